From an optimization exercise on the open Yosys and OpenROAD flow, aimed at small area, a short achievable clock period and few clock cycles; shortcuts taken in it are not production practice.
Where RTL was checked, it was by simulation tests only, not by an equivalence proof against the original.
Runs are listed by start time; runs that overlapped did not see each other's results, and the first one shown may already differ from the original design.
The series may have gaps, and a smaller design here may also do less where the tests do not look.
Only the layout flow was run in run 3; the RTL was not checked for function there.

==> flow/design.v <==
`default_nettype none
package par_pkg;
	localparam int N_CORE = 4;
	localparam int IDX_WIDTH = 32;
	localparam int CNT_WIDTH = 12;
	localparam int SUM_WIDTH = 32;
	typedef enum logic [1:0] {
		IDLE,
		RUN,
		FINISH,
		RELEASE
	} fork_state_t;
endpackage
`default_nettype wire
`default_nettype none
package worker_pkg;
	localparam int MUL_WIDTH = 32;
	typedef enum logic [1:0] {
		IDLE,
		ASK,
		MULT
	} work_state_t;
endpackage
`default_nettype wire
`timescale 1ns/1ps
`default_nettype none
module fork_ctrl (
	input wire clk,
	input wire rst_n,
	input wire req,
	output logic ack,
	output logic [par_pkg::SUM_WIDTH-1:0] result,
	output logic issue_fork,
	output logic run,
	input wire drained,
	input wire [par_pkg::N_CORE-1:0] ending,
	input wire [par_pkg::N_CORE-1:0][par_pkg::SUM_WIDTH-1:0] part_sum
);
	par_pkg::fork_state_t state;
	logic [par_pkg::SUM_WIDTH-1:0] total;
	logic loop_done;
	always_comb begin
		logic [par_pkg::SUM_WIDTH-1:0] acc;
		acc = '0;
		for (int i = 0; i < par_pkg::N_CORE; i++) begin
			acc = acc + part_sum[i];
		end
		total = acc;
	end
	assign loop_done = (state == par_pkg::RUN) && !issue_fork && drained && (&ending);
	assign run = (state == par_pkg::RUN) && !drained;
	always_ff @(posedge clk or negedge rst_n) begin
		if (!rst_n) begin
			state <= par_pkg::IDLE;
			ack <= 1'b0;
			issue_fork <= 1'b0;
			result <= '0;
		end else begin
			issue_fork <= 1'b0;
			case (state)
				par_pkg::IDLE, par_pkg::RELEASE: begin
					if (req) begin
						state <= par_pkg::RUN;
						issue_fork <= 1'b1;
					end else begin
						state <= par_pkg::IDLE;
					end
				end
				par_pkg::RUN: begin
					if (loop_done) begin
						state <= par_pkg::FINISH;
						ack <= 1'b1;
						result <= total;
					end
				end
				par_pkg::FINISH: begin
					if (!req) begin
						state <= par_pkg::RELEASE;
						ack <= 1'b0;
					end
				end
				default: begin
					state <= par_pkg::IDLE;
					ack <= 1'b0;
				end
			endcase
		end
	end
endmodule
`default_nettype wire
`timescale 1ns/1ps
`default_nettype none
module index_alloc (
	input wire clk,
	input wire rst_n,
	input wire issue_fork,
	input wire signed [par_pkg::IDX_WIDTH-1:0] start,
	input wire signed [par_pkg::IDX_WIDTH-1:0] stride,
	input wire [par_pkg::CNT_WIDTH-1:0] count,
	input wire [par_pkg::N_CORE-1:0] idx_req,
	output logic [par_pkg::N_CORE-1:0] idx_gnt,
	output logic [par_pkg::N_CORE-1:0][par_pkg::IDX_WIDTH-1:0] idx_val,
	output logic drained
);
	logic signed [par_pkg::IDX_WIDTH-1:0] ctr;
	logic signed [par_pkg::IDX_WIDTH-1:0] strd;
	logic [par_pkg::CNT_WIDTH-1:0] remaining;
	logic [par_pkg::CNT_WIDTH-1:0] n_gnt;
	logic signed [par_pkg::IDX_WIDTH-1:0] step;
	always_comb begin
		logic [par_pkg::CNT_WIDTH-1:0] rank;
		logic signed [par_pkg::IDX_WIDTH-1:0] off;
		rank = '0;
		off = '0;
		for (int i = 0; i < par_pkg::N_CORE; i++) begin
			idx_gnt[i] = idx_req[i] && (rank < remaining);
			idx_val[i] = ctr + off;
			if (idx_gnt[i]) begin
				rank = rank + 1'b1;
				off = off + strd;
			end
		end
		n_gnt = rank;
		step = off;
	end
	assign drained = (remaining == '0);
	always_ff @(posedge clk or negedge rst_n) begin
		if (!rst_n) begin
			remaining <= '0;
		end else if (issue_fork) begin
			remaining <= count;
		end else begin
			remaining <= remaining - n_gnt;
		end
	end
	always_ff @(posedge clk) begin
		if (issue_fork) begin
			ctr <= start;
			strd <= stride;
		end else begin
			ctr <= ctr + step;
		end
	end
endmodule
`default_nettype wire
`timescale 1ns/1ps
`default_nettype none
module worker_core (
	input wire clk,
	input wire rst_n,
	input wire issue_fork,
	input wire run,
	output logic idx_req,
	input wire idx_gnt,
	input wire signed [par_pkg::IDX_WIDTH-1:0] idx_val,
	output logic ending,
	output logic [par_pkg::SUM_WIDTH-1:0] part_sum
);
	worker_pkg::work_state_t state;
	logic [worker_pkg::MUL_WIDTH-1:0] mag;
	logic [worker_pkg::MUL_WIDTH-1:0] mcand;
	logic [worker_pkg::MUL_WIDTH-1:0] mplier;
	logic [par_pkg::SUM_WIDTH-1:0] prod;
	logic [par_pkg::SUM_WIDTH-1:0] prod_next;
	logic mult_last;
	assign mag = idx_val[par_pkg::IDX_WIDTH-1] ? -idx_val : idx_val;
	assign prod_next = prod + (mplier[0] ? mcand : '0);
	assign mult_last = (mplier[worker_pkg::MUL_WIDTH-1:1] == '0);
	assign idx_req = (state == worker_pkg::ASK);
	assign ending = (state == worker_pkg::IDLE);
	always_ff @(posedge clk or negedge rst_n) begin
		if (!rst_n) begin
			state <= worker_pkg::IDLE;
		end else begin
			case (state)
				worker_pkg::IDLE: begin
					if (issue_fork) begin
						state <= worker_pkg::ASK;
					end
				end
				worker_pkg::ASK: begin
					if (idx_gnt) begin
						state <= worker_pkg::MULT;
					end else if (!run) begin
						state <= worker_pkg::IDLE;
					end
				end
				worker_pkg::MULT: begin
					if (mult_last) begin
						state <= run ? worker_pkg::ASK : worker_pkg::IDLE;
					end
				end
				default: begin
					state <= worker_pkg::IDLE;
				end
			endcase
		end
	end
	always_ff @(posedge clk or negedge rst_n) begin
		if (!rst_n) begin
			part_sum <= '0;
		end else if (issue_fork) begin
			part_sum <= '0;
		end else if (state == worker_pkg::MULT && mult_last) begin
			part_sum <= part_sum + prod_next;
		end
	end
	always_ff @(posedge clk) begin
		if (state == worker_pkg::ASK && idx_gnt) begin
			mcand <= mag;
			mplier <= mag;
			prod <= '0;
		end else if (state == worker_pkg::MULT) begin
			prod <= prod_next;
			mcand <= mcand << 1;
			mplier <= mplier >> 1;
		end
	end
endmodule
`default_nettype wire
`timescale 1ns/1ps
`default_nettype none
module par_loop_top (
	input wire clk,
	input wire rst_n,
	input wire req,
	input wire signed [par_pkg::IDX_WIDTH-1:0] start,
	input wire signed [par_pkg::IDX_WIDTH-1:0] stride,
	input wire [par_pkg::CNT_WIDTH-1:0] count,
	output logic ack,
	output logic [par_pkg::SUM_WIDTH-1:0] result
);
	logic issue_fork;
	logic run;
	logic drained;
	logic [par_pkg::N_CORE-1:0] ending;
	logic [par_pkg::N_CORE-1:0][par_pkg::SUM_WIDTH-1:0] part_sum;
	logic [par_pkg::N_CORE-1:0] idx_req;
	logic [par_pkg::N_CORE-1:0] idx_gnt;
	logic [par_pkg::N_CORE-1:0][par_pkg::IDX_WIDTH-1:0] idx_val;
	fork_ctrl fork_ctrl_i (
		.clk(clk),
		.rst_n(rst_n),
		.req(req),
		.ack(ack),
		.result(result),
		.issue_fork(issue_fork),
		.run(run),
		.drained(drained),
		.ending(ending),
		.part_sum(part_sum)
	);
	index_alloc index_alloc_i (
		.clk(clk),
		.rst_n(rst_n),
		.issue_fork(issue_fork),
		.start(start),
		.stride(stride),
		.count(count),
		.idx_req(idx_req),
		.idx_gnt(idx_gnt),
		.idx_val(idx_val),
		.drained(drained)
	);
	for (genvar i = 0; i < par_pkg::N_CORE; i++) begin : g_worker
		worker_core worker_i (
			.clk(clk),
			.rst_n(rst_n),
			.issue_fork(issue_fork),
			.run(run),
			.idx_req(idx_req[i]),
			.idx_gnt(idx_gnt[i]),
			.idx_val(idx_val[i]),
			.ending(ending[i]),
			.part_sum(part_sum[i])
		);
	end
endmodule
`default_nettype wire
==> flow/run.sh <==
#!/bin/bash
# synth_recipe.tcl (not shown) runs the flow's synth.tcl, then flattens the netlist and writes it again
# the make line also repeats each setting of config.mk as NAME=value (left out here)
make -C /OpenROAD-flow-scripts/flow DESIGN_CONFIG=/design/flow/config.mk WORK_HOME=/design/flow/orfs CLKGATE_MAP_FILE= SYNTH_SCRIPT=/design/flow/synth_recipe.tcl finish
==> flow/config.mk <==
export PLATFORM = sky130hd
export DESIGN_NAME = par_loop_top
export DESIGN_NICKNAME = par_loop_top
export VERILOG_FILES = /design/flow/design.v
export SDC_FILE = /design/flow/constraint.sdc
export NUM_CORES = 4
export LEC_CHECK = 0
export CAP_MARGIN = 20
export CORE_MARGIN = 2
export CORE_UTILIZATION = 40
export PLACE_DENSITY = 0.6
export SLEW_MARGIN = 20
==> flow/constraint.sdc <==
create_clock -name core_clock -period 10.0 [get_ports {clk}]
set_input_delay 2.0000 -clock core_clock [delete_from_list [all_inputs] [get_ports {clk}]]
set_output_delay 2.0000 -clock core_clock [all_outputs]
set_load 0.01 [all_outputs]
==> impl_metrics.yaml, run 1 <==
cts:
  cts_buffer_depth: 3
  post_cts_buffers: 0
  root_buffer: "clkbuf_16"
  path_clk_slew_ns: 0.06
  cts_max_level: 3
  clock_sinks: 632
  clk_latency_ns: 0.69
  cts_tree: "built"
  numCtsBuffers: 77
synth:
  synthCells: 6186
  avgSynthCellArea_um2: 8.55
  synthesis.area_um2: 52900
  synthFlopType: "edfxtp_1"
  ys_ff_latch: 632
  synth-edff-count: 288
  synth_xor_area_share_pct: 8.01
  synthAdderAreaFrac_pct: 14.6
  synth_comb_area_leader: "compound AO/OA/AOI/OAI gates"
  synth-simple-area-share_pct: 19.4
  ys_seq_area_share_pct: 31.1
  synth_compound_area_share_pct: 23.1
  synth.area.mux_share_pct: 0.892
  synth_nets: 6834
  synthArstFlopShare_pct: 29.1
  synth_cell_types: 88
  yosysWarnings: 3
sta:
  max_slew_margin_pct: 23.8
  slew_viol_final: 0
  rsz0062_at_grt: "no"
  min_period_over_period_pct: 91.7
  hold_viol_final: 0
  setup_viol: 0
  setup-tns-final_ns: 0
  finClkSkew_ns: 0.0279
  period_needed_ns: 9.17
  max_freq_mhz: 109
  worst_slew_pin_slew_ns: 1.13
final_layout:
  drive_above_1_share_pct: 4.66
  fin_util_pct: 44.6
  final_cells: 8037
  final_cell_area_um2: 58600
  fillers: 12815
  syn_to_final_growth_pct: 10.8
  layout.nets: 6866
  ff_latch_area_um2: 16500
  multi_input_area_um2: 35000
critical_path:
  cpMaxStageDelayCell: "o41ai_1"
  reg2reg_depth: 38
  crit_start: "index_alloc_i.remaining[7]"
  cp_data_arrival_time_ns: 9.72
  cp-end-kind: "flop"
  crit_type: "reg -> reg"
  path_common_cell: "a21oi_1"
  crit_fanout: 30
  rr_startpoint: "index_alloc_i.remaining[7]"
  cpPeakStageDelay_ns: 0.45
  startpoint_type: "flop"
  required_ns: 10.55
placement:
  port_buffers: 111
  finalWeightedCongestion: 0.947
  hpwl_mm: 132
  placed_area_um2: 55900
  dp.cells: 7893
grt:
  grt_pass1_wl_mm: 259
  grt_overflow_total: 0
  grt_max_degree: 138
  grt_pass1_vias: 42794
  antenna_found_initial: 5
  grt_usage_pct: 24.5
drt:
  routed_wl_mm: 170
  detail_route.drc_violations: 0
  route.antenna.remaining_nets: 0
  drt_iter0_drc: 3941
  firstDrtPassIters: 8
  via_per_inst: 5.73
  dr_total_vias: 46035
  wl_per_cell_um: 21.1
floorplanning:
  start_util_pct: 40.3
  core_um2: 131000
  std_cell_rows: 133
  dieWidth_um: 368
  die_area_um2: 135000
  pin_count: 112
  die_height_um: 368
worst_hold_path:
  min_from: "g_worker[1].worker_i.prod[3]"
  hold_path.class: "reg -> reg"
  hold_depth: 2
flow_run:
  cap_violations: 0
run_status:
  status: "finished clean"
per-stage QoR:
step | hold WS [ns] | setup slack [ns]
2_1_floorplan | 0.438 | 1.87
6_report | 0.461 | 0.825
3_5_place_dp | 0.450 | 0.650
4_1_cts | 0.460 | 0.593
3_3_place_gp | 0.446 | 0.719
5_1_grt | 0.471 | 0.0272
registers in the layout, indices dropped and copies added (netlist names), 2 cells and up:
signal                      flops
fork_ctrl_i.state               2
index_alloc_i.strd             32
index_alloc_i.remaining        12
g_worker.worker_i.mcand       128
g_worker.worker_i.part_sum    128
g_worker.worker_i.prod        128
index_alloc_i.ctr              32
g_worker.worker_i.mplier      128
fork_ctrl_i.result             32
g_worker.worker_i.state         8
cell usage after synthesis, drive strengths merged, types with 24 or more instances:
cell	n	area [µm²]
nand2	733	2750
a21oi	608	3050
ha	492	6160
o21ai	431	2160
nor2	419	1570
edfxtp	288	8650
xnor2	280	2460
a21o	219	1640
clkbuf	207	777
xor2	201	1780
and2	194	1210
dfrtp	184	4600
inv	182	683
nand3	170	851
dfxtp	160	3200
nor3	136	681
o21a	123	923
a22o	80	701
fa	77	1540
nor4	69	450
nor2b	65	407
nand2b	60	375
o21bai	60	450
and3	57	357
a31oi	53	332
or3	49	307
nand4	47	294
o31ai	44	330
a211oi	42	315
o211ai	41	308
or2	29	181
a21boi	26	195
mux2	25	282
or4	24	180
cells in the final DEF, fill, tap and decap left out, drive strengths merged, types with 53 or more instances in the layout:
cell type / count
nor3: 136
nor2: 419
and3: 57
a21oi: 608
and2: 194
o21bai: 60
a21o: 219
xor2: 201
nor4: 69
nand2b: 60
nand3: 170
nor2b: 65
dfxtp: 160
nand2: 733
ha: 492
xnor2: 280
fa: 77
edfxtp: 288
o21ai: 431
buf: 66
o21a: 123
inv: 188
a31oi: 53
clkdlybuf4s50: 110
a22o: 80
dfrtp: 184
clkbuf: 97
area by class of cell:
class	instances	area share, %
timing repair buffer	177	2.77
clock buffer	96	3.50
clock inverter	46	1.05
antenna	1	0.00427
inverter	182	1.17
multi-input combinational	5148	59.7
tap	1755	3.75
sequential	632	28.1
metal layers:
| metal | up-vias | part of all wire (%) | GRT usage, % |
|---|---|---|---|
| met3 | 251 | 5.7 | 3.15 |
| met2 | 1262 | 43 | 37.4 |
| li1 | 22670 | - | - |
| met4 | 0 | 4.4 | 10.7 |
| met5 | - | 0 | 0 |
| met1 | 21852 | 47 | 34.6 |
worst max-delay path, delay by kind of cell, from the launching register on:
| kind | cells | cell delay, ns |
|---|---|---|
| AOI/OAI and AO/OA | 22 | 5.01 |
| xor gates and xnor gates | 5 | 0.74 |
| adders and majority gates | 3 | 1.01 |
| buffers and inverters | 1 | 0.35 |
| DFF | 1 | 0.43 |
| muxes | 1 | 0.28 |
| and+or+nand+nor | 6 | 1.20 |
kinds of logic (layout without fill, tap and decap cells):
kind of cell	count (synthesis)	in the layout
AND/OR/NAND/NOR	2127	2127
AO/OA/AOI/OAI	1926	1926
XOR/XNOR	481	481
multiplexers	44	44
flip-flops	632	632
adder cells (fa/ha/maj)	569	569
buffers and inverters	406	501
other	1	2
path summary, 6_finish.rpt:
check / slack, ns / to
min: 0.46 / g_worker[1].worker_i.prod[3]
min reg2reg: 0.46 / g_worker[1].worker_i.prod[3]
max in group asynchronous: 7.20 / g_worker[1].worker_i.part_sum[17]
max reg2reg: 0.83 / index_alloc_i.ctr[31]
max: 0.83 / index_alloc_i.ctr[31]
min in group asynchronous: 1.41 / g_worker[3].worker_i.part_sum[12]
repair_timing:
item | in CTS | in global routing
hold buffers | 0 | 0
setup endpoints to repair | 0 | 2
endpoints found under the hold margin | 0 | 0
gates resized for setup | 0 | 2
Testbench counts, summed over its fixed seeds: cycles 107,652.
Power of run 1 is not shown: the default activity estimate is doubtful for this run.
==> run 2, diff against run 1 <==
==> flow/design.v (replaced) <==
`default_nettype none
package par_pkg;
	localparam int CNT_WIDTH = 12;
	localparam int W = 32;
endpackage
`default_nettype wire
`timescale 1ns/1ps
`default_nettype none
module par_loop_top (
	input wire clk,
	input wire rst_n,
	input wire req,
	input wire signed [31:0] start,
	input wire signed [31:0] stride,
	input wire [11:0] count,
	output logic ack,
	output logic [31:0] result
);
	localparam logic [3:0] S_L   = 4'd0;     
	localparam logic [3:0] S_SL0 = 4'd1;     
	localparam logic [3:0] S_SL1 = 4'd2;     
	localparam logic [3:0] S_SL2 = 4'd3;     
	localparam logic [3:0] S_DD0 = 4'd4;     
	localparam logic [3:0] S_DD1 = 4'd5;     
	localparam logic [3:0] S_DD2 = 4'd6;     
	localparam logic [3:0] S_M2  = 4'd7;     
	localparam logic [3:0] S_M3  = 4'd8;     
	localparam logic [3:0] S_M1  = 4'd9;     
	typedef enum logic [1:0] {IDLE, RUN, DONE} state_t;
	state_t state;
	logic [3:0] step;
	logic [31:0] sx, dx;
	logic [11:0] nx;
	logic [31:0] a, b;
	assign result = a;
	logic [6:0] bneg, bone, btwo;
	logic xa0, xa1, xa2, xd0, xd1, xd2;    
	logic isx, ia, ib, ib2;                
	logic jb2, jb4;                        
	logic dest_b;                          
	logic [31:0] xe, init;
	assign xe = ({32{xa0}} & a) | ({32{xd0}} & dx)
		| ({32{xa1}} & (a << 14)) | ({32{xd1}} & (dx << 14))
		| ({32{xa2}} & (a << 28)) | ({32{xd2}} & (dx << 28));
	assign init = ({32{isx}} & sx) | ({32{ia}} & a) | ({32{ib}} & b) | ({32{ib2}} & (b << 1));
	logic [31:0] init2;
	assign init2 = ({32{jb2}} & (b << 1)) | ({32{jb4}} & (b << 2)) | {19'b0, bneg[6], 12'b0};
	logic [6:0][31:0] pp;
	for (genvar i = 0; i < 7; i++) begin : g_pp
		logic [31:0] mag;
		assign mag = ({32{bone[i]}} & xe) | ({32{btwo[i]}} & (xe << 1));
		if (i == 0) begin : g_first
			assign pp[i] = mag ^ {32{bneg[i]}};
		end else begin : g_rest
			assign pp[i] = ((mag << (2 * i)) ^ ({32{bneg[i]}} << (2 * i))) | (32'(bneg[i - 1]) << (2 * i - 2));
		end
	end
	function automatic logic [63:0] csa(input logic [31:0] x, input logic [31:0] y, input logic [31:0] z);
		csa = {((x & y) | (x & z) | (y & z)) << 1, x ^ y ^ z};
	endfunction
	logic [31:0] r1a, r1b, r1c, r1d, r1e, r1f, r2a, r2b, r2c, r2d, r3a, r3b, sum0, sum1, f;
	assign {r1b, r1a} = csa(pp[0], pp[1], pp[2]);
	assign {r1d, r1c} = csa(pp[3], pp[4], pp[5]);
	assign {r1f, r1e} = csa(pp[6], init, init2);
	assign {r2b, r2a} = csa(r1a, r1b, r1c);
	assign {r2d, r2c} = csa(r1d, r1e, r1f);
	assign {r3b, r3a} = csa(r2a, r2b, r2c);
	assign {sum1, sum0} = csa(r3a, r3b, r2d);
	assign f = sum0 + sum1;
	logic [11:0] q3;
	logic [1:0] m3;
	logic [12:0][1:0] rr;
	assign rr[12] = 2'd0;
	for (genvar i = 11; i >= 0; i--) begin : g_div3
		assign q3[i] = rr[i + 1][1] | (rr[i + 1][0] & nx[i]);
		assign rr[i][1] = (rr[i + 1] == 2'd1 && !nx[i]) || (rr[i + 1] == 2'd2 && nx[i]);
		assign rr[i][0] = (rr[i + 1] == 2'd0 && nx[i]) || (rr[i + 1] == 2'd2 && !nx[i]);
	end
	assign m3 = rr[0];
	logic [12:0] fm1, fm2, fm3;
	always_comb begin
		if (nx[0]) begin
			fm1 = {1'b0, nx};
			fm2 = {2'b0, nx[11:1]};
		end else begin
			fm1 = {2'b0, nx[11:1]};
			fm2 = {1'b0, nx - 12'd1};
		end
		fm3 = {nx, 1'b0} - 13'd1;
		if (m3 == 2'd0) begin
			fm1 = nx[0] ? {1'b0, q3} : {2'b0, q3[11:1]};
		end else if (m3 == 2'd1) begin
			fm2 = nx[0] ? {2'b0, q3[11:1]} : {1'b0, q3};
		end else begin
			fm3 = {q3, 1'b1};
		end
	end
	logic s_w1, s_w2, d_w1, d_w2;
	assign s_w1 = !((sx[31:13] == '0) || (sx[31:13] == '1));
	assign s_w2 = !((sx[31:27] == '0) || (sx[31:27] == '1));
	assign d_w1 = !((dx[31:13] == '0) || (dx[31:13] == '1));
	assign d_w2 = !((dx[31:27] == '0) || (dx[31:27] == '1));
	logic [3:0] nstep;
	logic nlast;
	always_comb begin
		nstep = step + 4'd1;
		nlast = 1'b0;
		case (step)
			S_SL0: nstep = s_w1 ? S_SL1 : S_DD0;
			S_SL1: nstep = s_w2 ? S_SL2 : S_DD0;
			S_DD0: nstep = d_w1 ? S_DD1 : S_M2;
			S_DD1: nstep = d_w2 ? S_DD2 : S_M2;
			default: ;
		endcase
		if (step == S_M1) nlast = 1'b1;
	end
	logic [13:0] yw;
	logic ym1;
	always_comb begin
		ym1 = 1'b0;
		case (nstep)
			S_SL0: yw = sx[13:0];
			S_SL1: begin yw = sx[27:14]; ym1 = sx[13]; end
			S_SL2: begin yw = {{10{sx[31]}}, sx[31:28]}; ym1 = sx[27]; end
			S_DD0: yw = dx[13:0];
			S_DD1: begin yw = dx[27:14]; ym1 = dx[13]; end
			S_DD2: begin yw = {{10{dx[31]}}, dx[31:28]}; ym1 = dx[27]; end
			S_M2: yw = {1'b0, fm2};
			S_M3: yw = {1'b0, fm3};
			default: yw = {1'b0, fm1};
		endcase
		if (state != RUN) begin
			yw = {2'b0, count} - 14'd1;
			ym1 = 1'b0;
		end
	end
	logic [6:0] eneg, eone, etwo;
	always_comb begin
		logic [14:0] yy;
		yy = {yw, ym1};
		for (int i = 0; i < 7; i++) begin
			eneg[i] = yy[2 * i + 2];
			eone[i] = yy[2 * i + 1] ^ yy[2 * i];
			etwo[i] = (yy[2 * i + 2] & !yy[2 * i + 1] & !yy[2 * i]) | (!yy[2 * i + 2] & yy[2 * i + 1] & yy[2 * i]);
		end
	end
	logic [3:0] cstep;
	assign cstep = (state == RUN) ? nstep : S_L;
	always_ff @(posedge clk) begin
		sx <= start;
		dx <= stride;
		nx <= count;
		bneg <= eneg;
		bone <= eone;
		btwo <= etwo;
		xa0 <= (cstep == S_SL0) || (cstep == S_M2) || (cstep == S_M3) || (cstep == S_M1);
		xa1 <= (cstep == S_SL1);
		xa2 <= (cstep == S_SL2);
		xd0 <= (cstep == S_L) || (cstep == S_DD0);
		xd1 <= (cstep == S_DD1);
		xd2 <= (cstep == S_DD2);
		isx <= (cstep == S_L);
		ia <= (cstep == S_DD1) || (cstep == S_DD2);
		ib <= (cstep == S_SL1) || (cstep == S_SL2) || ((cstep == S_M3) && nx[0]);
		ib2 <= (cstep == S_M3) && !nx[0];
		jb2 <= (cstep == S_M3) && nx[0] && (m3 == 2'd0);
		jb4 <= (cstep == S_M3) && !nx[0] && (m3 == 2'd0);
		dest_b <= (cstep == S_SL0) || (cstep == S_SL1) || (cstep == S_SL2);
	end
	always_ff @(posedge clk) begin
		if (state == RUN) begin
			if (dest_b) b <= f;
			else a <= f;
		end
	end
	always_ff @(posedge clk or negedge rst_n) begin
		if (!rst_n) begin
			state <= IDLE;
			step <= S_L;
			ack <= 1'b0;
		end else begin
			case (state)
				IDLE: begin
					step <= S_L;
					if (req) state <= RUN;
				end
				RUN: begin
					step <= nstep;
					if (nlast) begin
						state <= DONE;
						ack <= 1'b1;
					end
				end
				DONE: begin
					if (!req) begin
						state <= IDLE;
						ack <= 1'b0;
					end
				end
				default: begin
					state <= IDLE;
					ack <= 1'b0;
				end
			endcase
		end
	end
endmodule
`default_nettype wire
--- a/flow/config.mk
+++ b/flow/config.mk
@@ -10,3 +10,4 @@
 export CORE_UTILIZATION = 40
 export PLACE_DENSITY = 0.6
+export SETUP_SLACK_MARGIN = 5
 export SLEW_MARGIN = 20
==> run 2 against run 1 <==
Net effect: die area fell by 63%; clock-buffer cell count shrank 78; critical path depth decreased by 14; largest cell class unchanged; critical endpoint is now a[30].
==> impl_metrics.yaml, run 2 <==
critical_path:
  cp_data_arrival_time_ns: 6.47
  rr_startpoint: "a[4]"
  required_ns: 10.20
  crit_family: "adder cells"
  cp-end-kind: "flop"
  crit_fanout: 9
  crit_chain: "a22o_4 > buf_4 > a22oi_2 > xor2_2 > fa_1 > fa_1 > inv_1 > fa_1 > inv_1 > fa_1 > inv_2 > ha_4 > o21a_1 > o21a_1 > o21a_1 > o211ai_1 > nor3b_4 > o21ai_2 > a211o_1 > o21ai_4 > nand4_1 > nand4b_1 > a21oi_2 > xnor2_2"
  critPathBufInv: 4
  path_common_cell: "fa_1"
  crit_start: "a[4]"
  startpoint_type: "flop"
  cpMaxStageDelayCell: "fa_1"
  cpPeakStageDelay_ns: 0.55
  crit_type: "reg -> reg"
grt:
  grt_overflow_total: 0
  grt_pass1_vias: 17862
  met1_usage_pct: 36.8
  antenna_found_initial: 0
  grtUsageMet3_pct: 6.15
  met2_usage_pct: 46.8
  grt_pass1_wl_mm: 110
  grt_max_degree: 35
  grt-busiest-layer: "met2"
  grt_usage_pct: 28.9
floorplanning:
  start_util_pct: 40.4
  die_area_um2: 49900
  die_height_um: 223
  std_cell_rows: 80
  pin_count: 112
  dieWidth_um: 223
  core_um2: 47600
synth:
  ys_seq_area_share_pct: 22.3
  yosys.area.top_type: "fa_1"
  synth_cell_types: 94
  synthArstFlopShare_pct: 3.87
  synth-edff-count: 64
  synthesis.area_um2: 19200
  synth_commonest_cells: "272 x a22oi_1, 216 x inv_1, 174 x fa_1, 144 x xnor2_1, 120 x nand2_1"
  yosysTopAreaCellShare_pct: 18.1
  synthFlopType: "dfxtp_1"
  synthAdderAreaFrac_pct: 22.7
  synthCells: 2090
  yosysWarnings: 1
  synth_compound_area_share_pct: 24.1
  synth_xor_area_share_pct: 11.5
  synth.area.mux_share_pct: 1.70
  synth_nets: 2413
  synth_comb_area_leader: "compound AO/OA/AOI/OAI gates"
  ys_ff_latch: 181
  yosys-top-cells-area: "fa_1 18%, dfxtp_1 11%, a22oi_1 11%"
  yosysMostFrequentCell: "a22oi_1"
  avgSynthCellArea_um2: 9.21
  synth-simple-area-share_pct: 9.84
placement:
  port_buffers: 111
  pre_cts_slack_ns: 3.17
  hpwl_mm: 51.7
  finalWeightedCongestion: 0.981
  placed_area_um2: 20900
sta:
  setup-tns-final_ns: 0
  setup_viol: 0
  hold_viol_final: 0
  period_needed_ns: 6.27
  final.setup.worst_slack_ns: 3.73
  max_slew_margin_pct: 29.7
  worst_slew_pin_slew_ns: 1.05
  finClkSkew_ns: 0.0255
  slew_viol_final: 0
  min_period_over_period_pct: 62.7
  max_freq_mhz: 160
  rsz0062_at_grt: "yes"
final_layout:
  final_common_cell: "a22oi_1"
  layout.nets: 2482
  fillers: 4482
  antenna_cells: 0
  syn_to_final_growth_pct: 18.5
  final_cell_area_um2: 22800
  final_cell_mix: "265 x a22oi_1, 211 x inv_1, 171 x fa_1"
  drive_above_1_share_pct: 13.9
cts:
  clock_sinks: 181
  root_buffer: "clkbuf_16"
  cts_tree: "built"
  path_clk_slew_ns: 0.08
  numCtsBuffers: 17
  cts_max_level: 4
  clk_latency_ns: 0.47
  cts_buffer_depth: 2
drt:
  route.antenna.remaining_nets: 0
  routed_wl_mm: 72.4
  detail_route.drc_violations: 0
  firstDrtPassIters: 6
  wl_per_cell_um: 26.0
  via_per_inst: 6.36
  drt_iter0_drc: 1977
  dr_total_vias: 17727
worst_hold_path:
  min_from: "ack"
  hold_path.class: "reg -> reg"
flow_run:
  cap_violations: 0
run_status:
  status: "finished clean"
## run 2: cell types whose count changed after synthesis, sizes merged, moves of 116 or more
cell	change
a21oi	-559
nand2	-613
ha	-422
and2	-187
nand3	-136
edfxtp	-224
a22oi	+265
o21a	-116
nor2	-342
o21ai	-394
a21o	-202
xnor2	-136
dfrtp	-177
## run 2: kinds of logic after synthesis
kind of cell | count (synthesis)
adders and majority gates | 245
AOI/OAI and AO/OA | 608
DFF | 181
xor gates and xnor gates | 253
buffers and inverters | 383
muxes | 30
and+or+nand+nor | 390
## run 2: layout make-up
cell class / count / area (µm²) / share of cell area, %
multi-input cells: 1526 / 14300 / 62.6
flip-flops and latches: 181 / 4320 / 19.0
repair buffers: 214 / 1970 / 8.65
inverters: 219 / 823 / 3.61
well taps: 615 / 769 / 3.38
clock buffers: 18 / 450 / 1.98
clock inverters: 14 / 199 / 0.873
## run 2: worst paths after layout
| kind | cells after the start | slack (ns) | end |
|---|---|---|---|
| setup / recovery | 24 | 3.73 | a[30] |
| hold / removal | 2 | 0.57 | ack |
| setup reg to reg | 24 | 3.73 | a[30] |
| hold reg to reg | 2 | 0.57 | ack |
| max in group asynchronous | 1 | 7.96 | step[2] |
| min in group asynchronous | 1 | 1.80 | step[1] |
## run 2: what timing repair did
| action | CTS | global route |
|---|---|---|
| setup buffers | 43 | 24 |
| hold buffers | 0 | 0 |
| resized for setup | 95 | 50 |
| setup endpoints to repair | 71 | 62 |
| pin swaps | 40 | 43 |
## run 2: tightest hold or removal path, delay by kind of cell (launching register included)
family | cells | cell delay (ns)
compound gates | 1 | 0.06
simple gates | 1 | 0.07
flops | 1 | 0.40
## run 2: metrics by stage
step | util (%) | std cells | hold slack (ns)
after floorplan | - | 2090 | 0.518
after global placement | 43.8 | 2687 | 0.551
after detailed placement | 43.8 | 2688 | 0.567
after CTS | 46.9 | 2763 | 0.581
after global routing | 47.8 | 2787 | 0.625
final | 47.8 | 2787 | 0.571
## run 2: layer usage
layer  wire (µm)  vias to the layer above  share of wire, %
met5           0                        -                 0
met4        3950                        0               5.5
met3        6970                      229               9.6
met2       33400                     1078                46
met1       28100                     8785                39
li1            -                     7635                 -
Testbench counts for the RTL of run 2, summed over its fixed seeds: cycles 2,688.
Power of run 2 is left out: the tool's default activity adds up to more than one toggle a clock period on the data nets, which glitch-free logic cannot reach.
==> run 3, diff against run 2 <==
--- a/flow/design.v
+++ b/flow/design.v
@@ -67,5 +67,20 @@
 	assign {r3b, r3a} = csa(r2a, r2b, r2c);
 	assign {sum1, sum0} = csa(r3a, r3b, r2d);
-	assign f = sum0 + sum1;
+	logic [5:0][31:0] pg_g, pg_p;
+	assign pg_g[0] = sum0 & sum1;
+	assign pg_p[0] = sum0 ^ sum1;
+	for (genvar k = 0; k < 5; k++) begin : g_pfx
+		for (genvar j = 0; j < 32; j++) begin : g_bit
+			if (j & (1 << k)) begin : g_op
+				localparam int J = ((j >> k) << k) - 1;
+				assign pg_g[k + 1][j] = pg_g[k][j] | (pg_p[k][j] & pg_g[k][J]);
+				assign pg_p[k + 1][j] = pg_p[k][j] & pg_p[k][J];
+			end else begin : g_pass
+				assign pg_g[k + 1][j] = pg_g[k][j];
+				assign pg_p[k + 1][j] = pg_p[k][j];
+			end
+		end
+	end
+	assign f = pg_p[0] ^ {pg_g[5][30:0], 1'b0};
 	logic [11:0] q3;
 	logic [1:0] m3;
==> run 3 against run 2 <==
Net effect: still clean; final cell count increased by 0.54%; critical path depth increased by 6; synthesized cell count increased by 0.72%; critical endpoint is now b[5]; largest cell class unchanged.
==> impl_metrics.yaml, run 3 <==
grt:
  grt_pass1_wl_mm: 110
  antenna_found_initial: 1
  grt_max_degree: 47
  grt_pass1_vias: 17532
  grt_usage_pct: 29.1
  grt_overflow_total: 0
final_layout:
  final_cells: 2802
  multi_input_area_um2: 14000
  syn_to_final_growth_pct: 17.5
  layout.nets: 2499
  final_cell_mix: "256 x a22oi_1, 220 x inv_1, 174 x fa_1"
  antenna_cells: 0
  drive_above_1_share_pct: 13.0
  final_common_cell: "a22oi_1"
  fillers: 4460
  ff_latch_area_um2: 4330
cts:
  path_clk_slew_ns: 0.09
  cts_buffer_depth: 2
  clk_latency_ns: 0.50
  clock_sinks: 181
  numCtsBuffers: 17
  root_buffer: "clkbuf_16"
  cts_max_level: 4
  cts_tree: "built"
sta:
  min_period_over_period_pct: 61.4
  finClkSkew_ns: 0.0192
  period_needed_ns: 6.14
  rsz0062_at_grt: "yes"
  max_freq_mhz: 163
  hold_slack_ns: 0.571
  setup-tns-final_ns: 0
  worst_slew_pin_slew_ns: 0.905
  slew_viol_final: 0
  max_slew_margin_pct: 39.7
  setup_viol: 0
  hold_viol_final: 0
synth:
  yosys.area.top_type: "fa_1"
  synth_commonest_cells: "266 x a22oi_1, 223 x inv_1, 177 x fa_1, 153 x nand2_1, 152 x xnor2_1"
  synthArstFlopShare_pct: 3.87
  synth_nets: 2430
  yosysTopAreaCellShare_pct: 18.4
  synthesis.area_um2: 19200
  synth-edff-count: 64
  yosysWarnings: 1
  ys_seq_area_share_pct: 22.4
  ys_ff_latch: 181
  yosysMostFrequentCell: "a22oi_1"
  synth_cell_types: 88
  synthCells: 2105
  yosys-top-cells-area: "fa_1 18%, dfxtp_1 11%, a22oi_1 10%"
  synth_comb_area_leader: "adder cells"
  synth_compound_area_share_pct: 22.6
  synth_xor_area_share_pct: 11.2
  synthAdderAreaFrac_pct: 22.9
  synthFlopType: "dfxtp_1"
  synth.area.mux_share_pct: 2.87
  synth-simple-area-share_pct: 10.3
  avgSynthCellArea_um2: 9.13
drt:
  via_per_inst: 6.29
  wl_met1_mm: 29.5
  dr_total_vias: 17617
  drt_iter0_drc: 1921
  routed_wl_mm: 72.0
  top_layer_used: "met5"
  firstDrtPassIters: 8
  wl_per_cell_um: 25.7
  detail_route.drc_violations: 0
  met3_length_mm: 6.97
  route.antenna.remaining_nets: 0
  wl_met2_mm: 32.3
critical_path:
  cpPeakStageDelay_ns: 0.52
  required_ns: 10.24
  cp-end-kind: "flop"
  cp_data_arrival_time_ns: 6.38
  crit_type: "reg -> reg"
  path_common_cell: "buf_6"
  cpMaxStageDelayCell: "fa_1"
  reg2reg_slack_ns: 3.86
  crit_fanout: 2
  startpoint_type: "flop"
flow_run:
  cap_violations: 0
worst_hold_path:
  hold_path.class: "reg -> reg"
floorplanning:
  core_um2: 47500
  dieWidth_um: 223
  pin_count: 112
  die_area_um2: 49800
  die_height_um: 223
  std_cell_rows: 80
  start_util_pct: 40.4
placement:
  finalWeightedCongestion: 0.967
  port_buffers: 111
  dp.cells: 2706
  hpwl_mm: 52.5
run_status:
  status: "finished clean"
==> run 3: changes by cell type in the layout (fill, tap and decap cells not counted), moves of 10 or more <==
cell and delta:
buf_4 -16, buf_6 +12, mux2i_1 +10, nand2_1 +35, nor2_1 +16, nor3_1 -17
nor4_1 -15, o22ai_1 +11, xnor2_1 +14
==> run 3: timing repair <==
action / in CTS / in global routing
setup buffers: 44 / 20
setup endpoints to repair: 67 / 66
endpoints found under the hold margin: 0 / 0
pin swaps: 22 / 21
hold buffers: 0 / 0
resized for setup: 50 / 56
==> run 3: final timing paths <==
kind                       start  endpoint  cells after the start
max                         a[3]      b[5]                     30
min                          ack       ack                      2
max reg2reg                 a[3]      b[5]                     30
min reg2reg                  ack       ack                      2
max in group asynchronous  rst_n   step[2]                      1
min in group asynchronous  rst_n       ack                      1
==> run 3: critical path, delay by kind of cell (launching register included) <==
family,cells,cell delay (ns)
buffers and inverters,21,2.10
DFF,1,0.51
adders and majority gates,5,2.37
xor gates and xnor gates,2,0.38
AOI/OAI and AO/OA,2,0.54
==> run 3: final cells by class <==
cell class              instances  area share (%)
repair buffers                210            8.76
inverters                     226            3.76
clock buffers                  17            1.88
multi-input cells            1538            62.1
well taps                     615            3.41
clock inverters                15           0.887
flip-flops and latches        181            19.2
==> run 3: cells by family after synthesis <==
family | count (synthesis)
multiplexers | 45
XOR/XNOR | 246
buffers and inverters | 386
AND/OR/NAND/NOR | 422
adder cells (fa/ha/maj) | 246
AO/OA/AOI/OAI | 579
flip-flops | 181
==> run 3: per-layer routing <==
metal,global-route usage (%),vias to the layer above
met2,45.5,1047
met3,5.85,200
met4,12.1,2
met1,39.2,8776
met5,0,-
li1,-,7592
==> run 3: stage by stage <==
stage	util, %	setup WS [ns]	cell area [µm²]
CTS	46.6	4.02	22200
detailed placement	44.1	3.37	21000
finish	47.5	3.86	22600
floorplan	-	4.16	19600
global placement	44.1	3.47	21000
global route	47.5	3.73	22600
Power of run 3 is left out for the same reason.
==> run 4, diff against run 3 <==
==> flow/design.v (replaced) <==
`default_nettype none
package par_pkg;
	localparam int CNT_WIDTH = 12;
	localparam int W = 32;
endpackage
`default_nettype wire
`timescale 1ns/1ps
`default_nettype none
module par_loop_top (
	input wire clk,
	input wire rst_n,
	input wire req,
	input wire signed [31:0] start,
	input wire signed [31:0] stride,
	input wire [11:0] count,
	output logic ack,
	output logic [31:0] result
);
	localparam int O_DD  = 0;
	localparam int O_L   = 1;
	localparam int O_M2  = 2;
	localparam int O_SL  = 3;
	localparam int O_M3  = 4;
	localparam int O_NSL = 5;
	localparam int O_M1  = 6;
	localparam int O_FIN = 7;     
	typedef enum logic [1:0] {IDLE, RUN, DONE} state_t;
	state_t state;
	logic [7:0] op;       
	logic [1:0] win;      
	logic [11:0] nx;
	logic [12:0] nm1r;    
	logic [31:0] a, b;
	assign result = a;
	logic [5:0] bneg, bone, btwo;
	logic [31:0] xr;
	logic ia, ifwd;                 
	logic wa, wb;
	logic [31:0] cs_s, cs_c;
	logic [31:0] xe, init1, init2;
	assign xe = xr;
	assign init1 = ({32{ia}} & a) | ({32{ifwd}} & cs_s);
	assign init2 = ({32{ifwd}} & cs_c);
	logic [5:0][31:0] pp;
	for (genvar i = 0; i < 6; i++) begin : g_pp
		logic [31:0] mag;
		assign mag = ({32{bone[i]}} & xe) | ({32{btwo[i]}} & (xe << 1));
		if (i == 0) begin : g_first
			assign pp[i] = mag ^ {32{bneg[i]}};
		end else begin : g_rest
			assign pp[i] = ((mag << (2 * i)) ^ ({32{bneg[i]}} << (2 * i))) | (32'(bneg[i - 1]) << (2 * i - 2));
		end
	end
	logic [31:0] sum0, sum1;
	logic t1, t2;
	logic t3, t4;
	logic t5, t6;
	logic t7, t8;
	logic t9, t10;
	logic t11, t12;
	logic t13, t14;
	logic t15, t16;
	logic t17, t18;
	logic t19, t20;
	logic t21, t22;
	logic t23, t24;
	logic t25, t26;
	logic t27, t28;
	logic t29, t30;
	logic t31, t32;
	logic t33, t34;
	logic t35, t36;
	logic t37, t38;
	logic t39, t40;
	logic t41, t42;
	logic t43, t44;
	logic t45, t46;
	logic t47, t48;
	logic t49, t50;
	logic t51, t52;
	logic t53, t54;
	logic t55, t56;
	logic t57, t58;
	logic t59, t60;
	logic t61, t62;
	logic t63, t64;
	logic t65, t66;
	logic t67, t68;
	logic t69, t70;
	logic t71, t72;
	logic t73, t74;
	logic t75, t76;
	logic t77, t78;
	logic t79, t80;
	logic t81, t82;
	logic t83, t84;
	logic t85, t86;
	logic t87, t88;
	logic t89, t90;
	logic t91, t92;
	logic t93, t94;
	logic t95, t96;
	logic t97, t98;
	logic t99, t100;
	logic t101, t102;
	logic t103, t104;
	logic t105, t106;
	logic t107, t108;
	logic t109, t110;
	logic t111, t112;
	logic t113, t114;
	logic t115, t116;
	logic t117, t118;
	logic t119, t120;
	logic t121, t122;
	logic t123, t124;
	logic t125, t126;
	logic t127, t128;
	logic t129, t130;
	logic t131, t132;
	logic t133, t134;
	logic t135, t136;
	logic t137, t138;
	logic t139;
	logic t140;
	logic t141;
	logic t142, t143;
	logic t144, t145;
	logic t146, t147;
	logic t148, t149;
	logic t150, t151;
	logic t152, t153;
	logic t154, t155;
	logic t156, t157;
	logic t158, t159;
	logic t160, t161;
	logic t162, t163;
	logic t164, t165;
	logic t166, t167;
	logic t168, t169;
	logic t170, t171;
	logic t172, t173;
	logic t174, t175;
	logic t176, t177;
	logic t178, t179;
	logic t180, t181;
	logic t182, t183;
	logic t184, t185;
	logic t186, t187;
	logic t188, t189;
	logic t190, t191;
	logic t192, t193;
	logic t194, t195;
	logic t196, t197;
	logic t198, t199;
	logic t200, t201;
	logic t202, t203;
	logic t204, t205;
	logic t206, t207;
	logic t208, t209;
	logic t210, t211;
	logic t212, t213;
	logic t214, t215;
	logic t216, t217;
	logic t218, t219;
	logic t220, t221;
	logic t222, t223;
	logic t224, t225;
	logic t226, t227;
	logic t228, t229;
	logic t230, t231;
	logic t232, t233;
	logic t234, t235;
	logic t236, t237;
	logic t238, t239;
	logic t240, t241;
	logic t242, t243;
	logic t244, t245;
	logic t246, t247;
	logic t248, t249;
	logic t250, t251;
	logic t252, t253;
	logic t254;
	logic t255;
	logic t256, t257;
	logic t258, t259;
	logic t260, t261;
	logic t262, t263;
	logic t264, t265;
	logic t266, t267;
	logic t268, t269;
	logic t270, t271;
	logic t272, t273;
	logic t274, t275;
	logic t276, t277;
	logic t278, t279;
	logic t280, t281;
	logic t282, t283;
	logic t284, t285;
	logic t286, t287;
	logic t288, t289;
	logic t290, t291;
	logic t292, t293;
	logic t294, t295;
	logic t296, t297;
	logic t298, t299;
	logic t300, t301;
	logic t302, t303;
	logic t304, t305;
	logic t306, t307;
	logic t308, t309;
	logic t310, t311;
	logic t312, t313;
	logic t314, t315;
	logic t316, t317;
	logic t318;
	logic t319, t320;
	logic t321, t322;
	logic t323, t324;
	logic t325, t326;
	logic t327, t328;
	logic t329, t330;
	logic t331, t332;
	logic t333, t334;
	logic t335, t336;
	logic t337, t338;
	logic t339, t340;
	logic t341, t342;
	logic t343, t344;
	logic t345, t346;
	logic t347, t348;
	logic t349, t350;
	logic t351, t352;
	logic t353, t354;
	logic t355, t356;
	logic t357, t358;
	logic t359, t360;
	logic t361, t362;
	logic t363, t364;
	logic t365, t366;
	logic t367, t368;
	logic t369, t370;
	logic t371, t372;
	logic t373, t374;
	logic t375, t376;
	logic t377, t378;
	logic t379, t380;
	logic t381;
	assign t1 = pp[4][6] ^ init1[6];
	assign t2 = pp[4][6] & init1[6];
	assign t3 = init1[7] ^ init2[7];
	assign t4 = init1[7] & init2[7];
	assign t5 = pp[5][8] ^ init1[8] ^ init2[8];
	assign t6 = (pp[5][8] & init1[8]) | (pp[5][8] & init2[8]) | (init1[8] & init2[8]);
	assign t7 = pp[0][8] ^ pp[1][8];
	assign t8 = pp[0][8] & pp[1][8];
	assign t9 = init1[9] ^ init2[9] ^ pp[0][9];
	assign t10 = (init1[9] & init2[9]) | (init1[9] & pp[0][9]) | (init2[9] & pp[0][9]);
	assign t11 = pp[1][9] ^ pp[2][9];
	assign t12 = pp[1][9] & pp[2][9];
	assign t13 = bneg[5] ^ init1[10] ^ init2[10];
	assign t14 = (bneg[5] & init1[10]) | (bneg[5] & init2[10]) | (init1[10] & init2[10]);
	assign t15 = pp[0][10] ^ pp[1][10] ^ pp[2][10];
	assign t16 = (pp[0][10] & pp[1][10]) | (pp[0][10] & pp[2][10]) | (pp[1][10] & pp[2][10]);
	assign t17 = pp[3][10] ^ pp[4][10];
	assign t18 = pp[3][10] & pp[4][10];
	assign t19 = init1[11] ^ init2[11] ^ pp[0][11];
	assign t20 = (init1[11] & init2[11]) | (init1[11] & pp[0][11]) | (init2[11] & pp[0][11]);
	assign t21 = pp[1][11] ^ pp[2][11] ^ pp[3][11];
	assign t22 = (pp[1][11] & pp[2][11]) | (pp[1][11] & pp[3][11]) | (pp[2][11] & pp[3][11]);
	assign t23 = pp[4][11] ^ pp[5][11];
	assign t24 = pp[4][11] & pp[5][11];
	assign t25 = init1[12] ^ init2[12] ^ pp[0][12];
	assign t26 = (init1[12] & init2[12]) | (init1[12] & pp[0][12]) | (init2[12] & pp[0][12]);
	assign t27 = pp[1][12] ^ pp[2][12] ^ pp[3][12];
	assign t28 = (pp[1][12] & pp[2][12]) | (pp[1][12] & pp[3][12]) | (pp[2][12] & pp[3][12]);
	assign t29 = pp[4][12] ^ pp[5][12];
	assign t30 = pp[4][12] & pp[5][12];
	assign t31 = init1[13] ^ init2[13] ^ pp[0][13];
	assign t32 = (init1[13] & init2[13]) | (init1[13] & pp[0][13]) | (init2[13] & pp[0][13]);
	assign t33 = pp[1][13] ^ pp[2][13] ^ pp[3][13];
	assign t34 = (pp[1][13] & pp[2][13]) | (pp[1][13] & pp[3][13]) | (pp[2][13] & pp[3][13]);
	assign t35 = pp[4][13] ^ pp[5][13];
	assign t36 = pp[4][13] & pp[5][13];
	assign t37 = init1[14] ^ init2[14] ^ pp[0][14];
	assign t38 = (init1[14] & init2[14]) | (init1[14] & pp[0][14]) | (init2[14] & pp[0][14]);
	assign t39 = pp[1][14] ^ pp[2][14] ^ pp[3][14];
	assign t40 = (pp[1][14] & pp[2][14]) | (pp[1][14] & pp[3][14]) | (pp[2][14] & pp[3][14]);
	assign t41 = pp[4][14] ^ pp[5][14];
	assign t42 = pp[4][14] & pp[5][14];
	assign t43 = init1[15] ^ init2[15] ^ pp[0][15];
	assign t44 = (init1[15] & init2[15]) | (init1[15] & pp[0][15]) | (init2[15] & pp[0][15]);
	assign t45 = pp[1][15] ^ pp[2][15] ^ pp[3][15];
	assign t46 = (pp[1][15] & pp[2][15]) | (pp[1][15] & pp[3][15]) | (pp[2][15] & pp[3][15]);
	assign t47 = pp[4][15] ^ pp[5][15];
	assign t48 = pp[4][15] & pp[5][15];
	assign t49 = init1[16] ^ init2[16] ^ pp[0][16];
	assign t50 = (init1[16] & init2[16]) | (init1[16] & pp[0][16]) | (init2[16] & pp[0][16]);
	assign t51 = pp[1][16] ^ pp[2][16] ^ pp[3][16];
	assign t52 = (pp[1][16] & pp[2][16]) | (pp[1][16] & pp[3][16]) | (pp[2][16] & pp[3][16]);
	assign t53 = pp[4][16] ^ pp[5][16];
	assign t54 = pp[4][16] & pp[5][16];
	assign t55 = init1[17] ^ init2[17] ^ pp[0][17];
	assign t56 = (init1[17] & init2[17]) | (init1[17] & pp[0][17]) | (init2[17] & pp[0][17]);
	assign t57 = pp[1][17] ^ pp[2][17] ^ pp[3][17];
	assign t58 = (pp[1][17] & pp[2][17]) | (pp[1][17] & pp[3][17]) | (pp[2][17] & pp[3][17]);
	assign t59 = pp[4][17] ^ pp[5][17];
	assign t60 = pp[4][17] & pp[5][17];
	assign t61 = init1[18] ^ init2[18] ^ pp[0][18];
	assign t62 = (init1[18] & init2[18]) | (init1[18] & pp[0][18]) | (init2[18] & pp[0][18]);
	assign t63 = pp[1][18] ^ pp[2][18] ^ pp[3][18];
	assign t64 = (pp[1][18] & pp[2][18]) | (pp[1][18] & pp[3][18]) | (pp[2][18] & pp[3][18]);
	assign t65 = pp[4][18] ^ pp[5][18];
	assign t66 = pp[4][18] & pp[5][18];
	assign t67 = init1[19] ^ init2[19] ^ pp[0][19];
	assign t68 = (init1[19] & init2[19]) | (init1[19] & pp[0][19]) | (init2[19] & pp[0][19]);
	assign t69 = pp[1][19] ^ pp[2][19] ^ pp[3][19];
	assign t70 = (pp[1][19] & pp[2][19]) | (pp[1][19] & pp[3][19]) | (pp[2][19] & pp[3][19]);
	assign t71 = pp[4][19] ^ pp[5][19];
	assign t72 = pp[4][19] & pp[5][19];
	assign t73 = init1[20] ^ init2[20] ^ pp[0][20];
	assign t74 = (init1[20] & init2[20]) | (init1[20] & pp[0][20]) | (init2[20] & pp[0][20]);
	assign t75 = pp[1][20] ^ pp[2][20] ^ pp[3][20];
	assign t76 = (pp[1][20] & pp[2][20]) | (pp[1][20] & pp[3][20]) | (pp[2][20] & pp[3][20]);
	assign t77 = pp[4][20] ^ pp[5][20];
	assign t78 = pp[4][20] & pp[5][20];
	assign t79 = init1[21] ^ init2[21] ^ pp[0][21];
	assign t80 = (init1[21] & init2[21]) | (init1[21] & pp[0][21]) | (init2[21] & pp[0][21]);
	assign t81 = pp[1][21] ^ pp[2][21] ^ pp[3][21];
	assign t82 = (pp[1][21] & pp[2][21]) | (pp[1][21] & pp[3][21]) | (pp[2][21] & pp[3][21]);
	assign t83 = pp[4][21] ^ pp[5][21];
	assign t84 = pp[4][21] & pp[5][21];
	assign t85 = init1[22] ^ init2[22] ^ pp[0][22];
	assign t86 = (init1[22] & init2[22]) | (init1[22] & pp[0][22]) | (init2[22] & pp[0][22]);
	assign t87 = pp[1][22] ^ pp[2][22] ^ pp[3][22];
	assign t88 = (pp[1][22] & pp[2][22]) | (pp[1][22] & pp[3][22]) | (pp[2][22] & pp[3][22]);
	assign t89 = pp[4][22] ^ pp[5][22];
	assign t90 = pp[4][22] & pp[5][22];
	assign t91 = init1[23] ^ init2[23] ^ pp[0][23];
	assign t92 = (init1[23] & init2[23]) | (init1[23] & pp[0][23]) | (init2[23] & pp[0][23]);
	assign t93 = pp[1][23] ^ pp[2][23] ^ pp[3][23];
	assign t94 = (pp[1][23] & pp[2][23]) | (pp[1][23] & pp[3][23]) | (pp[2][23] & pp[3][23]);
	assign t95 = pp[4][23] ^ pp[5][23];
	assign t96 = pp[4][23] & pp[5][23];
	assign t97 = init1[24] ^ init2[24] ^ pp[0][24];
	assign t98 = (init1[24] & init2[24]) | (init1[24] & pp[0][24]) | (init2[24] & pp[0][24]);
	assign t99 = pp[1][24] ^ pp[2][24] ^ pp[3][24];
	assign t100 = (pp[1][24] & pp[2][24]) | (pp[1][24] & pp[3][24]) | (pp[2][24] & pp[3][24]);
	assign t101 = pp[4][24] ^ pp[5][24];
	assign t102 = pp[4][24] & pp[5][24];
	assign t103 = init1[25] ^ init2[25] ^ pp[0][25];
	assign t104 = (init1[25] & init2[25]) | (init1[25] & pp[0][25]) | (init2[25] & pp[0][25]);
	assign t105 = pp[1][25] ^ pp[2][25] ^ pp[3][25];
	assign t106 = (pp[1][25] & pp[2][25]) | (pp[1][25] & pp[3][25]) | (pp[2][25] & pp[3][25]);
	assign t107 = pp[4][25] ^ pp[5][25];
	assign t108 = pp[4][25] & pp[5][25];
	assign t109 = init1[26] ^ init2[26] ^ pp[0][26];
	assign t110 = (init1[26] & init2[26]) | (init1[26] & pp[0][26]) | (init2[26] & pp[0][26]);
	assign t111 = pp[1][26] ^ pp[2][26] ^ pp[3][26];
	assign t112 = (pp[1][26] & pp[2][26]) | (pp[1][26] & pp[3][26]) | (pp[2][26] & pp[3][26]);
	assign t113 = pp[4][26] ^ pp[5][26];
	assign t114 = pp[4][26] & pp[5][26];
	assign t115 = init1[27] ^ init2[27] ^ pp[0][27];
	assign t116 = (init1[27] & init2[27]) | (init1[27] & pp[0][27]) | (init2[27] & pp[0][27]);
	assign t117 = pp[1][27] ^ pp[2][27] ^ pp[3][27];
	assign t118 = (pp[1][27] & pp[2][27]) | (pp[1][27] & pp[3][27]) | (pp[2][27] & pp[3][27]);
	assign t119 = pp[4][27] ^ pp[5][27];
	assign t120 = pp[4][27] & pp[5][27];
	assign t121 = init1[28] ^ init2[28] ^ pp[0][28];
	assign t122 = (init1[28] & init2[28]) | (init1[28] & pp[0][28]) | (init2[28] & pp[0][28]);
	assign t123 = pp[1][28] ^ pp[2][28] ^ pp[3][28];
	assign t124 = (pp[1][28] & pp[2][28]) | (pp[1][28] & pp[3][28]) | (pp[2][28] & pp[3][28]);
	assign t125 = pp[4][28] ^ pp[5][28];
	assign t126 = pp[4][28] & pp[5][28];
	assign t127 = init1[29] ^ init2[29] ^ pp[0][29];
	assign t128 = (init1[29] & init2[29]) | (init1[29] & pp[0][29]) | (init2[29] & pp[0][29]);
	assign t129 = pp[1][29] ^ pp[2][29] ^ pp[3][29];
	assign t130 = (pp[1][29] & pp[2][29]) | (pp[1][29] & pp[3][29]) | (pp[2][29] & pp[3][29]);
	assign t131 = pp[4][29] ^ pp[5][29];
	assign t132 = pp[4][29] & pp[5][29];
	assign t133 = init1[30] ^ init2[30] ^ pp[0][30];
	assign t134 = (init1[30] & init2[30]) | (init1[30] & pp[0][30]) | (init2[30] & pp[0][30]);
	assign t135 = pp[1][30] ^ pp[2][30] ^ pp[3][30];
	assign t136 = (pp[1][30] & pp[2][30]) | (pp[1][30] & pp[3][30]) | (pp[2][30] & pp[3][30]);
	assign t137 = pp[4][30] ^ pp[5][30];
	assign t138 = pp[4][30] & pp[5][30];
	assign t139 = init1[31] ^ init2[31] ^ pp[0][31];
	assign t140 = pp[1][31] ^ pp[2][31] ^ pp[3][31];
	assign t141 = pp[4][31] ^ pp[5][31];
	assign t142 = pp[2][2] ^ init1[2];
	assign t143 = pp[2][2] & init1[2];
	assign t144 = init1[3] ^ init2[3];
	assign t145 = init1[3] & init2[3];
	assign t146 = pp[3][4] ^ init1[4] ^ init2[4];
	assign t147 = (pp[3][4] & init1[4]) | (pp[3][4] & init2[4]) | (init1[4] & init2[4]);
	assign t148 = pp[0][4] ^ pp[1][4];
	assign t149 = pp[0][4] & pp[1][4];
	assign t150 = init1[5] ^ init2[5] ^ pp[0][5];
	assign t151 = (init1[5] & init2[5]) | (init1[5] & pp[0][5]) | (init2[5] & pp[0][5]);
	assign t152 = pp[1][5] ^ pp[2][5];
	assign t153 = pp[1][5] & pp[2][5];
	assign t154 = init2[6] ^ pp[0][6] ^ pp[1][6];
	assign t155 = (init2[6] & pp[0][6]) | (init2[6] & pp[1][6]) | (pp[0][6] & pp[1][6]);
	assign t156 = pp[2][6] ^ pp[3][6] ^ t1;
	assign t157 = (pp[2][6] & pp[3][6]) | (pp[2][6] & t1) | (pp[3][6] & t1);
	assign t158 = pp[0][7] ^ pp[1][7] ^ pp[2][7];
	assign t159 = (pp[0][7] & pp[1][7]) | (pp[0][7] & pp[2][7]) | (pp[1][7] & pp[2][7]);
	assign t160 = pp[3][7] ^ t2 ^ t3;
	assign t161 = (pp[3][7] & t2) | (pp[3][7] & t3) | (t2 & t3);
	assign t162 = pp[2][8] ^ pp[3][8] ^ pp[4][8];
	assign t163 = (pp[2][8] & pp[3][8]) | (pp[2][8] & pp[4][8]) | (pp[3][8] & pp[4][8]);
	assign t164 = t4 ^ t5 ^ t7;
	assign t165 = (t4 & t5) | (t4 & t7) | (t5 & t7);
	assign t166 = pp[3][9] ^ pp[4][9] ^ t6;
	assign t167 = (pp[3][9] & pp[4][9]) | (pp[3][9] & t6) | (pp[4][9] & t6);
	assign t168 = t8 ^ t11 ^ t9;
	assign t169 = (t8 & t11) | (t8 & t9) | (t11 & t9);
	assign t170 = pp[5][10] ^ t12 ^ t13;
	assign t171 = (pp[5][10] & t12) | (pp[5][10] & t13) | (t12 & t13);
	assign t172 = t17 ^ t10 ^ t15;
	assign t173 = (t17 & t10) | (t17 & t15) | (t10 & t15);
	assign t174 = t14 ^ t18 ^ t23;
	assign t175 = (t14 & t18) | (t14 & t23) | (t18 & t23);
	assign t176 = t16 ^ t19 ^ t21;
	assign t177 = (t16 & t19) | (t16 & t21) | (t19 & t21);
	assign t178 = t24 ^ t29 ^ t20;
	assign t179 = (t24 & t29) | (t24 & t20) | (t29 & t20);
	assign t180 = t22 ^ t25 ^ t27;
	assign t181 = (t22 & t25) | (t22 & t27) | (t25 & t27);
	assign t182 = t30 ^ t35 ^ t26;
	assign t183 = (t30 & t35) | (t30 & t26) | (t35 & t26);
	assign t184 = t28 ^ t31 ^ t33;
	assign t185 = (t28 & t31) | (t28 & t33) | (t31 & t33);
	assign t186 = t36 ^ t41 ^ t32;
	assign t187 = (t36 & t41) | (t36 & t32) | (t41 & t32);
	assign t188 = t34 ^ t37 ^ t39;
	assign t189 = (t34 & t37) | (t34 & t39) | (t37 & t39);
	assign t190 = t42 ^ t47 ^ t38;
	assign t191 = (t42 & t47) | (t42 & t38) | (t47 & t38);
	assign t192 = t40 ^ t43 ^ t45;
	assign t193 = (t40 & t43) | (t40 & t45) | (t43 & t45);
	assign t194 = t48 ^ t53 ^ t44;
	assign t195 = (t48 & t53) | (t48 & t44) | (t53 & t44);
	assign t196 = t46 ^ t49 ^ t51;
	assign t197 = (t46 & t49) | (t46 & t51) | (t49 & t51);
	assign t198 = t54 ^ t59 ^ t50;
	assign t199 = (t54 & t59) | (t54 & t50) | (t59 & t50);
	assign t200 = t52 ^ t55 ^ t57;
	assign t201 = (t52 & t55) | (t52 & t57) | (t55 & t57);
	assign t202 = t60 ^ t65 ^ t56;
	assign t203 = (t60 & t65) | (t60 & t56) | (t65 & t56);
	assign t204 = t58 ^ t61 ^ t63;
	assign t205 = (t58 & t61) | (t58 & t63) | (t61 & t63);
	assign t206 = t66 ^ t71 ^ t62;
	assign t207 = (t66 & t71) | (t66 & t62) | (t71 & t62);
	assign t208 = t64 ^ t67 ^ t69;
	assign t209 = (t64 & t67) | (t64 & t69) | (t67 & t69);
	assign t210 = t72 ^ t77 ^ t68;
	assign t211 = (t72 & t77) | (t72 & t68) | (t77 & t68);
	assign t212 = t70 ^ t73 ^ t75;
	assign t213 = (t70 & t73) | (t70 & t75) | (t73 & t75);
	assign t214 = t78 ^ t83 ^ t74;
	assign t215 = (t78 & t83) | (t78 & t74) | (t83 & t74);
	assign t216 = t76 ^ t79 ^ t81;
	assign t217 = (t76 & t79) | (t76 & t81) | (t79 & t81);
	assign t218 = t84 ^ t89 ^ t80;
	assign t219 = (t84 & t89) | (t84 & t80) | (t89 & t80);
	assign t220 = t82 ^ t85 ^ t87;
	assign t221 = (t82 & t85) | (t82 & t87) | (t85 & t87);
	assign t222 = t90 ^ t95 ^ t86;
	assign t223 = (t90 & t95) | (t90 & t86) | (t95 & t86);
	assign t224 = t88 ^ t91 ^ t93;
	assign t225 = (t88 & t91) | (t88 & t93) | (t91 & t93);
	assign t226 = t96 ^ t101 ^ t92;
	assign t227 = (t96 & t101) | (t96 & t92) | (t101 & t92);
	assign t228 = t94 ^ t97 ^ t99;
	assign t229 = (t94 & t97) | (t94 & t99) | (t97 & t99);
	assign t230 = t102 ^ t107 ^ t100;
	assign t231 = (t102 & t107) | (t102 & t100) | (t107 & t100);
	assign t232 = t98 ^ t103 ^ t105;
	assign t233 = (t98 & t103) | (t98 & t105) | (t103 & t105);
	assign t234 = t108 ^ t113 ^ t104;
	assign t235 = (t108 & t113) | (t108 & t104) | (t113 & t104);
	assign t236 = t106 ^ t109 ^ t111;
	assign t237 = (t106 & t109) | (t106 & t111) | (t109 & t111);
	assign t238 = t114 ^ t119 ^ t110;
	assign t239 = (t114 & t119) | (t114 & t110) | (t119 & t110);
	assign t240 = t112 ^ t115 ^ t117;
	assign t241 = (t112 & t115) | (t112 & t117) | (t115 & t117);
	assign t242 = t120 ^ t125 ^ t116;
	assign t243 = (t120 & t125) | (t120 & t116) | (t125 & t116);
	assign t244 = t118 ^ t121 ^ t123;
	assign t245 = (t118 & t121) | (t118 & t123) | (t121 & t123);
	assign t246 = t126 ^ t131 ^ t122;
	assign t247 = (t126 & t131) | (t126 & t122) | (t131 & t122);
	assign t248 = t124 ^ t127 ^ t129;
	assign t249 = (t124 & t127) | (t124 & t129) | (t127 & t129);
	assign t250 = t132 ^ t137 ^ t128;
	assign t251 = (t132 & t137) | (t132 & t128) | (t137 & t128);
	assign t252 = t130 ^ t133 ^ t135;
	assign t253 = (t130 & t133) | (t130 & t135) | (t133 & t135);
	assign t254 = t138 ^ t141 ^ t139;
	assign t255 = t140 ^ t134 ^ t136;
	assign t256 = pp[1][0] ^ init1[0];
	assign t257 = pp[1][0] & init1[0];
	assign t258 = init1[1] ^ init2[1];
	assign t259 = init1[1] & init2[1];
	assign t260 = init2[2] ^ pp[0][2] ^ pp[1][2];
	assign t261 = (init2[2] & pp[0][2]) | (init2[2] & pp[1][2]) | (pp[0][2] & pp[1][2]);
	assign t262 = pp[0][3] ^ pp[1][3] ^ t143;
	assign t263 = (pp[0][3] & pp[1][3]) | (pp[0][3] & t143) | (pp[1][3] & t143);
	assign t264 = pp[2][4] ^ t145 ^ t146;
	assign t265 = (pp[2][4] & t145) | (pp[2][4] & t146) | (t145 & t146);
	assign t266 = t147 ^ t149 ^ t152;
	assign t267 = (t147 & t149) | (t147 & t152) | (t149 & t152);
	assign t268 = t153 ^ t151 ^ t154;
	assign t269 = (t153 & t151) | (t153 & t154) | (t151 & t154);
	assign t270 = t155 ^ t157 ^ t158;
	assign t271 = (t155 & t157) | (t155 & t158) | (t157 & t158);
	assign t272 = t159 ^ t161 ^ t162;
	assign t273 = (t159 & t161) | (t159 & t162) | (t161 & t162);
	assign t274 = t163 ^ t166 ^ t165;
	assign t275 = (t163 & t166) | (t163 & t165) | (t166 & t165);
	assign t276 = t167 ^ t170 ^ t169;
	assign t277 = (t167 & t170) | (t167 & t169) | (t170 & t169);
	assign t278 = t171 ^ t174 ^ t173;
	assign t279 = (t171 & t174) | (t171 & t173) | (t174 & t173);
	assign t280 = t175 ^ t177 ^ t178;
	assign t281 = (t175 & t177) | (t175 & t178) | (t177 & t178);
	assign t282 = t179 ^ t181 ^ t182;
	assign t283 = (t179 & t181) | (t179 & t182) | (t181 & t182);
	assign t284 = t183 ^ t185 ^ t186;
	assign t285 = (t183 & t185) | (t183 & t186) | (t185 & t186);
	assign t286 = t187 ^ t189 ^ t190;
	assign t287 = (t187 & t189) | (t187 & t190) | (t189 & t190);
	assign t288 = t191 ^ t193 ^ t194;
	assign t289 = (t191 & t193) | (t191 & t194) | (t193 & t194);
	assign t290 = t195 ^ t197 ^ t198;
	assign t291 = (t195 & t197) | (t195 & t198) | (t197 & t198);
	assign t292 = t199 ^ t201 ^ t202;
	assign t293 = (t199 & t201) | (t199 & t202) | (t201 & t202);
	assign t294 = t203 ^ t205 ^ t206;
	assign t295 = (t203 & t205) | (t203 & t206) | (t205 & t206);
	assign t296 = t207 ^ t209 ^ t210;
	assign t297 = (t207 & t209) | (t207 & t210) | (t209 & t210);
	assign t298 = t211 ^ t213 ^ t214;
	assign t299 = (t211 & t213) | (t211 & t214) | (t213 & t214);
	assign t300 = t215 ^ t217 ^ t218;
	assign t301 = (t215 & t217) | (t215 & t218) | (t217 & t218);
	assign t302 = t219 ^ t221 ^ t222;
	assign t303 = (t219 & t221) | (t219 & t222) | (t221 & t222);
	assign t304 = t223 ^ t225 ^ t226;
	assign t305 = (t223 & t225) | (t223 & t226) | (t225 & t226);
	assign t306 = t227 ^ t229 ^ t230;
	assign t307 = (t227 & t229) | (t227 & t230) | (t229 & t230);
	assign t308 = t231 ^ t233 ^ t234;
	assign t309 = (t231 & t233) | (t231 & t234) | (t233 & t234);
	assign t310 = t235 ^ t237 ^ t238;
	assign t311 = (t235 & t237) | (t235 & t238) | (t237 & t238);
	assign t312 = t239 ^ t241 ^ t242;
	assign t313 = (t239 & t241) | (t239 & t242) | (t241 & t242);
	assign t314 = t243 ^ t245 ^ t246;
	assign t315 = (t243 & t245) | (t243 & t246) | (t245 & t246);
	assign t316 = t247 ^ t249 ^ t250;
	assign t317 = (t247 & t249) | (t247 & t250) | (t249 & t250);
	assign t318 = t254 ^ t255 ^ t251;
	assign t319 = init2[0] ^ pp[0][0];
	assign t320 = init2[0] & pp[0][0];
	assign t321 = pp[0][1] ^ t257 ^ t258;
	assign t322 = (pp[0][1] & t257) | (pp[0][1] & t258) | (t257 & t258);
	assign t323 = t259 ^ t142 ^ t260;
	assign t324 = (t259 & t142) | (t259 & t260) | (t142 & t260);
	assign t325 = t144 ^ t261 ^ t262;
	assign t326 = (t144 & t261) | (t144 & t262) | (t261 & t262);
	assign t327 = t148 ^ t263 ^ t264;
	assign t328 = (t148 & t263) | (t148 & t264) | (t263 & t264);
	assign t329 = t150 ^ t265 ^ t266;
	assign t330 = (t150 & t265) | (t150 & t266) | (t265 & t266);
	assign t331 = t156 ^ t267 ^ t268;
	assign t332 = (t156 & t267) | (t156 & t268) | (t267 & t268);
	assign t333 = t160 ^ t269 ^ t270;
	assign t334 = (t160 & t269) | (t160 & t270) | (t269 & t270);
	assign t335 = t164 ^ t271 ^ t272;
	assign t336 = (t164 & t271) | (t164 & t272) | (t271 & t272);
	assign t337 = t273 ^ t168 ^ t274;
	assign t338 = (t273 & t168) | (t273 & t274) | (t168 & t274);
	assign t339 = t172 ^ t275 ^ t276;
	assign t340 = (t172 & t275) | (t172 & t276) | (t275 & t276);
	assign t341 = t176 ^ t277 ^ t278;
	assign t342 = (t176 & t277) | (t176 & t278) | (t277 & t278);
	assign t343 = t180 ^ t279 ^ t280;
	assign t344 = (t180 & t279) | (t180 & t280) | (t279 & t280);
	assign t345 = t184 ^ t281 ^ t282;
	assign t346 = (t184 & t281) | (t184 & t282) | (t281 & t282);
	assign t347 = t188 ^ t283 ^ t284;
	assign t348 = (t188 & t283) | (t188 & t284) | (t283 & t284);
	assign t349 = t192 ^ t285 ^ t286;
	assign t350 = (t192 & t285) | (t192 & t286) | (t285 & t286);
	assign t351 = t196 ^ t287 ^ t288;
	assign t352 = (t196 & t287) | (t196 & t288) | (t287 & t288);
	assign t353 = t200 ^ t289 ^ t290;
	assign t354 = (t200 & t289) | (t200 & t290) | (t289 & t290);
	assign t355 = t204 ^ t291 ^ t292;
	assign t356 = (t204 & t291) | (t204 & t292) | (t291 & t292);
	assign t357 = t208 ^ t293 ^ t294;
	assign t358 = (t208 & t293) | (t208 & t294) | (t293 & t294);
	assign t359 = t212 ^ t295 ^ t296;
	assign t360 = (t212 & t295) | (t212 & t296) | (t295 & t296);
	assign t361 = t216 ^ t297 ^ t298;
	assign t362 = (t216 & t297) | (t216 & t298) | (t297 & t298);
	assign t363 = t220 ^ t299 ^ t300;
	assign t364 = (t220 & t299) | (t220 & t300) | (t299 & t300);
	assign t365 = t224 ^ t301 ^ t302;
	assign t366 = (t224 & t301) | (t224 & t302) | (t301 & t302);
	assign t367 = t228 ^ t303 ^ t304;
	assign t368 = (t228 & t303) | (t228 & t304) | (t303 & t304);
	assign t369 = t232 ^ t305 ^ t306;
	assign t370 = (t232 & t305) | (t232 & t306) | (t305 & t306);
	assign t371 = t236 ^ t307 ^ t308;
	assign t372 = (t236 & t307) | (t236 & t308) | (t307 & t308);
	assign t373 = t240 ^ t309 ^ t310;
	assign t374 = (t240 & t309) | (t240 & t310) | (t309 & t310);
	assign t375 = t244 ^ t311 ^ t312;
	assign t376 = (t244 & t311) | (t244 & t312) | (t311 & t312);
	assign t377 = t248 ^ t313 ^ t314;
	assign t378 = (t248 & t313) | (t248 & t314) | (t313 & t314);
	assign t379 = t252 ^ t315 ^ t316;
	assign t380 = (t252 & t315) | (t252 & t316) | (t315 & t316);
	assign t381 = t253 ^ t318 ^ t317;
	assign sum0 = {t381, t379, t377, t375, t373, t371, t369, t367, t365, t363, t361, t359, t357, t355, t353, t351, t349, t347, t345, t343, t341, t339, t337, t335, t333, t331, t329, t327, t325, t323, t321, t256};
	assign sum1 = {t380, t378, t376, t374, t372, t370, t368, t366, t364, t362, t360, t358, t356, t354, t352, t350, t348, t346, t344, t342, t340, t338, t336, t334, t332, t330, t328, t326, t324, t322, t320, t319};
	logic [31:0] f;
	assign f = cs_s + cs_c;
	function automatic logic [2:0] add3(input logic [2:0] x, input logic [2:0] y);
		add3[0] = (x[0] & y[0]) | (x[1] & y[2]) | (x[2] & y[1]);
		add3[1] = (x[0] & y[1]) | (x[1] & y[0]) | (x[2] & y[2]);
		add3[2] = (x[0] & y[2]) | (x[1] & y[1]) | (x[2] & y[0]);
	endfunction
	logic [5:0][2:0] dg;
	logic [2:0] m3h;
	logic [1:0] m3r;
	for (genvar k = 0; k < 6; k++) begin : g_dig
		assign dg[k] = {nx[2 * k +: 2] == 2'd2, nx[2 * k +: 2] == 2'd1, nx[2 * k] == nx[2 * k + 1]};
	end
	assign m3h = add3(add3(add3(dg[0], dg[1]), add3(dg[2], dg[3])), add3(dg[4], dg[5]));
	logic [11:0] q3r;
	logic [5:0] q3hr;
	logic [1:0] r6r;
	logic [12:0][1:0] rr;
	logic [11:0] q3;
	assign rr[12] = 2'd0;
	for (genvar i = 11; i >= 0; i--) begin : g_div3
		logic [1:0] rin;
		assign rin = (i == 5) ? r6r : rr[i + 1];
		assign q3[i] = rin[1] | (rin[0] & nx[i]);
		assign rr[i][1] = (rin == 2'd1 && !nx[i]) || (rin == 2'd2 && nx[i]);
		assign rr[i][0] = (rin == 2'd0 && nx[i]) || (rin == 2'd2 && !nx[i]);
	end
	logic [12:0] fm1, fm2, fm3;
	always_comb begin
		logic [12:0] f1, f2, f3;
		f1 = nx[0] ? {1'b0, nx} : {2'b0, nx[11:1]};             
		f2 = nx[0] ? {2'b0, nx[11:1]} : {1'b0, nm1r[11:0]};     
		f3 = {nm1r[11:0], 1'b1};                                
		if (m3r == 2'd0) begin
			fm2 = f2;
			fm3 = f3;
			fm1 = nx[0] ? {1'b0, q3r} : {2'b0, q3r[11:1]};
		end else if (m3r == 2'd1) begin
			fm2 = f1;
			fm3 = f3;
			fm1 = nx[0] ? {2'b0, q3r[11:1]} : {1'b0, q3r};
		end else begin
			fm2 = f1;
			fm3 = f2;
			fm1 = {q3r, 1'b1};
		end
	end
	logic [12:0] fl;
	assign fl = nm1r;
	logic d_w1r, d_w2r, s_w1r, s_w2r, l_w1r, m2_w1r, m3_w1r, n_w1r, m1_w1r;
	logic more;
	always_comb begin
		logic [7:0] w1, w2;
		w1 = {1'b0, m1_w1r, n_w1r, m3_w1r, s_w1r, m2_w1r, l_w1r, d_w1r};
		w2 = {4'b0, s_w2r, 2'b0, d_w2r};
		more = ((win == 2'd0) && |(op & w1)) || ((win == 2'd1) && |(op & w2));
	end
	logic [7:0] nop;
	logic [1:0] nwin;
	assign nop = more ? op : {op[7] | op[6], op[5:0], 1'b0};
	assign nwin = more ? win + 2'd1 : 2'd0;
	logic [6:0][31:0] yval;
	assign yval[O_DD] = stride;
	assign yval[O_L] = {{19{fl[12]}}, fl};
	assign yval[O_M2] = {19'b0, fm2};
	assign yval[O_SL] = start;
	assign yval[O_M3] = {19'b0, fm3};
	assign yval[O_NSL] = {20'b0, nx};
	assign yval[O_M1] = {19'b0, fm1};
	logic [11:0] yw;
	logic ym1;
	always_comb begin
		logic [11:0] y0, ym;
		logic ym1m;
		y0 = '0;
		ym = '0;
		ym1m = 1'b0;
		for (int i = 0; i < 7; i++) begin
			if (i > 0) y0 = y0 | ({12{op[i - 1]}} & yval[i][11:0]);
			ym = ym | ({12{op[i] && win == 2'd0}} & yval[i][23:12]) | ({12{op[i] && win != 2'd0}} & {{4{yval[i][31]}}, yval[i][31:24]});
			ym1m = ym1m | (op[i] && win == 2'd0 && yval[i][11]) | (op[i] && win != 2'd0 && yval[i][23]);
		end
		yw = more ? ym : y0;
		ym1 = more & ym1m;
		if (state != RUN) begin
			yw = stride[11:0];
			ym1 = 1'b0;
		end
	end
	logic [31:0] xearly, xnext;
	logic use_f;
	always_comb begin
		if (state != RUN || (!more && op[O_DD])) xearly = stride;
		else if (more) xearly = xr << 12;
		else if (op[O_M2] | op[O_M3]) xearly = a;
		else xearly = b;
		use_f = (state == RUN) && !more && (((op[O_M2] | op[O_M3]) && wa) || ((op[O_L] | op[O_SL] | op[O_NSL]) && wb));
		xnext = use_f ? f : xearly;
	end
	logic [5:0] eneg, eone, etwo;
	always_comb begin
		logic [12:0] yy;
		yy = {yw, ym1};
		for (int i = 0; i < 6; i++) begin
			eneg[i] = yy[2 * i + 2];
			eone[i] = yy[2 * i + 1] ^ yy[2 * i];
			etwo[i] = (yy[2 * i + 2] & !yy[2 * i + 1] & !yy[2 * i]) | (!yy[2 * i + 2] & yy[2 * i + 1] & yy[2 * i]);
		end
	end
	logic [7:0] cop;
	logic [1:0] cwin;
	assign cop = (state == RUN) ? nop : 8'b1;
	assign cwin = (state == RUN) ? nwin : 2'd0;
	always_ff @(posedge clk) begin
		nx <= count;
		d_w1r <= !((stride[31:11] == '0) || (stride[31:11] == '1));
		d_w2r <= !((stride[31:23] == '0) || (stride[31:23] == '1));
		s_w1r <= !((start[31:11] == '0) || (start[31:11] == '1));
		s_w2r <= !((start[31:23] == '0) || (start[31:23] == '1));
		nm1r <= {1'b0, count} - 13'd1;
		q3hr <= q3[11:6];
		r6r <= rr[6];
		q3r <= {q3hr, q3[5:0]};
		m3r <= {m3h[2], m3h[1]};
		l_w1r <= (fl[12:11] == 2'b01) || (fl[12:11] == 2'b10);
		m2_w1r <= fm2[12] | fm2[11];
		m3_w1r <= fm3[12] | fm3[11];
		n_w1r <= nx[11];
		m1_w1r <= fm1[12] | fm1[11];
		bneg <= eneg;
		bone <= eone;
		btwo <= etwo;
		xr <= xnext;
		ia <= cop[O_L] && (cwin == 2'd0);
		ifwd <= (cwin != 2'd0) || cop[O_M1];
		cs_s <= sum0;
		cs_c <= sum1;
	end
	always_ff @(posedge clk or negedge rst_n) begin
		if (!rst_n) begin
			wa <= 1'b0;
			wb <= 1'b0;
		end else begin
			wa <= (state == RUN) && !more && (op[O_L] || op[O_SL] || op[O_M1]);
			wb <= (state == RUN) && !more && (op[O_DD] || op[O_M2] || op[O_M3]);
		end
	end
	always_ff @(posedge clk) begin
		if (state == IDLE) a <= start;
		else if (wa) a <= f;
		if (wb) b <= f;
	end
	always_ff @(posedge clk or negedge rst_n) begin
		if (!rst_n) begin
			state <= IDLE;
			op <= 8'b1;
			win <= 2'd0;
			ack <= 1'b0;
		end else begin
			case (state)
				IDLE: begin
					op <= 8'b1;
					win <= 2'd0;
					if (req) state <= RUN;
				end
				RUN: begin
					op <= nop;
					win <= nwin;
					if (op[O_FIN]) begin
						state <= DONE;
						ack <= 1'b1;
					end
				end
				DONE: begin
					if (!req) begin
						state <= IDLE;
						ack <= 1'b0;
					end
				end
				default: begin
					state <= IDLE;
					ack <= 1'b0;
				end
			endcase
		end
	end
endmodule
`default_nettype wire
==> flow/flow/run.sh (new file) <==
#!/bin/bash
set -e
sed 's/SETUP_SLACK_MARGIN=5 /SETUP_SLACK_MARGIN=7 /' standard.sh > standard_m7.sh
grep -q 'SETUP_SLACK_MARGIN=7 ' standard_m7.sh
bash standard_m7.sh > standard.log 2>&1
==> flow/standard.sh (new file) <==
#!/bin/bash
# synth_recipe.tcl (not shown) runs the flow's synth.tcl, then flattens the netlist and writes it again
# the make line also repeats each setting of config.mk as NAME=value (left out here)
make -C /OpenROAD-flow-scripts/flow DESIGN_CONFIG=/design/flow/config.mk WORK_HOME=/design/flow/orfs CLKGATE_MAP_FILE= SYNTH_SCRIPT=/design/flow/synth_recipe.tcl "${@:-finish}"
removed: flow/run.sh
==> run 4 against run 3 <==
Net effect: critical path depth fell by 29; maximum frequency increased by 83%; register-to-register slack better by 3.0 ns; non-clock buffer count is 81 higher; hold slack worse by 0.25 ns; die area increased by 4.3%; clock-buffer cell count up 24; largest cell class unchanged; global-route usage down 0.21 points; final cell count is 9.0% higher.
==> impl_metrics.yaml, run 4 <==
synth:
  synthArstFlopShare_pct: 6.02
  synth_cell_types: 84
  synthCells: 2195
  yosysMostFrequentCell: "inv_1"
  avgSynthCellArea_um2: 9.14
  yosysTopAreaCellShare_pct: 17.0
  synth_nets: 2511
  synth-edff-count: 64
  synth_commonest_cells: "231 x inv_1, 195 x a22oi_1, 195 x nand2_1, 170 x dfxtp_1, 159 x xnor2_1"
  ys_ff_latch: 249
  yosys.area.top_type: "dfxtp_1"
  synthFlopType: "dfxtp_1"
  synthesis.area_um2: 20100
  yosysWarnings: 1
  ys_seq_area_share_pct: 28.4
  yosys-top-cells-area: "dfxtp_1 17%, fa_1 16%, edfxtp_1 9.6%"
drt:
  wl_per_cell_um: 25.6
  route.antenna.remaining_nets: 0
  dr_total_vias: 18547
  drt_iter0_drc: 2388
  firstDrtPassIters: 13
  detail_route.drc_violations: 0
  via_per_inst: 6.08
  routed_wl_mm: 78.1
critical_path:
  crit_fanout: 2
  cpPeakStageDelay_ns: 0.55
  cpMaxStageDelayCell: "edfxtp_1"
  cp_data_arrival_time_ns: 1.36
  critPathBufInv: 1
  crit_chain: "buf_2"
  cp-end-kind: "output port"
  crit_type: "reg -> out"
  required_ns: 8.00
  crit_family: "flip-flops"
  startpoint_type: "flop"
grt:
  grt-busiest-layer: "met2"
  grt_pass1_wl_mm: 115
  met2_usage_pct: 44.3
  grtUsageMet3_pct: 6.90
  grt_overflow_total: 0
  grt_pass1_vias: 18153
  grt_usage_pct: 28.9
  met1_usage_pct: 39.5
  grt_max_degree: 65
  antenna_found_initial: 4
sta:
  worst_slew_pin_slew_ns: 0.892
  finClkSkew_ns: 0.0224
  period_needed_ns: 3.36
  max_slew_margin_pct: 40.3
  setup-tns-final_ns: 0
  hold_viol_final: 0
  max_freq_mhz: 297
  rsz0062_at_grt: "yes"
  slew_viol_final: 0
  min_period_over_period_pct: 33.6
  setup_viol: 0
floorplanning:
  start_util_pct: 40.2
  pin_count: 112
  dieWidth_um: 228
  std_cell_rows: 82
  die_height_um: 228
  die_area_um2: 52000
  core_um2: 49900
flow_run:
  cap_violations: 0
cts:
  clock_sinks: 249
  clk_latency_ns: 0.60
  path_clk_slew_ns: 0.06
  root_buffer: "clkbuf_16"
  cts_max_level: 1
  numCtsBuffers: 30
  cts_tree: "built"
  cts_hold_buf: 0
  cts_buffer_depth: 3
final_layout:
  drive_above_1_share_pct: 27.8
  final_common_cell: "nand2_1"
  final_cell_mix: "193 x nand2_1, 192 x inv_1, 131 x xnor2_1"
  syn_to_final_growth_pct: 29.8
  layout.nets: 2671
placement:
  hpwl_mm: 50.4
  finalWeightedCongestion: 0.960
  port_buffers: 111
run_status:
  status: "finished clean"
worst_hold_path:
  hold_path.class: "reg -> reg"
-- run 4: cell types whose count changed after synthesis, moves of 30 or more --
cell | before | now
xor2_1 | 94 | 64
dfxtp_1 | 110 | 170
a22o_1 | 51 | 18
o21ai_1 | 3 | 33
nand2_1 | 153 | 195
a21oi_1 | 47 | 106
a22oi_1 | 266 | 195
-- run 4: kinds of logic (layout without fill, tap and decap cells) --
family	after synthesis	after routing	share of synthesized area, %
AOI/OAI and AO/OA	580	580	20.5
and+or+nand+nor	459	460	10.5
buffers and inverters	397	580	7.65
DFF	249	249	28.4
adders and majority gates	237	237	20.6
xor gates and xnor gates	224	224	9.82
muxes	49	49	2.55
other	0	2	0
-- run 4: final cells by class --
class                   count  area [µm²]
clock inverters            15         185
inverters                 233         875
multi-input cells        1550       14300
well taps                 672         841
diodes                      2        5.00
clock buffers              41         823
flip-flops and latches    249        5830
fillers                  4476       23800
repair buffers            291        3190
-- run 4: layer usage --
layer / wire length [µm] / part of all wire [%]
met5: 123 / 0.16
met4: 3280 / 4.2
met2: 34500 / 44
met1: 31000 / 40
met3: 9240 / 12
-- run 4: worst paths after layout --
kind / cells past startpoint / end / slack, ns / startpoint
worst min register to register: 0 / q3r[8] / 0.32 / q3hr[2]
worst min-delay path: 0 / q3r[8] / 0.32 / q3hr[2]
max in group asynchronous: 1 / op[1] / 7.64 / rst_n
worst max-delay path: 1 / result[23] / 6.64 / a[23]
min in group asynchronous: 1 / op[3] / 1.84 / rst_n
worst max register to register: 10 / cs_s[31] / 6.81 / xr[27]
-- run 4: repair_timing --
item | 4_1_cts | 5_1_grt
resized for setup | 464 | 172
endpoints found under the setup margin | 150 | 133
cloned | 10 | 2
endpoints found under the hold margin | 0 | 0
setup buffers | 91 | 50
pin swaps | 167 | 122
-- run 4: per-stage QoR --
step                      std cells  area (µm²)  hold slack [ns]  utilization [%]  worst slack (ns)
after floorplan                2195       20500            0.310                -              6.64
after global placement         2842       21800            0.311             43.8              6.06
after detailed placement       2842       21800            0.312             43.8              6.05
after CTS                      2999       24800            0.322             49.8              6.65
after global routing           3051       26000            0.331             52.2              6.64
final                          3053       26000            0.320             52.2              6.64
Testbench counts for the RTL of run 4, summed over its fixed seeds: cycles 3,364.
Power of run 4 is left out for the same reason.
==> run 5, diff against run 4 <==
==> flow/run.sh (new file) <==
#!/bin/bash
# synth_recipe.tcl (not shown) runs the flow's synth.tcl, then flattens the netlist and writes it again
# the make line also repeats each setting of config.mk as NAME=value (left out here)
make -C /OpenROAD-flow-scripts/flow DESIGN_CONFIG=/design/flow/config.mk WORK_HOME=/design/flow/orfs CLKGATE_MAP_FILE= SYNTH_SCRIPT=/design/flow/synth_recipe.tcl finish
removed: flow/flow/run.sh
removed: flow/standard.sh
==> run 5 against run 4 <==
Net effect: via count down 7.2%; critical path depth unchanged; global-route usage down 2.4 points; maximum frequency down 10%; sequential share of layout area up 2.7 points; register-to-register slack worse by 0.55 ns; die area unchanged; critical endpoint unchanged.
==> impl_metrics.yaml, run 5 <==
drt:
  wl_met2_mm: 30.7
  firstDrtPassIters: 7
  detail_route.drc_violations: 0
  routed_wl_mm: 69.5
  top_layer_used: "met4"
  route.antenna.remaining_nets: 0
  dr_total_vias: 17218
  wl_per_cell_um: 23.9
  wl_met1_mm: 29.2
  via_per_inst: 5.93
  met3_length_mm: 7.08
  drt_iter0_drc: 1904
sta:
  setup-tns-final_ns: 0
  final.setup.worst_slack_ns: 6.25
  min_period_over_period_pct: 37.5
  hold_viol_final: 0
  worst_slew_pin_slew_ns: 1.12
  finClkSkew_ns: 0.0311
  rsz0062_at_grt: "no"
  max_freq_mhz: 266
  slew_viol_final: 0
  setup_viol: 0
  max_slew_margin_pct: 25.0
  period_needed_ns: 3.75
cts:
  post_cts_buffers: 0
  root_buffer: "clkbuf_16"
  clk_latency_ns: 0.57
  numCtsBuffers: 34
  cts_buffer_depth: 3
  cts-resized-gates: 0
  clock_sinks: 249
  path_clk_slew_ns: 0.06
  cts_max_level: 2
  cts_tree: "built"
  cts_hold_buf: 0
worst_hold_path:
  min_from: "q3hr[1]"
  hold_depth: 0
  hold_path.class: "reg -> reg"
grt:
  grt_overflow_total: 0
  grt_pass1_wl_mm: 106
  grt_max_degree: 65
  grt_usage_pct: 26.4
  grt_pass1_vias: 17218
  antenna_found_initial: 0
critical_path:
  startpoint_type: "flop"
  crit_type: "reg -> out"
  cp.depth: 1
  rr_startpoint: "op[2]"
  required_ns: 8.00
  crit_family: "buffers and inverters"
  cp_data_arrival_time_ns: 1.75
  reg2reg_depth: 9
  crit_start: "a[23]"
  crit_fanout: 3
  cpMaxStageDelayCell: "clkdlybuf4s50_1"
  cp-end-kind: "output port"
  reg2reg_slack_ns: 6.26
  cpPeakStageDelay_ns: 0.62
  critPathBufInv: 1
  crit_chain: "clkdlybuf4s50_1"
synth:
  synthesis.area_um2: 20100
  yosysWarnings: 1
  yosys-top-cells-area: "dfxtp_1 17%, fa_1 16%, edfxtp_1 9.6%"
  synthFlopType: "dfxtp_1"
  synth_commonest_cells: "231 x inv_1, 195 x a22oi_1, 195 x nand2_1, 170 x dfxtp_1, 159 x xnor2_1"
  synth_cell_types: 84
  synth_nets: 2511
  yosys.area.top_type: "dfxtp_1"
  synthCells: 2195
  yosysTopAreaCellShare_pct: 17.0
  yosysMostFrequentCell: "inv_1"
  ys_seq_area_share_pct: 28.4
  avgSynthCellArea_um2: 9.14
  synth-edff-count: 64
  synthArstFlopShare_pct: 6.02
  ys_ff_latch: 249
floorplanning:
  die_height_um: 228
  die_area_um2: 52000
  pin_count: 112
  core_um2: 49900
  start_util_pct: 40.2
  std_cell_rows: 82
  dieWidth_um: 228
final_layout:
  ff_latch_area_um2: 5710
  drive_above_1_share_pct: 6.00
  multi_input_area_um2: 12900
  layout.nets: 2522
  fin_util_pct: 45.7
  syn_to_final_growth_pct: 13.5
  final_cell_mix: "231 x inv_1, 195 x nand2_1, 195 x a22oi_1"
  antenna_cells: 0
  fillers: 4875
  final_common_cell: "inv_1"
placement:
  pre_cts_slack_ns: 5.97
  finalWeightedCongestion: 0.928
  hpwl_mm: 50.0
  port_buffers: 111
run_status:
  status: "finished clean"
flow_run:
  cap_violations: 0
-- run 5: cell types whose count changed in the layout (fill, tap and decap cells not counted), moves of 29 or more --
cell and change:
a22oi_1 +81, inv_1 +39, dfxtp_1 +38, clkdlybuf4s50_1 +74, inv_2 -39, buf_2 -29
buf_6 -29, a22oi_2 -81, fa_1 +65, buf_12 -38, buf_4 -77, fa_2 -65
-- run 5: stage by stage --
step | cell area (µm²) | instances | hold WS [ns]
global route | 22800 | 2904 | 0.330
global placement | 21600 | 2842 | 0.311
detailed placement | 21600 | 2842 | 0.312
floorplan | 20100 | 2195 | 0.310
finish | 22800 | 2904 | 0.327
CTS | 22800 | 2904 | 0.326
-- run 5: path summary, 6_finish.rpt --
path | end
max reg2reg | xr[30]
max | result[23]
min | q3r[7]
min reg2reg | q3r[7]
max in group asynchronous | op[5]
min in group asynchronous | ack
-- run 5: per-layer routing --
metal,vias to the layer above,GRT usage (%)
li1,7649,-
met5,-,0
met4,0,9.56
met3,157,6.50
met2,972,40.5
met1,8440,36.3
-- run 5: kinds of logic after synthesis --
logic type | synth area share, %
muxes | 2.55
and+or+nand+nor | 10.5
DFF | 28.4
xor gates and xnor gates | 9.82
AOI/OAI and AO/OA | 20.5
buffers and inverters | 7.65
adders and majority gates | 20.6
-- run 5: area by class of cell --
| class | count | area share, % |
|---|---|---|
| sequential | 249 | 25.1 |
| clock buffer | 41 | 3.90 |
| inverter | 233 | 3.84 |
| tap | 672 | 3.69 |
| clock inverter | 21 | 1.27 |
| timing repair buffer | 139 | 5.80 |
| multi-input combinational | 1549 | 56.4 |
Power of run 5 is left out for the same reason.
==> run 6, diff against run 5 <==
==> flow/flow/run.sh (new file) <==
#!/bin/bash
set -e
sed 's/SETUP_SLACK_MARGIN=5 /SETUP_SLACK_MARGIN=6 /' standard.sh > standard_m7.sh
grep -q 'SETUP_SLACK_MARGIN=6 ' standard_m7.sh
bash standard_m7.sh > standard.log 2>&1
==> flow/standard.sh (new file) <==
#!/bin/bash
# synth_recipe.tcl (not shown) runs the flow's synth.tcl, then flattens the netlist and writes it again
# the make line also repeats each setting of config.mk as NAME=value (left out here)
make -C /OpenROAD-flow-scripts/flow DESIGN_CONFIG=/design/flow/config.mk WORK_HOME=/design/flow/orfs CLKGATE_MAP_FILE= SYNTH_SCRIPT=/design/flow/synth_recipe.tcl "${@:-finish}"
removed: flow/run.sh
==> run 6 against run 5 <==
Net effect: die area stayed put; final cell count stayed put; global-route usage stayed put; register-to-register slack hardly changed; synthesized area stayed put; critical path depth stayed put; maximum frequency stayed put; synthesized cell count stayed put.
==> impl_metrics.yaml, run 6 <==
placement:
  finalWeightedCongestion: 0.928
  port_buffers: 111
  dp.cells: 2842
  hpwl_mm: 50.0
synth:
  yosysTopAreaCellShare_pct: 17.0
  synthAdderAreaFrac_pct: 20.6
  yosys.area.top_type: "dfxtp_1"
  synth_comb_area_leader: "adder cells"
  synth-simple-area-share_pct: 10.5
  ys_seq_area_share_pct: 28.4
  synth_nets: 2511
  synthArstFlopShare_pct: 6.02
  yosysMostFrequentCell: "inv_1"
  yosys-top-cells-area: "dfxtp_1 17%, fa_1 16%, edfxtp_1 9.6%"
  synthCells: 2195
  synth_compound_area_share_pct: 20.5
  synth_xor_area_share_pct: 9.82
  synth.area.mux_share_pct: 2.55
  synthFlopType: "dfxtp_1"
  synth_commonest_cells: "231 x inv_1, 195 x a22oi_1, 195 x nand2_1, 170 x dfxtp_1, 159 x xnor2_1"
  ys_ff_latch: 249
  synth_cell_types: 84
  avgSynthCellArea_um2: 9.14
  yosysWarnings: 1
  synth-edff-count: 64
  synthesis.area_um2: 20100
cts:
  cts_hold_buf: 0
  path_clk_slew_ns: 0.06
  clk_latency_ns: 0.57
  cts_buffer_depth: 3
  clock_sinks: 249
  cts_tree: "built"
  cts_max_level: 2
  post_cts_buffers: 0
  cts-resized-gates: 0
  root_buffer: "clkbuf_16"
  numCtsBuffers: 34
drt:
  wl_per_cell_um: 23.9
  dr_total_vias: 17218
  via_per_inst: 5.93
  detail_route.drc_violations: 0
  drt_iter0_drc: 1904
  route.antenna.remaining_nets: 0
  routed_wl_mm: 69.5
  firstDrtPassIters: 7
critical_path:
  required_ns: 8.00
  cpMaxStageDelayCell: "clkdlybuf4s50_1"
  endpoint: "result[23]"
  reg2reg_slack_ns: 6.26
  startpoint_type: "flop"
  crit_family: "buffers and inverters"
  crit_type: "reg -> out"
  cp-end-kind: "output port"
  r2r-end: "xr[30]"
  cpPeakStageDelay_ns: 0.62
  rr_startpoint: "op[2]"
  reg2reg_depth: 9
  crit_fanout: 3
  critPathBufInv: 1
  cp.depth: 1
  crit_chain: "clkdlybuf4s50_1"
  crit_start: "a[23]"
  cp_data_arrival_time_ns: 1.75
sta:
  max_slew_margin_pct: 25.0
  finClkSkew_ns: 0.0311
  worst_slew_pin_slew_ns: 1.12
  rsz0062_at_grt: "no"
  min_period_over_period_pct: 37.5
  slew_viol_final: 0
  setup_viol: 0
  setup-tns-final_ns: 0
  hold_viol_final: 0
  max_freq_mhz: 266
  period_needed_ns: 3.75
worst_hold_path:
  hold_path.class: "reg -> reg"
floorplanning:
  core_um2: 49900
  die_height_um: 228
  die_area_um2: 52000
  std_cell_rows: 82
  dieWidth_um: 228
  pin_count: 112
  start_util_pct: 40.2
grt:
  grt_pass1_vias: 17218
  grt_max_degree: 65
  grt_usage_pct: 26.4
  antenna_found_initial: 0
  grt_overflow_total: 0
  grt_pass1_wl_mm: 106
final_layout:
  final_common_cell: "inv_1"
  drive_above_1_share_pct: 6.00
  antenna_cells: 0
  layout.nets: 2522
  final_cells: 2904
  final_cell_mix: "231 x inv_1, 195 x nand2_1, 195 x a22oi_1"
  syn_to_final_growth_pct: 13.5
flow_run:
  cap_violations: 0
run_status:
  status: "finished clean"
## run 6: how the worst min path moves through the flow
stage,from,end,slack [ns],cells past startpoint
2_1_floorplan,q3hr[4],q3r[10],0.31,0
3_3_place_gp,q3hr[1],q3r[7],0.31,0
3_5_place_dp,q3hr[4],q3r[10],0.31,0
4_1_cts,q3hr[1],q3r[7],0.33,0
5_1_grt,q3hr[0],q3r[6],0.33,0
6_report,q3hr[1],q3r[7],0.33,0
## run 6: layout make-up
| type | instances | area (µm²) |
|---|---|---|
| Multi-Input combinational cell | 1549 | 12900 |
| Inverter | 233 | 875 |
| Timing Repair Buffer | 139 | 1320 |
| Fill cell | 4875 | 27100 |
| Clock buffer | 41 | 887 |
| Sequential cell | 249 | 5710 |
| Tap cell | 672 | 841 |
| Clock inverter | 21 | 289 |
## run 6: kinds of logic (layout without fill, tap and decap cells)
| family | Yosys count | after routing |
|---|---|---|
| adder cells (fa/ha/maj) | 237 | 237 |
| multiplexers | 49 | 49 |
| AND/OR/NAND/NOR | 459 | 459 |
| flip-flops | 249 | 249 |
| XOR/XNOR | 224 | 224 |
| AO/OA/AOI/OAI | 580 | 580 |
| buffers and inverters | 397 | 434 |
## run 6: metrics by stage
step / area [µm²] / hold slack [ns] / setup slack (ns) / utilization [%]
after floorplan: 20100 / 0.310 / 6.38 / -
after CTS: 22800 / 0.326 / 6.24 / 45.7
final: 22800 / 0.327 / 6.25 / 45.7
after global placement: 21600 / 0.311 / 5.98 / 43.3
after global routing: 22800 / 0.330 / 6.08 / 45.7
after detailed placement: 21600 / 0.312 / 5.97 / 43.3
## run 6: layer usage
layer	global-route usage (%)	part of all wire, %	up-vias
li1	-	-	7649
met1	36.3	42	8440
met2	40.5	44	972
met3	6.50	10	157
met4	9.56	3.6	0
met5	0	0	-
Power of run 6 is left out for the same reason.
==> run 7, diff against run 6 <==
==> flow/run.sh (new file) <==
#!/bin/bash
# synth_recipe.tcl (not shown) runs the flow's synth.tcl, then flattens the netlist and writes it again
# the make line also repeats each setting of config.mk as NAME=value (left out here)
make -C /OpenROAD-flow-scripts/flow DESIGN_CONFIG=/design/flow/config.mk WORK_HOME=/design/flow/orfs CLKGATE_MAP_FILE= SYNTH_SCRIPT=/design/flow/synth_recipe.tcl finish
--- a/flow/config.mk
+++ b/flow/config.mk
@@ -8,6 +8,6 @@
 export CAP_MARGIN = 20
 export CORE_MARGIN = 2
-export CORE_UTILIZATION = 40
-export PLACE_DENSITY = 0.6
+export CORE_UTILIZATION = 60
+export PLACE_DENSITY = 0.75
 export SETUP_SLACK_MARGIN = 5
 export SLEW_MARGIN = 20
removed: flow/flow/run.sh
removed: flow/standard.sh
==> run 7 against run 6 <==
Net effect: synthesized cell count unchanged; sequential share of layout area increased by 0.55 points; still clean; non-clock buffer count increased by 1; hold slack improved by 0.00058 ns; critical path type is now reg -> reg.
==> impl_metrics.yaml, run 7 <==
final_layout:
  drive_above_1_share_pct: 5.89
  syn_to_final_growth_pct: 11.1
  antenna_cells: 0
  final_common_cell: "inv_1"
  layout.nets: 2518
  final_cell_mix: "231 x inv_1, 195 x nand2_1, 195 x a22oi_1"
run_status:
  status: "finished clean"
sta:
  max_slew_margin_pct: 21.1
  min_period_over_period_pct: 39.3
  hold_viol_final: 0
  finClkSkew_ns: 0.0156
  worst_slew_pin_slew_ns: 1.18
  slew_viol_final: 0
  period_needed_ns: 3.93
  rsz0062_at_grt: "no"
  max_freq_mhz: 254
  setup-tns-final_ns: 0
  setup_viol: 0
grt:
  antenna_found_initial: 0
  grt_usage_pct: 37.4
  grt_overflow_total: 0
  grt_max_degree: 65
  grt_pass1_vias: 17526
  grt_pass1_wl_mm: 101
floorplanning:
  die_area_um2: 34900
  std_cell_rows: 66
  start_util_pct: 61.3
  core_um2: 32700
  dieWidth_um: 187
  pin_count: 112
  die_height_um: 187
cts:
  path_clk_slew_ns: 0.07
  clk_latency_ns: 0.59
  post_cts_buffers: 0
  cts-resized-gates: 0
  numCtsBuffers: 29
  root_buffer: "clkbuf_16"
  clock_sinks: 249
  cts_buffer_depth: 3
  cts_max_level: 1
  cts_hold_buf: 0
  cts_tree: "built"
synth:
  synth_xor_area_share_pct: 9.82
  synthArstFlopShare_pct: 6.02
  synth-simple-area-share_pct: 10.5
  synth_comb_area_leader: "adder cells"
  avgSynthCellArea_um2: 9.14
  synthFlopType: "dfxtp_1"
  yosysMostFrequentCell: "inv_1"
  synthCells: 2195
  yosys.area.top_type: "dfxtp_1"
  synthesis.area_um2: 20100
  yosysTopAreaCellShare_pct: 17.0
  synth_commonest_cells: "231 x inv_1, 195 x a22oi_1, 195 x nand2_1, 170 x dfxtp_1, 159 x xnor2_1"
  yosys-top-cells-area: "dfxtp_1 17%, fa_1 16%, edfxtp_1 9.6%"
  yosysWarnings: 1
  ys_ff_latch: 249
  ys_seq_area_share_pct: 28.4
  synthAdderAreaFrac_pct: 20.6
  synth_cell_types: 84
  synth.area.mux_share_pct: 2.55
  synth_nets: 2511
  synth-edff-count: 64
  synth_compound_area_share_pct: 20.5
critical_path:
  cp_data_arrival_time_ns: 4.39
  crit_fanout: 59
  required_ns: 10.46
  crit_type: "reg -> reg"
  reg2reg_depth: 9
  cp-end-kind: "flop"
  startpoint_type: "flop"
drt:
  firstDrtPassIters: 8
  routed_wl_mm: 65.3
  dr_total_vias: 17620
  wl_per_cell_um: 24.5
  route.antenna.remaining_nets: 0
  via_per_inst: 6.61
  drt_iter0_drc: 2515
  detail_route.drc_violations: 0
worst_hold_path:
  hold_path.class: "reg -> reg"
  hold_depth: 0
flow_run:
  cap_violations: 0
placement:
  finalWeightedCongestion: 0.986
  hpwl_mm: 46.7
  port_buffers: 111
## run 7: path summary, 6_finish.rpt
| check | to | startpoint | slack (ns) |
|---|---|---|---|
| setup / recovery | xr[24] | op[4] | 6.07 |
| hold / removal | q3r[8] | q3hr[2] | 0.33 |
| setup reg to reg | xr[24] | op[4] | 6.07 |
| hold reg to reg | q3r[8] | q3hr[2] | 0.33 |
| max in group asynchronous | state[1] | rst_n | 7.66 |
| min in group asynchronous | ack | rst_n | 1.85 |
## run 7: kinds of logic (layout without fill, tap and decap cells)
logic type	Yosys count	count (layout)
xor+xnor	224	224
compound gates	580	580
buf+inv	397	427
simple gates	459	459
mux	49	49
flops	249	249
fa+ha+maj	237	237
## run 7: cell type report
type | count | area, µm²
clock buffer | 32 | 757
clock inverter | 22 | 211
fill | 2663 | 10400
inverter | 233 | 875
multi-input combinational | 1549 | 12800
sequential | 249 | 5710
tap | 442 | 553
timing repair buffer | 140 | 1330
## run 7: per-layer routing
layer	routed length (µm)	global-route usage, %
met1	25400	50.5
met2	28300	56.1
met3	8220	10.1
met4	3380	17.4
met5	0	0
## run 7: per-stage QoR
stage                     hold WS (ns)  setup slack [ns]  cell area, µm²  cells  utilization [%]
after floorplan                  0.310              6.38           20100   2195                -
after global placement           0.312              6.01           21300   2613             65.2
after detailed placement         0.314              6.00           21300   2613             65.2
after CTS                        0.328              6.13           22300   2667             68.1
after global routing             0.329              5.92           22300   2667             68.1
final                            0.327              6.07           22300   2667             68.1
## run 7: critical path, stage by stage, from the launching register on
cell and delay (ns):
dfrtp_1 0.67, a222oi_1 0.52, nand3_1 0.15, a22oi_2 0.14
buf_4 0.52, nand2_1 0.21, nand2_2 0.86, a211oi_1 0.20
a211oi_1 0.41, a21oi_1 0.08
Power of run 7 is left out for the same reason.
==> run 8, diff against run 7 <==
--- a/flow/config.mk
+++ b/flow/config.mk
@@ -6,8 +6,9 @@
 export NUM_CORES = 4
 export LEC_CHECK = 0
+export ABC_AREA = 1
 export CAP_MARGIN = 20
 export CORE_MARGIN = 2
-export CORE_UTILIZATION = 60
-export PLACE_DENSITY = 0.75
+export CORE_UTILIZATION = 40
+export PLACE_DENSITY = 0.6
 export SETUP_SLACK_MARGIN = 5
 export SLEW_MARGIN = 20
==> run 8 against run 7 <==
Net effect: cell area rose by 8.0%; via count rose by 15%; register-to-register slack got worse by 0.096 ns; hold slack improved by 0.0024 ns; wire length rose by 20%; still clean; non-clock buffer count fell by 8.
==> impl_metrics.yaml, run 8 <==
run_status:
  status: "finished clean"
synth:
  yosysWarnings: 1
  synth-edff-count: 64
  ys_ff_latch: 249
  yosys.area.top_type: "dfxtp_1"
  yosys-top-cells-area: "dfxtp_1 16%, fa_1 15%, nand2_1 13%"
  synth_nets: 3254
  yosysTopAreaCellShare_pct: 15.8
  synth_commonest_cells: "741 x nand2_1, 475 x inv_1, 207 x nand3_1, 179 x xor2_1, 170 x dfxtp_1"
  synthCells: 2938
  yosysMostFrequentCell: "nand2_1"
  synth_cell_types: 48
  ys_seq_area_share_pct: 26.5
  synthesis.area_um2: 21500
  avgSynthCellArea_um2: 7.33
  synthArstFlopShare_pct: 6.02
  synthFlopType: "dfxtp_1"
cts:
  root_buffer: "clkbuf_16"
  cts_hold_buf: 0
  post_cts_buffers: 0
  path_clk_slew_ns: 0.06
  numCtsBuffers: 30
  clk_latency_ns: 0.61
  cts_max_level: 1
  cts_buffer_depth: 3
  cts_tree: "built"
  cts-resized-gates: 0
  clock_sinks: 249
sta:
  setup_viol: 0
  setup-tns-final_ns: 0
  period_needed_ns: 4.03
  min_period_over_period_pct: 40.3
  final.setup.worst_slack_ns: 5.97
  max_slew_margin_pct: 24.5
  finClkSkew_ns: 0.0123
  rsz0062_at_grt: "no"
  hold_viol_final: 0
  slew_viol_final: 0
  worst_slew_pin_slew_ns: 1.13
  max_freq_mhz: 248
flow_run:
  cap_violations: 0
floorplanning:
  start_util_pct: 40.3
  dieWidth_um: 236
  die_height_um: 236
  pin_count: 112
  core_um2: 53500
  std_cell_rows: 85
  die_area_um2: 55700
critical_path:
  crit_type: "reg -> reg"
  cp_data_arrival_time_ns: 4.52
  cp-end-kind: "flop"
  cpPeakStageDelay_ns: 0.74
  path_common_cell: "fa_1"
  required_ns: 10.49
  crit_fanout: 27
  critPathBufInv: 1
  cpMaxStageDelayCell: "clkinv_1"
  crit_chain: "clkinv_1 > o22ai_1 > xor2_1 > fa_1 > fa_1 > fa_1 > xnor2_1 > xor2_1 > nand3_1 > nand2_1 > nand3b_1 > nand2_1"
  startpoint_type: "flop"
  crit_family: "adder cells"
grt:
  antenna_found_initial: 0
  grt_usage_pct: 27.9
  grt_overflow_total: 0
  grt_max_degree: 67
  grt_pass1_wl_mm: 120
  grt_pass1_vias: 20227
placement:
  port_buffers: 111
  dp.cells: 3631
  pre_cts_slack_ns: 6.01
  hpwl_mm: 60.2
  finalWeightedCongestion: 0.992
final_layout:
  syn_to_final_growth_pct: 11.7
  antenna_cells: 0
  final_common_cell: "nand2_1"
  layout.nets: 3283
  drive_above_1_share_pct: 3.74
  final_cells: 3687
  final_cell_mix: "741 x nand2_1, 475 x inv_1, 207 x nand3_1"
drt:
  via_per_inst: 5.49
  dr_total_vias: 20232
  route.antenna.remaining_nets: 0
  firstDrtPassIters: 6
  detail_route.drc_violations: 0
  drt_iter0_drc: 1996
  wl_per_cell_um: 21.3
  routed_wl_mm: 78.5
worst_hold_path:
  hold_path.class: "reg -> reg"
-- run 8: cell types whose count changed after synthesis, sizes merged, moves of 28 or more --
cell,before,now
nand2,197,747
inv,233,483
a22oi,196,0
nand3,26,208
o22ai,7,164
xnor2,160,13
xor2,64,179
o21ai,86,176
a21oi,110,65
nor2,107,145
mux2i,33,0
a211oi,31,0
a222oi,28,0
-- run 8: cells by family (layout without fill, tap and decap cells) --
group                      Yosys count  in the layout  synth area share, %
buffers and inverters              624            677                 11.5
DFF                                249            249                 26.5
xor gates and xnor gates           192            192                 7.81
and+or+nand+nor                   1205           1205                 23.7
AOI/OAI and AO/OA                  431            431                 11.3
adders and majority gates          237            237                 19.2
-- run 8: final timing paths --
| path | from | slack [ns] | endpoint | cells after the start |
|---|---|---|---|---|
| worst max register to register | bone[2] | 5.97 | cs_s[31] | 12 |
| worst max-delay path | bone[2] | 5.97 | cs_s[31] | 12 |
| worst min-delay path | q3hr[1] | 0.33 | q3r[7] | 0 |
| max in group asynchronous | rst_n | 7.71 | op[3] | 1 |
| worst min register to register | q3hr[1] | 0.33 | q3r[7] | 0 |
| min in group asynchronous | rst_n | 1.83 | ack | 1 |
-- run 8: per-layer routing --
metal / global-route usage [%] / up-vias / routed length [µm]
li1: - / 9408 / -
met1: 38.4 / 9691 / 34200
met2: 43.3 / 969 / 34400
met3: 5.79 / 164 / 7220
met4: 9.98 / 0 / 2620
met5: 0 / - / 0
-- run 8: final cells by class --
class | count | area, µm²
timing repair buffer | 132 | 1270
clock inverter | 14 | 151
inverter | 489 | 1840
clock buffer | 42 | 856
tap | 696 | 871
sequential | 249 | 5700
fill | 5413 | 29400
multi-input combinational | 2065 | 13400
-- run 8: per-stage QoR --
stage	hold WS (ns)	utilization, %	instance area [µm²]
floorplan	0.310	-	21500
global placement	0.311	43.1	23000
detailed placement	0.319	43.1	23000
CTS	0.333	45.0	24100
global route	0.338	45.0	24100
finish	0.330	45.0	24100
Power of run 8 is left out for the same reason.
==> run 9, diff against run 8 <==
==> flow/flow/run.sh (new file) <==
#!/bin/bash
set -e
export BUFFER_PORTS_ARGS="-buffer_cell sky130_fd_sc_hd__buf_1"
bash standard.sh > standard.log 2>&1
==> flow/standard.sh (new file) <==
#!/bin/bash
# synth_recipe.tcl (not shown) runs the flow's synth.tcl, then flattens the netlist and writes it again
# the make line also repeats each setting of config.mk as NAME=value (left out here)
make -C /OpenROAD-flow-scripts/flow DESIGN_CONFIG=/design/flow/config.mk WORK_HOME=/design/flow/orfs CLKGATE_MAP_FILE= SYNTH_SCRIPT=/design/flow/synth_recipe.tcl "${@:-finish}"
--- a/flow/config.mk
+++ b/flow/config.mk
@@ -6,5 +6,4 @@
 export NUM_CORES = 4
 export LEC_CHECK = 0
-export ABC_AREA = 1
 export CAP_MARGIN = 20
 export CORE_MARGIN = 2
removed: flow/run.sh
==> run 9 against run 8 <==
Net effect: synthesized area down 6.8%; utilization down 0.90 points; synthesized cell count down 25%; still clean; flip-flop and latch count unchanged; wire length down 14%; setup slack better by 0.22 ns; register-to-register slack better by 0.22 ns.
==> impl_metrics.yaml, run 9 <==
run_status:
  status: "finished clean"
synth:
  synth_cell_types: 84
  yosys.area.top_type: "dfxtp_1"
  synth_comb_area_leader: "adder cells"
  synth.area.mux_share_pct: 2.55
  synth_commonest_cells: "231 x inv_1, 195 x a22oi_1, 195 x nand2_1, 170 x dfxtp_1, 159 x xnor2_1"
  yosysMostFrequentCell: "inv_1"
  yosysWarnings: 1
  synth_nets: 2511
  synthFlopType: "dfxtp_1"
  synth_compound_area_share_pct: 20.5
  synthArstFlopShare_pct: 6.02
  ys_ff_latch: 249
  synthCells: 2195
  yosysTopAreaCellShare_pct: 17.0
  synth-edff-count: 64
  yosys-top-cells-area: "dfxtp_1 17%, fa_1 16%, edfxtp_1 9.6%"
  synthesis.area_um2: 20100
  ys_seq_area_share_pct: 28.4
  avgSynthCellArea_um2: 9.14
  synth_xor_area_share_pct: 9.82
  synthAdderAreaFrac_pct: 20.6
  synth-simple-area-share_pct: 10.5
grt:
  grt_usage_pct: 25.6
  grt_pass1_wl_mm: 104
  grt_max_degree: 65
  grt_overflow_total: 0
  antenna_found_initial: 0
  grt_pass1_vias: 17234
critical_path:
  reg2reg_slack_ns: 6.19
  cpPeakStageDelay_ns: 1.08
  required_ns: 10.47
  crit_fanout: 27
  cp-end-kind: "flop"
  crit_type: "reg -> reg"
  path_common_cell: "xnor2_1"
  cpMaxStageDelayCell: "dfxtp_1"
  startpoint_type: "flop"
  crit_chain: "a22oi_1 > xor2_1 > fa_1 > fa_1 > fa_1 > xor2_1 > xnor2_1 > xnor2_1 > xnor2_1 > xnor2_1"
  cp_data_arrival_time_ns: 4.28
cts:
  cts_max_level: 1
  clock_sinks: 249
  numCtsBuffers: 30
  cts_hold_buf: 0
  cts-resized-gates: 0
  root_buffer: "clkbuf_16"
  path_clk_slew_ns: 0.06
  post_cts_buffers: 0
  cts_tree: "built"
  clk_latency_ns: 0.59
  cts_buffer_depth: 3
sta:
  hold_viol_final: 0
  worst_slew_pin_slew_ns: 1.17
  setup_viol: 0
  period_needed_ns: 3.81
  finClkSkew_ns: 0.0200
  slew_viol_final: 0
  max_slew_margin_pct: 21.8
  rsz0062_at_grt: "no"
  setup-tns-final_ns: 0
  max_freq_mhz: 263
  min_period_over_period_pct: 38.1
placement:
  hpwl_mm: 50.2
  finalWeightedCongestion: 0.918
  port_buffers: 111
  placed_area_um2: 20900
floorplanning:
  std_cell_rows: 82
  dieWidth_um: 228
  die_height_um: 228
  start_util_pct: 40.2
  pin_count: 112
  die_area_um2: 52000
  core_um2: 49900
drt:
  wl_per_cell_um: 23.4
  detail_route.drc_violations: 0
  drt_iter0_drc: 1801
  dr_total_vias: 17048
  route.antenna.remaining_nets: 0
  firstDrtPassIters: 6
  routed_wl_mm: 67.8
  via_per_inst: 5.89
final_layout:
  multi_input_area_um2: 12800
  layout.nets: 2514
  final_cell_area_um2: 22000
  fillers: 4939
  drive_above_1_share_pct: 5.72
  final_cell_mix: "231 x inv_1, 195 x nand2_1, 195 x a22oi_1"
  syn_to_final_growth_pct: 9.53
  ff_latch_area_um2: 5710
  antenna_cells: 0
  final_common_cell: "inv_1"
worst_hold_path:
  hold_path.class: "reg -> reg"
flow_run:
  cap_violations: 0
==> run 9: final timing paths <==
path	from	depth (start not counted)	end
hold / removal	q3hr[3]	0	q3r[9]
hold reg to reg	q3hr[3]	0	q3r[9]
min in group asynchronous	rst_n	1	wb
max in group asynchronous	rst_n	1	state[1]
setup / recovery	btwo[2]	10	cs_s[31]
setup reg to reg	btwo[2]	10	cs_s[31]
==> run 9: kinds of logic after synthesis <==
logic type,count (synthesis)
DFF,249
xor gates and xnor gates,224
adders and majority gates,237
muxes,49
buffers and inverters,397
AOI/OAI and AO/OA,580
and+or+nand+nor,459
==> run 9: final cells by class <==
type / instances / area share [%]
Tap cell: 672 / 3.83
Sequential cell: 249 / 26.0
Inverter: 233 / 3.98
Clock buffer: 40 / 4.01
Multi-Input combinational cell: 1549 / 58.5
Clock inverter: 16 / 1.02
Timing Repair Buffer: 135 / 2.72
==> run 9: per-stage QoR <==
stage | std cells | setup WS [ns] | hold slack [ns] | utilization [%]
after global routing | 2894 | 5.99 | 0.337 | 44.1
after detailed placement | 2838 | 6.24 | 0.312 | 41.8
final | 2894 | 6.19 | 0.323 | 44.1
after floorplan | 2195 | 6.38 | 0.310 | -
after CTS | 2894 | 6.23 | 0.325 | 44.1
after global placement | 2838 | 6.25 | 0.310 | 41.8
==> run 9: per-layer routing <==
layer | GRT usage, % | share of wire, %
met5 | 0 | 0
met2 | 39.5 | 44
met4 | 9.09 | 3.5
met1 | 34.6 | 42
met3 | 6.64 | 10
==> run 9: worst max-delay path: cells and delay by family, from the launching register on <==
family | cells | cell delay (ns)
flops | 1 | 1.08
compound gates | 1 | 0.24
fa+ha+maj | 3 | 1.39
xor+xnor | 6 | 0.96
Power of run 9 is left out for the same reason.
==> run 10, diff against run 9 <==
==> flow/flow/run.sh (replaced) <==
#!/bin/bash
set -e
export BUFFER_PORTS_ARGS="-buffer_cell sky130_fd_sc_hd__buf_1"
sed 's/SETUP_SLACK_MARGIN=5 /SETUP_SLACK_MARGIN=6.4 /' standard.sh > standard_margin.sh
grep -q 'SETUP_SLACK_MARGIN=6.4 ' standard_margin.sh
bash standard_margin.sh > standard.log 2>&1
==> run 10 against run 9 <==
Net effect: first-iteration DRC count shrank 2.2%; register-to-register slack better by 0.29 ns; wire length up 0.21%; clock-buffer cell count is 2 higher; synthesized cell count did not move; global-route usage up 0.15 points; die area did not move.
==> impl_metrics.yaml, run 10 <==
run_status:
  status: "finished clean"
worst_hold_path:
  min_from: "q3hr[3]"
  worstHoldEndpoint: "q3r[9]"
  hold_depth: 0
  hold_path.class: "reg -> reg"
sta:
  setup_viol: 0
  slew_viol_final: 0
  worst_slew_pin_slew_ns: 1.00
  max_freq_mhz: 284
  hold_viol_final: 0
  min_period_over_period_pct: 35.2
  rsz0062_at_grt: "no"
  finClkSkew_ns: 0.0523
  setup-tns-final_ns: 0
  max_slew_margin_pct: 33.1
  period_needed_ns: 3.52
final_layout:
  multi_input_area_um2: 12900
  final_common_cell: "inv_1"
  ff_latch_area_um2: 5730
  fillers: 4910
  final_cell_mix: "231 x inv_1, 195 x nand2_1, 195 x a22oi_1"
  syn_to_final_growth_pct: 9.59
  drive_above_1_share_pct: 6.21
  antenna_cells: 0
  layout.nets: 2515
critical_path:
  startpoint_type: "flop"
  reg2reg_depth: 8
  crit_fanout: 13
  path_common_cell: "fa_1"
  required_ns: 10.45
  crit_chain: "a22oi_1 > xnor2_1 > fa_1 > inv_1 > fa_1 > fa_1 > inv_1 > fa_1"
  reg2reg_slack_ns: 6.48
  cp_data_arrival_time_ns: 3.97
  rr_startpoint: "xr[18]"
  cp-end-kind: "flop"
  cpPeakStageDelay_ns: 0.85
  cpMaxStageDelayCell: "dfxtp_1"
  r2r-end: "cs_s[26]"
  crit_type: "reg -> reg"
synth:
  synthCells: 2195
  synth_commonest_cells: "231 x inv_1, 195 x a22oi_1, 195 x nand2_1, 170 x dfxtp_1, 159 x xnor2_1"
  ys_ff_latch: 249
  synthFlopType: "dfxtp_1"
  synth_nets: 2511
  yosysWarnings: 1
  synthesis.area_um2: 20100
  yosys.area.top_type: "dfxtp_1"
  synth_cell_types: 84
  ys_seq_area_share_pct: 28.4
  yosysMostFrequentCell: "inv_1"
  yosys-top-cells-area: "dfxtp_1 17%, fa_1 16%, edfxtp_1 9.6%"
  synthArstFlopShare_pct: 6.02
  synth-edff-count: 64
  yosysTopAreaCellShare_pct: 17.0
  avgSynthCellArea_um2: 9.14
drt:
  drt_iter0_drc: 1762
  routed_wl_mm: 67.9
  firstDrtPassIters: 8
  via_per_inst: 5.92
  detail_route.drc_violations: 0
  route.antenna.remaining_nets: 0
  wl_per_cell_um: 23.5
  dr_total_vias: 17134
grt:
  grt_overflow_total: 0
  antenna_found_initial: 1
  grt_usage_pct: 25.7
  grt_pass1_wl_mm: 104
  grt_max_degree: 65
  grt_pass1_vias: 17140
flow_run:
  cap_violations: 0
floorplanning:
  pin_count: 112
  start_util_pct: 40.2
  die_area_um2: 52000
  die_height_um: 228
  dieWidth_um: 228
  std_cell_rows: 82
  core_um2: 49900
cts:
  cts_max_level: 1
  cts_hold_buf: 0
  cts_buffer_depth: 3
  clk_latency_ns: 0.62
  path_clk_slew_ns: 0.06
  clock_sinks: 249
  post_cts_buffers: 0
  root_buffer: "clkbuf_16"
  numCtsBuffers: 30
  cts_tree: "built"
placement:
  hpwl_mm: 50.2
  port_buffers: 111
  finalWeightedCongestion: 0.908
run 10: cell types whose count changed in the layout (fill, tap and decap cells not counted), sizes merged:
cell,change
clkbuf,+2
buf,+1
inv,-2
bufinv,-1
clkinv,+1
run 10: how the worst max path moves through the flow:
stage / startpoint / end / slack (ns)
3_3_place_gp: btwo[2] / cs_s[31] / 6.26
2_1_floorplan: bneg[2] / cs_s[12] / 6.48
4_1_cts: bone[5] / cs_s[31] / 6.41
6_report: xr[18] / cs_s[26] / 6.48
3_5_place_dp: btwo[2] / cs_s[31] / 6.20
5_1_grt: bone[3] / cs_s[31] / 6.40
run 10: what timing repair did:
item / CTS / global route
resized for setup: 4 / 14
setup endpoints to repair: 39 / 42
pin swaps: 0 / 0
run 10: cell type report:
| cell class | instances | share of cell area [%] |
|---|---|---|
| inverters | 233 | 3.98 |
| repair buffers | 136 | 2.77 |
| clock buffers | 42 | 3.90 |
| well taps | 672 | 3.83 |
| flip-flops and latches | 249 | 26.0 |
| multi-input cells | 1549 | 58.5 |
| clock inverters | 14 | 0.951 |
run 10: kinds of logic (layout without fill, tap and decap cells):
kind of cell,after synthesis,count (layout),synth area share [%]
compound gates,580,580,20.5
fa+ha+maj,237,237,20.6
flops,249,249,28.4
buf+inv,397,425,7.65
xor+xnor,224,224,9.82
simple gates,459,459,10.5
mux,49,49,2.55
run 10: worst max-delay path, delay by kind of cell, from the launching register on:
| kind | cells | cell delay (ns) |
|---|---|---|
| adder cells (fa/ha/maj) | 4 | 1.97 |
| flip-flops | 1 | 0.85 |
| AO/OA/AOI/OAI | 1 | 0.25 |
| XOR/XNOR | 1 | 0.21 |
| buffers and inverters | 2 | 0.11 |
run 10: per-stage QoR:
step           utilization, %  cell area (µm²)  cells  hold WS (ns)  setup WS [ns]
5_1_grt                  44.1            22000   2895         0.324           6.40
3_3_place_gp             41.9            20900   2839         0.311           6.26
2_1_floorplan               -            20100   2195         0.310           6.48
3_5_place_dp             41.9            20900   2839         0.312           6.20
6_report                 44.1            22000   2895         0.320           6.48
4_1_cts                  44.0            21900   2895         0.322           6.41
run 10: routing by layer:
layer / global-route usage [%] / part of all wire, % / up-vias
li1: - / - / 7624
met1: 35.9 / 43 / 8494
met2: 40.0 / 45 / 874
met3: 4.96 / 9.2 / 142
met4: 8.68 / 3.4 / 0
met5: 0 / 0 / -
Power of run 10 is left out for the same reason.
==> run 11, diff against run 10 <==
==> flow/flow/run.sh (replaced) <==
#!/bin/bash
set -e
export BUFFER_PORTS_ARGS="-buffer_cell sky130_fd_sc_hd__buf_1"
sed 's/SETUP_SLACK_MARGIN=5 /SETUP_SLACK_MARGIN=7.0 /' standard.sh > standard_margin.sh
grep -q 'SETUP_SLACK_MARGIN=7.0 ' standard_margin.sh
bash standard_margin.sh > standard.log 2>&1
==> run 11 against run 10 <==
Net effect: still clean; sequential share of layout area shrank 2.2 points; hold slack improved by 0.0082 ns; die area is the same; synthesized cell count is the same; clock-buffer cell count fell by 4; global-route usage grew 1.9 points; non-clock buffer count increased by 112; synthesized area stayed put.
==> impl_metrics.yaml, run 11 <==
worst_hold_path:
  min_from: "q3hr[0]"
  worstHoldEndpoint: "q3r[6]"
  hold_path.class: "reg -> reg"
  hold_depth: 0
grt:
  antenna_found_initial: 0
  grt_overflow_total: 0
  grt_pass1_vias: 17724
  grt_pass1_wl_mm: 111
  grt_usage_pct: 27.6
  grt_max_degree: 65
critical_path:
  cpMaxStageDelayCell: "edfxtp_1"
  cpPeakStageDelay_ns: 0.55
  cp-end-kind: "output port"
  critPathBufInv: 1
  reg2reg_slack_ns: 6.87
  crit_family: "flip-flops"
  rr_startpoint: "bone[1]"
  crit_type: "reg -> out"
  reg2reg_depth: 10
  crit_fanout: 2
  r2r-end: "cs_s[18]"
  startpoint_type: "flop"
  required_ns: 8.00
  cp_data_arrival_time_ns: 1.36
  crit_chain: "buf_2"
floorplanning:
  core_um2: 49900
  die_area_um2: 52000
  dieWidth_um: 228
  std_cell_rows: 82
  pin_count: 112
  start_util_pct: 40.2
  die_height_um: 228
synth:
  synthFlopType: "dfxtp_1"
  yosys.area.top_type: "dfxtp_1"
  synthesis.area_um2: 20100
  synth_cell_types: 84
  yosysTopAreaCellShare_pct: 17.0
  yosys-top-cells-area: "dfxtp_1 17%, fa_1 16%, edfxtp_1 9.6%"
  synth-edff-count: 64
  ys_ff_latch: 249
  synth_commonest_cells: "231 x inv_1, 195 x a22oi_1, 195 x nand2_1, 170 x dfxtp_1, 159 x xnor2_1"
  yosysWarnings: 1
  avgSynthCellArea_um2: 9.14
  ys_seq_area_share_pct: 28.4
  yosysMostFrequentCell: "inv_1"
  synth_nets: 2511
  synthArstFlopShare_pct: 6.02
  synthCells: 2195
final_layout:
  fin_util_pct: 49.3
  final_common_cell: "nand2_1"
  multi_input_area_um2: 13800
  syn_to_final_growth_pct: 22.6
  drive_above_1_share_pct: 22.8
  layout.nets: 2627
  final_cell_mix: "193 x nand2_1, 191 x inv_1, 146 x xnor2_1"
  final_cell_area_um2: 24600
  antenna_cells: 0
  final_cells: 3007
  ff_latch_area_um2: 5860
  fillers: 4573
cts:
  clock_sinks: 249
  path_clk_slew_ns: 0.06
  cts_buffer_depth: 3
  cts_hold_buf: 0
  cts_max_level: 1
  root_buffer: "clkbuf_16"
  clk_latency_ns: 0.59
  numCtsBuffers: 30
  cts_tree: "built"
placement:
  finalWeightedCongestion: 0.934
  placed_area_um2: 21100
  hpwl_mm: 50.4
  dp.cells: 2836
  port_buffers: 111
sta:
  period_needed_ns: 3.36
  min_period_over_period_pct: 33.6
  finClkSkew_ns: 0.0141
  worst_slew_pin_slew_ns: 0.997
  hold_viol_final: 0
  rsz0062_at_grt: "yes"
  setup-tns-final_ns: 0
  max_freq_mhz: 298
  slew_viol_final: 0
  max_slew_margin_pct: 33.5
  setup_viol: 0
drt:
  route.antenna.remaining_nets: 0
  drt_iter0_drc: 2147
  routed_wl_mm: 74.4
  wl_per_cell_um: 24.7
  detail_route.drc_violations: 0
  via_per_inst: 5.99
  dr_total_vias: 18005
  firstDrtPassIters: 9
flow_run:
  cap_violations: 0
run_status:
  status: "finished clean"
## run 11: cell count changes in the layout (fill, tap and decap cells not counted), sizes merged
cell / delta
inv: +2
clkinvlp: +3
bufbuf: +2
clkbuf: +13
clkinv: -1
buf: +93
## run 11: layout make-up
| cell class | instances | share of cell area (%) |
|---|---|---|
| clock inverter | 18 | 0.895 |
| clock buffer | 38 | 3.42 |
| timing repair buffer | 248 | 8.59 |
| inverter | 233 | 3.56 |
| sequential | 249 | 23.8 |
| multi-input combinational | 1549 | 56.3 |
| tap | 672 | 3.42 |
## run 11: worst max-delay path by stage
stage                     from         end  slack, ns  cells past startpoint
finish                   a[27]  result[27]       6.64                      1
CTS                      a[23]  result[23]       6.63                      1
floorplan           stride[27]       d_w1r       6.64                      5
global placement       btwo[3]    cs_s[12]       6.20                      8
detailed placement     btwo[2]    cs_s[27]       6.21                      8
global route             a[27]  result[27]       6.61                      1
## run 11: logic make-up after synthesis
group           Yosys count  synth area share (%)
compound gates          580                  20.5
fa+ha+maj               237                  20.6
mux                      49                  2.55
buf+inv                 397                  7.65
simple gates            459                  10.5
flops                   249                  28.4
xor+xnor                224                  9.82
## run 11: repair_timing
action / in CTS / in global routing
pin swaps: 113 / 154
endpoints found under the setup margin: 141 / 119
cloned: 9 / 2
hold endpoints to repair: 0 / 0
setup buffers: 72 / 32
gates resized for setup: 208 / 163
## run 11: per-stage QoR
step / worst slack [ns] / hold WS, ns
after global placement: 6.20 / 0.311
after floorplan: 6.64 / 0.310
after global routing: 6.61 / 0.332
final: 6.64 / 0.329
after CTS: 6.63 / 0.327
after detailed placement: 6.21 / 0.312
## run 11: per-layer routing
| layer | vias to the layer above | global-route usage (%) | share of wire (%) |
|---|---|---|---|
| met4 | 0 | 10.4 | 4.9 |
| met3 | 214 | 5.43 | 11 |
| met2 | 1106 | 43.1 | 44 |
| met1 | 8841 | 37.9 | 40 |
| met5 | - | 0 | 0 |
| li1 | 7844 | - | - |
Power of run 11 is left out for the same reason.
==> run 12, diff against run 11 <==
==> flow/flow/run.sh (replaced) <==
#!/bin/bash
set -e
export BUFFER_PORTS_ARGS="-buffer_cell sky130_fd_sc_hd__buf_1"
sed 's/SETUP_SLACK_MARGIN=5 /SETUP_SLACK_MARGIN=6.7 /' standard.sh > standard_margin.sh
grep -q 'SETUP_SLACK_MARGIN=6.7 ' standard_margin.sh
bash standard_margin.sh > standard.log 2>&1
==> run 12 against run 11 <==
Net effect: die area unchanged; setup slack improved by 0.00081 ns; register-to-register slack worse by 0.16 ns; largest cell class unchanged; still clean; clock skew rose by 0.0094 ns; synthesized cell count is the same; non-clock buffer count is 97 lower; synthesized area is the same.
==> impl_metrics.yaml, run 12 <==
synth:
  yosysMostFrequentCell: "inv_1"
  yosys.area.top_type: "dfxtp_1"
  synth_nets: 2511
  yosysWarnings: 1
  synth_cell_types: 84
  synth.area.mux_share_pct: 2.55
  synthCells: 2195
  synth_compound_area_share_pct: 20.5
  synth-edff-count: 64
  ys_seq_area_share_pct: 28.4
  synthAdderAreaFrac_pct: 20.6
  synth_xor_area_share_pct: 9.82
  avgSynthCellArea_um2: 9.14
  yosysTopAreaCellShare_pct: 17.0
  synthesis.area_um2: 20100
  synth_commonest_cells: "231 x inv_1, 195 x a22oi_1, 195 x nand2_1, 170 x dfxtp_1, 159 x xnor2_1"
  synth-simple-area-share_pct: 10.5
  ys_ff_latch: 249
  synth_comb_area_leader: "adder cells"
  synthFlopType: "dfxtp_1"
  yosys-top-cells-area: "dfxtp_1 17%, fa_1 16%, edfxtp_1 9.6%"
  synthArstFlopShare_pct: 6.02
grt:
  grt_pass1_vias: 17361
  met2_usage_pct: 40.3
  grt_overflow_total: 0
  grt_usage_pct: 26.2
  grt_pass1_wl_mm: 106
  grt-busiest-layer: "met2"
  met1_usage_pct: 36.6
  grtUsageMet3_pct: 5.00
  grt_max_degree: 65
  antenna_found_initial: 0
floorplanning:
  dieWidth_um: 228
  core_um2: 49900
  pin_count: 112
  std_cell_rows: 82
  die_height_um: 228
  start_util_pct: 40.2
  die_area_um2: 52000
final_layout:
  layout.nets: 2529
  final_cell_mix: "231 x inv_1, 194 x nand2_1, 194 x a22oi_1"
  syn_to_final_growth_pct: 10.6
  final_common_cell: "inv_1"
  drive_above_1_share_pct: 8.50
  antenna_cells: 0
drt:
  wl_per_cell_um: 23.7
  dr_total_vias: 17277
  routed_wl_mm: 69.0
  via_per_inst: 5.94
  drt_iter0_drc: 2070
  detail_route.drc_violations: 0
  route.antenna.remaining_nets: 0
  firstDrtPassIters: 8
critical_path:
  cpPeakStageDelay_ns: 0.58
  crit_chain: "buf_1"
  crit_family: "flip-flops"
  startpoint_type: "flop"
  critPathBufInv: 1
  cp-end-kind: "output port"
  cpMaxStageDelayCell: "edfxtp_1"
  crit_fanout: 3
  crit_type: "reg -> out"
  required_ns: 8.00
  cp_data_arrival_time_ns: 1.36
sta:
  slew_viol_final: 0
  period_needed_ns: 3.36
  hold_viol_final: 0
  finClkSkew_ns: 0.0234
  max_freq_mhz: 298
  worst_slew_pin_slew_ns: 0.973
  rsz0062_at_grt: "yes"
  min_period_over_period_pct: 33.6
  setup-tns-final_ns: 0
  max_slew_margin_pct: 35.2
  setup_viol: 0
cts:
  cts_buffer_depth: 3
  clock_sinks: 249
  clk_latency_ns: 0.60
  path_clk_slew_ns: 0.06
  numCtsBuffers: 29
  cts_hold_buf: 0
  cts_tree: "built"
  cts_max_level: 1
  root_buffer: "clkbuf_16"
placement:
  port_buffers: 111
  hpwl_mm: 50.4
  finalWeightedCongestion: 0.927
run_status:
  status: "finished clean"
flow_run:
  cap_violations: 0
worst_hold_path:
  hold_path.class: "reg -> reg"
==> run 12: cell types whose count changed in the layout (fill, tap and decap cells not counted), sizes merged <==
cell      delta
bufbuf       -2
clkbuf      -12
inv          -2
clkinv       +5
buf         -82
clkinvlp     -5
bufinv       -2
==> run 12: routing by layer <==
layer | wire, µm | part of all wire [%]
met5 | 0 | 0
met4 | 2430 | 3.5
met1 | 29500 | 43
met2 | 30400 | 44
met3 | 6720 | 9.7
==> run 12: layout make-up <==
type	count	area, µm²
clock buffer	39	803
clock inverter	14	146
multi-input combinational	1549	12900
timing repair buffer	151	788
tap	672	841
sequential	249	5790
fill	4859	27700
inverter	233	875
==> run 12: path summary, 6_finish.rpt <==
check	from	end	slack (ns)	cells after the start
worst max-delay path	a[23]	result[23]	6.64	1
worst min-delay path	q3hr[4]	q3r[10]	0.33	0
worst max register to register	bone[0]	cs_s[31]	6.71	11
worst min register to register	q3hr[4]	q3r[10]	0.33	0
max in group asynchronous	rst_n	op[1]	7.88	1
min in group asynchronous	rst_n	ack	1.51	1
==> run 12: through the flow <==
step | area, µm² | std cells | utilization (%) | hold WS, ns | worst slack [ns]
floorplan | 20100 | 2195 | - | 0.310 | 6.64
global placement | 20900 | 2836 | 41.8 | 0.311 | 6.26
detailed placement | 20900 | 2836 | 41.8 | 0.312 | 6.21
CTS | 22000 | 2900 | 44.1 | 0.327 | 6.62
global route | 22200 | 2907 | 44.5 | 0.343 | 6.54
finish | 22200 | 2907 | 44.5 | 0.325 | 6.64
==> run 12: timing repair <==
action,in CTS,in global routing
setup buffers,11,7
gates resized for setup,38,50
pin swaps,0,5
endpoints found under the setup margin,97,83
==> run 12: cell families (layout without fill, tap and decap cells) <==
family,Yosys count,count (layout)
AND/OR/NAND/NOR,459,459
buffers and inverters,397,437
flip-flops,249,249
XOR/XNOR,224,224
adder cells (fa/ha/maj),237,237
AO/OA/AOI/OAI,580,580
multiplexers,49,49
Power of run 12 is left out for the same reason.
==> run 13, diff against run 12 <==
==> flow/flow/run.sh (replaced) <==
#!/bin/bash
set -e
export BUFFER_PORTS_ARGS="-buffer_cell sky130_fd_sc_hd__buf_1"
sed 's/SETUP_SLACK_MARGIN=5 /SETUP_SLACK_MARGIN=6.85 /' standard.sh > standard_margin.sh
grep -q 'SETUP_SLACK_MARGIN=6.85 ' standard_margin.sh
bash standard_margin.sh > standard.log 2>&1
==> run 13 against run 12 <==
Net effect: clock skew shrank 0.0048 ns; synthesized cell count is the same; flip-flop and latch count is the same; hold slack lost 0.0016 ns; synthesized area is the same; global-route usage shrank 0.24 points; critical path depth is the same; setup slack gained 0.00078 ns; cell area grew 5.1%; via count grew 1.5%; clock-buffer cell count shrank 3; utilization grew 2.3 points; critical endpoint is now result[26]; largest cell class unchanged.
==> impl_metrics.yaml, run 13 <==
critical_path:
  crit_type: "reg -> out"
  cp_data_arrival_time_ns: 1.36
  crit_family: "flip-flops"
  cpMaxStageDelayCell: "edfxtp_1"
  critPathBufInv: 1
  required_ns: 8.00
  cpPeakStageDelay_ns: 0.55
  reg2reg_slack_ns: 6.77
  crit_chain: "buf_2"
  crit_start: "a[26]"
  cp-end-kind: "output port"
  crit_fanout: 3
  rr_startpoint: "xr[26]"
  startpoint_type: "flop"
final_layout:
  antenna_cells: 0
  final_common_cell: "inv_1"
  syn_to_final_growth_pct: 16.2
  final_cell_mix: "231 x inv_1, 194 x nand2_1, 156 x xnor2_1"
  drive_above_1_share_pct: 13.9
  final_cell_area_um2: 23300
  layout.nets: 2577
  final_cells: 2957
placement:
  dp.cells: 2836
  port_buffers: 111
  placed_area_um2: 20900
  hpwl_mm: 49.9
  finalWeightedCongestion: 0.917
  pre_cts_slack_ns: 6.25
synth:
  synth_nets: 2511
  synthArstFlopShare_pct: 6.02
  synth-edff-count: 64
  ys_ff_latch: 249
  synth_commonest_cells: "231 x inv_1, 195 x a22oi_1, 195 x nand2_1, 170 x dfxtp_1, 159 x xnor2_1"
  synth_cell_types: 84
  synthesis.area_um2: 20100
  yosysTopAreaCellShare_pct: 17.0
  yosys-top-cells-area: "dfxtp_1 17%, fa_1 16%, edfxtp_1 9.6%"
  avgSynthCellArea_um2: 9.14
  ys_seq_area_share_pct: 28.4
  synthCells: 2195
  yosysWarnings: 1
  yosysMostFrequentCell: "inv_1"
  synthFlopType: "dfxtp_1"
  yosys.area.top_type: "dfxtp_1"
drt:
  wl_per_cell_um: 24.0
  detail_route.drc_violations: 0
  route.antenna.remaining_nets: 0
  dr_total_vias: 17534
  routed_wl_mm: 71.0
  via_per_inst: 5.93
  firstDrtPassIters: 6
  drt_iter0_drc: 2067
cts:
  root_buffer: "clkbuf_16"
  cts_hold_buf: 0
  cts_buffer_depth: 3
  clock_sinks: 249
  path_clk_slew_ns: 0.06
  cts_tree: "built"
  cts_max_level: 1
  numCtsBuffers: 30
  clk_latency_ns: 0.59
flow_run:
  cap_violations: 0
sta:
  worst_slew_pin_slew_ns: 0.991
  setup_viol: 0
  hold_viol_final: 0
  max_freq_mhz: 298
  rsz0062_at_grt: "yes"
  finClkSkew_ns: 0.0186
  min_period_over_period_pct: 33.6
  final.setup.worst_slack_ns: 6.64
  slew_viol_final: 0
  period_needed_ns: 3.36
  max_slew_margin_pct: 33.9
  setup-tns-final_ns: 0
run_status:
  status: "finished clean"
grt:
  grt_pass1_wl_mm: 105
  antenna_found_initial: 1
  grt_usage_pct: 25.9
  grt_overflow_total: 0
  grt_pass1_vias: 17253
  grt_max_degree: 65
worst_hold_path:
  min_from: "q3hr[0]"
  hold_path.class: "reg -> reg"
floorplanning:
  core_um2: 49900
  std_cell_rows: 82
  start_util_pct: 40.2
  die_area_um2: 52000
  dieWidth_um: 228
  die_height_um: 228
  pin_count: 112
run 13: final timing paths:
| check | to | depth (start not counted) |
|---|---|---|
| min reg2reg | q3r[6] | 0 |
| min in group asynchronous | op[7] | 1 |
| max | result[26] | 1 |
| max in group asynchronous | op[2] | 1 |
| min | q3r[6] | 0 |
| max reg2reg | cs_s[31] | 10 |
run 13: kinds of logic after synthesis:
kind of cell / count (synthesis) / synth area share (%)
AOI/OAI and AO/OA: 580 / 20.5
and+or+nand+nor: 459 / 10.5
buffers and inverters: 397 / 7.65
DFF: 249 / 28.4
adders and majority gates: 237 / 20.6
xor gates and xnor gates: 224 / 9.82
muxes: 49 / 2.55
run 13: metrics by stage:
step                hold WS [ns]  utilization [%]
finish                     0.324             46.8
global route               0.335             46.8
CTS                        0.326             44.9
detailed placement         0.312             41.8
global placement           0.310             41.8
floorplan                  0.310                -
run 13: area by class of cell:
| cell class | instances | area, µm² |
|---|---|---|
| Sequential cell | 249 | 5840 |
| Clock inverter | 20 | 292 |
| Timing Repair Buffer | 198 | 1440 |
| Tap cell | 672 | 841 |
| Clock buffer | 36 | 805 |
| Fill cell | 4761 | 26500 |
| Multi-Input combinational cell | 1549 | 13200 |
| Inverter | 233 | 875 |
run 13: metal layers:
layer,up-vias,share of wire [%],track usage [%]
met1,8593,42,35.8
li1,7748,-,-
met2,1020,44,40.0
met3,171,11,6.16
met4,2,3.4,8.31
met5,-,0.018,0
run 13: timing repair:
| action | CTS | global route |
|---|---|---|
| cloned | 0 | 5 |
| endpoints found under the setup margin | 129 | 107 |
| pin swaps | 1 | 37 |
| resized for setup | 82 | 125 |
| setup buffers | 29 | 31 |
Power of run 13 is left out for the same reason.
==> run 14, diff against run 13 <==
==> flow/flow/run.sh (replaced) <==
#!/bin/bash
set -e
export BUFFER_PORTS_ARGS="-buffer_cell sky130_fd_sc_hd__buf_1"
sed 's/SETUP_SLACK_MARGIN=5 /SETUP_SLACK_MARGIN=6.7 /' standard.sh > standard_margin.sh
grep -q 'SETUP_SLACK_MARGIN=6.7 ' standard_margin.sh
bash standard_margin.sh > standard.log 2>&1
--- a/flow/config.mk
+++ b/flow/config.mk
@@ -9,4 +9,5 @@
 export CORE_MARGIN = 2
 export CORE_UTILIZATION = 40
+export CTS_BUF_LIST = sky130_fd_sc_hd__clkbuf_4 sky130_fd_sc_hd__clkbuf_8
 export PLACE_DENSITY = 0.6
 export SETUP_SLACK_MARGIN = 5
==> run 14 against run 13 <==
Net effect: still clean on timing, DRC and antenna; maximum frequency down 1.5%; global-route usage up 0.74 points; flip-flop and latch count stayed put; clock skew grew 0.038 ns; setup slack lost 0.050 ns; critical endpoint is now result[23]; largest cell class unchanged.
==> impl_metrics.yaml, run 14 <==
sta:
  rsz0062_at_grt: "yes"
  worst_slew_pin_slew_ns: 1.00
  setup-tns-final_ns: 0
  period_needed_ns: 3.41
  setup_viol: 0
  finClkSkew_ns: 0.0568
  slew_viol_final: 0
  hold_viol_final: 0
  max_slew_margin_pct: 33.2
  max_freq_mhz: 293
  min_period_over_period_pct: 34.1
critical_path:
  crit_chain: "buf_1"
  cp_data_arrival_time_ns: 1.41
  startpoint_type: "flop"
  required_ns: 8.00
  cpMaxStageDelayCell: "edfxtp_1"
  crit_fanout: 3
  cpPeakStageDelay_ns: 0.59
  cp-end-kind: "output port"
  critPathBufInv: 1
  crit_type: "reg -> out"
  crit_family: "flip-flops"
cts:
  clk_latency_ns: 0.66
  path_clk_slew_ns: 0.07
  numCtsBuffers: 46
  cts_tree: "built"
  root_buffer: "clkbuf_8"
  clock_sinks: 249
  cts_buffer_depth: 3
  cts_max_level: 2
floorplanning:
  die_area_um2: 52000
  std_cell_rows: 82
  core_um2: 49900
  start_util_pct: 40.2
  dieWidth_um: 228
  pin_count: 112
  die_height_um: 228
grt:
  grt_pass1_wl_mm: 107
  grt_pass1_vias: 17620
  antenna_found_initial: 2
  grt_overflow_total: 0
  grt_max_degree: 65
  grt_usage_pct: 26.7
final_layout:
  multi_input_area_um2: 12900
  drive_above_1_share_pct: 10.1
  ff_latch_area_um2: 5780
  syn_to_final_growth_pct: 10.9
  final_common_cell: "inv_1"
  final_cell_mix: "231 x inv_1, 195 x nand2_1, 195 x a22oi_1"
  layout.nets: 2558
  fillers: 4890
flow_run:
  cap_violations: 0
synth:
  ys_ff_latch: 249
  synth-edff-count: 64
  yosys.area.top_type: "dfxtp_1"
  synth_commonest_cells: "231 x inv_1, 195 x a22oi_1, 195 x nand2_1, 170 x dfxtp_1, 159 x xnor2_1"
  synthesis.area_um2: 20100
  yosysMostFrequentCell: "inv_1"
  synth_cell_types: 84
  synthFlopType: "dfxtp_1"
  avgSynthCellArea_um2: 9.14
  synthArstFlopShare_pct: 6.02
  yosysTopAreaCellShare_pct: 17.0
  synth_nets: 2511
  yosys-top-cells-area: "dfxtp_1 17%, fa_1 16%, edfxtp_1 9.6%"
  yosysWarnings: 1
  synthCells: 2195
  ys_seq_area_share_pct: 28.4
drt:
  drt_iter0_drc: 2053
  routed_wl_mm: 70.3
  via_per_inst: 5.92
  dr_total_vias: 17467
  firstDrtPassIters: 6
  route.antenna.remaining_nets: 0
  detail_route.drc_violations: 0
  wl_per_cell_um: 23.8
placement:
  finalWeightedCongestion: 0.927
  port_buffers: 111
  hpwl_mm: 50.4
worst_hold_path:
  hold_path.class: "reg -> reg"
run_status:
  status: "finished clean"
## run 14: logic make-up (layout without fill, tap and decap cells)
| logic type | Yosys count | count (layout) | share of synthesized area, % |
|---|---|---|---|
| xor gates and xnor gates | 224 | 224 | 9.82 |
| AOI/OAI and AO/OA | 580 | 580 | 20.5 |
| and+or+nand+nor | 459 | 459 | 10.5 |
| DFF | 249 | 249 | 28.4 |
| other | 0 | 1 | 0 |
| buffers and inverters | 397 | 478 | 7.65 |
| muxes | 49 | 49 | 2.55 |
| adders and majority gates | 237 | 237 | 20.6 |
## run 14: worst paths after layout
path	slack, ns	depth (start not counted)	startpoint	endpoint
max	6.59	1	a[23]	result[23]
max reg2reg	6.68	11	btwo[0]	cs_s[31]
max in group asynchronous	7.95	1	rst_n	op[4]
min reg2reg	0.32	0	q3hr[3]	q3r[9]
min in group asynchronous	1.44	1	rst_n	op[1]
min	0.32	0	q3hr[3]	q3r[9]
## run 14: final cells by class
| class | instances | area share, % |
|---|---|---|
| multi-input combinational | 1549 | 58.1 |
| timing repair buffer | 163 | 3.99 |
| antenna | 1 | 0.0113 |
| clock inverter | 12 | 0.343 |
| clock buffer | 70 | 3.91 |
| inverter | 233 | 3.93 |
| tap | 672 | 3.78 |
| sequential | 249 | 26.0 |
## run 14: timing repair
item	CTS	global route
setup endpoints to repair	112	94
setup buffers	26	4
hold buffers	0	0
pin swaps	0	2
resized for setup	42	36
## run 14: per-stage QoR
step,hold WS [ns],instance area (µm²),instances,utilization [%],setup WS (ns)
finish,0.324,22200,2949,44.6,6.59
global route,0.335,22200,2949,44.6,6.53
CTS,0.325,22100,2944,44.3,6.59
detailed placement,0.312,20900,2836,41.8,6.21
global placement,0.311,20900,2836,41.8,6.26
floorplan,0.310,20100,2195,-,6.64
## run 14: metal layers
metal / part of all wire [%] / up-vias / global-route usage [%]
li1: - / 7714 / -
met1: 43 / 8599 / 36.8
met2: 44 / 995 / 40.7
met3: 10 / 159 / 6.18
met4: 3.2 / 0 / 9.84
met5: 0 / - / 0
Power of run 14 is left out for the same reason.
==> run 15, diff against run 14 <==
--- a/flow/config.mk
+++ b/flow/config.mk
@@ -9,5 +9,5 @@
 export CORE_MARGIN = 2
 export CORE_UTILIZATION = 40
-export CTS_BUF_LIST = sky130_fd_sc_hd__clkbuf_4 sky130_fd_sc_hd__clkbuf_8
+export CTS_BUF_LIST = sky130_fd_sc_hd__clkbuf_8
 export PLACE_DENSITY = 0.6
 export SETUP_SLACK_MARGIN = 5
==> run 15 against run 14 <==
Net effect: critical path depth unchanged; maximum frequency increased by 0.40%; clock-buffer cell count decreased by 15; via count about the same; first-iteration DRC count decreased by 5.7%; critical path type unchanged; largest cell class unchanged.
==> impl_metrics.yaml, run 15 <==
final_layout:
  syn_to_final_growth_pct: 10.6
  layout.nets: 2558
  final_cell_mix: "246 x inv_1, 195 x nand2_1, 195 x a22oi_1"
  final_common_cell: "inv_1"
  drive_above_1_share_pct: 9.45
  final_cells: 2949
  final_cell_area_um2: 22200
floorplanning:
  start_util_pct: 40.2
  pin_count: 112
  core_um2: 49900
  die_area_um2: 52000
  std_cell_rows: 82
  die_height_um: 228
  dieWidth_um: 228
grt:
  antenna_found_initial: 2
  grt_max_degree: 65
  grt_usage_pct: 26.6
  grt_overflow_total: 0
  grt_pass1_vias: 17626
  grt_pass1_wl_mm: 107
critical_path:
  cp_data_arrival_time_ns: 1.39
  crit_chain: "clkbuf_2"
  cpMaxStageDelayCell: "edfxtp_1"
  startpoint_type: "flop"
  cpPeakStageDelay_ns: 0.57
  cp-end-kind: "output port"
  crit_family: "flip-flops"
  crit_type: "reg -> out"
  required_ns: 8.00
  crit_fanout: 2
  critPathBufInv: 1
synth:
  synth_comb_area_leader: "adder cells"
  yosysTopAreaCellShare_pct: 17.0
  yosys.area.top_type: "dfxtp_1"
  synth-simple-area-share_pct: 10.5
  yosysMostFrequentCell: "inv_1"
  yosysWarnings: 1
  synth_cell_types: 84
  ys_seq_area_share_pct: 28.4
  synthCells: 2195
  synthesis.area_um2: 20100
  avgSynthCellArea_um2: 9.14
  synth_compound_area_share_pct: 20.5
  synth-edff-count: 64
  synth_nets: 2511
  synth.area.mux_share_pct: 2.55
  synthArstFlopShare_pct: 6.02
  synth_xor_area_share_pct: 9.82
  ys_ff_latch: 249
  yosys-top-cells-area: "dfxtp_1 17%, fa_1 16%, edfxtp_1 9.6%"
  synth_commonest_cells: "231 x inv_1, 195 x a22oi_1, 195 x nand2_1, 170 x dfxtp_1, 159 x xnor2_1"
  synthAdderAreaFrac_pct: 20.6
  synthFlopType: "dfxtp_1"
sta:
  slew_viol_final: 0
  rsz0062_at_grt: "yes"
  hold_viol_final: 0
  min_period_over_period_pct: 33.9
  worst_slew_pin_slew_ns: 0.986
  max_slew_margin_pct: 34.3
  setup-tns-final_ns: 0
  finClkSkew_ns: 0.0599
  final.setup.worst_slack_ns: 6.61
  period_needed_ns: 3.39
  max_freq_mhz: 295
  setup_viol: 0
drt:
  drt_iter0_drc: 1935
  wl_per_cell_um: 23.8
  dr_total_vias: 17473
  route.antenna.remaining_nets: 0
  via_per_inst: 5.93
  routed_wl_mm: 70.1
  firstDrtPassIters: 8
  detail_route.drc_violations: 0
cts:
  path_clk_slew_ns: 0.07
  clk_latency_ns: 0.66
  cts_max_level: 2
  cts_hold_buf: 0
  cts_tree: "built"
  cts_buffer_depth: 3
  clock_sinks: 249
  root_buffer: "clkbuf_8"
  numCtsBuffers: 46
placement:
  hpwl_mm: 50.4
  placed_area_um2: 20900
  pre_cts_slack_ns: 6.21
  dp.cells: 2836
  finalWeightedCongestion: 0.927
  port_buffers: 111
run_status:
  status: "finished clean"
flow_run:
  cap_violations: 0
worst_hold_path:
  hold_path.class: "reg -> reg"
## run 15: cell types whose count changed in the layout (fill, tap and decap cells not counted), sizes merged
cell / before / now
clkbuf: 74 / 59
inv: 235 / 250
## run 15: path summary, 6_finish.rpt
path                              end  startpoint  depth (start not counted)  slack [ns]
max in group asynchronous       op[4]       rst_n                          1        7.94
max                        result[26]       a[26]                          1        6.61
max reg2reg                  cs_s[31]      xr[25]                         10        6.66
min reg2reg                    q3r[9]     q3hr[3]                          0        0.32
min in group asynchronous          wa       rst_n                          1        1.44
min                            q3r[9]     q3hr[3]                          0        0.32
## run 15: routing by layer
metal	GRT usage (%)	part of all wire [%]	vias to the layer above
li1	-	-	7726
met1	36.7	43	8666
met2	40.7	44	924
met3	6.28	10	157
met4	9.84	3.3	0
met5	0	0	-
## run 15: repair_timing
| item | CTS | global route |
|---|---|---|
| pin swaps | 0 | 2 |
| gates resized for setup | 42 | 37 |
| gates cloned | 0 | 0 |
| setup buffers | 26 | 4 |
| endpoints found under the setup margin | 112 | 94 |
## run 15: area by class of cell
class / instances / area [µm²]
fillers: 4893 / 27700
multi-input cells: 1549 / 12900
flip-flops and latches: 249 / 5780
repair buffers: 163 / 888
inverters: 233 / 875
well taps: 672 / 841
clock buffers: 55 / 757
clock inverters: 27 / 133
diodes: 1 / 2.50
## run 15: cells by family (layout without fill, tap and decap cells)
kind of cell    Yosys count  count (layout)
compound gates          580             580
xor+xnor                224             224
fa+ha+maj               237             237
buf+inv                 397             478
flops                   249             249
mux                      49              49
other cells               0               1
simple gates            459             459
## run 15: per-stage QoR
step	hold WS, ns	utilization [%]
4_1_cts	0.325	44.2
6_report	0.323	44.5
3_5_place_dp	0.312	41.8
5_1_grt	0.335	44.5
2_1_floorplan	0.310	-
3_3_place_gp	0.311	41.8
Power of run 15 is left out for the same reason.

==> separate check: timing with driven ports <==
Ports are ideal in the flow. The routed layouts listed here were re-timed in OpenROAD.
Step 1: set_driving_cell puts a clkbuf_16 on clk and a buf_2 on each other input, an assumption about the parent block.
Step 2, shift: input delay + t, output delay - t, t = (earliest + latest rising clock arrival at the registers) / 2. This alone moves slack from input paths to output paths.
Three values: ideal ports, drivers, drivers and shift; two values: the first two.
| run | t (ns) | slack for setup (ns) | hold WS [ns] |
|---|---|---|---|
| run 1 | 0.750 | 0.825 / 0.825 / 0.825 | 0.461 / 0.461 / 0.461 |
| run 2 | 0.512 | 3.732 / 3.732 / 3.732 | 0.571 / 0.571 / 0.571 |
| run 3 | 0.548 | 3.860 / 3.860 / 3.860 | 0.571 / 0.571 / 0.571 |
| run 4 | 0.649 | 6.639 / 6.579 / 6.399 | 0.320 / 0.320 / 0.320 |
| run 5 | 0.614 | 6.247 / 6.190 / 5.936 | 0.327 / 0.327 / 0.327 |
| run 6 | 0.614 | 6.247 / 6.190 / 5.936 | 0.327 / 0.327 / 0.327 |
| run 7 | 0.641 | 6.066 / 6.066 / 5.983 | 0.327 / 0.327 / 0.327 |
| run 8 | 0.659 | 5.970 / 5.970 / 5.970 | 0.330 / 0.330 / 0.330 |
| run 9 | 0.642 | 6.192 / 6.192 / 6.192 | 0.323 / 0.323 / 0.323 |
| run 10 | 0.653 | 6.483 / 6.483 / 6.245 | 0.320 / 0.320 / 0.320 |
| run 11 | 0.644 | 6.641 / 6.582 / 6.393 | 0.329 / 0.329 / 0.329 |
| run 12 | 0.639 | 6.642 / 6.587 / 6.211 | 0.325 / 0.325 / 0.325 |
| run 13 | 0.639 | 6.642 / 6.580 / 6.350 | 0.324 / 0.324 / 0.324 |
| run 14 | 0.693 | 6.592 / 6.534 / 6.197 | 0.324 / 0.324 / 0.324 |
| run 15 | 0.692 | 6.606 / 6.549 / 6.202 | 0.323 / 0.323 / 0.323 |
After both steps every run listed still meets setup and hold. For run 12, which loses most, drivers alone change the setup slack by -0.055 ns; drivers and shift together by -0.431 ns.
